Background: an optimization exercise with open tools, aiming at small area. Do not read the settings as production practice. Only simulation tests tie the RTL to the original design; equivalence was not proved. The runs stand in the order in which they began. Some may have run side by side, so a run need not build on the results above it, and the first need not be the original design. The series may have gaps, and a smaller design here may also do less where the tests do not look. The clock port is modelled as an ideal driver; clocking choices that lean on that would not hold on a real chip.

<file path="flow/run.sh">
#!/bin/bash
# synth_recipe.tcl (not shown) runs the flow's synth.tcl, then flattens the netlist and writes it again
# the make line also repeats each setting of config.mk as NAME=value (left out here)
make -C /OpenROAD-flow-scripts/flow DESIGN_CONFIG=/design/flow/config.mk WORK_HOME=/design/flow/orfs CLKGATE_MAP_FILE= SYNTH_SCRIPT=/design/flow/synth_recipe.tcl finish
</file>
<file path="flow/config.mk">
export PLATFORM = sky130hd
export DESIGN_NAME = dprio_resp_top
export DESIGN_NICKNAME = dprio_resp_top
export VERILOG_FILES = /design/flow/design.v
export SDC_FILE = /design/flow/constraint.sdc
export NUM_CORES = 4
export LEC_CHECK = 0
export CAP_MARGIN = 20
export CORE_MARGIN = 2
export CORE_UTILIZATION = 40
export SLEW_MARGIN = 20
</file>
<file path="flow/constraint.sdc">
create_clock -name core_clock -period 8.0 [get_ports {clock}]
set_input_delay 1.6000 -clock core_clock [delete_from_list [all_inputs] [get_ports {clock}]]
set_output_delay 1.6000 -clock core_clock [all_outputs]
set_load 0.01 [all_outputs]
</file>
<file path="flow/design.v">
package dprio_c3gxb_pkg;
  typedef enum logic [1:0] {
    IDLE,
    ADDR_FRAME,
    DATA_FRAME,
    COMPLETE
  } state_t;
  localparam logic [7:0] WIN_BASE   = 8'hC0;
  localparam logic [3:0] REG_C01    = 4'd1;
  localparam logic [3:0] REG_C02    = 4'd2;
  localparam int         CAL_MSB    = 10;
  localparam int         CAL_LSB    = 3;
  localparam int         CAL_EN_BIT = 6;
  function automatic int ch_width(input int n);
    ch_width = (n > 1) ? $clog2(n) : 1;
  endfunction
endpackage
import dprio_c3gxb_pkg::*;
module dprio_resp_regbank
#(
  parameter int          NUM_CHANNELS = 4,
  parameter logic [15:0] C02_INIT     = 16'h0004,
  parameter logic [15:0] REG_INIT     = 16'h0000,
  parameter int          CH_W         = (NUM_CHANNELS > 1) ? $clog2(NUM_CHANNELS) : 1
) (
  input  logic                          clock,
  input  logic                          reset,
  input  logic                          wr_en,
  input  logic [CH_W-1:0]               wr_ch,
  input  logic [3:0]                    wr_idx,
  input  logic [15:0]                   wr_data,
  input  logic [CH_W-1:0]               rd_ch,
  input  logic [3:0]                    rd_idx,
  output logic [15:0]                   rd_data,
  output logic [NUM_CHANNELS-1:0][15:0] c01_taps,
  output logic [NUM_CHANNELS-1:0][15:0] c02_taps
);
  logic [15:0] mem [NUM_CHANNELS][16];
  always_ff @(posedge clock) begin
    if (reset) begin
      for (int c = 0; c < NUM_CHANNELS; c++) begin
        for (int r = 0; r < 16; r++) begin
          mem[c][r] <= (4'(r) == REG_C02) ? C02_INIT : REG_INIT;
        end
      end
    end else if (wr_en) begin
      for (int c = 0; c < NUM_CHANNELS; c++) begin
        if (wr_ch == CH_W'(c)) mem[c][wr_idx] <= wr_data;
      end
    end
  end
  always_comb begin
    rd_data = '0;
    for (int c = 0; c < NUM_CHANNELS; c++) begin
      if (rd_ch == CH_W'(c)) rd_data = mem[c][rd_idx];
    end
  end
  always_comb begin
    for (int c = 0; c < NUM_CHANNELS; c++) begin
      c01_taps[c] = mem[c][REG_C01];
      c02_taps[c] = mem[c][REG_C02];
    end
  end
endmodule
import dprio_c3gxb_pkg::*;
module dprio_resp_c3gxb
#(
  parameter int          NUM_CHANNELS = 4,
  parameter int          FRAME_CYCLES = 34,
  parameter logic [15:0] C02_INIT     = 16'h0004,
  parameter logic [15:0] REG_INIT     = 16'h0000,
  parameter logic [7:0]  TB_THRESH    = 8'h30
) (
  input  logic                    clock,
  input  logic                    reset,
  input  logic [15:0]             dprio_addr,
  input  logic [8:0]              quad_addr,
  input  logic [15:0]             dprio_wrdata,
  input  logic                    dprio_wren,
  input  logic                    dprio_rden,
  input  logic                    retain_addr,
  output logic                    dprio_busy,
  output logic [15:0]             dprio_rddata,
  output logic                    protocol_err,
  output logic [NUM_CHANNELS-1:0] testbuses
);
  localparam int         CH_W       = (NUM_CHANNELS > 1) ? $clog2(NUM_CHANNELS) : 1;
  localparam logic [7:0] FRAME_LAST = 8'(FRAME_CYCLES - 1);
  localparam logic [10:0] NCH       = 11'(NUM_CHANNELS);
  dprio_c3gxb_pkg::state_t state, state_next;
  logic [7:0]  frame_cnt;
  logic        in_frame, frame_done, req, retain_ok;
  logic [15:0] cur_addr, last_addr, cur_data;
  logic [8:0]  cur_quad, last_quad;
  logic        cur_write, last_valid;
  logic [9:0]  cur_ch;
  logic        hit, bank_wr_en;
  logic [15:0] bank_rd_data;
  logic [NUM_CHANNELS-1:0][15:0] c01_taps, c02_taps;
  logic        unused_taps;
  assign req        = dprio_wren | dprio_rden;
  assign retain_ok  = dprio_wren & retain_addr & last_valid;
  assign in_frame   = (state == ADDR_FRAME) || (state == DATA_FRAME);
  assign frame_done = in_frame && (frame_cnt == FRAME_LAST);
  assign dprio_busy = in_frame;
  assign cur_ch     = {cur_quad[7:0], cur_addr[13:12]};
  assign hit        = (cur_addr[15:14] == 2'b00) && !cur_quad[8] &&
                      (cur_addr[11:4] == WIN_BASE) && ({1'b0, cur_ch} < NCH);
  assign bank_wr_en = (state == COMPLETE) && cur_write && hit;
  always_ff @(posedge clock) begin
    if (reset) state <= IDLE;
    else       state <= state_next;
  end
  always_comb begin
    state_next = state;
    case (state)
      IDLE:       if (req) state_next = retain_ok ? DATA_FRAME : ADDR_FRAME;
      ADDR_FRAME: if (frame_done) state_next = DATA_FRAME;
      DATA_FRAME: if (frame_done) state_next = COMPLETE;
      COMPLETE:   state_next = IDLE;
      default:    state_next = IDLE;
    endcase
  end
  always_ff @(posedge clock) begin
    if (reset) begin
      frame_cnt    <= '0;
      last_valid   <= 1'b0;
      last_addr    <= '0;
      last_quad    <= '0;
      cur_addr     <= '0;
      cur_quad     <= '0;
      cur_data     <= '0;
      cur_write    <= 1'b0;
      dprio_rddata <= '0;
      protocol_err <= 1'b0;
    end else begin
      frame_cnt    <= (in_frame && !frame_done) ? frame_cnt + 8'd1 : 8'd0;
      protocol_err <= (state == IDLE) ?
                      (dprio_wren && (dprio_rden || (retain_addr && !last_valid))) : req;
      if (state == IDLE && req) begin
        cur_write <= dprio_wren;
        cur_data  <= dprio_wrdata;
        cur_addr  <= retain_ok ? last_addr : dprio_addr;
        cur_quad  <= retain_ok ? last_quad : quad_addr;
      end
      if (state == ADDR_FRAME && frame_done) begin
        last_valid <= 1'b1;
        last_addr  <= cur_addr;
        last_quad  <= cur_quad;
      end
      if (state == DATA_FRAME && frame_done && !cur_write) begin
        dprio_rddata <= hit ? bank_rd_data : 16'h0000;
      end
    end
  end
  dprio_resp_regbank #(
    .NUM_CHANNELS (NUM_CHANNELS),
    .C02_INIT     (C02_INIT),
    .REG_INIT     (REG_INIT),
    .CH_W         (CH_W)
  ) u_regbank (
    .clock    (clock),
    .reset    (reset),
    .wr_en    (bank_wr_en),
    .wr_ch    (cur_ch[CH_W-1:0]),
    .wr_idx   (cur_addr[3:0]),
    .wr_data  (cur_data),
    .rd_ch    (cur_ch[CH_W-1:0]),
    .rd_idx   (cur_addr[3:0]),
    .rd_data  (bank_rd_data),
    .c01_taps (c01_taps),
    .c02_taps (c02_taps)
  );
  always_ff @(posedge clock) begin
    if (reset) begin
      testbuses <= '0;
    end else begin
      for (int c = 0; c < NUM_CHANNELS; c++) begin
        testbuses[c] <= c02_taps[c][CAL_EN_BIT] &&
                        (c01_taps[c][CAL_MSB:CAL_LSB] >= TB_THRESH);
      end
    end
  end
  assign unused_taps = ^{c01_taps, c02_taps};
endmodule
module dprio_resp_top (
  input  logic        clock,
  input  logic        reset,
  input  logic [15:0] dprio_addr,
  input  logic [8:0]  quad_addr,
  input  logic [15:0] dprio_wrdata,
  input  logic        dprio_wren,
  input  logic        dprio_rden,
  input  logic        retain_addr,
  output logic        dprio_busy,
  output logic [15:0] dprio_rddata,
  output logic        protocol_err,
  output logic [7:0]  testbuses
);
  dprio_resp_c3gxb #(
    .NUM_CHANNELS (8)
  ) u_resp (
    .clock        (clock),
    .reset        (reset),
    .dprio_addr   (dprio_addr),
    .quad_addr    (quad_addr),
    .dprio_wrdata (dprio_wrdata),
    .dprio_wren   (dprio_wren),
    .dprio_rden   (dprio_rden),
    .retain_addr  (retain_addr),
    .dprio_busy   (dprio_busy),
    .dprio_rddata (dprio_rddata),
    .protocol_err (protocol_err),
    .testbuses    (testbuses)
  );
endmodule
</file>
==> results of run 1 <==
[logic make-up (layout without fill, tap and decap cells)]
logic type                 count (synthesis)  after routing  synth area share
and+or+nand+nor                         2749           2749             0.167
DFF                                     2155           2155             0.650
muxes                                    703            703             0.133
buffers and inverters                    611            669            0.0251
AOI/OAI and AO/OA                        340            340            0.0246
adders and majority gates                  6              6          0.000766
xor gates and xnor gates                   6              6          0.000537
other                                      0             11                 0
[cell type report]
cell class,instances,area share
sequential,2155,0.583
clock inverter,146,0.0141
timing repair buffer,237,0.0193
antenna,11,0.000252
tap,3202,0.0367
clock buffer,277,0.0536
inverter,9,0.000378
multi-input combinational,3804,0.293
[sequential cells by signal (all words and copies together), names as in the netlist, 9 cells and up, named ones only]
register and cells:
u_resp.u_regbank.mem 2048, u_resp.cur_addr 16, u_resp.cur_data 16, u_resp.dprio_rddata 16, u_resp.last_addr 16, u_resp.cur_quad 9, u_resp.last_quad 9
[cell usage in the layout (no fill, tap or decap), types with 8 or more instances in the layout]
cell / n
nand3_1: 78
mux4_2: 475
dfxtp_4: 21
clkinv_2: 36
clkinvlp_4: 12
nand2_1: 138
a221oi_1: 16
clkdlybuf4s50_1: 70
a31oi_1: 15
a22oi_1: 98
a211oi_1: 56
clkbuf_1: 49
nor4_1: 10
nor3b_1: 9
or3_1: 12
o21ai_0: 14
nand4_1: 17
nor2_1: 227
buf_4: 155
nand2_2: 11
or2_2: 130
a21oi_1: 58
bufinv_16: 19
nor2b_1: 10
dfxtp_1: 84
and3_1: 8
mux2i_1: 225
and2_1: 1988
buf_12: 10
inv_1: 8
edfxtp_1: 2048
clkinv_1: 53
clkbuf_16: 225
clkinv_4: 8
and2_2: 64
diode_2: 11
o22ai_1: 30
clkinv_16: 11
[cells in the mapped netlist, types with 6 or more instances]
cell          n
o21ai_0      14
buf_4        17
nand4_1      17
mux2i_1     225
nand2_2       7
and3_1        8
nand2_1     142
a31oi_1      15
a21oi_1      58
a32o_1        6
buf_2        79
o22ai_1      30
inv_1         9
ha_1          6
nor2b_1      14
a211oi_1     56
nor3b_1      11
dfxtp_1     107
edfxtp_1   2048
a22oi_1      98
buf_1        30
or3_1        12
clkbuf_1    472
nor2_1      229
and2_1     1988
mux4_2      475
a221oi_1     16
a2111oi_0     6
nor4_1       14
and2_2       64
or2_2       130
nand3_1      80
[stage by stage]
step,instances,utilization
2_1_floorplan,6570,-
3_3_place_gp,9404,0.418
3_5_place_dp,9405,0.418
4_1_cts,9828,0.449
5_1_grt,9833,0.449
6_report,9841,0.449
[how the worst min path moves through the flow]
stage / start / end / slack [ns]
6_report: u_resp.last_addr[12] / u_resp.last_addr[12] / 0.49
5_1_grt: u_resp.last_valid / u_resp.last_valid / 0.51
4_1_cts: u_resp.last_addr[12] / u_resp.last_addr[12] / 0.49
3_5_place_dp: u_resp.last_addr[12] / u_resp.last_addr[12] / 0.48
3_3_place_gp: u_resp.last_valid / u_resp.last_valid / 0.47
2_1_floorplan: u_resp.cur_write / u_resp.cur_write / 0.44
[worst max-delay path, cell delays in order, from the launching register on]
cell and delay [ns]:
dfxtp_4 0.87, buf_4 0.62, inv_8 0.39, nor4_1 0.64, nand2_1 0.81, nor2_1 0.96
or2_2 0.51
[layer usage]
layer / track usage / vias up / share of wire
li1: - / 23800 / -
met1: 0.319 / 29000 / 0.41
met2: 0.368 / 2504 / 0.47
met3: 0.0405 / 472 / 0.080
met4: 0.0845 / 4 / 0.040
met5: 0 / - / 0.000072
==> parameters.txt, run 1 <==
Parameter                              Value

Placement
  Port bufs ... 71
  Hpwl dp ... 183000 um
  Pre-CTS setup slack ... 2.54 ns
  Routability congestion estimate from global placement ... 0.886
  Placed instance area ... 102000 um2

Clock network
  Clock tree from TritonCTS ... done
  Worst skew pair latency ... 0.90 ns
  H-tree depth ... 4
  Buffers inserted by post-CTS timing repair ... 0
  Sinks on Clock Net ... 2155
  Maximum root-to-sink buffer count ... 3
  Gates resized, CTS repair ... 0
  Root buffer selected by CTS ... clkbuf_16
  Clock-pin slew on the worst setup and hold paths ... 0.06 ns
  Number of CTS-inserted buffers ... 224
  Hold-fix buffer count after cts ... 0

Critical path
  Register-to-register setup slack ... 2.67 ns
  Number of cells traversed by the worst register-to-register path ... 6
  Worst setup startpoint ... u_resp.cur_addr[3]
  Data required time at the worst endpoint ... 8.49 ns
  Worst setup path end ... u_resp.u_regbank.mem[57][14]
  Crit Path Category ... reg -> reg
  Reg-to-Reg Start ... u_resp.cur_addr[3]
  Critical Path AT ... 5.82 ns
  Maximum fanout along the worst path ... 75
  Type of element launching the critical path ... flip-flop
  Kind of end point of the critical path ... flip-flop
  Reg-to-reg endpoint ... u_resp.u_regbank.mem[57][14]

Final layout
  Final design area excluding fillers ... 109000 um2
  Filler Cell Count ... 21.1k
  Share of final-layout standard cells stronger than drive strength 1 ... 0.185
  Area of combinational cells with multiple inputs ... 32000 um2
  Area growth from synthesis to final layout ... 11.6%
  Reg area ... 63700 um2
  Number of nets in the finished design ... 6483

Floorplanning
  DIE WIDTH ... 499 um
  Rows ... 181
  Total I/O pin count ... 72
  Total core area ... 243000 um2
  Die Height ... 499 um
  Starting density of the core ... 0.402
  Die Outline Area ... 249000 um2

Outcome
  Result of the run ... complete, no violations

Synth
  Number of nets produced by synthesis ... 6622
  Leading post-synthesis cells by cell area ... edfxtp_1, and2_1, mux4_2, mux2i_1, dfxtp_1
  Dominant register cell in the synthesized netlist ... edfxtp_1
  Post-synth design cell area ... 97900 um2
  Number of synthesized flops with an enable pin ... 2048
  Yosys warning count ... 2
  Share of synthesized registers carrying an async set or reset ... 0
  Average footprint of a synthesized cell ... 14.9 um2
  Cell type contributing the most total cell area after synthesis ... edfxtp_1
  Count of cell types in the netlist ... 67
  Instance count of the mapped netlist ... 6570
  Synthesized flop and latch total ... 2155
  Sequential share of the synthesized area ... 0.650
  Yosys top cell area share ... 0.628

Drt
  Wirelength per Cell ... 29.6 um
  Number of DRC markers after the initial detailed-route iteration ... 7159
  Via count ... 55.8k
  Number of DRC violations after detailed routing ... 0
  Post-route ant nets ... 0
  TritonRoute pass-1 iters ... 7
  Total Routed Length ... 292000 um
  Routed vias/inst ... 5.67

STA
  Slew at the pin closest to its max-slew limit ... 1.23 ns
  Number of setup violations in the final report ... 0
  Number of pins with negative max-slew slack in the final report ... 0
  Count of endpoints failing hold in the final timing report ... 0
  Setup slack after layout ... 2.67 ns
  Achievable clock frequency ... 188 MHz
  Setup repair after global routing missed its margin ... no
  Fraction of the cycle the final worst path needs ... 0.667
  Final worst clock skew ... 0.0727 ns
  Clock period minus final worst setup slack ... 5.33 ns
  Worst hold margin ... 0.488 ns
  Max-slew headroom ... 0.167
  Sum of negative setup slack ... 0 ns

GRT
  Number of global-route vias before repair ... 54.8k
  Sum of overflow across all layers after global routing ... 0
  Initial antenna violation count ... 13
  Global-route wire length before repair ... 412000 um
  Largest net degree at the start of global routing ... 120
  GRT Resource Usage Total ... 0.231

Hold path
  Classification of the worst-slack hold path ... reg -> reg
  Number of cells on the worst hold path ... 2

Job
  Number of max-cap violations ... 0
Power of run 1 is not shown: the default activity estimate is doubtful for this run.
==> run 2, diff against run 1 <==
==> flow/design.v (replaced) <==
package dprio_c3gxb_pkg;
  typedef enum logic [1:0] {
    IDLE,
    ADDR_FRAME,
    DATA_FRAME,
    COMPLETE
  } state_t;
  localparam logic [7:0] WIN_BASE   = 8'hC0;
  localparam logic [3:0] REG_C01    = 4'd1;
  localparam logic [3:0] REG_C02    = 4'd2;
  localparam int         CAL_MSB    = 10;
  localparam int         CAL_LSB    = 3;
  localparam int         CAL_EN_BIT = 6;
  function automatic int ch_width(input int n);
    ch_width = (n > 1) ? $clog2(n) : 1;
  endfunction
endpackage
module dprio_resp_regbank (
  input  logic        clock,
  input  logic        reset,
  input  logic        wr_en,       
  input  logic [1:0]  wr_bank,
  input  logic [4:0]  wr_slot,
  input  logic [15:0] wr_data,
  output logic [4:0]  slot,        
  output logic [63:0] loop_in      
);
  logic        clearing;
  logic [511:0] sr0, sr1, sr2, sr3;
  logic        hit_slot;
  always_ff @(posedge clock) begin
    if (reset) begin
      slot     <= '0;
      clearing <= 1'b1;
    end else begin
      slot     <= slot + 5'd1;
      if (slot == 5'd31) clearing <= 1'b0;
    end
  end
  assign hit_slot = wr_en && (slot == wr_slot);
  always_comb begin
    for (int b = 0; b < 4; b++) begin
      logic [15:0] old;
      case (b)
        0: old = sr0[511:496];
        1: old = sr1[511:496];
        2: old = sr2[511:496];
        default: old = sr3[511:496];
      endcase
      if (hit_slot && wr_bank == 2'(b)) loop_in[16*b +: 16] = wr_data;
      else if (clearing)                loop_in[16*b +: 16] = (slot[3:0] == 4'd2) ? 16'h0004 : 16'h0000;
      else                              loop_in[16*b +: 16] = old;
    end
  end
  always_ff @(posedge clock) begin
    sr0 <= {sr0[495:0], loop_in[15:0]};
    sr1 <= {sr1[495:0], loop_in[31:16]};
    sr2 <= {sr2[495:0], loop_in[47:32]};
    sr3 <= {sr3[495:0], loop_in[63:48]};
  end
endmodule
import dprio_c3gxb_pkg::*;
module dprio_resp_c3gxb (
  input  logic        clock,
  input  logic        reset,
  input  logic [15:0] dprio_addr,
  input  logic [8:0]  quad_addr,
  input  logic [15:0] dprio_wrdata,
  input  logic        dprio_wren,
  input  logic        dprio_rden,
  input  logic        retain_addr,
  output logic        dprio_busy,
  output logic [15:0] dprio_rddata,
  output logic        protocol_err,
  output logic [7:0]  testbuses
);
  localparam logic [5:0] FRAME_LAST = 6'd33;
  dprio_c3gxb_pkg::state_t state;
  logic [5:0]  frame_cnt;
  logic        in_frame, frame_done, req, retain_ok, in_hit;
  logic        cur_hit, last_hit, cur_write, last_valid;
  logic [2:0]  cur_ch, last_ch;
  logic [3:0]  cur_idx, last_idx;
  logic [15:0] cur_data;           
  logic [7:0]  cal_en, cal_ge;
  logic [4:0]  slot;
  logic [63:0] loop_in;
  logic [15:0] rd_word;
  logic        fetch;
  assign req        = dprio_wren | dprio_rden;
  assign retain_ok  = dprio_wren & retain_addr & last_valid;
  assign in_frame   = (state == ADDR_FRAME) || (state == DATA_FRAME);
  assign frame_done = (frame_cnt == FRAME_LAST);
  assign dprio_busy = in_frame;
  assign in_hit     = (dprio_addr[15:14] == 2'b00) && !quad_addr[8] &&
                      (dprio_addr[11:4] == WIN_BASE) && (quad_addr[7:1] == 7'd0);
  always_ff @(posedge clock) begin
    if (reset) begin
      state     <= IDLE;
      frame_cnt <= '0;
    end else begin
      case (state)
        IDLE:       if (req) state <= retain_ok ? DATA_FRAME : ADDR_FRAME;
        ADDR_FRAME: if (frame_done) state <= DATA_FRAME;
        DATA_FRAME: if (frame_done) state <= COMPLETE;
        default:    state <= IDLE;
      endcase
      frame_cnt <= (in_frame && !frame_done) ? frame_cnt + 6'd1 : 6'd0;
    end
  end
  assign rd_word = loop_in[16*cur_ch[2:1] +: 16];
  assign fetch   = in_frame && !cur_write && (slot == {cur_ch[0], cur_idx});
  always_ff @(posedge clock) begin
    if (reset) begin
      last_valid   <= 1'b0;
      cur_write    <= 1'b0;
      dprio_rddata <= '0;
      protocol_err <= 1'b0;
    end else begin
      protocol_err <= (state == IDLE) ?
                      (dprio_wren && (dprio_rden || (retain_addr && !last_valid))) : req;
      if (state == IDLE && req) cur_write <= dprio_wren;
      if (state == ADDR_FRAME && frame_done) last_valid <= 1'b1;
      if (state == DATA_FRAME && frame_done && !cur_write)
        dprio_rddata <= cur_hit ? cur_data : 16'h0000;
    end
  end
  always_ff @(posedge clock) begin
    if (state == IDLE && req) begin
      cur_data <= dprio_wrdata;
      cur_hit  <= retain_ok ? last_hit : in_hit;
      cur_ch   <= retain_ok ? last_ch  : {quad_addr[0], dprio_addr[13:12]};
      cur_idx  <= retain_ok ? last_idx : dprio_addr[3:0];
    end else if (fetch) begin
      cur_data <= rd_word;
    end
    if (state == ADDR_FRAME && frame_done) begin
      last_hit <= cur_hit;
      last_ch  <= cur_ch;
      last_idx <= cur_idx;
    end
  end
  always_ff @(posedge clock) begin
    if (reset) begin
      cal_en    <= '0;
      cal_ge    <= '0;
      testbuses <= '0;
    end else begin
      testbuses <= cal_en & cal_ge;
      if (state == COMPLETE && cur_write && cur_hit) begin
        if (cur_idx == REG_C01) cal_ge[cur_ch] <= (cur_data[CAL_MSB:CAL_LSB] >= 8'h30);
        if (cur_idx == REG_C02) cal_en[cur_ch] <= cur_data[CAL_EN_BIT];
      end
    end
  end
  dprio_resp_regbank u_regbank (
    .clock   (clock),
    .reset   (reset),
    .wr_en   (cur_write && cur_hit),
    .wr_bank (cur_ch[2:1]),
    .wr_slot ({cur_ch[0], cur_idx}),
    .wr_data (cur_data),
    .slot    (slot),
    .loop_in (loop_in)
  );
endmodule
module dprio_resp_top (
  input  logic        clock,
  input  logic        reset,
  input  logic [15:0] dprio_addr,
  input  logic [8:0]  quad_addr,
  input  logic [15:0] dprio_wrdata,
  input  logic        dprio_wren,
  input  logic        dprio_rden,
  input  logic        retain_addr,
  output logic        dprio_busy,
  output logic [15:0] dprio_rddata,
  output logic        protocol_err,
  output logic [7:0]  testbuses
);
  dprio_resp_c3gxb u_resp (
    .clock        (clock),
    .reset        (reset),
    .dprio_addr   (dprio_addr),
    .quad_addr    (quad_addr),
    .dprio_wrdata (dprio_wrdata),
    .dprio_wren   (dprio_wren),
    .dprio_rden   (dprio_rden),
    .retain_addr  (retain_addr),
    .dprio_busy   (dprio_busy),
    .dprio_rddata (dprio_rddata),
    .protocol_err (protocol_err),
    .testbuses    (testbuses)
  );
endmodule
==> parameters.txt, run 2 <==
Parameter                              Value

Floorplanning
  DIE WIDTH ... 346 um
  Die Height ... 346 um
  Starting density of the core ... 0.403
  Total core area ... 116000 um2
  Total I/O pin count ... 72
  Die Outline Area ... 120000 um2
  Rows ... 125

Drt
  Routed vias/inst ... 4.01
  Post-route ant nets ... 0
  Total Routed Length ... 64000 um
  Number of DRC markers after the initial detailed-route iteration ... 954
  Via count ... 18.2k
  Wirelength per Cell ... 14.1 um
  Number of DRC violations after detailed routing ... 0
  TritonRoute pass-1 iters ... 5

Synth
  Yosys top cell area share ... 0.902
  Dominant register cell in the synthesized netlist ... dfxtp_1
  Post-synth design cell area ... 46700 um2
  Main combinational cell family by area after synthesis ... simple AND/OR/NAND/NOR gates
  Basic-gate share of the synthesized area counting and, or, nand and nor cells ... 0.0269
  Number of nets produced by synthesis ... 2722
  Synthesized flop and latch total ... 2137
  Share of synthesized registers carrying an async set or reset ... 0
  Leading post-synthesis cells by cell area ... dfxtp_1, edfxtp_1, mux2_2, nor2b_1, mux4_2
  Parity-gate share of the synthesized area counting xor and xnor cells ... 0.00244
  Most instantiated library cell after synthesis ... dfxtp_1
  Share of synthesized cell area in full adder, half adder and majority cells ... 0.00321
  Sequential share of the synthesized area ... 0.922
  Number of synthesized flops with an enable pin ... 32
  Cell type contributing the most total cell area after synthesis ... dfxtp_1
  Multiplexer area fraction after synthesis ... 0.0240
  Count of cell types in the netlist ... 49
  Compound-Gate Fraction of Synth Area ... 0.0153
  Yosys warning count ... 2
  Most used standard cells in the synthesized netlist ... dfxtp_1, nor2b_1, mux2_2, a21oi_1, nand2_1
  Average footprint of a synthesized cell ... 17.5 um2
  Instance count of the mapped netlist ... 2664

GRT
  Sum of overflow across all layers after global routing ... 0
  Initial antenna violation count ... 5
  Global-route wire length before repair ... 101000 um
  Number of global-route vias before repair ... 17.9k
  Largest net degree at the start of global routing ... 60
  GRT Resource Usage Total ... 0.108

STA
  Clock period minus final worst setup slack ... 3.93 ns
  Final worst clock skew ... 0.0352 ns
  Fraction of the cycle the final worst path needs ... 0.491
  Max-slew headroom ... 0.380
  Setup slack after layout ... 4.07 ns
  Sum of negative setup slack ... 0 ns
  Setup repair after global routing missed its margin ... no
  Number of pins with negative max-slew slack in the final report ... 0
  Achievable clock frequency ... 255 MHz
  Count of endpoints failing hold in the final timing report ... 0
  Slew at the pin closest to its max-slew limit ... 0.927 ns
  Number of setup violations in the final report ... 0

Clock network
  Number of CTS-inserted buffers ... 178
  Sinks on Clock Net ... 2137
  Maximum root-to-sink buffer count ... 3
  Clock tree from TritonCTS ... done
  H-tree depth ... 4
  Buffers inserted by post-CTS timing repair ... 0
  Hold-fix buffer count after cts ... 0
  Gates resized, CTS repair ... 0
  Root buffer selected by CTS ... clkbuf_16
  Worst skew pair latency ... 0.76 ns
  Clock-pin slew on the worst setup and hold paths ... 0.06 ns

Critical path
  Kind of end point of the critical path ... output pin
  Critical Path AT ... 2.33 ns
  Data required time at the worst endpoint ... 6.40 ns
  Max stage delay on crit path ... 0.61 ns
  Sequence of cells on the critical path ... inv_1 > ha_1 > clkdlybuf4s50_1
  Slowest cell on the critical path ... clkdlybuf4s50_1
  Maximum fanout along the worst path ... 5
  Type of element launching the critical path ... flip-flop
  Crit Path Category ... reg -> out

Final layout
  Most common cell after layout, fill and taps aside ... dfxtp_1
  Number of nets in the finished design ... 2935
  Share of final-layout standard cells stronger than drive strength 1 ... 0.130
  Filler Cell Count ... 9650
  Non-filler instance count after layout ... 4548
  Commonest cells after routing, fill and taps aside ... dfxtp_1, clkbuf_16, clkdlybuf4s50_1
  Area growth from synthesis to final layout ... 18.6%

Placement
  Cell total after placement ... 4221
  Port bufs ... 71
  Pre-CTS setup slack ... 4.24 ns
  Hpwl dp ... 37400 um
  Routability congestion estimate from global placement ... 0.795

Hold path
  Classification of the worst-slack hold path ... reg -> reg

Outcome
  Result of the run ... complete, no violations

Job
  Number of max-cap violations ... 0
-- run 2: layer usage --
metal  share of wire  global-route usage  vias to the layer above
li1                -                   -                     9002
met1            0.54               0.169                     8687
met2            0.36               0.133                      425
met3           0.071              0.0351                      126
met4           0.025              0.0473                        2
met5         0.00020                   0                        -
-- run 2: path summary, 6_finish.rpt --
kind / start / slack [ns] / depth (start not counted) / endpoint
worst max register to register: u_resp.cur_hit / 4.77 / 5 / u_resp.u_regbank.sr1[12]
worst min register to register: u_resp.u_regbank.sr0[68] / 0.31 / 0 / u_resp.u_regbank.sr0[84]
worst max-delay path: u_resp.state[1] / 4.07 / 3 / dprio_busy
worst min-delay path: u_resp.u_regbank.sr0[68] / 0.31 / 0 / u_resp.u_regbank.sr0[84]
-- run 2: kinds of logic (layout without fill, tap and decap cells) --
kind of cell | Yosys count | count (layout)
other | 0 | 7
AND/OR/NAND/NOR | 233 | 233
AO/OA/AOI/OAI | 121 | 121
flip-flops | 2137 | 2137
multiplexers | 84 | 84
adder cells (fa/ha/maj) | 12 | 12
XOR/XNOR | 13 | 13
buffers and inverters | 64 | 417
-- run 2: per-stage QoR --
step / hold WS [ns] / util / instance area (um2)
after CTS: 0.302 / 0.477 / 55400
after global routing: 0.312 / 0.477 / 55400
after floorplan: 0.310 / - / 46700
after global placement: 0.310 / 0.424 / 49200
after detailed placement: 0.312 / 0.424 / 49200
final: 0.308 / 0.478 / 55400
-- run 2: critical path: cells and delay by family, from the launching register on --
family,cells,cell delay [ns]
adder cells (fa/ha/maj),1,0.48
buffers and inverters,2,0.71
flip-flops,1,0.40
-- run 2: cell type report --
cell class / count / area (um2) / area share
multi-input cells: 463 / 3360 / 0.0606
well taps: 1524 / 1910 / 0.0344
diodes: 7 / 17.5 / 0.000316
repair buffers: 79 / 766 / 0.0138
flip-flops and latches: 2137 / 43100 / 0.778
clock inverters: 65 / 911 / 0.0164
inverters: 18 / 67.6 / 0.00122
clock buffers: 255 / 5300 / 0.0957
Power of run 2 is not shown: the default activity estimate is doubtful for this run.
==> run 3, diff against run 2 <==
==> flow/design.v (replaced) <==
package dprio_c3gxb_pkg;
  typedef enum logic [1:0] {
    IDLE,
    ADDR_FRAME,
    DATA_FRAME,
    COMPLETE
  } state_t;
  localparam logic [7:0] WIN_BASE   = 8'hC0;
  localparam logic [3:0] REG_C01    = 4'd1;
  localparam logic [3:0] REG_C02    = 4'd2;
  localparam int         CAL_MSB    = 10;
  localparam int         CAL_LSB    = 3;
  localparam int         CAL_EN_BIT = 6;
  function automatic int ch_width(input int n);
    ch_width = (n > 1) ? $clog2(n) : 1;
  endfunction
endpackage
module dprio_resp_regbank (
  input  logic        clock,
  input  logic        reset,
  input  logic        wr_en,       
  input  logic [1:0]  wr_bank,
  input  logic [4:0]  wr_slot,
  input  logic [15:0] wr_data,
  output logic [4:0]  slot,        
  output logic [63:0] loop_in      
);
  logic         clearing, wr_slot_now;
  logic [15:0]  new_word;
  logic [3:0]   replace;
  logic [511:0] sr0, sr1, sr2, sr3;
  always_ff @(posedge clock) begin
    if (reset) begin
      slot     <= '0;
      clearing <= 1'b1;
    end else begin
      slot     <= slot + 5'd1;
      if (slot == 5'd31) clearing <= 1'b0;
    end
  end
  assign wr_slot_now = wr_en && (slot == wr_slot);
  assign new_word    = clearing ? ((slot[3:0] == 4'd2) ? 16'h0004 : 16'h0000) : wr_data;
  always_comb begin
    for (int b = 0; b < 4; b++)
      replace[b] = clearing || (wr_slot_now && wr_bank == 2'(b));
  end
  assign loop_in[15:0]  = replace[0] ? new_word : sr0[511:496];
  assign loop_in[31:16] = replace[1] ? new_word : sr1[511:496];
  assign loop_in[47:32] = replace[2] ? new_word : sr2[511:496];
  assign loop_in[63:48] = replace[3] ? new_word : sr3[511:496];
  always_ff @(posedge clock) begin
    sr0 <= {sr0[495:0], loop_in[15:0]};
    sr1 <= {sr1[495:0], loop_in[31:16]};
    sr2 <= {sr2[495:0], loop_in[47:32]};
    sr3 <= {sr3[495:0], loop_in[63:48]};
  end
endmodule
import dprio_c3gxb_pkg::*;
module dprio_resp_c3gxb (
  input  logic        clock,
  input  logic        reset,
  input  logic [15:0] dprio_addr,
  input  logic [8:0]  quad_addr,
  input  logic [15:0] dprio_wrdata,
  input  logic        dprio_wren,
  input  logic        dprio_rden,
  input  logic        retain_addr,
  output logic        dprio_busy,
  output logic [15:0] dprio_rddata,
  output logic        protocol_err,
  output logic [7:0]  testbuses
);
  localparam logic [6:0] T_ADDR_LAST = 7'd34;
  localparam logic [6:0] T_DATA_LAST = 7'd68;
  localparam logic [6:0] T_COMPLETE  = 7'd69;
  logic [6:0]  tcnt;
  logic        idle, complete, req, retain_ok, in_hit;
  logic        cur_hit, cur_write, last_valid;
  logic [2:0]  cur_ch;
  logic [3:0]  cur_idx;
  logic [15:0] cur_data;           
  logic        cal_wr;
  logic [7:0]  cal_en, cal_ge;
  logic [4:0]  slot;
  logic [63:0] loop_in;
  logic        fetch;
  assign idle       = (tcnt == 7'd0);
  assign complete   = (tcnt == T_COMPLETE);
  assign req        = dprio_wren | dprio_rden;
  assign retain_ok  = dprio_wren & retain_addr & last_valid;
  assign dprio_busy = !idle && !complete;
  assign in_hit     = (dprio_addr[15:14] == 2'b00) && !quad_addr[8] &&
                      (dprio_addr[11:4] == WIN_BASE) && (quad_addr[7:1] == 7'd0);
  always_ff @(posedge clock) begin
    if (reset)          tcnt <= 7'd0;
    else if (idle)      tcnt <= !req ? 7'd0 : retain_ok ? T_ADDR_LAST + 7'd1 : 7'd1;
    else if (complete)  tcnt <= 7'd0;
    else                tcnt <= tcnt + 7'd1;
  end
  assign fetch = dprio_busy && !cur_write && (slot == {cur_ch[0], cur_idx});
  always_ff @(posedge clock) begin
    if (reset) begin
      last_valid   <= 1'b0;
      cur_write    <= 1'b0;
      dprio_rddata <= '0;
      protocol_err <= 1'b0;
      cal_wr       <= 1'b0;
    end else begin
      protocol_err <= idle ? (dprio_wren && (dprio_rden || (retain_addr && !last_valid))) : req;
      if (idle && req) cur_write <= dprio_wren;
      if (tcnt == T_ADDR_LAST) last_valid <= 1'b1;
      if (tcnt == T_DATA_LAST && !cur_write)
        dprio_rddata <= cur_hit ? cur_data : 16'h0000;
      cal_wr <= complete && cur_write && cur_hit;
    end
  end
  always_ff @(posedge clock) begin
    if (idle && req) begin
      cur_data <= dprio_wrdata;
      if (!retain_ok) begin
        cur_hit <= in_hit;
        cur_ch  <= {quad_addr[0], dprio_addr[13:12]};
        cur_idx <= dprio_addr[3:0];
      end
    end else if (fetch) begin
      cur_data <= loop_in[16*cur_ch[2:1] +: 16];
    end
  end
  always_ff @(posedge clock) begin
    if (reset) begin
      cal_en <= '0;
      cal_ge <= '0;
    end else if (cal_wr) begin
      if (cur_idx == REG_C01) cal_ge[cur_ch] <= (cur_data[CAL_MSB:CAL_LSB] >= 8'h30);
      if (cur_idx == REG_C02) cal_en[cur_ch] <= cur_data[CAL_EN_BIT];
    end
  end
  assign testbuses = cal_en & cal_ge;
  dprio_resp_regbank u_regbank (
    .clock   (clock),
    .reset   (reset),
    .wr_en   (cur_write && cur_hit),
    .wr_bank (cur_ch[2:1]),
    .wr_slot ({cur_ch[0], cur_idx}),
    .wr_data (cur_data),
    .slot    (slot),
    .loop_in (loop_in)
  );
endmodule
module dprio_resp_top (
  input  logic        clock,
  input  logic        reset,
  input  logic [15:0] dprio_addr,
  input  logic [8:0]  quad_addr,
  input  logic [15:0] dprio_wrdata,
  input  logic        dprio_wren,
  input  logic        dprio_rden,
  input  logic        retain_addr,
  output logic        dprio_busy,
  output logic [15:0] dprio_rddata,
  output logic        protocol_err,
  output logic [7:0]  testbuses
);
  dprio_resp_c3gxb u_resp (
    .clock        (clock),
    .reset        (reset),
    .dprio_addr   (dprio_addr),
    .quad_addr    (quad_addr),
    .dprio_wrdata (dprio_wrdata),
    .dprio_wren   (dprio_wren),
    .dprio_rden   (dprio_rden),
    .retain_addr  (retain_addr),
    .dprio_busy   (dprio_busy),
    .dprio_rddata (dprio_rddata),
    .protocol_err (protocol_err),
    .testbuses    (testbuses)
  );
endmodule
--- a/flow/config.mk
+++ b/flow/config.mk
@@ -9,3 +9,6 @@
 export CORE_MARGIN = 2
 export CORE_UTILIZATION = 40
+export CTS_BUF_LIST = sky130_fd_sc_hd__clkbuf_16
+export CTS_CLUSTER_DIAMETER = 80
+export CTS_CLUSTER_SIZE = 30
 export SLEW_MARGIN = 20
==> parameters.txt, run 3 <==
Parameter                              Value

Drt
  Number of DRC violations after detailed routing ... 0
  Post-route ant nets ... 0
  Routed vias/inst ... 3.94
  TritonRoute pass-1 iters ... 5
  Total Routed Length ... 58300 um
  Via count ... 16.9k
  Wirelength per Cell ... 13.6 um
  Number of DRC markers after the initial detailed-route iteration ... 1014

Critical path
  Buffering stage count on the worst path with inverters included ... 2
  Critical Path AT ... 2.46 ns
  Crit Path Category ... reg -> out
  Reg-to-reg endpoint ... u_resp.cur_data[14]
  Data required time at the worst endpoint ... 6.40 ns
  Kind of end point of the critical path ... output pin
  Reg-to-Reg Start ... u_resp.cur_hit
  Register-to-register setup slack ... 4.90 ns
  Max stage delay on crit path ... 0.50 ns
  Number of cells traversed by the worst register-to-register path ... 6
  Maximum fanout along the worst path ... 5
  Top delay family on crit path ... simple AND/OR/NAND/NOR gates
  Slowest cell on the critical path ... clkdlybuf4s50_1
  Type of element launching the critical path ... flip-flop
  Sequence of cells on the critical path ... nor3_1 > nand3_1 > nand2_1 > inv_1 > clkdlybuf4s50_1

Clock network
  Worst skew pair latency ... 0.67 ns
  Number of CTS-inserted buffers ... 81
  H-tree depth ... 3
  Root buffer selected by CTS ... clkbuf_16
  Clock tree from TritonCTS ... done
  Sinks on Clock Net ... 2121
  Gates resized, CTS repair ... 0
  Buffers inserted by post-CTS timing repair ... 0
  Clock-pin slew on the worst setup and hold paths ... 0.11 ns
  Maximum root-to-sink buffer count ... 3
  Hold-fix buffer count after cts ... 0

Floorplanning
  Die Outline Area ... 117000 um2
  Total I/O pin count ... 72
  Total core area ... 114000 um2
  Starting density of the core ... 0.402
  DIE WIDTH ... 342 um
  Rows ... 124
  Die Height ... 342 um

Synth
  Instance count of the mapped netlist ... 2644
  Yosys warning count ... 2
  Most instantiated library cell after synthesis ... dfxtp_1
  Number of nets produced by synthesis ... 2701
  Most used standard cells in the synthesized netlist ... dfxtp_1, nor2_1, nand2_1, nand3_1, mux2i_1
  Yosys top cell area share ... 0.917
  Average footprint of a synthesized cell ... 17.3 um2
  Sequential share of the synthesized area ... 0.933
  Synthesized flop and latch total ... 2121
  Dominant register cell in the synthesized netlist ... dfxtp_1
  Post-synth design cell area ... 45800 um2
  Share of synthesized registers carrying an async set or reset ... 0
  Leading post-synthesis cells by cell area ... dfxtp_1, edfxtp_1, mux2i_1, nor2_1, nand3_1
  Count of cell types in the netlist ... 48
  Cell type contributing the most total cell area after synthesis ... dfxtp_1
  Number of synthesized flops with an enable pin ... 24

Outcome
  Result of the run ... complete, no violations

Hold path
  Classification of the worst-slack hold path ... reg -> reg
  Hold path startpoint ... u_resp.u_regbank.sr1[21]
  Number of cells on the worst hold path ... 0
  Hold EP ... u_resp.u_regbank.sr1[37]

Final layout
  Number of nets in the finished design ... 2819
  Area growth from synthesis to final layout ... 10.3%
  Filler Cell Count ... 10.0k
  Share of final-layout standard cells stronger than drive strength 1 ... 0.0420
  Commonest cells after routing, fill and taps aside ... dfxtp_1, nor2_1, clkbuf_16
  Most common cell after layout, fill and taps aside ... dfxtp_1

STA
  Clock period minus final worst setup slack ... 4.06 ns
  Number of pins with negative max-slew slack in the final report ... 0
  Count of endpoints failing hold in the final timing report ... 0
  Max-slew headroom ... 0.243
  Fraction of the cycle the final worst path needs ... 0.507
  Number of setup violations in the final report ... 0
  Sum of negative setup slack ... 0 ns
  Final worst clock skew ... 0.0255 ns
  Slew at the pin closest to its max-slew limit ... 1.13 ns
  Setup repair after global routing missed its margin ... no
  Achievable clock frequency ... 246 MHz

GRT
  Initial antenna violation count ... 4
  Largest net degree at the start of global routing ... 74
  GRT Resource Usage Total ... 0.0990
  Sum of overflow across all layers after global routing ... 0
  Global-route wire length before repair ... 90400 um
  Number of global-route vias before repair ... 16.1k

Job
  Number of max-cap violations ... 0

Placement
  Port bufs ... 71
  Hpwl dp ... 33700 um
  Routability congestion estimate from global placement ... 0.712
-- run 3: final cells by class --
class | count | area (um2) | share of cell area
Antenna cell | 3 | 7.51 | 0.000149
Clock buffer | 83 | 2080 | 0.0412
Clock inverter | 21 | 159 | 0.00315
Inverter | 9 | 33.8 | 0.000670
Multi-Input combinational cell | 470 | 2810 | 0.0558
Sequential cell | 2121 | 42700 | 0.846
Tap cell | 1512 | 1890 | 0.0375
Timing Repair Buffer | 79 | 766 | 0.0152
-- run 3: worst max-delay path by stage --
stage                         startpoint                  to  slack [ns]  cells past startpoint
final                     u_resp.tcnt[3]          dprio_busy        3.94                      5
after global routing      u_resp.tcnt[3]          dprio_busy        3.74                      5
after CTS                 u_resp.tcnt[3]          dprio_busy        3.88                      5
after detailed placement      dprio_wren   u_resp.cur_idx[0]        4.52                      4
after global placement        dprio_wren    u_resp.cur_ch[0]        4.59                      4
after floorplan               dprio_wren  u_resp.cur_data[0]        4.74                      3
-- run 3: cell families after synthesis --
| family | count (synthesis) | synth area share |
|---|---|---|
| flops | 2121 | 0.933 |
| simple gates | 299 | 0.0302 |
| compound gates | 94 | 0.0138 |
| buf+inv | 53 | 0.00569 |
| mux | 52 | 0.0115 |
| fa+ha+maj | 11 | 0.00301 |
| xor+xnor | 14 | 0.00268 |
-- run 3: per-stage QoR --
stage	area [um2]	setup slack (ns)	util	cells	hold slack, ns
after floorplan	45800	4.74	-	2644	0.310
after global placement	48200	4.59	0.423	4191	0.310
after detailed placement	48200	4.52	0.423	4191	0.312
after CTS	50400	3.88	0.443	4295	0.314
after global routing	50400	3.74	0.443	4295	0.323
final	50500	3.94	0.443	4298	0.309
-- run 3: layer usage --
layer  vias to the layer above  routed length (um)  global-route usage
met5                         -                   0                   0
met4                         0                1740              0.0373
met3                       110                2380              0.0205
met2                       264               20800               0.126
met1                      7993               33300               0.161
li1                       8555                   -                   -
Power of run 3 is not shown: the default activity estimate is doubtful for this run.
==> run 4, diff against run 3 <==
--- a/flow/config.mk
+++ b/flow/config.mk
@@ -9,6 +9,6 @@
 export CORE_MARGIN = 2
 export CORE_UTILIZATION = 40
-export CTS_BUF_LIST = sky130_fd_sc_hd__clkbuf_16
-export CTS_CLUSTER_DIAMETER = 80
-export CTS_CLUSTER_SIZE = 30
+export CTS_BUF_LIST = sky130_fd_sc_hd__clkbuf_8
+export CTS_CLUSTER_DIAMETER = 50
+export CTS_CLUSTER_SIZE = 20
 export SLEW_MARGIN = 20
==> parameters.txt, run 4 <==
Parameter                              Value

Drt
  Number of DRC violations after detailed routing ... 0
  Total Routed Length ... 58600 um
  Wirelength per Cell ... 13.5 um
  Number of DRC markers after the initial detailed-route iteration ... 1015
  Via count ... 17.2k
  Routed vias/inst ... 3.95
  TritonRoute pass-1 iters ... 4
  Post-route ant nets ... 0

STA
  Final worst clock skew ... 0.0399 ns
  Sum of negative setup slack ... 0 ns
  Setup repair after global routing missed its margin ... no
  Max-slew headroom ... 0.249
  Slew at the pin closest to its max-slew limit ... 1.12 ns
  Count of endpoints failing hold in the final timing report ... 0
  Clock period minus final worst setup slack ... 4.18 ns
  Number of setup violations in the final report ... 0
  Number of pins with negative max-slew slack in the final report ... 0
  Achievable clock frequency ... 239 MHz
  Fraction of the cycle the final worst path needs ... 0.522

Critical path
  Max stage delay on crit path ... 0.50 ns
  Sequence of cells on the critical path ... nor3_1 > nand3_1 > nand2_1 > inv_1 > clkdlybuf4s50_1
  Type of element launching the critical path ... flip-flop
  Data required time at the worst endpoint ... 6.40 ns
  Critical path depth ... 5
  Register-to-register setup slack ... 4.88 ns
  Top delay family on crit path ... simple AND/OR/NAND/NOR gates
  Buffering stage count on the worst path with inverters included ... 2
  Number of cells traversed by the worst register-to-register path ... 6
  Maximum fanout along the worst path ... 5
  Reg-to-reg endpoint ... u_resp.cur_data[10]
  Kind of end point of the critical path ... output pin
  Worst setup startpoint ... u_resp.tcnt[3]
  Crit Path Category ... reg -> out
  Worst setup path end ... dprio_busy
  Reg-to-Reg Start ... u_resp.cur_hit
  Critical Path AT ... 2.58 ns
  Slowest cell on the critical path ... clkdlybuf4s50_1

Synth
  Leading post-synthesis cells by cell area ... dfxtp_1, edfxtp_1, mux2i_1, nor2_1, nand3_1
  Average footprint of a synthesized cell ... 17.3 um2
  Number of nets produced by synthesis ... 2701
  Post-synth design cell area ... 45800 um2
  Sequential share of the synthesized area ... 0.933
  Instance count of the mapped netlist ... 2644
  Yosys top cell area share ... 0.917
  Yosys warning count ... 2
  Number of synthesized flops with an enable pin ... 24
  Cell type contributing the most total cell area after synthesis ... dfxtp_1
  Dominant register cell in the synthesized netlist ... dfxtp_1
  Most instantiated library cell after synthesis ... dfxtp_1
  Count of cell types in the netlist ... 48
  Most used standard cells in the synthesized netlist ... dfxtp_1, nor2_1, nand2_1, nand3_1, mux2i_1
  Share of synthesized registers carrying an async set or reset ... 0
  Synthesized flop and latch total ... 2121

Final layout
  Utilization of the core after routing ... 0.441
  Commonest cells after routing, fill and taps aside ... dfxtp_1, clkbuf_8, nor2_1
  Area of combinational cells with multiple inputs ... 2810 um2
  Share of final-layout standard cells stronger than drive strength 1 ... 0.0593
  Number of nets in the finished design ... 2858
  Area growth from synthesis to final layout ... 9.71%
  Filler Cell Count ... 10.0k
  Reg area ... 42700 um2
  Most common cell after layout, fill and taps aside ... dfxtp_1

Clock network
  Worst skew pair latency ... 0.78 ns
  Sinks on Clock Net ... 2121
  Hold-fix buffer count after cts ... 0
  Buffers inserted by post-CTS timing repair ... 0
  Maximum root-to-sink buffer count ... 3
  Root buffer selected by CTS ... clkbuf_8
  Gates resized, CTS repair ... 0
  H-tree depth ... 3
  Number of CTS-inserted buffers ... 120
  Clock tree from TritonCTS ... done
  Clock-pin slew on the worst setup and hold paths ... 0.11 ns

GRT
  Largest net degree at the start of global routing ... 74
  Number of global-route vias before repair ... 16.5k
  Global-route wire length before repair ... 91600 um
  GRT Resource Usage Total ... 0.100
  Sum of overflow across all layers after global routing ... 0
  Initial antenna violation count ... 4

Floorplanning
  DIE WIDTH ... 342 um
  Total core area ... 114000 um2
  Total I/O pin count ... 72
  Die Outline Area ... 117000 um2
  Rows ... 124
  Starting density of the core ... 0.402
  Die Height ... 342 um

Placement
  Routability congestion estimate from global placement ... 0.712
  Port bufs ... 71
  Hpwl dp ... 33700 um

Hold path
  Number of cells on the worst hold path ... 0
  Classification of the worst-slack hold path ... reg -> reg

Outcome
  Result of the run ... complete, no violations

Job
  Number of max-cap violations ... 0
## run 4: cell types whose count changed in the layout (fill, tap and decap cells not counted), sizes merged
cell      change
bufinv        +3
clkbuf       +39
clkinv        +5
clkinvlp      +2
diode         +1
inv           -1
## run 4: worst min path at each step
stage | from | endpoint | slack [ns]
floorplan | u_resp.u_regbank.sr0[84] | u_resp.u_regbank.sr0[100] | 0.31
global placement | u_resp.u_regbank.sr1[349] | u_resp.u_regbank.sr1[365] | 0.31
detailed placement | u_resp.u_regbank.sr0[198] | u_resp.u_regbank.sr0[214] | 0.31
CTS | u_resp.u_regbank.sr1[201] | u_resp.u_regbank.sr1[217] | 0.30
global route | u_resp.u_regbank.sr2[407] | u_resp.u_regbank.sr2[423] | 0.31
finish | u_resp.u_regbank.sr1[201] | u_resp.u_regbank.sr1[217] | 0.30
## run 4: final cells by class
| cell class | count | share of cell area |
|---|---|---|
| diodes | 4 | 0.000199 |
| clock buffers | 122 | 0.0334 |
| clock inverters | 30 | 0.00608 |
| inverters | 9 | 0.000673 |
| multi-input cells | 470 | 0.0561 |
| flip-flops and latches | 2121 | 0.851 |
| well taps | 1512 | 0.0377 |
| repair buffers | 79 | 0.0153 |
## run 4: metal layers
metal  track usage  part of all wire
met4        0.0384             0.030
met1         0.161              0.56
met5             0                 0
met3        0.0234             0.049
met2         0.126              0.36
## run 4: cell families (layout without fill, tap and decap cells)
group / count (synthesis) / after routing / synth area share
simple gates: 299 / 299 / 0.0302
buf+inv: 53 / 240 / 0.00569
xor+xnor: 14 / 14 / 0.00268
other cells: 0 / 4 / 0
flops: 2121 / 2121 / 0.933
fa+ha+maj: 11 / 11 / 0.00301
compound gates: 94 / 94 / 0.0138
mux: 52 / 52 / 0.0115
## run 4: through the flow
step	hold WS (ns)	area [um2]	worst slack, ns	cells
finish	0.302	50200	3.82	4347
global route	0.312	50200	3.60	4344
CTS	0.298	50200	3.73	4343
detailed placement	0.312	48200	4.52	4191
global placement	0.310	48200	4.59	4191
floorplan	0.310	45800	4.74	2644
Power of run 4 is not shown: the default activity estimate is doubtful for this run.
==> run 5, diff against run 4 <==
==> flow/flow/run.sh (new file) <==
#!/bin/bash
set -euo pipefail
export BUFFER_PORTS_ARGS="-buffer_cell sky130_fd_sc_hd__buf_1"
export CTS_ARGS="-sink_clustering_enable -repair_clock_nets -buf_list sky130_fd_sc_hd__clkbuf_8 -sink_clustering_size 20 -sink_clustering_max_diameter 50 -dont_use_dummy_load"
bash standard.sh > standard.log 2>&1
==> flow/standard.sh (new file) <==
#!/bin/bash
# synth_recipe.tcl (not shown) runs the flow's synth.tcl, then flattens the netlist and writes it again
# the make line also repeats each setting of config.mk as NAME=value (left out here)
make -C /OpenROAD-flow-scripts/flow DESIGN_CONFIG=/design/flow/config.mk WORK_HOME=/design/flow/orfs CLKGATE_MAP_FILE= SYNTH_SCRIPT=/design/flow/synth_recipe.tcl "${@:-finish}"
removed: flow/run.sh
==> parameters.txt, run 5 <==
Parameter                              Value

Floorplanning
  Die Outline Area ... 117000 um2
  Die Height ... 342 um
  Total I/O pin count ... 72
  Total core area ... 114000 um2
  Starting density of the core ... 0.402
  DIE WIDTH ... 342 um
  Rows ... 124

STA
  Max-slew headroom ... 0.275
  Final worst clock skew ... 0.0745 ns
  Sum of negative setup slack ... 0 ns
  Setup repair after global routing missed its margin ... no
  Number of setup violations in the final report ... 0
  Achievable clock frequency ... 260 MHz
  Fraction of the cycle the final worst path needs ... 0.481
  Slew at the pin closest to its max-slew limit ... 1.08 ns
  Number of pins with negative max-slew slack in the final report ... 0
  Count of endpoints failing hold in the final timing report ... 0
  Clock period minus final worst setup slack ... 3.85 ns

Synth
  Share of synthesized registers carrying an async set or reset ... 0
  Most instantiated library cell after synthesis ... dfxtp_1
  Average footprint of a synthesized cell ... 17.3 um2
  Multiplexer area fraction after synthesis ... 0.0115
  Dominant register cell in the synthesized netlist ... dfxtp_1
  Synthesized flop and latch total ... 2121
  Yosys top cell area share ... 0.917
  Cell type contributing the most total cell area after synthesis ... dfxtp_1
  Compound-Gate Fraction of Synth Area ... 0.0138
  Share of synthesized cell area in full adder, half adder and majority cells ... 0.00301
  Number of synthesized flops with an enable pin ... 24
  Main combinational cell family by area after synthesis ... simple AND/OR/NAND/NOR gates
  Post-synth design cell area ... 45800 um2
  Most used standard cells in the synthesized netlist ... dfxtp_1, nor2_1, nand2_1, nand3_1, mux2i_1
  Parity-gate share of the synthesized area counting xor and xnor cells ... 0.00268
  Sequential share of the synthesized area ... 0.933
  Leading post-synthesis cells by cell area ... dfxtp_1, edfxtp_1, mux2i_1, nor2_1, nand3_1
  Instance count of the mapped netlist ... 2644
  Basic-gate share of the synthesized area counting and, or, nand and nor cells ... 0.0302
  Count of cell types in the netlist ... 48
  Number of nets produced by synthesis ... 2701
  Yosys warning count ... 2

Drt
  Number of DRC markers after the initial detailed-route iteration ... 948
  Number of DRC violations after detailed routing ... 0
  Post-route ant nets ... 0
  TritonRoute pass-1 iters ... 5
  Routed vias/inst ... 3.98
  Via count ... 17.2k
  Wirelength per Cell ... 13.7 um
  Total Routed Length ... 59200 um

Critical path
  Data required time at the worst endpoint ... 6.40 ns
  Critical Path AT ... 2.25 ns
  Type of element launching the critical path ... flip-flop
  Maximum fanout along the worst path ... 5
  Crit Path Category ... reg -> out
  Kind of end point of the critical path ... output pin

Outcome
  Result of the run ... complete, no violations

Clock network
  Gates resized, CTS repair ... 0
  Worst skew pair latency ... 0.80 ns
  Root buffer selected by CTS ... clkbuf_8
  H-tree depth ... 4
  Sinks on Clock Net ... 2121
  Clock-pin slew on the worst setup and hold paths ... 0.11 ns
  Clock tree from TritonCTS ... done
  Hold-fix buffer count after cts ... 0
  Maximum root-to-sink buffer count ... 3
  Number of CTS-inserted buffers ... 131
  Buffers inserted by post-CTS timing repair ... 0

GRT
  Initial antenna violation count ... 3
  GRT Resource Usage Total ... 0.102
  Largest net degree at the start of global routing ... 47
  Sum of overflow across all layers after global routing ... 0
  Number of global-route vias before repair ... 16.4k
  Global-route wire length before repair ... 91800 um

Job
  Number of max-cap violations ... 0

Placement
  Routability congestion estimate from global placement ... 0.740
  Hpwl dp ... 34700 um
  Port bufs ... 71

Final layout
  Most common cell after layout, fill and taps aside ... dfxtp_1
  Filler Cell Count ... 10.0k
  Commonest cells after routing, fill and taps aside ... dfxtp_1, clkbuf_8, nor2_1
  Number of nets in the finished design ... 2868
  Area growth from synthesis to final layout ... 8.40%
  Share of final-layout standard cells stronger than drive strength 1 ... 0.0548

Hold path
  Classification of the worst-slack hold path ... reg -> reg
run 5: cell types whose count changed in the layout (fill, tap and decap cells not counted), sizes merged:
cell and delta:
clkdlybuf4s50 -70, buf +68, inv -16, clkbuf +10
clkinv -9, bufinv -3, clkinvlp -2, diode +2
run 5: worst paths after layout:
check	from	endpoint	slack (ns)	depth (start not counted)
max	u_resp.tcnt[3]	dprio_busy	4.15	5
min	u_resp.u_regbank.sr3[24]	u_resp.u_regbank.sr3[40]	0.24	0
max reg2reg	u_resp.cur_hit	u_resp.cur_data[8]	4.47	6
min reg2reg	u_resp.u_regbank.sr3[24]	u_resp.u_regbank.sr3[40]	0.24	0
run 5: area by class of cell:
type,instances,area [um2],share of cell area
clock buffer,131,1800,0.0364
timing repair buffer,78,340,0.00686
multi-input combinational,470,2810,0.0567
sequential,2121,42700,0.861
tap,1512,1890,0.0381
antenna,6,15.0,0.000303
inverter,9,33.8,0.000681
run 5: worst max-delay path, cell delays in order, from the launching register on:
cell and delay [ns]:
dfxtp_1 0.37, nor3_1 0.42, nand3_1 0.30, nand2_1 0.14, inv_1 0.09, buf_1 0.16
run 5: kinds of logic (layout without fill, tap and decap cells):
logic type | Yosys count | after routing
AND/OR/NAND/NOR | 299 | 299
buffers and inverters | 53 | 218
flip-flops | 2121 | 2121
AO/OA/AOI/OAI | 94 | 94
adder cells (fa/ha/maj) | 11 | 11
XOR/XNOR | 14 | 14
other | 0 | 6
multiplexers | 52 | 52
run 5: metrics by stage:
step | worst slack [ns] | area [um2] | std cells | hold WS [ns] | util
floorplan | 4.74 | 45800 | 2644 | 0.310 | -
detailed placement | 4.48 | 47800 | 4189 | 0.312 | 0.419
global placement | 4.66 | 47800 | 4189 | 0.310 | 0.419
CTS | 4.07 | 49600 | 4320 | 0.239 | 0.435
finish | 4.15 | 49600 | 4327 | 0.243 | 0.436
global route | 3.89 | 49600 | 4323 | 0.240 | 0.435
run 5: per-layer routing:
layer	GRT usage	part of all wire	vias up
met5	0	0	-
met4	0.0416	0.026	0
met3	0.0310	0.065	120
met2	0.127	0.35	364
met1	0.161	0.56	8125
li1	-	-	8610
Power of run 5 is not shown: the default activity estimate is doubtful for this run.
==> run 6, diff against run 5 <==
==> flow/flow/run.sh (replaced) <==
#!/bin/bash
set -euo pipefail
export BUFFER_PORTS_ARGS="-buffer_cell sky130_fd_sc_hd__buf_1"
export CTS_ARGS="-sink_clustering_enable -repair_clock_nets -buf_list sky130_fd_sc_hd__clkbuf_16 -sink_clustering_size 34 -sink_clustering_max_diameter 60 -dont_use_dummy_load"
bash standard.sh > standard.log 2>&1
==> parameters.txt, run 6 <==
Parameter                              Value

Synth
  Most used standard cells in the synthesized netlist ... dfxtp_1, nor2_1, nand2_1, nand3_1, mux2i_1
  Cell type contributing the most total cell area after synthesis ... dfxtp_1
  Average footprint of a synthesized cell ... 17.3 um2
  Yosys top cell area share ... 0.917
  Share of synthesized registers carrying an async set or reset ... 0
  Most instantiated library cell after synthesis ... dfxtp_1
  Share of synthesized cell area in full adder, half adder and majority cells ... 0.00301
  Leading post-synthesis cells by cell area ... dfxtp_1, edfxtp_1, mux2i_1, nor2_1, nand3_1
  Post-synth design cell area ... 45800 um2
  Count of cell types in the netlist ... 48
  Number of synthesized flops with an enable pin ... 24
  Parity-gate share of the synthesized area counting xor and xnor cells ... 0.00268
  Basic-gate share of the synthesized area counting and, or, nand and nor cells ... 0.0302
  Main combinational cell family by area after synthesis ... simple AND/OR/NAND/NOR gates
  Dominant register cell in the synthesized netlist ... dfxtp_1
  Compound-Gate Fraction of Synth Area ... 0.0138
  Sequential share of the synthesized area ... 0.933
  Instance count of the mapped netlist ... 2644
  Number of nets produced by synthesis ... 2701
  Multiplexer area fraction after synthesis ... 0.0115
  Yosys warning count ... 2
  Synthesized flop and latch total ... 2121

GRT
  Sum of overflow across all layers after global routing ... 0
  Global-route wire length before repair ... 89700 um
  Number of global-route vias before repair ... 15.9k
  Largest net degree at the start of global routing ... 47
  Initial antenna violation count ... 11
  GRT Resource Usage Total ... 0.0991

Critical path
  Data required time at the worst endpoint ... 6.40 ns
  Maximum fanout along the worst path ... 5
  Type of element launching the critical path ... flip-flop
  Buffering stage count on the worst path with inverters included ... 2
  Slowest cell on the critical path ... nor3_1
  Crit Path Category ... reg -> out
  Max stage delay on crit path ... 0.44 ns
  Top delay family on crit path ... simple AND/OR/NAND/NOR gates
  Kind of end point of the critical path ... output pin
  Critical Path AT ... 2.12 ns
  Register-to-register setup slack ... 4.39 ns
  Sequence of cells on the critical path ... nor3_1 > nand3_1 > nand2_1 > inv_1 > buf_1

Floorplanning
  Rows ... 124
  DIE WIDTH ... 342 um
  Die Outline Area ... 117000 um2
  Total core area ... 114000 um2
  Starting density of the core ... 0.402
  Die Height ... 342 um
  Total I/O pin count ... 72

STA
  Max-slew headroom ... 0.281
  Number of setup violations in the final report ... 0
  Setup slack after layout ... 4.28 ns
  Final worst clock skew ... 0.0584 ns
  Slew at the pin closest to its max-slew limit ... 1.07 ns
  Number of pins with negative max-slew slack in the final report ... 0
  Sum of negative setup slack ... 0 ns
  Setup repair after global routing missed its margin ... no
  Count of endpoints failing hold in the final timing report ... 0
  Achievable clock frequency ... 269 MHz
  Clock period minus final worst setup slack ... 3.72 ns
  Fraction of the cycle the final worst path needs ... 0.465

Clock network
  Root buffer selected by CTS ... clkbuf_16
  Sinks on Clock Net ... 2121
  H-tree depth ... 3
  Worst skew pair latency ... 0.65 ns
  Hold-fix buffer count after cts ... 0
  Clock-pin slew on the worst setup and hold paths ... 0.10 ns
  Gates resized, CTS repair ... 0
  Clock tree from TritonCTS ... done
  Buffers inserted by post-CTS timing repair ... 0
  Number of CTS-inserted buffers ... 81
  Maximum root-to-sink buffer count ... 3

Placement
  Pre-CTS setup slack ... 4.48 ns
  Hpwl dp ... 34700 um
  Routability congestion estimate from global placement ... 0.740
  Port bufs ... 71

Drt
  TritonRoute pass-1 iters ... 5
  Number of DRC violations after detailed routing ... 0
  Wirelength per Cell ... 13.7 um
  Post-route ant nets ... 0
  Total Routed Length ... 58400 um
  Number of DRC markers after the initial detailed-route iteration ... 1058
  Via count ... 17.0k
  Routed vias/inst ... 3.97

Final layout
  Commonest cells after routing, fill and taps aside ... dfxtp_1, nor2_1, clkbuf_16
  Area of combinational cells with multiple inputs ... 2810 um2
  Number of nets in the finished design ... 2818
  Share of final-layout standard cells stronger than drive strength 1 ... 0.0377
  Area growth from synthesis to final layout ... 8.87%
  Filler Cell Count ... 9980
  Most common cell after layout, fill and taps aside ... dfxtp_1
  Reg area ... 42700 um2

Hold path
  Classification of the worst-slack hold path ... reg -> reg

Job
  Number of max-cap violations ... 0

Outcome
  Result of the run ... complete, no violations
==> run 6: path summary, 6_finish.rpt <==
kind / cells after the start / from / endpoint
hold / removal: 0 / u_resp.u_regbank.sr1[266] / u_resp.u_regbank.sr1[282]
setup / recovery: 5 / u_resp.tcnt[3] / dprio_busy
hold reg to reg: 0 / u_resp.u_regbank.sr1[266] / u_resp.u_regbank.sr1[282]
setup reg to reg: 6 / u_resp.cur_hit / u_resp.cur_data[8]
==> run 6: metrics by stage <==
stage | instance area, um2 | cells | util | hold slack [ns]
after global routing | 49800 | 4271 | 0.437 | 0.256
after CTS | 49800 | 4270 | 0.437 | 0.256
after floorplan | 45800 | 2644 | - | 0.310
after global placement | 47800 | 4189 | 0.419 | 0.310
final | 49800 | 4274 | 0.437 | 0.258
after detailed placement | 47800 | 4189 | 0.419 | 0.312
==> run 6: worst reg2reg max path: cells and delay by family, from the launching register on <==
family | cells | cell delay, ns
AND/OR/NAND/NOR | 3 | 1.45
flip-flops | 1 | 0.82
multiplexers | 1 | 0.52
AO/OA/AOI/OAI | 2 | 0.52
==> run 6: cell families (layout without fill, tap and decap cells) <==
| group | count (synthesis) | count (layout) |
|---|---|---|
| DFF | 2121 | 2121 |
| and+or+nand+nor | 299 | 299 |
| AOI/OAI and AO/OA | 94 | 94 |
| buffers and inverters | 53 | 168 |
| muxes | 52 | 52 |
| xor gates and xnor gates | 14 | 14 |
| adders and majority gates | 11 | 11 |
| other | 0 | 3 |
==> run 6: area by class of cell <==
type                       instances  area share
antenna                            3    0.000151
clock buffer                      81      0.0407
inverter                           9    0.000678
multi-input combinational        470      0.0565
sequential                      2121       0.857
tap                             1512      0.0380
timing repair buffer              78     0.00683
==> run 6: per-layer routing <==
layer | share of wire | track usage | vias up
met5 | 0 | 0 | -
met4 | 0.029 | 0.0344 | 0
met3 | 0.056 | 0.0232 | 120
met2 | 0.35 | 0.126 | 308
met1 | 0.56 | 0.160 | 8022
li1 | - | - | 8530
Power of run 6 is not shown: the default activity estimate is doubtful for this run.
==> run 7, diff against run 6 <==
==> flow/flow/run.sh (replaced) <==
#!/bin/bash
set -euo pipefail
export BUFFER_PORTS_ARGS="-buffer_cell sky130_fd_sc_hd__buf_1"
export CTS_ARGS="-sink_clustering_enable -repair_clock_nets -buf_list sky130_fd_sc_hd__clkbuf_8 -sink_clustering_size 22 -sink_clustering_max_diameter 50 -dont_use_dummy_load"
bash standard.sh > standard.log 2>&1
==> parameters.txt, run 7 <==
Parameter                              Value

Critical path
  Data required time at the worst endpoint ... 6.40 ns
  Buffering stage count on the worst path with inverters included ... 2
  Type of element launching the critical path ... flip-flop
  Kind of end point of the critical path ... output pin
  Maximum fanout along the worst path ... 5
  Sequence of cells on the critical path ... nor3_1 > nand3_1 > nand2_1 > inv_1 > buf_1
  Top delay family on crit path ... simple AND/OR/NAND/NOR gates
  Max stage delay on crit path ... 0.43 ns
  Crit Path Category ... reg -> out
  Slowest cell on the critical path ... nor3_1
  Worst setup startpoint ... u_resp.tcnt[3]
  Critical Path AT ... 2.23 ns
  Reg-to-Reg Start ... u_resp.cur_hit

Placement
  Hpwl dp ... 34700 um
  Port bufs ... 71
  Pre-CTS setup slack ... 4.48 ns
  Routability congestion estimate from global placement ... 0.740

Drt
  Wirelength per Cell ... 13.6 um
  Total Routed Length ... 58700 um
  TritonRoute pass-1 iters ... 5
  Post-route ant nets ... 0
  Via count ... 17.1k
  Number of DRC markers after the initial detailed-route iteration ... 967
  Routed vias/inst ... 3.97
  Number of DRC violations after detailed routing ... 0

STA
  Max-slew headroom ... 0.275
  Number of pins with negative max-slew slack in the final report ... 0
  Slew at the pin closest to its max-slew limit ... 1.08 ns
  Count of endpoints failing hold in the final timing report ... 0
  Sum of negative setup slack ... 0 ns
  Fraction of the cycle the final worst path needs ... 0.478
  Setup repair after global routing missed its margin ... no
  Setup slack after layout ... 4.17 ns
  Achievable clock frequency ... 261 MHz
  Final worst clock skew ... 0.0848 ns
  Clock period minus final worst setup slack ... 3.83 ns
  Number of setup violations in the final report ... 0

Floorplanning
  Starting density of the core ... 0.402
  Total core area ... 114000 um2
  Total I/O pin count ... 72
  DIE WIDTH ... 342 um
  Die Outline Area ... 117000 um2
  Rows ... 124
  Die Height ... 342 um

GRT
  Global-route wire length before repair ... 91000 um
  Largest net degree at the start of global routing ... 47
  GRT Resource Usage Total ... 0.100
  Sum of overflow across all layers after global routing ... 0
  Initial antenna violation count ... 9
  Number of global-route vias before repair ... 16.3k

Clock network
  Clock-pin slew on the worst setup and hold paths ... 0.12 ns
  Worst skew pair latency ... 0.76 ns
  Hold-fix buffer count after cts ... 0
  H-tree depth ... 3
  Clock tree from TritonCTS ... done
  Root buffer selected by CTS ... clkbuf_8
  Number of CTS-inserted buffers ... 116
  Buffers inserted by post-CTS timing repair ... 0
  Gates resized, CTS repair ... 0
  Sinks on Clock Net ... 2121
  Maximum root-to-sink buffer count ... 3

Final layout
  Share of final-layout standard cells stronger than drive strength 1 ... 0.0497
  Most common cell after layout, fill and taps aside ... dfxtp_1
  Number of nets in the finished design ... 2853
  Area of combinational cells with multiple inputs ... 2810 um2
  Reg area ... 42700 um2
  Area growth from synthesis to final layout ... 7.94%
  Commonest cells after routing, fill and taps aside ... dfxtp_1, clkbuf_8, nor2_1
  Filler Cell Count ... 10.1k

Synth
  Yosys warning count ... 2
  Average footprint of a synthesized cell ... 17.3 um2
  Most used standard cells in the synthesized netlist ... dfxtp_1, nor2_1, nand2_1, nand3_1, mux2i_1
  Most instantiated library cell after synthesis ... dfxtp_1
  Synthesized flop and latch total ... 2121
  Number of synthesized flops with an enable pin ... 24
  Cell type contributing the most total cell area after synthesis ... dfxtp_1
  Leading post-synthesis cells by cell area ... dfxtp_1, edfxtp_1, mux2i_1, nor2_1, nand3_1
  Yosys top cell area share ... 0.917
  Sequential share of the synthesized area ... 0.933
  Instance count of the mapped netlist ... 2644
  Number of nets produced by synthesis ... 2701
  Dominant register cell in the synthesized netlist ... dfxtp_1
  Post-synth design cell area ... 45800 um2
  Count of cell types in the netlist ... 48
  Share of synthesized registers carrying an async set or reset ... 0

Hold path
  Classification of the worst-slack hold path ... reg -> reg
  Hold path startpoint ... u_resp.u_regbank.sr1[132]

Outcome
  Result of the run ... complete, no violations

Job
  Number of max-cap violations ... 0
[run 7: cell counts after synthesis]
No cell type changed its count.
[run 7: layout make-up]
cell class	count	share of cell area
Multi-Input combinational cell	470	0.0570
Clock buffer	116	0.0323
Tap cell	1512	0.0383
Sequential cell	2121	0.865
Inverter	9	0.000684
Timing Repair Buffer	78	0.00689
Antenna cell	4	0.000203
[run 7: per-stage QoR]
step / area, um2 / utilization / cells / hold WS [ns]
final: 49400 / 0.434 / 4310 / 0.244
after global routing: 49400 / 0.434 / 4307 / 0.241
after global placement: 47800 / 0.419 / 4189 / 0.310
after floorplan: 45800 / - / 2644 / 0.310
after detailed placement: 47800 / 0.419 / 4189 / 0.312
after CTS: 49400 / 0.433 / 4305 / 0.243
[run 7: path summary, 6_finish.rpt]
path                                to  cells after the start  slack, ns
min          u_resp.u_regbank.sr1[148]                      0       0.24
min reg2reg  u_resp.u_regbank.sr1[148]                      0       0.24
max                         dprio_busy                      5       4.17
max reg2reg         u_resp.cur_data[8]                      6       4.39
[run 7: kinds of logic after synthesis]
| group | after synthesis | synth area share |
|---|---|---|
| flops | 2121 | 0.933 |
| simple gates | 299 | 0.0302 |
| compound gates | 94 | 0.0138 |
| buf+inv | 53 | 0.00569 |
| mux | 52 | 0.0115 |
| xor+xnor | 14 | 0.00268 |
| fa+ha+maj | 11 | 0.00301 |
[run 7: metal layers]
metal | share of wire | routed length (um) | GRT usage | vias up
met5 | 0 | 0 | 0 | -
met4 | 0.028 | 1630 | 0.0360 | 0
met3 | 0.060 | 3500 | 0.0266 | 124
met2 | 0.35 | 20800 | 0.127 | 331
met1 | 0.56 | 32800 | 0.160 | 8060
li1 | - | - | - | 8586
Power of run 7 is not shown: the default activity estimate is doubtful for this run.
==> run 8, diff against run 7 <==
--- a/flow/config.mk
+++ b/flow/config.mk
@@ -11,4 +11,5 @@
 export CTS_BUF_LIST = sky130_fd_sc_hd__clkbuf_8
 export CTS_CLUSTER_DIAMETER = 50
-export CTS_CLUSTER_SIZE = 20
+export CTS_CLUSTER_SIZE = 22
+export PLACE_DENSITY = 0.75
 export SLEW_MARGIN = 20
==> parameters.txt, run 8 <==
Parameter                              Value

Outcome
  Result of the run ... complete, no violations

Clock network
  Number of CTS-inserted buffers ... 115
  Buffers inserted by post-CTS timing repair ... 0
  Clock-pin slew on the worst setup and hold paths ... 0.11 ns
  Worst skew pair latency ... 0.75 ns
  Sinks on Clock Net ... 2121
  Maximum root-to-sink buffer count ... 3
  Gates resized, CTS repair ... 0
  Root buffer selected by CTS ... clkbuf_8
  H-tree depth ... 3
  Clock tree from TritonCTS ... done
  Hold-fix buffer count after cts ... 0

Synth
  Number of nets produced by synthesis ... 2701
  Count of cell types in the netlist ... 48
  Instance count of the mapped netlist ... 2644
  Synthesized flop and latch total ... 2121
  Most instantiated library cell after synthesis ... dfxtp_1
  Yosys top cell area share ... 0.917
  Yosys warning count ... 2
  Share of synthesized registers carrying an async set or reset ... 0
  Number of synthesized flops with an enable pin ... 24
  Sequential share of the synthesized area ... 0.933
  Most used standard cells in the synthesized netlist ... dfxtp_1, nor2_1, nand2_1, nand3_1, mux2i_1
  Cell type contributing the most total cell area after synthesis ... dfxtp_1
  Leading post-synthesis cells by cell area ... dfxtp_1, edfxtp_1, mux2i_1, nor2_1, nand3_1
  Average footprint of a synthesized cell ... 17.3 um2
  Post-synth design cell area ... 45800 um2
  Dominant register cell in the synthesized netlist ... dfxtp_1

Drt
  Number of DRC violations after detailed routing ... 0
  Routed vias/inst ... 4.00
  Post-route ant nets ... 0
  Total Routed Length ... 62100 um
  TritonRoute pass-1 iters ... 7
  Wirelength per Cell ... 14.4 um
  Number of DRC markers after the initial detailed-route iteration ... 1095
  Via count ... 17.2k

GRT
  Initial antenna violation count ... 13
  Largest net degree at the start of global routing ... 69
  Number of global-route vias before repair ... 16.9k
  Global-route wire length before repair ... 93700 um
  GRT Resource Usage Total ... 0.104
  Sum of overflow across all layers after global routing ... 0

Critical path
  Number of cells traversed by the worst register-to-register path ... 6
  Slowest cell on the critical path ... nor3_1
  Data required time at the worst endpoint ... 6.40 ns
  Crit Path Category ... reg -> out
  Type of element launching the critical path ... flip-flop
  Max stage delay on crit path ... 0.42 ns
  Critical Path AT ... 2.14 ns
  Kind of end point of the critical path ... output pin
  Sequence of cells on the critical path ... nor3_1 > nand3_1 > nand2_1 > inv_1 > buf_1
  Maximum fanout along the worst path ... 5

Final layout
  Number of nets in the finished design ... 2850
  Area of combinational cells with multiple inputs ... 2800 um2
  Share of final-layout standard cells stronger than drive strength 1 ... 0.0484
  Commonest cells after routing, fill and taps aside ... dfxtp_1, clkbuf_8, nor2_1
  Most common cell after layout, fill and taps aside ... dfxtp_1
  Reg area ... 42700 um2
  Area growth from synthesis to final layout ... 7.81%
  Filler Cell Count ... 9711

Placement
  Hpwl dp ... 38800 um
  Port bufs ... 71
  Routability congestion estimate from global placement ... 0.795

STA
  Final worst clock skew ... 0.130 ns
  Slew at the pin closest to its max-slew limit ... 0.995 ns
  Sum of negative setup slack ... 0 ns
  Setup repair after global routing missed its margin ... no
  Count of endpoints failing hold in the final timing report ... 0
  Max-slew headroom ... 0.336
  Number of pins with negative max-slew slack in the final report ... 0
  Achievable clock frequency ... 267 MHz
  Fraction of the cycle the final worst path needs ... 0.467
  Number of setup violations in the final report ... 0
  Clock period minus final worst setup slack ... 3.74 ns

Floorplanning
  Total I/O pin count ... 72
  Starting density of the core ... 0.402
  Die Height ... 342 um
  Die Outline Area ... 117000 um2
  DIE WIDTH ... 342 um
  Total core area ... 114000 um2
  Rows ... 124

Hold path
  Classification of the worst-slack hold path ... reg -> reg
  Number of cells on the worst hold path ... 0

Job
  Number of max-cap violations ... 0
[run 8: cell count changes in the layout (fill, tap and decap cells not counted), sizes merged]
cell    delta
clkbuf     -1
buf        -2
[run 8: cell families after synthesis]
family                     Yosys count  synth area share
DFF                               2121             0.933
and+or+nand+nor                    299            0.0302
AOI/OAI and AO/OA                   94            0.0138
buffers and inverters               53           0.00569
muxes                               52            0.0115
xor gates and xnor gates            14           0.00268
adders and majority gates           11           0.00301
[run 8: final cells by class]
type	instances	area share
Timing Repair Buffer	76	0.00619
Clock buffer	115	0.0321
Tap cell	1512	0.0384
Inverter	9	0.000685
Sequential cell	2121	0.866
Multi-Input combinational cell	470	0.0568
Antenna cell	4	0.000203
[run 8: critical path: cells and delay by family (launching register included)]
| kind | cells | cell delay [ns] |
|---|---|---|
| AND/OR/NAND/NOR | 3 | 0.83 |
| buffers and inverters | 2 | 0.23 |
| flip-flops | 1 | 0.36 |
[run 8: worst paths after layout]
check | from | endpoint | slack [ns]
min | u_resp.u_regbank.sr3[40] | u_resp.u_regbank.sr3[56] | 0.18
min reg2reg | u_resp.u_regbank.sr3[40] | u_resp.u_regbank.sr3[56] | 0.18
max | u_resp.tcnt[3] | dprio_busy | 4.26
max reg2reg | u_resp.cur_hit | u_resp.cur_data[3] | 4.82
[run 8: per-stage QoR]
stage                     instance area, um2  hold WS, ns  setup WS (ns)  utilization  std cells
after floorplan                        45800        0.310           4.74            -       2644
after global placement                 47700        0.310           4.87        0.419       4188
after detailed placement               47700        0.312           4.82        0.419       4188
after CTS                              49300        0.182           4.19        0.433       4303
after global routing                   49300        0.174           4.06        0.433       4304
final                                  49300        0.182           4.26        0.433       4307
[run 8: metal layers]
metal / vias to the layer above / global-route usage / wire [um]
li1: 8576 / - / -
met1: 8128 / 0.151 / 31300
met2: 394 / 0.154 / 25800
met3: 128 / 0.0217 / 3240
met4: 4 / 0.0415 / 1690
met5: - / 0 / 27
Power of run 8 is not shown: the default activity estimate is doubtful for this run.
==> run 9, diff against run 8 <==
==> flow/flow/run.sh (replaced) <==
#!/bin/bash
set -euo pipefail
export BUFFER_PORTS_ARGS="-buffer_cell sky130_fd_sc_hd__buf_1"
export CTS_ARGS="-sink_clustering_enable -repair_clock_nets -buf_list sky130_fd_sc_hd__clkbuf_16 -sink_clustering_size 44 -sink_clustering_max_diameter 50 -dont_use_dummy_load"
bash standard.sh > standard.log 2>&1
--- a/flow/config.mk
+++ b/flow/config.mk
@@ -11,5 +11,4 @@
 export CTS_BUF_LIST = sky130_fd_sc_hd__clkbuf_8
 export CTS_CLUSTER_DIAMETER = 50
-export CTS_CLUSTER_SIZE = 22
-export PLACE_DENSITY = 0.75
+export CTS_CLUSTER_SIZE = 20
 export SLEW_MARGIN = 20
==> parameters.txt, run 9 <==
Parameter                              Value

Final layout
  Area growth from synthesis to final layout ... 10.6%
  Area of combinational cells with multiple inputs ... 2810 um2
  Utilization of the core after routing ... 0.444
  Filler Cell Count ... 9929
  Commonest cells after routing, fill and taps aside ... dfxtp_1, clkbuf_16, nor2_1
  Number of nets in the finished design ... 2849
  Final design area excluding fillers ... 50600 um2
  Most common cell after layout, fill and taps aside ... dfxtp_1
  Share of final-layout standard cells stronger than drive strength 1 ... 0.0484
  Reg area ... 42700 um2

Drt
  Via count ... 17.2k
  Routed length on met2 ... 21200 um
  Number of DRC violations after detailed routing ... 0
  Number of DRC markers after the initial detailed-route iteration ... 1020
  Routed vias/inst ... 3.99
  Routed wl met3 ... 3620 um
  Highest routing layer actually used ... met5
  Met1 Wirelength ... 32900 um
  Post-route ant nets ... 0
  Total Routed Length ... 59400 um
  TritonRoute pass-1 iters ... 6
  Wirelength per Cell ... 13.8 um

Synth
  Most used standard cells in the synthesized netlist ... dfxtp_1, nor2_1, nand2_1, nand3_1, mux2i_1
  Average footprint of a synthesized cell ... 17.3 um2
  Number of nets produced by synthesis ... 2701
  Count of cell types in the netlist ... 48
  Yosys warning count ... 2
  Most instantiated library cell after synthesis ... dfxtp_1
  Cell type contributing the most total cell area after synthesis ... dfxtp_1
  Share of synthesized registers carrying an async set or reset ... 0
  Number of synthesized flops with an enable pin ... 24
  Dominant register cell in the synthesized netlist ... dfxtp_1
  Instance count of the mapped netlist ... 2644
  Synthesized flop and latch total ... 2121
  Post-synth design cell area ... 45800 um2
  Leading post-synthesis cells by cell area ... dfxtp_1, edfxtp_1, mux2i_1, nor2_1, nand3_1
  Yosys top cell area share ... 0.917
  Sequential share of the synthesized area ... 0.933

Critical path
  Crit Path Category ... reg -> out
  Kind of end point of the critical path ... output pin
  Data required time at the worst endpoint ... 6.40 ns
  Register-to-register setup slack ... 4.41 ns
  Type of element launching the critical path ... flip-flop
  Critical Path AT ... 2.16 ns
  Maximum fanout along the worst path ... 5
  Reg-to-reg endpoint ... u_resp.cur_data[8]
  Reg-to-Reg Start ... u_resp.cur_hit
  Number of cells traversed by the worst register-to-register path ... 6

Floorplanning
  Die Height ... 342 um
  Die Outline Area ... 117000 um2
  DIE WIDTH ... 342 um
  Total core area ... 114000 um2
  Rows ... 124
  Starting density of the core ... 0.402
  Total I/O pin count ... 72

Hold path
  Hold EP ... u_resp.u_regbank.sr3[40]
  Number of cells on the worst hold path ... 0
  Classification of the worst-slack hold path ... reg -> reg
  Hold path startpoint ... u_resp.u_regbank.sr3[24]

Placement
  Hpwl dp ... 34700 um
  Port bufs ... 71
  Routability congestion estimate from global placement ... 0.740
  Placed instance area ... 47800 um2

GRT
  GRT Resource Usage Total ... 0.101
  Initial antenna violation count ... 11
  Largest net degree at the start of global routing ... 47
  Number of global-route vias before repair ... 16.4k
  Sum of overflow across all layers after global routing ... 0
  Global-route wire length before repair ... 91700 um

Clock network
  Buffers inserted by post-CTS timing repair ... 0
  H-tree depth ... 3
  Clock tree from TritonCTS ... done
  Number of CTS-inserted buffers ... 113
  Clock-pin slew on the worst setup and hold paths ... 0.10 ns
  Hold-fix buffer count after cts ... 0
  Gates resized, CTS repair ... 0
  Maximum root-to-sink buffer count ... 3
  Sinks on Clock Net ... 2121
  Root buffer selected by CTS ... clkbuf_16
  Worst skew pair latency ... 0.68 ns

STA
  Final worst clock skew ... 0.0824 ns
  Sum of negative setup slack ... 0 ns
  Fraction of the cycle the final worst path needs ... 0.470
  Number of setup violations in the final report ... 0
  Clock period minus final worst setup slack ... 3.76 ns
  Setup repair after global routing missed its margin ... no
  Count of endpoints failing hold in the final timing report ... 0
  Max-slew headroom ... 0.283
  Slew at the pin closest to its max-slew limit ... 1.07 ns
  Achievable clock frequency ... 266 MHz
  Number of pins with negative max-slew slack in the final report ... 0

Job
  Number of max-cap violations ... 0

Outcome
  Result of the run ... complete, no violations
## run 9: metal layers
layer,GRT usage,up-vias
li1,-,8604
met1,0.159,8133
met2,0.129,334
met3,0.0304,137
met4,0.0341,2
met5,0,-
## run 9: how the worst max path moves through the flow
stage          slack [ns]             endpoint  cells after the start      startpoint
2_1_floorplan        4.74   u_resp.cur_data[0]                      3      dprio_wren
3_3_place_gp         4.66  u_resp.cur_data[12]                      6  u_resp.cur_hit
3_5_place_dp         4.48   u_resp.cur_data[3]                      6  u_resp.cur_hit
4_1_cts              4.22           dprio_busy                      5  u_resp.tcnt[3]
5_1_grt              4.02           dprio_busy                      5  u_resp.tcnt[3]
6_report             4.24           dprio_busy                      5  u_resp.tcnt[3]
## run 9: area by class of cell
type | count | area share
Sequential cell | 2121 | 0.844
Tap cell | 1512 | 0.0374
Multi-Input combinational cell | 470 | 0.0556
Timing Repair Buffer | 77 | 0.00618
Antenna cell | 6 | 0.000297
Inverter | 9 | 0.000668
Clock buffer | 113 | 0.0559
## run 9: cells by family (layout without fill, tap and decap cells)
kind of cell / Yosys count / count (layout) / share of synthesized area
flip-flops: 2121 / 2121 / 0.933
AND/OR/NAND/NOR: 299 / 299 / 0.0302
AO/OA/AOI/OAI: 94 / 94 / 0.0138
buffers and inverters: 53 / 199 / 0.00569
multiplexers: 52 / 52 / 0.0115
XOR/XNOR: 14 / 14 / 0.00268
adder cells (fa/ha/maj): 11 / 11 / 0.00301
other: 0 / 6 / 0
## run 9: stage by stage
stage / std cells / hold WS (ns) / worst slack, ns
finish: 4308 / 0.236 / 4.24
global route: 4302 / 0.236 / 4.02
global placement: 4189 / 0.310 / 4.66
floorplan: 2644 / 0.310 / 4.74
CTS: 4302 / 0.235 / 4.22
detailed placement: 4189 / 0.312 / 4.48
## run 9: critical path, cell delays in order, from the launching register on
cell,delay [ns]
dfxtp_1,0.35
nor3_1,0.44
nand3_1,0.30
nand2_1,0.14
inv_1,0.09
buf_1,0.16
Power of run 9 is not shown: the default activity estimate is doubtful for this run.
==> run 10, diff against run 9 <==
--- a/flow/design.v
+++ b/flow/design.v
@@ -74,4 +74,5 @@
   localparam logic [6:0] T_DATA_LAST = 7'd68;
   localparam logic [6:0] T_COMPLETE  = 7'd69;
+  localparam logic [6:0] T_AFTER     = 7'd70;
   logic [6:0]  tcnt;
   logic        idle, complete, req, retain_ok, in_hit;
@@ -85,5 +86,6 @@
   logic [63:0] loop_in;
   logic        fetch;
-  assign idle       = (tcnt == 7'd0);
+  assign idle       = (tcnt == 7'd0) || (tcnt == T_AFTER);
+  assign cal_wr     = (tcnt == T_AFTER) && cur_write && cur_hit;
   assign complete   = (tcnt == T_COMPLETE);
   assign req        = dprio_wren | dprio_rden;
@@ -95,5 +97,4 @@
     if (reset)          tcnt <= 7'd0;
     else if (idle)      tcnt <= !req ? 7'd0 : retain_ok ? T_ADDR_LAST + 7'd1 : 7'd1;
-    else if (complete)  tcnt <= 7'd0;
     else                tcnt <= tcnt + 7'd1;
   end
@@ -105,5 +106,4 @@
       dprio_rddata <= '0;
       protocol_err <= 1'b0;
-      cal_wr       <= 1'b0;
     end else begin
       protocol_err <= idle ? (dprio_wren && (dprio_rden || (retain_addr && !last_valid))) : req;
@@ -112,5 +112,4 @@
       if (tcnt == T_DATA_LAST && !cur_write)
         dprio_rddata <= cur_hit ? cur_data : 16'h0000;
-      cal_wr <= complete && cur_write && cur_hit;
     end
   end
==> flow/flow/run.sh (replaced) <==
#!/bin/bash
set -euo pipefail
export BUFFER_PORTS_ARGS="-buffer_cell sky130_fd_sc_hd__buf_1"
export CTS_ARGS="-sink_clustering_enable -repair_clock_nets -buf_list sky130_fd_sc_hd__clkbuf_8 -sink_clustering_size 22 -sink_clustering_max_diameter 50 -dont_use_dummy_load"
bash standard.sh > standard.log 2>&1
==> parameters.txt, run 10 <==
Parameter                              Value

Clock network
  Sinks on Clock Net ... 2120
  H-tree depth ... 3
  Hold-fix buffer count after cts ... 0
  Gates resized, CTS repair ... 0
  Clock tree from TritonCTS ... done
  Buffers inserted by post-CTS timing repair ... 0
  Root buffer selected by CTS ... clkbuf_8
  Clock-pin slew on the worst setup and hold paths ... 0.12 ns
  Worst skew pair latency ... 0.80 ns
  Maximum root-to-sink buffer count ... 3
  Number of CTS-inserted buffers ... 121

Placement
  Routability congestion estimate from global placement ... 0.766
  Cell total after placement ... 4124
  Placed instance area ... 47600 um2
  Port bufs ... 71
  Hpwl dp ... 33300 um

Drt
  Routed vias/inst ... 3.94
  Number of DRC violations after detailed routing ... 0
  Number of DRC markers after the initial detailed-route iteration ... 927
  Via count ... 16.7k
  Wirelength per Cell ... 13.4 um
  Post-route ant nets ... 0
  TritonRoute pass-1 iters ... 4
  Total Routed Length ... 57000 um

STA
  Final worst clock skew ... 0.0848 ns
  Clock period minus final worst setup slack ... 4.05 ns
  Worst hold margin ... 0.255 ns
  Count of endpoints failing hold in the final timing report ... 0
  Setup repair after global routing missed its margin ... no
  Max-slew headroom ... 0.294
  Sum of negative setup slack ... 0 ns
  Number of pins with negative max-slew slack in the final report ... 0
  Number of setup violations in the final report ... 0
  Slew at the pin closest to its max-slew limit ... 1.06 ns
  Achievable clock frequency ... 247 MHz
  Fraction of the cycle the final worst path needs ... 0.507

Job
  Number of max-cap violations ... 0

Synth
  Most instantiated library cell after synthesis ... dfxtp_1
  Leading post-synthesis cells by cell area ... dfxtp_1, edfxtp_1, mux2i_1, nor2_1, o22a_1
  Number of nets produced by synthesis ... 2643
  Sequential share of the synthesized area ... 0.936
  Yosys warning count ... 2
  Count of cell types in the netlist ... 45
  Dominant register cell in the synthesized netlist ... dfxtp_1
  Average footprint of a synthesized cell ... 17.6 um2
  Yosys top cell area share ... 0.920
  Post-synth design cell area ... 45600 um2
  Instance count of the mapped netlist ... 2586
  Synthesized flop and latch total ... 2120
  Cell type contributing the most total cell area after synthesis ... dfxtp_1
  Number of synthesized flops with an enable pin ... 24
  Share of synthesized registers carrying an async set or reset ... 0
  Most used standard cells in the synthesized netlist ... dfxtp_1, nor2_1, mux2i_1, a21oi_1, o22a_1

Final layout
  Filler Cell Count ... 9873
  Commonest cells after routing, fill and taps aside ... dfxtp_1, clkbuf_8, nor2_1
  Non-filler instance count after layout ... 4248
  Area of combinational cells with multiple inputs ... 2720 um2
  Number of nets in the finished design ... 2804
  Share of final-layout standard cells stronger than drive strength 1 ... 0.0521
  Reg area ... 42700 um2
  Final design area excluding fillers ... 49300 um2
  Most common cell after layout, fill and taps aside ... dfxtp_1
  Area growth from synthesis to final layout ... 8.07%

Critical path
  Crit Path Category ... reg -> out
  Maximum fanout along the worst path ... 8
  Critical Path AT ... 2.45 ns
  Type of element launching the critical path ... flip-flop
  Kind of end point of the critical path ... output pin
  Data required time at the worst endpoint ... 6.40 ns

GRT
  Number of global-route vias before repair ... 16.1k
  Global-route wire length before repair ... 89000 um
  Initial antenna violation count ... 8
  Largest net degree at the start of global routing ... 72
  Sum of overflow across all layers after global routing ... 0
  GRT Resource Usage Total ... 0.0982

Outcome
  Result of the run ... complete, no violations

Floorplanning
  DIE WIDTH ... 342 um
  Rows ... 123
  Die Height ... 342 um
  Total core area ... 113000 um2
  Die Outline Area ... 117000 um2
  Total I/O pin count ... 72
  Starting density of the core ... 0.404

Hold path
  Classification of the worst-slack hold path ... reg -> reg
==> run 10: worst max-delay path, stage by stage (launching register included) <==
cell and delay [ns]:
dfxtp_1 0.36, nor3_1 0.31, a21boi_1 0.63, a21oi_1 0.20
buf_1 0.18
==> run 10: logic make-up after synthesis <==
kind of cell	synth area share
flops	0.936
simple gates	0.0234
compound gates	0.0147
mux	0.0156
buf+inv	0.00453
xor+xnor	0.00285
fa+ha+maj	0.00302
==> run 10: worst paths after layout <==
check                           startpoint  cells after the start                        to  slack, ns
setup reg to reg            u_resp.tcnt[3]                      5       u_resp.cur_data[13]       5.10
hold reg to reg   u_resp.u_regbank.sr1[53]                      0  u_resp.u_regbank.sr1[69]       0.26
setup / recovery            u_resp.tcnt[3]                      4                dprio_busy       3.95
hold / removal    u_resp.u_regbank.sr1[53]                      0  u_resp.u_regbank.sr1[69]       0.26
==> run 10: routing by layer <==
metal / vias up / track usage / share of wire
met3: 131 / 0.0239 / 0.048
met1: 7902 / 0.154 / 0.56
met4: 0 / 0.0354 / 0.029
li1: 8411 / - / -
met5: - / 0 / 0
met2: 291 / 0.128 / 0.36
==> run 10: cell type report <==
cell class	count	area share
inverter	11	0.000838
clock buffer	121	0.0338
sequential	2120	0.866
antenna	3	0.000152
multi-input combinational	420	0.0553
timing repair buffer	73	0.00574
tap	1500	0.0381
==> run 10: through the flow <==
stage               utilization  worst slack, ns
finish                    0.437             3.95
global route              0.437             3.77
CTS                       0.437             3.87
detailed placement        0.422             4.43
global placement          0.422             4.47
floorplan                     -             5.05
Power of run 10 is not shown: the default activity estimate is doubtful for this run.
==> run 11, diff against run 10 <==
==> flow/flow/run.sh (replaced) <==
#!/bin/bash
set -euo pipefail
here=$(pwd)
export BUFFER_PORTS_ARGS="-buffer_cell sky130_fd_sc_hd__buf_1"
export CTS_ARGS="-sink_clustering_enable -repair_clock_nets -buf_list sky130_fd_sc_hd__clkbuf_8 -sink_clustering_size 22 -sink_clustering_max_diameter 50 -dont_use_dummy_load"
rm -rf "$here/synth_scripts"
cp -r "$FLOW_HOME/scripts" "$here/synth_scripts"
cp "$here/flow/abc_area_map.script" "$here/synth_scripts/abc_speed.script"
bash standard.sh SCRIPTS_DIR="$here/synth_scripts" synth > synth.log 2>&1
bash standard.sh > standard.log 2>&1
==> flow/flow/abc_area_map.script (new file) <==
strash
dc2
dch -f
map -a
strash
dc2
dch -f
map -a
strash
dch -f
map -a
topo
stime -c
==> parameters.txt, run 11 <==
Parameter                              Value

Final layout
  Number of nets in the finished design ... 2843
  Filler Cell Count ... 9892
  Area growth from synthesis to final layout ... 8.61%
  Commonest cells after routing, fill and taps aside ... dfxtp_1, nand2_1, clkbuf_8
  Share of final-layout standard cells stronger than drive strength 1 ... 0.0514
  Most common cell after layout, fill and taps aside ... dfxtp_1

Synth
  Yosys warning count ... 2
  Number of synthesized flops with an enable pin ... 24
  Main combinational cell family by area after synthesis ... compound AO/OA/AOI/OAI gates
  Count of cell types in the netlist ... 28
  Post-synth design cell area ... 45000 um2
  Basic-gate share of the synthesized area counting and, or, nand and nor cells ... 0.0226
  Cell type contributing the most total cell area after synthesis ... dfxtp_1
  Compound-Gate Fraction of Synth Area ... 0.0229
  Share of synthesized cell area in full adder, half adder and majority cells ... 0.00306
  Sequential share of the synthesized area ... 0.948
  Parity-gate share of the synthesized area counting xor and xnor cells ... 0.000584
  Instance count of the mapped netlist ... 2585
  Dominant register cell in the synthesized netlist ... dfxtp_1
  Number of nets produced by synthesis ... 2642
  Leading post-synthesis cells by cell area ... dfxtp_1, edfxtp_1, nand2_1, o21ai_0, a21oi_1
  Most instantiated library cell after synthesis ... dfxtp_1
  Most used standard cells in the synthesized netlist ... dfxtp_1, nand2_1, o21ai_0, a21oi_1, nor2_1
  Share of synthesized registers carrying an async set or reset ... 0
  Average footprint of a synthesized cell ... 17.4 um2
  Multiplexer area fraction after synthesis ... 0
  Synthesized flop and latch total ... 2120
  Yosys top cell area share ... 0.932

STA
  Number of setup violations in the final report ... 0
  Clock period minus final worst setup slack ... 3.98 ns
  Number of pins with negative max-slew slack in the final report ... 0
  Setup repair after global routing missed its margin ... no
  Count of endpoints failing hold in the final timing report ... 0
  Max-slew headroom ... 0.315
  Final worst clock skew ... 0.112 ns
  Worst hold margin ... 0.247 ns
  Achievable clock frequency ... 251 MHz
  Slew at the pin closest to its max-slew limit ... 1.02 ns
  Sum of negative setup slack ... 0 ns
  Setup slack after layout ... 4.02 ns
  Fraction of the cycle the final worst path needs ... 0.498

GRT
  Sum of overflow across all layers after global routing ... 0
  GRT Resource Usage Total ... 0.101
  Global-route wire length before repair ... 89200 um
  Initial antenna violation count ... 20
  Number of global-route vias before repair ... 16.1k
  Largest net degree at the start of global routing ... 38

Drt
  Number of DRC markers after the initial detailed-route iteration ... 1132
  Post-route ant nets ... 0
  Wirelength per Cell ... 13.7 um
  TritonRoute pass-1 iters ... 5
  Number of DRC violations after detailed routing ... 0
  Routed vias/inst ... 3.98
  Total Routed Length ... 58900 um
  Via count ... 17.1k

Clock network
  Hold-fix buffer count after cts ... 0
  Sinks on Clock Net ... 2120
  Root buffer selected by CTS ... clkbuf_8
  H-tree depth ... 3
  Gates resized, CTS repair ... 0
  Maximum root-to-sink buffer count ... 3
  Clock tree from TritonCTS ... done
  Worst skew pair latency ... 0.77 ns
  Buffers inserted by post-CTS timing repair ... 0
  Number of CTS-inserted buffers ... 117
  Clock-pin slew on the worst setup and hold paths ... 0.11 ns

Critical path
  Reg-to-reg endpoint ... u_resp.cur_data[10]
  Critical Path AT ... 2.38 ns
  Type of element launching the critical path ... flip-flop
  Worst setup startpoint ... u_resp.tcnt[3]
  Maximum fanout along the worst path ... 5
  Kind of end point of the critical path ... output pin
  Crit Path Category ... reg -> out
  Number of cells traversed by the worst register-to-register path ... 9
  Reg-to-Reg Start ... u_resp.cur_ch[0]
  Data required time at the worst endpoint ... 6.40 ns
  Register-to-register setup slack ... 4.42 ns
  Worst setup path end ... dprio_busy

Outcome
  Result of the run ... complete, no violations

Floorplanning
  Starting density of the core ... 0.402
  Rows ... 123
  DIE WIDTH ... 339 um
  Die Height ... 339 um
  Die Outline Area ... 115000 um2
  Total I/O pin count ... 72
  Total core area ... 112000 um2

Placement
  Routability congestion estimate from global placement ... 0.765
  Hpwl dp ... 37000 um
  Port bufs ... 71
  Pre-CTS setup slack ... 4.51 ns

Job
  Number of max-cap violations ... 0

Hold path
  Number of cells on the worst hold path ... 0
  Classification of the worst-slack hold path ... reg -> reg
==> run 11: cell types whose count changed after synthesis, sizes merged, moves of 30 or more <==
cell / change
mux2i: -63
nand2: +102
clkinv: +30
o22a: -30
o21ai: +71
nor2: -57
==> run 11: area by class of cell <==
cell class / count / area [um2] / area share
multi-input cells: 435 / 2220 / 0.0455
well taps: 1500 / 1880 / 0.0384
clock buffers: 117 / 1610 / 0.0329
flip-flops and latches: 2120 / 42700 / 0.873
diodes: 10 / 25.0 / 0.000512
inverters: 30 / 113 / 0.00230
repair buffers: 82 / 350 / 0.00717
==> run 11: critical path, cell delays in order (launching register included) <==
cell and delay [ns]:
dfxtp_1 0.35, or2_2 0.31, nor4_1 0.40, nand2_1 0.16, nand2_1 0.16, a21oi_1 0.07, buf_1 0.20
==> run 11: how the worst min path moves through the flow <==
| stage | to | start |
|---|---|---|
| CTS | u_resp.u_regbank.sr3[150] | u_resp.u_regbank.sr3[134] |
| detailed placement | u_resp.u_regbank.sr0[118] | u_resp.u_regbank.sr0[102] |
| floorplan | u_resp.u_regbank.sr0[100] | u_resp.u_regbank.sr0[84] |
| finish | u_resp.u_regbank.sr3[150] | u_resp.u_regbank.sr3[134] |
| global placement | u_resp.u_regbank.sr1[388] | u_resp.u_regbank.sr1[372] |
| global route | u_resp.u_regbank.sr3[150] | u_resp.u_regbank.sr3[134] |
==> run 11: kinds of logic (layout without fill, tap and decap cells) <==
logic type / count (synthesis) / in the layout
buffers and inverters: 30 / 229
adders and majority gates: 11 / 11
AOI/OAI and AO/OA: 181 / 181
other: 0 / 10
xor gates and xnor gates: 3 / 3
and+or+nand+nor: 240 / 240
DFF: 2120 / 2120
==> run 11: metal layers <==
metal  up-vias  wire length [um]  global-route usage  part of all wire
li1       8520                 -                   -                 -
met1      8014             32200               0.159              0.55
met2       389             20700               0.127              0.35
met3       150              4050              0.0310             0.069
met4        10              1850              0.0409             0.031
met5         -                69                   0            0.0012
==> run 11: metrics by stage <==
| step | instances | utilization | instance area (um2) |
|---|---|---|---|
| CTS | 4284 | 0.436 | 48800 |
| global placement | 4167 | 0.422 | 47200 |
| detailed placement | 4167 | 0.422 | 47200 |
| finish | 4294 | 0.436 | 48900 |
| floorplan | 2585 | - | 45000 |
| global route | 4286 | 0.436 | 48900 |
Power of run 11 is not shown: the default activity estimate is doubtful for this run.
==> run 12, diff against run 11 <==
--- a/flow/config.mk
+++ b/flow/config.mk
@@ -11,4 +11,5 @@
 export CTS_BUF_LIST = sky130_fd_sc_hd__clkbuf_8
 export CTS_CLUSTER_DIAMETER = 50
-export CTS_CLUSTER_SIZE = 20
+export CTS_CLUSTER_SIZE = 22
+export PLACE_DENSITY = 0.75
 export SLEW_MARGIN = 20
==> parameters.txt, run 12 <==
Parameter                              Value

Outcome
  Result of the run ... complete, no violations

GRT
  Number of global-route vias before repair ... 17.0k
  Largest net degree at the start of global routing ... 38
  Initial antenna violation count ... 19
  Global-route wire length before repair ... 94100 um
  GRT Resource Usage Total ... 0.106
  Sum of overflow across all layers after global routing ... 0

Placement
  Cell total after placement ... 4165
  Port bufs ... 71
  Routability congestion estimate from global placement ... 0.794
  Hpwl dp ... 38900 um

Critical path
  Worst setup startpoint ... u_resp.tcnt[3]
  Worst path most repeated cell ... nand2_1
  Type of element launching the critical path ... flip-flop
  Reg-to-Reg Start ... u_resp.tcnt[3]
  Data required time at the worst endpoint ... 6.40 ns
  Kind of end point of the critical path ... output pin
  Crit Path Category ... reg -> out
  Number of cells traversed by the worst register-to-register path ... 8
  Critical Path AT ... 2.45 ns
  Sequence of cells on the critical path ... or2_2 > nor4_1 > nand2_1 > nand2_1 > a21oi_1 > buf_1
  Worst setup path end ... dprio_busy
  Max stage delay on crit path ... 0.36 ns
  Slowest cell on the critical path ... nor4_1
  Register-to-register setup slack ... 4.48 ns
  Reg-to-reg endpoint ... u_resp.cur_idx[2]
  Maximum fanout along the worst path ... 5

Synth
  Number of synthesized flops with an enable pin ... 24
  Number of nets produced by synthesis ... 2642
  Instance count of the mapped netlist ... 2585
  Most used standard cells in the synthesized netlist ... dfxtp_1, nand2_1, o21ai_0, a21oi_1, nor2_1
  Synthesized flop and latch total ... 2120
  Yosys warning count ... 2
  Post-synth design cell area ... 45000 um2
  Dominant register cell in the synthesized netlist ... dfxtp_1
  Most instantiated library cell after synthesis ... dfxtp_1
  Share of synthesized registers carrying an async set or reset ... 0
  Count of cell types in the netlist ... 28
  Yosys top cell area share ... 0.932
  Average footprint of a synthesized cell ... 17.4 um2
  Sequential share of the synthesized area ... 0.948
  Leading post-synthesis cells by cell area ... dfxtp_1, edfxtp_1, nand2_1, o21ai_0, a21oi_1
  Cell type contributing the most total cell area after synthesis ... dfxtp_1

STA
  Final worst clock skew ... 0.128 ns
  Sum of negative setup slack ... 0 ns
  Max-slew headroom ... 0.237
  Number of pins with negative max-slew slack in the final report ... 0
  Number of setup violations in the final report ... 0
  Setup repair after global routing missed its margin ... no
  Slew at the pin closest to its max-slew limit ... 1.14 ns
  Achievable clock frequency ... 247 MHz
  Count of endpoints failing hold in the final timing report ... 0
  Clock period minus final worst setup slack ... 4.05 ns
  Fraction of the cycle the final worst path needs ... 0.506

Job
  Number of max-cap violations ... 0

Floorplanning
  Total I/O pin count ... 72
  Die Outline Area ... 115000 um2
  DIE WIDTH ... 339 um
  Starting density of the core ... 0.402
  Total core area ... 112000 um2
  Die Height ... 339 um
  Rows ... 123

Clock network
  Buffers inserted by post-CTS timing repair ... 0
  Clock tree from TritonCTS ... done
  Sinks on Clock Net ... 2120
  Root buffer selected by CTS ... clkbuf_8
  Number of CTS-inserted buffers ... 113
  Gates resized, CTS repair ... 0
  Worst skew pair latency ... 0.79 ns
  Hold-fix buffer count after cts ... 0
  Clock-pin slew on the worst setup and hold paths ... 0.12 ns
  Maximum root-to-sink buffer count ... 3
  H-tree depth ... 3

Final layout
  Number of nets in the finished design ... 2837
  Reg area ... 42700 um2
  Area of combinational cells with multiple inputs ... 2220 um2
  Utilization of the core after routing ... 0.436
  Filler Cell Count ... 9565
  Most common cell after layout, fill and taps aside ... dfxtp_1
  Non-filler instance count after layout ... 4283
  Area growth from synthesis to final layout ... 8.42%
  Commonest cells after routing, fill and taps aside ... dfxtp_1, nand2_1, clkbuf_8
  Share of final-layout standard cells stronger than drive strength 1 ... 0.0493

Drt
  Via count ... 17.2k
  TritonRoute pass-1 iters ... 5
  Number of DRC violations after detailed routing ... 0
  Post-route ant nets ... 0
  Wirelength per Cell ... 14.4 um
  Number of DRC markers after the initial detailed-route iteration ... 1279
  Total Routed Length ... 61900 um
  Routed vias/inst ... 4.02

Hold path
  Classification of the worst-slack hold path ... reg -> reg
  Hold path startpoint ... u_resp.u_regbank.sr2[427]
==> run 12: cell counts after synthesis <==
No cell type changed its count.
==> run 12: routing by layer <==
layer  GRT usage  vias to the layer above  routed length [um]
li1            -                     8486                   -
met1       0.154                     8044               31400
met2       0.144                      502               23600
met3      0.0348                      172                4780
met4      0.0418                       14                2060
met5           0                        -                  95
==> run 12: worst min-delay path by stage <==
stage | cells after the start | slack (ns) | endpoint
floorplan | 0 | 0.31 | u_resp.u_regbank.sr0[100]
global placement | 0 | 0.31 | u_resp.u_regbank.sr3[116]
detailed placement | 0 | 0.31 | u_resp.u_regbank.sr0[507]
CTS | 0 | 0.25 | u_resp.u_regbank.sr2[443]
global route | 0 | 0.25 | u_resp.u_regbank.sr2[491]
finish | 0 | 0.25 | u_resp.u_regbank.sr2[443]
==> run 12: area by class of cell <==
type / instances / area share
sequential: 2120 / 0.875
multi-input combinational: 435 / 0.0455
tap: 1500 / 0.0385
clock buffer: 113 / 0.0319
timing repair buffer: 80 / 0.00687
inverter: 30 / 0.00231
antenna: 5 / 0.000256
==> run 12: per-stage QoR <==
step                setup WS, ns  instance area, um2  hold slack (ns)
floorplan                   4.18               45000            0.310
global placement            4.22               47200            0.310
detailed placement          4.15               47200            0.312
CTS                         3.89               48800            0.249
global route                3.76               48800            0.249
finish                      3.95               48800            0.247
==> run 12: critical path, delay by kind of cell, from the launching register on <==
family	cells	cell delay, ns
buf+inv	1	0.22
compound gates	1	0.09
simple gates	4	1.05
flops	1	0.35
==> run 12: cells by family (layout without fill, tap and decap cells) <==
logic type / after synthesis / after routing / synth area share
flip-flops: 2120 / 2120 / 0.948
AND/OR/NAND/NOR: 240 / 240 / 0.0226
AO/OA/AOI/OAI: 181 / 181 / 0.0229
buffers and inverters: 30 / 223 / 0.00250
adder cells (fa/ha/maj): 11 / 11 / 0.00306
XOR/XNOR: 3 / 3 / 0.000584
other: 0 / 5 / 0
Power of run 12 is not shown: the default activity estimate is doubtful for this run.
==> run 13, diff against run 12 <==
--- a/flow/design.v
+++ b/flow/design.v
@@ -35,6 +35,6 @@
       clearing <= 1'b1;
     end else begin
-      slot     <= slot + 5'd1;
-      if (slot == 5'd31) clearing <= 1'b0;
+      slot     <= {slot[3:0], slot[4] ^ slot[2] ^ (slot[3:0] == 4'd0)};
+      if (slot == 5'd16) clearing <= 1'b0;    
     end
   end
@@ -71,8 +71,10 @@
   output logic [7:0]  testbuses
 );
-  localparam logic [6:0] T_ADDR_LAST = 7'd34;
-  localparam logic [6:0] T_DATA_LAST = 7'd68;
-  localparam logic [6:0] T_COMPLETE  = 7'd69;
-  localparam logic [6:0] T_AFTER     = 7'd70;
+  localparam logic [6:0] T_ADDR_FIRST = 7'd1;
+  localparam logic [6:0] T_ADDR_LAST  = 7'd44;
+  localparam logic [6:0] T_DATA_FIRST = 7'd89;
+  localparam logic [6:0] T_DATA_LAST  = 7'd19;
+  localparam logic [6:0] T_COMPLETE   = 7'd38;
+  localparam logic [6:0] T_AFTER      = 7'd77;
   logic [6:0]  tcnt;
   logic        idle, complete, req, retain_ok, in_hit;
@@ -96,6 +98,6 @@
   always_ff @(posedge clock) begin
     if (reset)          tcnt <= 7'd0;
-    else if (idle)      tcnt <= !req ? 7'd0 : retain_ok ? T_ADDR_LAST + 7'd1 : 7'd1;
-    else                tcnt <= tcnt + 7'd1;
+    else if (idle)      tcnt <= !req ? 7'd0 : retain_ok ? T_DATA_FIRST : T_ADDR_FIRST;
+    else                tcnt <= {tcnt[5:0], tcnt[6] ^ tcnt[5]};
   end
   assign fetch = dprio_busy && !cur_write && (slot == {cur_ch[0], cur_idx});
--- a/flow/config.mk
+++ b/flow/config.mk
@@ -11,5 +11,4 @@
 export CTS_BUF_LIST = sky130_fd_sc_hd__clkbuf_8
 export CTS_CLUSTER_DIAMETER = 50
-export CTS_CLUSTER_SIZE = 22
-export PLACE_DENSITY = 0.75
+export CTS_CLUSTER_SIZE = 20
 export SLEW_MARGIN = 20
==> parameters.txt, run 13 <==
Parameter                              Value

Placement
  Routability congestion estimate from global placement ... 0.757
  Hpwl dp ... 36500 um
  Port bufs ... 71
  Cell total after placement ... 4142

Clock network
  Maximum root-to-sink buffer count ... 3
  Clock-pin slew on the worst setup and hold paths ... 0.11 ns
  Root buffer selected by CTS ... clkbuf_8
  Clock tree from TritonCTS ... done
  Number of CTS-inserted buffers ... 117
  Hold-fix buffer count after cts ... 0
  Gates resized, CTS repair ... 0
  Buffers inserted by post-CTS timing repair ... 0
  Worst skew pair latency ... 0.78 ns
  H-tree depth ... 3
  Sinks on Clock Net ... 2120

GRT
  Number of global-route vias before repair ... 15.8k
  Sum of overflow across all layers after global routing ... 0
  GRT Resource Usage Total ... 0.101
  Initial antenna violation count ... 16
  Largest net degree at the start of global routing ... 38
  Global-route wire length before repair ... 88500 um

Drt
  Total Routed Length ... 58500 um
  Post-route ant nets ... 0
  Met1 Wirelength ... 31800 um
  Routed length on met2 ... 21100 um
  Routed wl met3 ... 3820 um
  Wirelength per Cell ... 13.7 um
  Number of DRC violations after detailed routing ... 0
  TritonRoute pass-1 iters ... 5
  Routed vias/inst ... 3.96
  Number of DRC markers after the initial detailed-route iteration ... 945
  Via count ... 16.9k
  Highest routing layer actually used ... met5

Critical path
  Data required time at the worst endpoint ... 6.40 ns
  Register-to-register setup slack ... 4.31 ns
  Maximum fanout along the worst path ... 5
  Slowest cell on the critical path ... nor4_1
  Max stage delay on crit path ... 0.45 ns
  Kind of end point of the critical path ... output pin
  Type of element launching the critical path ... flip-flop
  Reg-to-Reg Start ... u_resp.tcnt[3]
  Number of cells traversed by the worst register-to-register path ... 8
  Critical Path AT ... 2.24 ns
  Reg-to-reg endpoint ... u_resp.cur_data[11]
  Sequence of cells on the critical path ... nor4_1 > nand3_1 > nand2_1 > a21oi_1 > buf_1
  Crit Path Category ... reg -> out

STA
  Number of setup violations in the final report ... 0
  Sum of negative setup slack ... 0 ns
  Final worst clock skew ... 0.126 ns
  Max-slew headroom ... 0.363
  Slew at the pin closest to its max-slew limit ... 0.953 ns
  Count of endpoints failing hold in the final timing report ... 0
  Number of pins with negative max-slew slack in the final report ... 0
  Clock period minus final worst setup slack ... 3.84 ns
  Setup repair after global routing missed its margin ... no
  Achievable clock frequency ... 261 MHz
  Fraction of the cycle the final worst path needs ... 0.479

Synth
  Number of synthesized flops with an enable pin ... 24
  Share of synthesized registers carrying an async set or reset ... 0
  Average footprint of a synthesized cell ... 17.4 um2
  Synthesized flop and latch total ... 2120
  Most used standard cells in the synthesized netlist ... dfxtp_1, nand2_1, o21ai_0, nor2_1, a21oi_1
  Dominant register cell in the synthesized netlist ... dfxtp_1
  Instance count of the mapped netlist ... 2573
  Yosys warning count ... 2
  Sequential share of the synthesized area ... 0.951
  Most instantiated library cell after synthesis ... dfxtp_1
  Post-synth design cell area ... 44900 um2
  Leading post-synthesis cells by cell area ... dfxtp_1, edfxtp_1, nand2_1, o21ai_0, a21oi_1
  Yosys top cell area share ... 0.935
  Number of nets produced by synthesis ... 2622
  Count of cell types in the netlist ... 26
  Cell type contributing the most total cell area after synthesis ... dfxtp_1

Final layout
  Non-filler instance count after layout ... 4267
  Commonest cells after routing, fill and taps aside ... dfxtp_1, nand2_1, clkbuf_8
  Area growth from synthesis to final layout ... 8.54%
  Most common cell after layout, fill and taps aside ... dfxtp_1
  Number of nets in the finished design ... 2822
  Share of final-layout standard cells stronger than drive strength 1 ... 0.0520

Floorplanning
  Total I/O pin count ... 72
  Rows ... 122
  Total core area ... 111000 um2
  Die Height ... 339 um
  DIE WIDTH ... 339 um
  Starting density of the core ... 0.405
  Die Outline Area ... 115000 um2

Outcome
  Result of the run ... complete, no violations

Hold path
  Number of cells on the worst hold path ... 0
  Classification of the worst-slack hold path ... reg -> reg
  Hold EP ... u_resp.u_regbank.sr2[126]
  Hold path startpoint ... u_resp.u_regbank.sr2[110]

Job
  Number of max-cap violations ... 0
## run 13: changes by cell type after synthesis, moves of 2 or more
cell / delta
clkinv_1: +6
nand2_1: -11
o21ai_0: -4
nand4_1: +3
nor2_1: +5
ha_1: -8
mux2_2: +4
a31oi_1: -2
a22oi_1: -3
## run 13: worst max path at each step
stage	end	slack, ns	cells after the start	start
floorplan	u_resp.cur_data[0]	4.37	4	dprio_wren
finish	dprio_busy	4.16	5	u_resp.tcnt[3]
global placement	u_resp.cur_data[5]	3.69	6	dprio_rden
detailed placement	u_resp.cur_data[10]	3.61	6	dprio_wren
CTS	dprio_busy	4.13	5	u_resp.tcnt[3]
global route	dprio_busy	4.07	5	u_resp.tcnt[3]
## run 13: final cells by class
cell class	instances	area [um2]
sequential	2120	42700
timing repair buffer	81	343
inverter	36	135
tap	1488	1860
antenna	8	20.0
clock buffer	117	1610
multi-input combinational	417	2080
fill	9750	62200
## run 13: stage by stage
step / hold WS (ns) / util / setup WS (ns) / area (um2)
finish: 0.216 / 0.439 / 4.16 / 48700
global route: 0.227 / 0.439 / 4.07 / 48700
CTS: 0.228 / 0.439 / 4.13 / 48700
detailed placement: 0.312 / 0.424 / 3.61 / 47100
global placement: 0.310 / 0.424 / 3.69 / 47100
floorplan: 0.310 / - / 4.37 / 44900
## run 13: critical path, delay by kind of cell (launching register included)
| family | cells | cell delay, ns |
|---|---|---|
| buffers and inverters | 1 | 0.19 |
| and+or+nand+nor | 3 | 0.78 |
| AOI/OAI and AO/OA | 1 | 0.16 |
| DFF | 1 | 0.36 |
## run 13: kinds of logic (layout without fill, tap and decap cells)
kind of cell,after synthesis,after routing,share of synthesized area
compound gates,172,172,0.0217
buf+inv,36,234,0.00301
other cells,0,8,0
flops,2120,2120,0.951
fa+ha+maj,3,3,0.000836
xor+xnor,1,1,0.000195
mux,4,4,0.00100
simple gates,237,237,0.0225
## run 13: routing by layer
layer,GRT usage,vias to the layer above
li1,-,8473
met1,0.157,7925
met2,0.129,368
met3,0.0292,133
met4,0.0410,8
met5,0,-
Power of run 13 is not shown: the default activity estimate is doubtful for this run.
==> run 14, diff against run 13 <==
--- a/flow/design.v
+++ b/flow/design.v
@@ -83,8 +83,8 @@
   logic [3:0]  cur_idx;
   logic [15:0] cur_data;           
-  logic        cal_wr;
-  logic [7:0]  cal_en, cal_ge;
+  logic        cal_wr, other_fetch, other_cal;
   logic [4:0]  slot;
   logic [63:0] loop_in;
+  logic [15:0] rd_word;
   logic        fetch;
   assign idle       = (tcnt == 7'd0) || (tcnt == T_AFTER);
@@ -101,5 +101,6 @@
     else                tcnt <= {tcnt[5:0], tcnt[6] ^ tcnt[5]};
   end
-  assign fetch = dprio_busy && !cur_write && (slot == {cur_ch[0], cur_idx});
+  assign rd_word = loop_in[16*cur_ch[2:1] +: 16];
+  assign fetch   = dprio_busy && !cur_write && (slot == {cur_ch[0], cur_idx});
   always_ff @(posedge clock) begin
     if (reset) begin
@@ -125,17 +126,22 @@
       end
     end else if (fetch) begin
-      cur_data <= loop_in[16*cur_ch[2:1] +: 16];
+      cur_data <= rd_word;
     end
+  end
+  assign other_fetch = !idle && cur_write && (slot == {cur_ch[0], cur_idx[3:2], cur_idx[0], cur_idx[1]});
+  always_ff @(posedge clock) begin
+    if (other_fetch)
+      other_cal <= cur_idx[0] ? rd_word[CAL_EN_BIT] : (rd_word[CAL_MSB:CAL_LSB] >= 8'h30);
   end
   always_ff @(posedge clock) begin
     if (reset) begin
-      cal_en <= '0;
-      cal_ge <= '0;
+      testbuses <= '0;
     end else if (cal_wr) begin
-      if (cur_idx == REG_C01) cal_ge[cur_ch] <= (cur_data[CAL_MSB:CAL_LSB] >= 8'h30);
-      if (cur_idx == REG_C02) cal_en[cur_ch] <= cur_data[CAL_EN_BIT];
+      if (cur_idx == REG_C01)
+        testbuses[cur_ch] <= (cur_data[CAL_MSB:CAL_LSB] >= 8'h30) && other_cal;
+      if (cur_idx == REG_C02)
+        testbuses[cur_ch] <= cur_data[CAL_EN_BIT] && other_cal;
     end
   end
-  assign testbuses = cal_en & cal_ge;
   dprio_resp_regbank u_regbank (
     .clock   (clock),
==> parameters.txt, run 14 <==
Parameter                              Value

Drt
  Number of DRC markers after the initial detailed-route iteration ... 1119
  Post-route ant nets ... 0
  Wirelength per Cell ... 13.5 um
  TritonRoute pass-1 iters ... 5
  Total Routed Length ... 57300 um
  Number of DRC violations after detailed routing ... 0
  Routed vias/inst ... 3.94
  Via count ... 16.7k

Floorplanning
  Die Height ... 338 um
  DIE WIDTH ... 338 um
  Total core area ... 111000 um2
  Total I/O pin count ... 72
  Die Outline Area ... 114000 um2
  Starting density of the core ... 0.403
  Rows ... 122

Synth
  Most instantiated library cell after synthesis ... dfxtp_1
  Most used standard cells in the synthesized netlist ... dfxtp_1, nand2_1, o21ai_0, nor2_1, clkinv_1
  Leading post-synthesis cells by cell area ... dfxtp_1, edfxtp_1, nand2_1, o21ai_0, a22oi_1
  Post-synth design cell area ... 44600 um2
  Yosys warning count ... 2
  Number of nets produced by synthesis ... 2592
  Average footprint of a synthesized cell ... 17.5 um2
  Count of cell types in the netlist ... 23
  Share of synthesized registers carrying an async set or reset ... 0
  Synthesized flop and latch total ... 2113
  Instance count of the mapped netlist ... 2543
  Dominant register cell in the synthesized netlist ... dfxtp_1
  Cell type contributing the most total cell area after synthesis ... dfxtp_1
  Yosys top cell area share ... 0.937
  Number of synthesized flops with an enable pin ... 25
  Sequential share of the synthesized area ... 0.953

Outcome
  Result of the run ... complete, no violations

Clock network
  Clock tree from TritonCTS ... done
  Worst skew pair latency ... 0.80 ns
  Hold-fix buffer count after cts ... 0
  Buffers inserted by post-CTS timing repair ... 0
  Number of CTS-inserted buffers ... 130
  Sinks on Clock Net ... 2113
  Root buffer selected by CTS ... clkbuf_8
  Maximum root-to-sink buffer count ... 3
  H-tree depth ... 4
  Gates resized, CTS repair ... 0
  Clock-pin slew on the worst setup and hold paths ... 0.09 ns

STA
  Sum of negative setup slack ... 0 ns
  Max-slew headroom ... 0.255
  Fraction of the cycle the final worst path needs ... 0.455
  Achievable clock frequency ... 275 MHz
  Final worst clock skew ... 0.0845 ns
  Slew at the pin closest to its max-slew limit ... 1.12 ns
  Clock period minus final worst setup slack ... 3.64 ns
  Count of endpoints failing hold in the final timing report ... 0
  Number of pins with negative max-slew slack in the final report ... 0
  Number of setup violations in the final report ... 0
  Setup repair after global routing missed its margin ... no

GRT
  Initial antenna violation count ... 10
  Largest net degree at the start of global routing ... 33
  GRT Resource Usage Total ... 0.100
  Number of global-route vias before repair ... 15.3k
  Global-route wire length before repair ... 85900 um
  Sum of overflow across all layers after global routing ... 0

Critical path
  Maximum fanout along the worst path ... 5
  Register-to-register setup slack ... 4.41 ns
  Data required time at the worst endpoint ... 6.40 ns
  Type of element launching the critical path ... flip-flop
  Critical Path AT ... 2.04 ns
  Crit Path Category ... reg -> out
  Kind of end point of the critical path ... output pin

Final layout
  Area growth from synthesis to final layout ... 8.97%
  Commonest cells after routing, fill and taps aside ... dfxtp_1, clkbuf_8, nand2_1
  Number of nets in the finished design ... 2804
  Reg area ... 42600 um2
  Filler Cell Count ... 9626
  Area of combinational cells with multiple inputs ... 1930 um2
  Share of final-layout standard cells stronger than drive strength 1 ... 0.0523
  Most common cell after layout, fill and taps aside ... dfxtp_1

Placement
  Port bufs ... 71
  Routability congestion estimate from global placement ... 0.783
  Hpwl dp ... 35100 um

Hold path
  Classification of the worst-slack hold path ... reg -> reg

Job
  Number of max-cap violations ... 0
## run 14: per-layer routing
layer  track usage  vias up  wire, um
li1              -     8349         -
met1         0.153     7876     31000
met2         0.131      401     21000
met3        0.0297      120      3770
met4        0.0410        2      1480
met5             0        -         7
## run 14: kinds of logic (layout without fill, tap and decap cells)
kind of cell / Yosys count / count (layout) / share of synthesized area
AO/OA/AOI/OAI: 158 / 158 / 0.0209
flip-flops: 2113 / 2113 / 0.953
AND/OR/NAND/NOR: 221 / 221 / 0.0199
XOR/XNOR: 7 / 7 / 0.00137
buffers and inverters: 41 / 251 / 0.00345
other: 0 / 6 / 0
adder cells (fa/ha/maj): 3 / 3 / 0.000841
## run 14: worst max-delay path, stage by stage, from the launching register on
cell     delay (ns)
dfxtp_1        0.41
nor2_1         0.08
nand4_1        0.12
nand2_1        0.17
a21oi_1        0.28
buf_1          0.20
## run 14: metrics by stage
stage	utilization	hold WS, ns	cells	area, um2	setup WS, ns
after floorplan	-	0.310	2543	44600	4.53
after global placement	0.423	0.310	4111	46800	3.89
after detailed placement	0.423	0.312	4111	46800	3.78
after CTS	0.439	0.242	4241	48600	4.28
after global routing	0.439	0.240	4243	48600	4.13
final	0.439	0.236	4247	48600	4.36
## run 14: area by class of cell
type	instances	share of cell area
flip-flops and latches	2113	0.875
multi-input cells	389	0.0396
well taps	1488	0.0383
clock buffers	130	0.0368
repair buffers	80	0.00690
inverters	41	0.00316
diodes	6	0.000309
## run 14: final timing paths
kind                                  start                        end  cells after the start
setup reg to reg             u_resp.tcnt[0]        u_resp.cur_data[10]                      9
hold reg to reg   u_resp.u_regbank.sr3[236]  u_resp.u_regbank.sr3[252]                      0
setup / recovery             u_resp.tcnt[5]                 dprio_busy                      5
hold / removal    u_resp.u_regbank.sr3[236]  u_resp.u_regbank.sr3[252]                      0
Power of run 14 is not shown: the default activity estimate is doubtful for this run.
==> run 15, diff against run 14 <==
--- a/flow/config.mk
+++ b/flow/config.mk
@@ -11,4 +11,5 @@
 export CTS_BUF_LIST = sky130_fd_sc_hd__clkbuf_8
 export CTS_CLUSTER_DIAMETER = 50
-export CTS_CLUSTER_SIZE = 20
+export CTS_CLUSTER_SIZE = 22
+export PLACE_DENSITY = 0.75
 export SLEW_MARGIN = 20
==> parameters.txt, run 15 <==
Parameter                              Value

Drt
  Number of DRC violations after detailed routing ... 0
  Post-route ant nets ... 0
  Routed vias/inst ... 3.95
  Wirelength per Cell ... 14.4 um
  TritonRoute pass-1 iters ... 5
  Via count ... 16.7k
  Total Routed Length ... 60800 um
  Number of DRC markers after the initial detailed-route iteration ... 1130

STA
  Worst hold margin ... 0.239 ns
  Count of endpoints failing hold in the final timing report ... 0
  Final worst clock skew ... 0.0902 ns
  Number of setup violations in the final report ... 0
  Max-slew headroom ... 0.305
  Setup repair after global routing missed its margin ... no
  Number of pins with negative max-slew slack in the final report ... 0
  Sum of negative setup slack ... 0 ns
  Fraction of the cycle the final worst path needs ... 0.456
  Slew at the pin closest to its max-slew limit ... 1.04 ns
  Achievable clock frequency ... 274 MHz
  Clock period minus final worst setup slack ... 3.65 ns

Critical path
  Critical Path AT ... 2.05 ns
  Max stage delay on crit path ... 0.42 ns
  Kind of end point of the critical path ... output pin
  Crit Path Category ... reg -> out
  Maximum fanout along the worst path ... 5
  Data required time at the worst endpoint ... 6.40 ns
  Slowest cell on the critical path ... dfxtp_1
  Sequence of cells on the critical path ... nor2_1 > nand4_1 > nand2_1 > a21oi_1 > buf_1
  Type of element launching the critical path ... flip-flop

GRT
  Initial antenna violation count ... 15
  Global-route wire length before repair ... 90000 um
  Number of global-route vias before repair ... 16.1k
  GRT Resource Usage Total ... 0.105
  Largest net degree at the start of global routing ... 33
  Sum of overflow across all layers after global routing ... 0

Synth
  Leading post-synthesis cells by cell area ... dfxtp_1, edfxtp_1, nand2_1, o21ai_0, a22oi_1
  Synthesized flop and latch total ... 2113
  Most instantiated library cell after synthesis ... dfxtp_1
  Yosys top cell area share ... 0.937
  Average footprint of a synthesized cell ... 17.5 um2
  Share of synthesized registers carrying an async set or reset ... 0
  Post-synth design cell area ... 44600 um2
  Number of synthesized flops with an enable pin ... 25
  Count of cell types in the netlist ... 23
  Instance count of the mapped netlist ... 2543
  Dominant register cell in the synthesized netlist ... dfxtp_1
  Number of nets produced by synthesis ... 2592
  Cell type contributing the most total cell area after synthesis ... dfxtp_1
  Yosys warning count ... 2
  Sequential share of the synthesized area ... 0.953
  Most used standard cells in the synthesized netlist ... dfxtp_1, nand2_1, o21ai_0, nor2_1, clkinv_1

Clock network
  Clock tree from TritonCTS ... done
  Number of CTS-inserted buffers ... 113
  Root buffer selected by CTS ... clkbuf_8
  Clock-pin slew on the worst setup and hold paths ... 0.12 ns
  Gates resized, CTS repair ... 0
  Worst skew pair latency ... 0.78 ns
  Sinks on Clock Net ... 2113
  H-tree depth ... 3
  Maximum root-to-sink buffer count ... 3
  Hold-fix buffer count after cts ... 0
  Buffers inserted by post-CTS timing repair ... 0

Floorplanning
  DIE WIDTH ... 338 um
  Die Outline Area ... 114000 um2
  Rows ... 122
  Total core area ... 111000 um2
  Total I/O pin count ... 72
  Starting density of the core ... 0.403
  Die Height ... 338 um

Placement
  Port bufs ... 71
  Hpwl dp ... 39200 um
  Routability congestion estimate from global placement ... 0.789

Outcome
  Result of the run ... complete, no violations

Final layout
  Commonest cells after routing, fill and taps aside ... dfxtp_1, nand2_1, clkbuf_8
  Area growth from synthesis to final layout ... 8.43%
  Most common cell after layout, fill and taps aside ... dfxtp_1
  Share of final-layout standard cells stronger than drive strength 1 ... 0.0464
  Number of nets in the finished design ... 2787
  Filler Cell Count ... 9274

Job
  Number of max-cap violations ... 0

Hold path
  Classification of the worst-slack hold path ... reg -> reg
run 15: cell types whose count changed in the layout (fill, tap and decap cells not counted), sizes merged:
cell and change:
clkbuf -17, diode -3
run 15: cell type report:
class / instances / area, um2 / area share
multi-input combinational: 389 / 1930 / 0.0398
inverter: 41 / 154 / 0.00318
antenna: 3 / 7.51 / 0.000155
tap: 1488 / 1860 / 0.0385
sequential: 2113 / 42600 / 0.879
clock buffer: 113 / 1560 / 0.0321
timing repair buffer: 80 / 335 / 0.00693
run 15: logic make-up after synthesis:
logic type | share of synthesized area
fa+ha+maj | 0.000841
xor+xnor | 0.00137
flops | 0.953
buf+inv | 0.00345
simple gates | 0.0199
compound gates | 0.0209
run 15: per-layer routing:
metal  vias to the layer above  wire (um)  global-route usage
li1                       8305          -                   -
met1                      7787      31800               0.160
met2                       468      22900               0.142
met3                       127       4370              0.0256
met4                         2       1750              0.0409
met5                         -         13                   0
run 15: final timing paths:
check                            start  slack [ns]                         to  cells after the start
max                     u_resp.tcnt[4]        4.35                 dprio_busy                      5
min reg2reg  u_resp.u_regbank.sr2[115]        0.24  u_resp.u_regbank.sr2[131]                      0
max reg2reg           u_resp.cur_ch[1]        4.48           u_resp.other_cal                     12
min          u_resp.u_regbank.sr2[115]        0.24  u_resp.u_regbank.sr2[131]                      0
run 15: critical path: cells and delay by family, from the launching register on:
kind,cells,cell delay [ns]
buf+inv,1,0.19
flops,1,0.42
simple gates,3,0.37
compound gates,1,0.33
run 15: metrics by stage:
stage | std cells | cell area [um2] | setup slack, ns | util
after CTS | 4224 | 48400 | 4.29 | 0.437
after detailed placement | 4111 | 46800 | 3.81 | 0.423
after global placement | 4111 | 46800 | 3.90 | 0.423
after floorplan | 2543 | 44600 | 4.53 | -
final | 4227 | 48400 | 4.35 | 0.437
after global routing | 4225 | 48400 | 4.22 | 0.437
Power of run 15 is not shown: the default activity estimate is doubtful for this run.
==> run 16, diff against run 15 <==
==> flow/flow/run.sh (replaced) <==
#!/bin/bash
set -euo pipefail
here=$(pwd)
export BUFFER_PORTS_ARGS="-buffer_cell sky130_fd_sc_hd__buf_1"
export CTS_ARGS="-sink_clustering_enable -repair_clock_nets -buf_list sky130_fd_sc_hd__clkbuf_8 -sink_clustering_size 21 -sink_clustering_max_diameter 60 -dont_use_dummy_load"
rm -rf "$here/synth_scripts"
cp -r "$FLOW_HOME/scripts" "$here/synth_scripts"
cp "$here/flow/abc_area_map.script" "$here/synth_scripts/abc_speed.script"
bash standard.sh SCRIPTS_DIR="$here/synth_scripts" synth > synth.log 2>&1
bash standard.sh > standard.log 2>&1
==> parameters.txt, run 16 <==
Parameter                              Value

Synth
  Instance count of the mapped netlist ... 2543
  Number of nets produced by synthesis ... 2592
  Share of synthesized registers carrying an async set or reset ... 0
  Post-synth design cell area ... 44600 um2
  Cell type contributing the most total cell area after synthesis ... dfxtp_1
  Count of cell types in the netlist ... 23
  Most instantiated library cell after synthesis ... dfxtp_1
  Average footprint of a synthesized cell ... 17.5 um2
  Sequential share of the synthesized area ... 0.953
  Dominant register cell in the synthesized netlist ... dfxtp_1
  Synthesized flop and latch total ... 2113
  Most used standard cells in the synthesized netlist ... dfxtp_1, nand2_1, o21ai_0, nor2_1, clkinv_1
  Leading post-synthesis cells by cell area ... dfxtp_1, edfxtp_1, nand2_1, o21ai_0, a22oi_1
  Yosys top cell area share ... 0.937
  Number of synthesized flops with an enable pin ... 25
  Yosys warning count ... 2

Floorplanning
  Die Height ... 338 um
  Die Outline Area ... 114000 um2
  DIE WIDTH ... 338 um
  Rows ... 122
  Starting density of the core ... 0.403
  Total core area ... 111000 um2
  Total I/O pin count ... 72

GRT
  GRT Resource Usage Total ... 0.104
  Met3 routing resource usage after global routing ... 0.0244
  Global-route wire length before repair ... 89400 um
  Layer with the highest usage after global routing ... met1
  Met2 Usage GRT ... 0.141
  Global-route met1 utilization ... 0.160
  Initial antenna violation count ... 17
  Largest net degree at the start of global routing ... 33
  Number of global-route vias before repair ... 16.1k
  Sum of overflow across all layers after global routing ... 0

Critical path
  Max stage delay on crit path ... 0.42 ns
  Slowest cell on the critical path ... dfxtp_1
  Crit Path Category ... reg -> out
  Data required time at the worst endpoint ... 6.40 ns
  Maximum fanout along the worst path ... 5
  Sequence of cells on the critical path ... nor2_1 > nand4_1 > nand2_1 > a21oi_1 > buf_1
  Critical Path AT ... 2.06 ns
  Top delay family on crit path ... flip-flops
  Kind of end point of the critical path ... output pin
  Buffering stage count on the worst path with inverters included ... 1
  Type of element launching the critical path ... flip-flop

Clock network
  Clock-pin slew on the worst setup and hold paths ... 0.11 ns
  Maximum root-to-sink buffer count ... 3
  Root buffer selected by CTS ... clkbuf_8
  Buffers inserted by post-CTS timing repair ... 0
  Gates resized, CTS repair ... 0
  Worst skew pair latency ... 0.77 ns
  H-tree depth ... 3
  Number of CTS-inserted buffers ... 113
  Clock tree from TritonCTS ... done
  Sinks on Clock Net ... 2113
  Hold-fix buffer count after cts ... 0

Drt
  Wirelength per Cell ... 14.3 um
  Number of DRC markers after the initial detailed-route iteration ... 1252
  Total Routed Length ... 60400 um
  Routed vias/inst ... 3.95
  Number of DRC violations after detailed routing ... 0
  Post-route ant nets ... 0
  TritonRoute pass-1 iters ... 5
  Via count ... 16.7k

Final layout
  Area growth from synthesis to final layout ... 8.44%
  Number of nets in the finished design ... 2787
  Most common cell after layout, fill and taps aside ... dfxtp_1
  Share of final-layout standard cells stronger than drive strength 1 ... 0.0464
  Filler Cell Count ... 9265
  Area of combinational cells with multiple inputs ... 1930 um2
  Reg area ... 42600 um2
  Commonest cells after routing, fill and taps aside ... dfxtp_1, nand2_1, clkbuf_8

Outcome
  Result of the run ... complete, no violations

STA
  Number of pins with negative max-slew slack in the final report ... 0
  Count of endpoints failing hold in the final timing report ... 0
  Sum of negative setup slack ... 0 ns
  Slew at the pin closest to its max-slew limit ... 1.02 ns
  Final worst clock skew ... 0.137 ns
  Clock period minus final worst setup slack ... 3.66 ns
  Fraction of the cycle the final worst path needs ... 0.457
  Number of setup violations in the final report ... 0
  Max-slew headroom ... 0.320
  Setup repair after global routing missed its margin ... no
  Achievable clock frequency ... 274 MHz

Placement
  Hpwl dp ... 39200 um
  Routability congestion estimate from global placement ... 0.789
  Port bufs ... 71

Job
  Number of max-cap violations ... 0

Hold path
  Classification of the worst-slack hold path ... reg -> reg
==> run 16: cell counts after synthesis <==
Identical to the previous run, type by type.
==> run 16: worst reg2reg max path, stage by stage (launching register included) <==
cell      delay (ns)
edfxtp_1        0.51
nor2_2          0.82
clkinv_1        0.26
nor2_1          0.22
nor2_1          0.06
buf_4           0.23
nand2_1         0.09
o21ai_0         0.11
a22o_2          0.27
a221oi_1        0.38
nand4_1         0.15
a21oi_1         0.15
a21oi_1         0.05
==> run 16: path summary, 6_finish.rpt <==
kind	cells past startpoint	end	slack (ns)	start
setup / recovery	5	dprio_busy	4.34	u_resp.tcnt[4]
hold / removal	0	u_resp.u_regbank.sr2[204]	0.19	u_resp.u_regbank.sr2[188]
setup reg to reg	12	u_resp.other_cal	4.47	u_resp.cur_ch[2]
hold reg to reg	0	u_resp.u_regbank.sr2[204]	0.19	u_resp.u_regbank.sr2[188]
==> run 16: metrics by stage <==
step / hold slack (ns) / worst slack [ns] / cells / util / area [um2]
5_1_grt: 0.186 / 4.24 / 4225 / 0.437 / 48400
2_1_floorplan: 0.310 / 4.53 / 2543 / - / 44600
3_5_place_dp: 0.312 / 3.81 / 4111 / 0.423 / 46800
3_3_place_gp: 0.309 / 3.90 / 4111 / 0.423 / 46800
6_report: 0.195 / 4.34 / 4228 / 0.437 / 48400
4_1_cts: 0.193 / 4.30 / 4224 / 0.437 / 48400
==> run 16: cell families after synthesis <==
family,Yosys count,synth area share
AOI/OAI and AO/OA,158,0.0209
and+or+nand+nor,221,0.0199
buffers and inverters,41,0.00345
xor gates and xnor gates,7,0.00137
adders and majority gates,3,0.000841
DFF,2113,0.953
==> run 16: final cells by class <==
class,count,area share
Sequential cell,2113,0.879
Multi-Input combinational cell,389,0.0398
Tap cell,1488,0.0385
Clock buffer,113,0.0321
Timing Repair Buffer,80,0.00693
Inverter,41,0.00318
Antenna cell,4,0.000207
==> run 16: layer usage <==
metal  share of wire  up-vias
met4           0.025        4
met2            0.38      452
li1                -     8316
met1            0.53     7815
met5         0.00045        -
met3           0.070      121
Power of run 16 is not shown: the default activity estimate is doubtful for this run.
==> run 17, diff against run 16 <==
==> flow/flow/run.sh (replaced) <==
#!/bin/bash
set -euo pipefail
here=$(pwd)
export BUFFER_PORTS_ARGS="-buffer_cell sky130_fd_sc_hd__buf_1"
export CTS_ARGS="-sink_clustering_enable -repair_clock_nets -buf_list sky130_fd_sc_hd__clkbuf_8 -sink_clustering_size 22 -sink_clustering_max_diameter 45 -dont_use_dummy_load"
rm -rf "$here/synth_scripts"
cp -r "$FLOW_HOME/scripts" "$here/synth_scripts"
cp "$here/flow/abc_area_map.script" "$here/synth_scripts/abc_speed.script"
bash standard.sh SCRIPTS_DIR="$here/synth_scripts" synth > synth.log 2>&1
bash standard.sh > standard.log 2>&1
==> parameters.txt, run 17 <==
Parameter                              Value

Critical path
  Type of element launching the critical path ... flip-flop
  Maximum fanout along the worst path ... 5
  Max stage delay on crit path ... 0.42 ns
  Kind of end point of the critical path ... output pin
  Crit Path Category ... reg -> out
  Slowest cell on the critical path ... dfxtp_1
  Data required time at the worst endpoint ... 6.40 ns
  Critical Path AT ... 2.03 ns
  Sequence of cells on the critical path ... nor2_1 > nand4_1 > nand2_1 > a21oi_1 > buf_1

Synth
  Count of cell types in the netlist ... 23
  Sequential share of the synthesized area ... 0.953
  Number of nets produced by synthesis ... 2592
  Average footprint of a synthesized cell ... 17.5 um2
  Share of synthesized registers carrying an async set or reset ... 0
  Yosys warning count ... 2
  Instance count of the mapped netlist ... 2543
  Most instantiated library cell after synthesis ... dfxtp_1
  Number of synthesized flops with an enable pin ... 25
  Yosys top cell area share ... 0.937
  Synthesized flop and latch total ... 2113
  Leading post-synthesis cells by cell area ... dfxtp_1, edfxtp_1, nand2_1, o21ai_0, a22oi_1
  Post-synth design cell area ... 44600 um2
  Dominant register cell in the synthesized netlist ... dfxtp_1
  Cell type contributing the most total cell area after synthesis ... dfxtp_1
  Most used standard cells in the synthesized netlist ... dfxtp_1, nand2_1, o21ai_0, nor2_1, clkinv_1

GRT
  Global-route wire length before repair ... 89600 um
  Global-route met1 utilization ... 0.160
  Sum of overflow across all layers after global routing ... 0
  Layer with the highest usage after global routing ... met1
  Met3 routing resource usage after global routing ... 0.0241
  Number of global-route vias before repair ... 16.1k
  GRT Resource Usage Total ... 0.104
  Initial antenna violation count ... 18
  Largest net degree at the start of global routing ... 33
  Met2 Usage GRT ... 0.141

Drt
  Post-route ant nets ... 0
  Number of DRC violations after detailed routing ... 0
  Routed vias/inst ... 3.94
  TritonRoute pass-1 iters ... 5
  Via count ... 16.7k
  Number of DRC markers after the initial detailed-route iteration ... 1143
  Wirelength per Cell ... 14.3 um
  Total Routed Length ... 60700 um

STA
  Fraction of the cycle the final worst path needs ... 0.454
  Sum of negative setup slack ... 0 ns
  Setup slack after layout ... 4.37 ns
  Number of setup violations in the final report ... 0
  Number of pins with negative max-slew slack in the final report ... 0
  Count of endpoints failing hold in the final timing report ... 0
  Slew at the pin closest to its max-slew limit ... 1.02 ns
  Worst hold margin ... 0.222 ns
  Achievable clock frequency ... 276 MHz
  Setup repair after global routing missed its margin ... no
  Clock period minus final worst setup slack ... 3.63 ns
  Final worst clock skew ... 0.101 ns
  Max-slew headroom ... 0.316

Clock network
  Clock tree from TritonCTS ... done
  Maximum root-to-sink buffer count ... 3
  Root buffer selected by CTS ... clkbuf_8
  Number of CTS-inserted buffers ... 119
  Clock-pin slew on the worst setup and hold paths ... 0.12 ns
  H-tree depth ... 3
  Sinks on Clock Net ... 2113
  Worst skew pair latency ... 0.76 ns
  Gates resized, CTS repair ... 0
  Hold-fix buffer count after cts ... 0
  Buffers inserted by post-CTS timing repair ... 0

Floorplanning
  Total I/O pin count ... 72
  Rows ... 122
  Die Outline Area ... 114000 um2
  Die Height ... 338 um
  Starting density of the core ... 0.403
  DIE WIDTH ... 338 um
  Total core area ... 111000 um2

Hold path
  Classification of the worst-slack hold path ... reg -> reg

Final layout
  Area growth from synthesis to final layout ... 8.63%
  Most common cell after layout, fill and taps aside ... dfxtp_1
  Commonest cells after routing, fill and taps aside ... dfxtp_1, nand2_1, clkbuf_8
  Share of final-layout standard cells stronger than drive strength 1 ... 0.0485
  Reg area ... 42600 um2
  Area of combinational cells with multiple inputs ... 1930 um2
  Number of nets in the finished design ... 2793
  Filler Cell Count ... 9246

Outcome
  Result of the run ... complete, no violations

Placement
  Pre-CTS setup slack ... 3.81 ns
  Port bufs ... 71
  Hpwl dp ... 39200 um
  Routability congestion estimate from global placement ... 0.789

Job
  Number of max-cap violations ... 0
run 17: cell counts after synthesis:
Identical to the previous run, type by type.
run 17: logic make-up after synthesis:
group	synth area share
adders and majority gates	0.000841
xor gates and xnor gates	0.00137
and+or+nand+nor	0.0199
DFF	0.953
AOI/OAI and AO/OA	0.0209
buffers and inverters	0.00345
run 17: per-stage QoR:
| stage | std cells | util | cell area, um2 |
|---|---|---|---|
| global placement | 4111 | 0.423 | 46800 |
| finish | 4235 | 0.438 | 48500 |
| detailed placement | 4111 | 0.423 | 46800 |
| floorplan | 2543 | - | 44600 |
| CTS | 4230 | 0.438 | 48500 |
| global route | 4231 | 0.438 | 48500 |
run 17: worst paths after layout:
path	from	to	slack (ns)	cells past startpoint
hold / removal	u_resp.u_regbank.sr0[76]	u_resp.u_regbank.sr0[92]	0.22	0
setup reg to reg	u_resp.cur_ch[2]	u_resp.other_cal	4.52	12
hold reg to reg	u_resp.u_regbank.sr0[76]	u_resp.u_regbank.sr0[92]	0.22	0
setup / recovery	u_resp.tcnt[4]	dprio_busy	4.37	5
run 17: final cells by class:
type                            count  area share
Antenna cell                        5    0.000258
Tap cell                         1488      0.0384
Sequential cell                  2113       0.878
Multi-Input combinational cell    389      0.0397
Timing Repair Buffer               80     0.00692
Inverter                           41     0.00317
Clock buffer                      119      0.0338
run 17: metal layers:
layer | wire length, um | share of wire
met4 | 1630 | 0.027
met5 | 41 | 0.00068
met2 | 22900 | 0.38
met1 | 31900 | 0.53
met3 | 4230 | 0.070
run 17: worst max-delay path: cells and delay by family (launching register included):
kind / cells / cell delay, ns
flip-flops: 1 / 0.42
AND/OR/NAND/NOR: 3 / 0.37
AO/OA/AOI/OAI: 1 / 0.31
buffers and inverters: 1 / 0.19
Power of run 17 is not shown: the default activity estimate is doubtful for this run.
==> run 18, diff against run 17 <==
==> flow/flow/run.sh (replaced) <==
#!/bin/bash
set -euo pipefail
here=$(pwd)
export BUFFER_PORTS_ARGS="-buffer_cell sky130_fd_sc_hd__buf_1"
export CTS_ARGS="-sink_clustering_enable -repair_clock_nets -buf_list sky130_fd_sc_hd__clkbuf_8 -sink_clustering_size 22 -sink_clustering_max_diameter 50 -dont_use_dummy_load"
rm -rf "$here/synth_scripts"
cp -r "$FLOW_HOME/scripts" "$here/synth_scripts"
cp "$here/flow/abc_area_map.script" "$here/synth_scripts/abc_speed.script"
bash standard.sh SCRIPTS_DIR="$here/synth_scripts" synth > synth.log 2>&1
bash standard.sh > standard.log 2>&1
--- a/flow/config.mk
+++ b/flow/config.mk
@@ -9,7 +9,4 @@
 export CORE_MARGIN = 2
 export CORE_UTILIZATION = 40
-export CTS_BUF_LIST = sky130_fd_sc_hd__clkbuf_8
-export CTS_CLUSTER_DIAMETER = 50
-export CTS_CLUSTER_SIZE = 22
-export PLACE_DENSITY = 0.75
+export PLACE_DENSITY = 0.7
 export SLEW_MARGIN = 20
==> parameters.txt, run 18 <==
Parameter                              Value

Drt
  Total Routed Length ... 59100 um
  Routed vias/inst ... 3.94
  TritonRoute pass-1 iters ... 8
  Number of DRC markers after the initial detailed-route iteration ... 1331
  Post-route ant nets ... 0
  Number of DRC violations after detailed routing ... 0
  Via count ... 16.7k
  Wirelength per Cell ... 13.9 um

Final layout
  Area of combinational cells with multiple inputs ... 1930 um2
  Number of nets in the finished design ... 2788
  Most common cell after layout, fill and taps aside ... dfxtp_1
  Share of final-layout standard cells stronger than drive strength 1 ... 0.0468
  Reg area ... 42600 um2
  Commonest cells after routing, fill and taps aside ... dfxtp_1, nand2_1, clkbuf_8
  Area growth from synthesis to final layout ... 8.49%
  Filler Cell Count ... 9439

STA
  Final worst clock skew ... 0.126 ns
  Number of setup violations in the final report ... 0
  Slew at the pin closest to its max-slew limit ... 1.11 ns
  Number of pins with negative max-slew slack in the final report ... 0
  Sum of negative setup slack ... 0 ns
  Fraction of the cycle the final worst path needs ... 0.493
  Count of endpoints failing hold in the final timing report ... 0
  Max-slew headroom ... 0.255
  Achievable clock frequency ... 254 MHz
  Setup repair after global routing missed its margin ... no
  Clock period minus final worst setup slack ... 3.94 ns

Synth
  Yosys top cell area share ... 0.937
  Dominant register cell in the synthesized netlist ... dfxtp_1
  Multiplexer area fraction after synthesis ... 0
  Sequential share of the synthesized area ... 0.953
  Share of synthesized registers carrying an async set or reset ... 0
  Compound-Gate Fraction of Synth Area ... 0.0209
  Count of cell types in the netlist ... 23
  Basic-gate share of the synthesized area counting and, or, nand and nor cells ... 0.0199
  Cell type contributing the most total cell area after synthesis ... dfxtp_1
  Number of nets produced by synthesis ... 2592
  Yosys warning count ... 2
  Instance count of the mapped netlist ... 2543
  Share of synthesized cell area in full adder, half adder and majority cells ... 0.000841
  Average footprint of a synthesized cell ... 17.5 um2
  Main combinational cell family by area after synthesis ... compound AO/OA/AOI/OAI gates
  Post-synth design cell area ... 44600 um2
  Leading post-synthesis cells by cell area ... dfxtp_1, edfxtp_1, nand2_1, o21ai_0, a22oi_1
  Most instantiated library cell after synthesis ... dfxtp_1
  Number of synthesized flops with an enable pin ... 25
  Parity-gate share of the synthesized area counting xor and xnor cells ... 0.00137
  Synthesized flop and latch total ... 2113
  Most used standard cells in the synthesized netlist ... dfxtp_1, nand2_1, o21ai_0, nor2_1, clkinv_1

GRT
  Global-route wire length before repair ... 88700 um
  Sum of overflow across all layers after global routing ... 0
  Initial antenna violation count ... 13
  Number of global-route vias before repair ... 16.0k
  GRT Resource Usage Total ... 0.102
  Largest net degree at the start of global routing ... 33

Critical path
  Max stage delay on crit path ... 0.47 ns
  Kind of end point of the critical path ... output pin
  Sequence of cells on the critical path ... nor2_1 > nand4_1 > nand2_1 > a21oi_1 > buf_1
  Slowest cell on the critical path ... a21oi_1
  Number of cells traversed by the worst register-to-register path ... 9
  Worst setup startpoint ... u_resp.tcnt[5]
  Type of element launching the critical path ... flip-flop
  Register-to-register setup slack ... 4.38 ns
  Worst setup path end ... dprio_busy
  Critical Path AT ... 2.34 ns
  Reg-to-reg endpoint ... u_resp.cur_data[9]
  Maximum fanout along the worst path ... 5
  Crit Path Category ... reg -> out
  Reg-to-Reg Start ... u_resp.tcnt[2]
  Data required time at the worst endpoint ... 6.40 ns

Clock network
  Clock tree from TritonCTS ... done
  Root buffer selected by CTS ... clkbuf_8
  Buffers inserted by post-CTS timing repair ... 0
  Clock-pin slew on the worst setup and hold paths ... 0.12 ns
  Number of CTS-inserted buffers ... 113
  Worst skew pair latency ... 0.77 ns
  H-tree depth ... 3
  Maximum root-to-sink buffer count ... 3
  Sinks on Clock Net ... 2113
  Hold-fix buffer count after cts ... 0
  Gates resized, CTS repair ... 0

Placement
  Port bufs ... 71
  Routability congestion estimate from global placement ... 0.879
  Hpwl dp ... 37200 um

Floorplanning
  Starting density of the core ... 0.403
  DIE WIDTH ... 338 um
  Die Outline Area ... 114000 um2
  Rows ... 122
  Total I/O pin count ... 72
  Die Height ... 338 um
  Total core area ... 111000 um2

Job
  Number of max-cap violations ... 0

Outcome
  Result of the run ... complete, no violations

Hold path
  Classification of the worst-slack hold path ... reg -> reg
## run 18: changes by cell type in the layout (fill, tap and decap cells not counted)
cell	previous run	this run
clkbuf_8	119	113
diode_2	5	11
buf_4	9	10
## run 18: cell type report
class / instances / area share
Timing Repair Buffer: 81 / 0.00708
Inverter: 41 / 0.00318
Multi-Input combinational cell: 389 / 0.0398
Antenna cell: 11 / 0.000569
Clock buffer: 113 / 0.0321
Sequential cell: 2113 / 0.879
Tap cell: 1488 / 0.0385
## run 18: worst min path at each step
| stage | end | depth (start not counted) | from |
|---|---|---|---|
| 2_1_floorplan | u_resp.u_regbank.sr0[100] | 0 | u_resp.u_regbank.sr0[84] |
| 3_3_place_gp | u_resp.u_regbank.sr3[310] | 0 | u_resp.u_regbank.sr3[294] |
| 3_5_place_dp | u_resp.u_regbank.sr0[439] | 0 | u_resp.u_regbank.sr0[423] |
| 4_1_cts | u_resp.u_regbank.sr3[184] | 0 | u_resp.u_regbank.sr3[168] |
| 5_1_grt | u_resp.u_regbank.sr3[184] | 0 | u_resp.u_regbank.sr3[168] |
| 6_report | u_resp.u_regbank.sr3[184] | 0 | u_resp.u_regbank.sr3[168] |
## run 18: cell families after synthesis
kind of cell               Yosys count
and+or+nand+nor                    221
buffers and inverters               41
DFF                               2113
xor gates and xnor gates             7
adders and majority gates            3
AOI/OAI and AO/OA                  158
## run 18: critical path, delay by kind of cell, from the launching register on
kind | cells | cell delay, ns
buffers and inverters | 1 | 0.20
DFF | 1 | 0.41
AOI/OAI and AO/OA | 1 | 0.47
and+or+nand+nor | 3 | 0.48
## run 18: metrics by stage
step	util	cell area (um2)	hold WS [ns]	setup slack, ns	std cells
after floorplan	-	44600	0.310	4.53	2543
after global placement	0.423	46800	0.310	3.89	4112
after detailed placement	0.423	46800	0.312	3.83	4112
after CTS	0.437	48400	0.238	4.03	4225
after global routing	0.437	48400	0.230	3.88	4225
final	0.438	48400	0.234	4.06	4236
## run 18: layer usage
| metal | up-vias | GRT usage | wire length, um |
|---|---|---|---|
| met3 | 137 | 0.0262 | 4200 |
| met2 | 463 | 0.133 | 21300 |
| met5 | - | 0 | 25 |
| met4 | 4 | 0.0349 | 1650 |
| met1 | 7780 | 0.162 | 31900 |
| li1 | 8325 | - | - |
Power of run 18 is not shown: the default activity estimate is doubtful for this run.

[re-timing with driven ports]
The results above use ideal ports. As a check the final layouts listed here were re-extracted and re-timed, cells and wires unchanged. Step 1 sets driving cells, clkbuf_16 on the clock port and buf_2 on the other inputs (assumed; they add their load-dependent delay and slew). Step 2 times the ports against the registers' clock, not the clock port: input delays grow and output delays shrink by t, the midpoint of the rising clock arrivals with the driver on. Slacks: no drivers / after step 1 / after step 2; pairs: no drivers / after step 1.
run	shift t [ns]	slack for setup (ns)	hold slack, ns
run 1	0.968	2.668 / 2.668 / 2.356	0.488 / 0.488 / 0.488
run 2	0.810	4.072 / 4.005 / 4.189	0.308 / 0.308 / 0.308
run 3	0.722	3.943 / 3.879 / 4.556	0.309 / 0.309 / 0.309
run 4	0.826	3.822 / 3.758 / 4.563	0.302 / 0.302 / 0.302
run 5	0.811	4.150 / 4.086 / 4.473	0.243 / 0.243 / 0.243
run 6	0.697	4.277 / 4.214 / 4.388	0.258 / 0.258 / 0.258
run 7	0.782	4.173 / 4.112 / 4.392	0.244 / 0.244 / 0.244
run 8	0.768	4.260 / 4.197 / 4.818	0.182 / 0.182 / 0.182
run 9	0.718	4.243 / 4.178 / 4.406	0.236 / 0.236 / 0.236
run 10	0.802	3.946 / 3.885 / 4.406	0.255 / 0.255 / 0.255
run 11	0.789	4.016 / 3.945 / 4.422	0.247 / 0.247 / 0.247
run 12	0.774	3.954 / 3.893 / 4.091	0.247 / 0.247 / 0.247
run 13	0.784	4.165 / 4.100 / 3.679	0.216 / 0.216 / 0.216
run 14	0.831	4.358 / 4.293 / 3.697	0.236 / 0.236 / 0.236
run 15	0.763	4.355 / 4.290 / 3.807	0.239 / 0.239 / 0.239
run 16	0.771	4.345 / 4.284 / 3.774	0.195 / 0.195 / 0.195
run 17	0.754	4.372 / 4.311 / 3.818	0.222 / 0.222 / 0.222
run 18	0.772	4.058 / 4.000 / 3.811	0.234 / 0.234 / 0.234
After both steps setup and hold are still met in every run listed. The setup slack of run 14, which loses most, moves by -0.065 ns with the drivers and by -0.661 ns with both steps.
